What follows belongs to an exercise in optimizing a design on an open flow for a short achievable clock period; a production flow would make more cautious choices.
In this exercise RTL edits were held to simulation tests only and were not proved equivalent to the original.
Runs are listed by start time; runs that overlapped did not see each other's results, and the first one shown may already differ from the original design.
Not every run is shown, and edits may drop behaviour that the tests do not exercise.
No driver is modelled on the clock port, so clocking that relies on it looks cheaper here than on a real chip.
Power figures rest on the tool's default switching activity, not on a simulated workload.

`flow/run.sh`:
```
#!/bin/bash
# synth_recipe.tcl (not shown) runs the flow's synth.tcl, then flattens the netlist and writes it again
# the make line also repeats each setting of config.mk as NAME=value (left out here)
make -C /OpenROAD-flow-scripts/flow DESIGN_CONFIG=/design/flow/config.mk WORK_HOME=/design/flow/orfs CLKGATE_MAP_FILE= SYNTH_SCRIPT=/design/flow/synth_recipe.tcl finish
```
`flow/config.mk`:
```
export PLATFORM = sky130hd
export DESIGN_NAME = register_file_scoreboard
export DESIGN_NICKNAME = register_file_scoreboard
export VERILOG_FILES = /design/flow/design.v
export SDC_FILE = /design/flow/constraint.sdc
export NUM_CORES = 4
export LEC_CHECK = 0
export CAP_MARGIN = 20
export CORE_AREA = 10 10 390 390
export DIE_AREA = 0 0 400 400
export SETUP_SLACK_MARGIN = 3.0
export SLEW_MARGIN = 20
```
`flow/constraint.sdc`:
```
create_clock -name core_clock -period 6.7 [get_ports {Clk}]
set_input_delay 1.3400 -clock core_clock [delete_from_list [all_inputs] [get_ports {Clk}]]
set_output_delay 1.3400 -clock core_clock [all_outputs]
set_load 0.01 [all_outputs]
```
`flow/design.v`:
```
package regfile_pkg;
   localparam int DEFAULT_DATA_WIDTH     = 32;
   localparam int DEFAULT_ADDR_WIDTH     = 5;
   localparam int DEFAULT_NUM_READ_PORTS = 2;
   localparam int ZERO_IDX = 0;
   function automatic int popcount_width(input int addr_width);
      popcount_width = addr_width + 1;
   endfunction
endpackage
module reg_scoreboard #(
   parameter int ADDR_WIDTH = regfile_pkg::DEFAULT_ADDR_WIDTH,
   parameter int ZERO_REG   = 1
) (
   input  logic                                clk,
   input  logic                                rst,
   input  logic [ADDR_WIDTH-1:0]               issue_reg,
   input  logic                                sig_issue,
   input  logic                                flush,
   input  logic [ADDR_WIDTH-1:0]               write_reg,
   input  logic                                sig_reg_write,
   output logic [(2**ADDR_WIDTH)-1:0]          busy,
   output logic                                issue_ready,
   output logic [regfile_pkg::popcount_width(ADDR_WIDTH)-1:0] busy_count
);
   localparam int NUM_REGS = 2**ADDR_WIDTH;
   localparam int CW       = regfile_pkg::popcount_width(ADDR_WIDTH);
   logic [NUM_REGS-1:0] busy_q, busy_d;
   logic [CW-1:0]       count_q, count_d;
   logic                issue_is_zero;
   logic                accept;
   assign issue_is_zero = (ZERO_REG != 0) && (issue_reg == ADDR_WIDTH'(regfile_pkg::ZERO_IDX));
   assign issue_ready   = !busy_q[issue_reg] || issue_is_zero;
   assign accept        = sig_issue && issue_ready && !flush;
   always_comb begin
      busy_d = busy_q;
      if (sig_reg_write) begin
         busy_d[write_reg] = 1'b0;
      end
      if (accept && !issue_is_zero) begin
         busy_d[issue_reg] = 1'b1;
      end
      if (flush) begin
         busy_d = '0;
      end
   end
   always_comb begin
      count_d = '0;
      for (int i = 0; i < NUM_REGS; i++) begin
         count_d = count_d + CW'(busy_d[i]);
      end
   end
   always_ff @(posedge clk or posedge rst) begin
      if (rst) begin
         busy_q  <= '0;
         count_q <= '0;
      end else begin
         busy_q  <= busy_d;
         count_q <= count_d;
      end
   end
   assign busy       = busy_q;
   assign busy_count = count_q;
endmodule
module register_file_scoreboard #(
   parameter int DATA_WIDTH     = regfile_pkg::DEFAULT_DATA_WIDTH,
   parameter int ADDR_WIDTH     = regfile_pkg::DEFAULT_ADDR_WIDTH,
   parameter int NUM_READ_PORTS = regfile_pkg::DEFAULT_NUM_READ_PORTS,
   parameter int ZERO_REG       = 1
) (
   input  logic                                   Clk,
   input  logic                                   Reset,
   input  logic [NUM_READ_PORTS*ADDR_WIDTH-1:0]   Read_Register,
   output logic [NUM_READ_PORTS*DATA_WIDTH-1:0]   Read_Data,
   output logic [NUM_READ_PORTS-1:0]              Read_Busy,
   input  logic [ADDR_WIDTH-1:0]                  Write_Register,
   input  logic [DATA_WIDTH-1:0]                  Write_Data,
   input  logic                                   Sig_Reg_Write,
   input  logic [ADDR_WIDTH-1:0]                  Issue_Register,
   input  logic                                   Sig_Issue,
   output logic                                   Issue_Ready,
   input  logic                                   Flush,
   output logic [regfile_pkg::popcount_width(ADDR_WIDTH)-1:0]  Busy_Count
);
   localparam int NUM_REGS = 2**ADDR_WIDTH;
   logic [NUM_REGS-1:0][DATA_WIDTH-1:0] regs_q;
   logic [NUM_REGS-1:0][DATA_WIDTH-1:0] regs_d;
   logic [NUM_REGS-1:0]   busy;
   logic                  writable;
   assign writable = Sig_Reg_Write &&
                     !((ZERO_REG != 0) && (Write_Register == ADDR_WIDTH'(regfile_pkg::ZERO_IDX)));
   always_comb begin
      regs_d = regs_q;
      if (writable) begin
         regs_d[Write_Register] = Write_Data;
      end
   end
   always_ff @(posedge Clk or posedge Reset) begin
      if (Reset) begin
         regs_q <= '0;
      end else begin
         regs_q <= regs_d;
      end
   end
   for (genvar p = 0; p < NUM_READ_PORTS; p++) begin : g_read
      logic [ADDR_WIDTH-1:0] idx;
      logic                  idx_zero;
      logic                  fwd_hit;
      assign idx      = Read_Register[p*ADDR_WIDTH +: ADDR_WIDTH];
      assign idx_zero = (ZERO_REG != 0) && (idx == ADDR_WIDTH'(regfile_pkg::ZERO_IDX));
      assign fwd_hit  = writable && (Write_Register == idx);
      assign Read_Data[p*DATA_WIDTH +: DATA_WIDTH] =
         idx_zero ? '0 : (fwd_hit ? Write_Data : regs_q[idx]);
      assign Read_Busy[p] = busy[idx] && !fwd_hit && !idx_zero;
   end
   reg_scoreboard #(
      .ADDR_WIDTH (ADDR_WIDTH),
      .ZERO_REG   (ZERO_REG)
   ) u_scoreboard (
      .clk           (Clk),
      .rst           (Reset),
      .issue_reg     (Issue_Register),
      .sig_issue     (Sig_Issue),
      .flush         (Flush),
      .write_reg     (Write_Register),
      .sig_reg_write (Sig_Reg_Write),
      .busy          (busy),
      .issue_ready   (Issue_Ready),
      .busy_count    (Busy_Count)
   );
endmodule
```
==> out/results.md, run 1 <==
| Stage | Metric | This run |
|:---|:---|:---|
| synthesis | Syn_area_per_cell | 14.9 µm² |
| cells and area | Summed area of non-filler cells in the final layout | 0.0699 mm² |
| synthesis | Number of flops mapped to enable cells by yosys | 0 |
| pwr | Power per standard cell area | 301 mW/mm² |
| clock tree | Clock sinks | 1062 |
| grt | Overall track demand over capacity in global routing | 25.4% |
| drt | WL/cell | 34.1 µm |
| worst setup path | Critical path's largest stage delay | 550 ps |
| synthesis | Most instantiated flip-flop cell in the synthesis netlist | sky130_fd_sc_hd__dfrtp_1 |
| grt | Pin count of the biggest net entering global routing | 140 |
| synthesis | Share of synthesized registers carrying an async set or reset | 100% |
| grt | Number of antenna violations at the first check in global routing | 17 |
| timing | Total Negative Setup Slacks | 0 ps |
| worst setup path | Cell repeated most along the worst path | sky130_fd_sc_hd__fa_2 |
| pwr | Total leakage power | 30.6 nW |
| drt | Via count | 39417 |
| pwr | Switching part of the total power | 28.3% |
| pwr | IR Drop Worst-Case VDD | 269 µV |
| run status | Status | complete, no violations |
| timing | Post-layout min period | 6460 ps |
| clock tree | CTS tree | done |
| floorplan | Area enclosed by the die boundary | 0.160 mm² |
| clock tree | Clock-pin transition on the worst setup and hold timing paths | 60 ps |
| worst setup path | Category of the critical setup timing path | in2reg |
| worst setup path | Critical Path Start | Issue_Register[0] |
| timing | Final worst path period share | 96.4% |
| worst setup path | Worst endpoint data arrival time | 7070 ps |
| worst setup path | CP endpoint kind | register |
| cells and area | Area delta synth->final | 20.7% |
| drt | Initial DRC Count | 3875 |
| grt | Global-route wire length before repair | 296000 µm |
| floorplan | DIE HEIGHT | 400 µm |
| pwr | Combinational share of power | 24.9% |
| floorplan | Number of placed I/O pins | 130 |
| pwr | Int Power | 0.0151 W |
| clock tree | Total clock buffers created by CTS | 114 |
| clock tree | Cell at the root of the clock tree | sky130_fd_sc_hd__clkbuf_16 |
| placement | HPWL reported at the end of detailed placement | 116000 µm |
| synthesis | Synthesized area | 0.0579 mm² |
| drt | DRC | 0 |
| worst setup path | Crit path max-delay cell type | sky130_fd_sc_hd__fa_2 |
| worst setup path | Crit-path max FO | 6 |
| job | Max cap viols | 0 |
| floorplan | Width of the die | 400 µm |
| clock tree | Clock insertion delay at the later pin of the skew report | 730 ps |
| timing | Final hold vios | 0 |
| cells and area | Proportion of layout cells with a drive suffix above 1 | 58.5% |
| synthesis | Syn. warnings | 2 |
| synthesis | Proportion of synthesized chip area in sequential cells | 45.9% |
| grt | Number of global-route vias before repair | 39774 |
| worst hold path | Hold path startpoint | regs_q[22]$_DFFE_PP0P_ |
| drt | Antenna Violating Nets Remaining | 0 |
| timing | Unrepaired setup endpoints after global routing | yes |
| placement | Instance area at placement | 0.0626 mm² |
| floorplan | Core Rows | 139 |
| worst setup path | Cell breakdown of the critical path | buf_8 > buf_8 > mux4_2 > o2111ai_2 > nand3_4 > buf_6 > a31o_4 > ha_4 > inv_4 > fa_1 > fa_2 > fa_2 > fa_1 > fa_2 > fa_1 > fa_2 > inv_2 > fa_2 > buf_4 > buf_4 > xor2_1 |
| pwr | Clock share of power | 31.6% |
| pwr | Part of the total power dissipated in sequential elements | 43.5% |
| timing | Transition time at the pin with the least slew margin | 1140 ps |
| timing | Count of pins over their slew limit | 0 |
| placement | Placer's final routability congestion estimate | 0.904 |
| timing | Worst slew margin | 23.7% |
| drt | Number of iterations in the first detailed-routing pass | 5 |
| synthesis | Number of distinct library cell variants in the gate-level netlist after synthesis | 57 |
| timing | Fin Clk Skew | 6.55 ps |
| timing | Fmax | 155 MHz |
| clock tree | Number of H-tree levels | 3 |
| floorplan | Total core area | 0.143 mm² |
| worst setup path | Required arrival time at the worst endpoint | 7320 ps |
| cells and area | Net count of the finished layout | 4187 |
| floorplan | Initial Util | 40.4% |
| worst setup path | Worst reg-to-reg setup slack | 460 ps |
| synthesis | Cells after Synth | 3898 |
| worst setup path | Worst reg2reg path startpoint | u_scoreboard.busy_q[30]$_DFF_PP0_ |
| worst setup path | Startpoint types | primary input |
| drt | Ratio of routed vias to standard cells | 6.46 |
| clock tree | Number of buffers on the longest clock path | 3 |
| placement | Count of input and output buffers | 129 |
| worst hold path | Worst Hold Class | reg2reg |
| synthesis | FF+latch count, synth | 1062 |
| pwr | Switch Pwr | 0.00595 W |
| grt | Overall overflow remaining after global route | 0 |
| timing | Total of endpoints with negative setup slack in the final report | 0 |
| drt | Wire length reported by the detailed router | 208000 µm |
[registers in the layout, summed over array words and instances (netlist names)]
name and flops:
u_scoreboard.busy_q 32, u_scoreboard.count_q 6, regs_q 1024
[critical path, delay by kind of cell]
family	cells	cell delay, ps
xor gates and xnor gates	1	130
muxes	1	510
and+or+nand+nor	1	160
AOI/OAI and AO/OA	2	470
buffers and inverters	7	670
adders and majority gates	9	3790
[final cells by class]
type | count | area (µm²)
clock inverters | 29 | 352
multi-input cells | 2321 | 30800
repair buffers | 528 | 6020
inverters | 63 | 260
well taps | 1903 | 2380
clock buffers | 185 | 3560
diodes | 7 | 17.5
fillers | 12246 | 73600
flip-flops and latches | 1062 | 26600
[cell usage in the layout (no fill, tap or decap), types with 40 or more instances in the layout]
| master | instances |
|---|---|
| sky130_fd_sc_hd__mux2_2 | 993 |
| sky130_fd_sc_hd__o22ai_1 | 61 |
| sky130_fd_sc_hd__inv_1 | 50 |
| sky130_fd_sc_hd__buf_12 | 50 |
| sky130_fd_sc_hd__mux4_2 | 536 |
| sky130_fd_sc_hd__mux2i_1 | 84 |
| sky130_fd_sc_hd__clkbuf_16 | 125 |
| sky130_fd_sc_hd__clkbuf_8 | 40 |
| sky130_fd_sc_hd__buf_4 | 247 |
| sky130_fd_sc_hd__a22oi_1 | 114 |
| sky130_fd_sc_hd__nand3_1 | 67 |
| sky130_fd_sc_hd__buf_6 | 89 |
| sky130_fd_sc_hd__dfrtp_1 | 1062 |
[final timing paths]
check                                                          to  cells past startpoint
worst max-delay path            u_scoreboard.count_q[2]$_DFF_PP0_                     21
worst min-delay path                       regs_q[22]$_DFFE_PP0P_                      0
worst max register to register  u_scoreboard.count_q[2]$_DFF_PP0_                     20
worst min register to register             regs_q[22]$_DFFE_PP0P_                      0
max in group asynchronous                 regs_q[767]$_DFFE_PP0P_                      4
min in group asynchronous                 regs_q[366]$_DFFE_PP0P_                      2
[power by group through the flow]
stage / clock network (W) / registers (W) / logic (W)
floorplan: 0 / 0.00888 / 0.00375
global placement: 0 / 0.00910 / 0.00481
detailed placement: 0 / 0.00920 / 0.00490
CTS: 0.00672 / 0.00909 / 0.00508
global route: 0.00697 / 0.00934 / 0.00558
finish: 0.00664 / 0.00915 / 0.00525
[through the flow]
| stage | std cells | power, W | util [%] | hold WS (ps) | setup WS, ps |
|---|---|---|---|---|---|
| 6_report | 6098 | 0.0210 | 48.7 | 392 | 244 |
| 5_1_grt | 6098 | 0.0219 | 48.7 | 410 | 85.3 |
| 4_1_cts | 6028 | 0.0209 | 47.7 | 396 | 202 |
| 3_5_place_dp | 5732 | 0.0141 | 43.6 | 382 | -1120 |
| 3_3_place_gp | 5731 | 0.0139 | 43.6 | 377 | -1090 |
| 2_1_floorplan | 3898 | 0.0126 | - | 441 | -9290 |
[cell families after synthesis]
kind of cell             count (synthesis)  share of synthesized area, %
XOR/XNOR                                17                         0.257
multiplexers                          1615                          41.6
AND/OR/NAND/NOR                        230                          2.10
flip-flops                            1062                          45.9
buffers and inverters                  515                          3.50
adder cells (fa/ha/maj)                 40                          1.17
AO/OA/AOI/OAI                          419                          5.46
[Yosys cell counts (4+ instances only)]
master / number / area, µm²
sky130_fd_sc_hd__xnor2_1: 10 / 87.6
sky130_fd_sc_hd__ha_1: 16 / 200
sky130_fd_sc_hd__buf_2: 76 / 380
sky130_fd_sc_hd__a311oi_1: 20 / 175
sky130_fd_sc_hd__nand2b_1: 12 / 75.1
sky130_fd_sc_hd__nor2b_1: 19 / 119
sky130_fd_sc_hd__clkbuf_1: 282 / 1060
sky130_fd_sc_hd__nor3b_1: 7 / 52.6
sky130_fd_sc_hd__a211oi_1: 64 / 480
sky130_fd_sc_hd__nor3_1: 10 / 50.1
sky130_fd_sc_hd__nand2_1: 48 / 180
sky130_fd_sc_hd__o22ai_1: 63 / 394
sky130_fd_sc_hd__a21oi_1: 15 / 75.1
sky130_fd_sc_hd__xor2_1: 7 / 61.3
sky130_fd_sc_hd__a22o_1: 60 / 526
sky130_fd_sc_hd__nor4_1: 8 / 50.1
sky130_fd_sc_hd__fa_1: 24 / 480
sky130_fd_sc_hd__a32oi_1: 4 / 35.0
sky130_fd_sc_hd__a22oi_1: 116 / 871
sky130_fd_sc_hd__a31oi_1: 21 / 131
sky130_fd_sc_hd__a31o_2: 29 / 254
sky130_fd_sc_hd__nand3_1: 77 / 385
sky130_fd_sc_hd__inv_1: 61 / 229
sky130_fd_sc_hd__nor2_1: 18 / 67.6
sky130_fd_sc_hd__buf_1: 93 / 349
sky130_fd_sc_hd__dfrtp_1: 1062 / 26600
sky130_fd_sc_hd__a21o_1: 4 / 30.0
sky130_fd_sc_hd__a32o_1: 6 / 60.1
sky130_fd_sc_hd__and2_1: 12 / 75.1
sky130_fd_sc_hd__mux2i_1: 86 / 861
sky130_fd_sc_hd__mux4_2: 536 / 12100
sky130_fd_sc_hd__mux2_2: 993 / 11200
[metal layers]
layer | up-vias | routed length, µm | global-route usage (%)
met5 | - | 13 | 0
met4 | 2 | 8640 | 9.40
met3 | 475 | 18100 | 6.44
met2 | 1825 | 94700 | 38.7
met1 | 21488 | 86600 | 35.0
li1 | 15627 | - | -
[timing repair]
action | CTS | global route
hold buffers | 0 | 0
gates cloned | 17 | 9
setup buffers | 65 | 54
gates resized for setup | 440 | 316
pin swaps | 65 | 70
setup endpoints to repair | 974 | 476
==> inputs of run 2 (changes only) <==
==> flow/design.v (replaced) <==
package regfile_pkg;
   localparam int DEFAULT_DATA_WIDTH     = 32;
   localparam int DEFAULT_ADDR_WIDTH     = 5;
   localparam int DEFAULT_NUM_READ_PORTS = 2;
   localparam int ZERO_IDX = 0;
   function automatic int popcount_width(input int addr_width);
      popcount_width = addr_width + 1;
   endfunction
endpackage
module reg_scoreboard (
   input  logic        clk,
   input  logic        rst,
   input  logic [4:0]  issue_reg,
   input  logic        sig_issue,
   input  logic        flush,
   input  logic [4:0]  write_reg,
   input  logic        sig_reg_write,
   output logic [31:0] busy,
   output logic        issue_ready,
   output logic [5:0]  busy_count
);
   logic [31:1] busy_q, busy_d;
   logic [5:0]  count_q, count_d;
   logic [31:0] issue_dec, write_dec;
   logic        issue_busy, write_busy;
   logic        inc, dec;
   always_comb begin
      issue_dec = '0;
      write_dec = '0;
      issue_dec[issue_reg] = 1'b1;
      write_dec[write_reg] = 1'b1;
   end
   assign issue_busy  = |(issue_dec[31:1] & busy_q);
   assign write_busy  = |(write_dec[31:1] & busy_q);
   assign issue_ready = !issue_busy;
   assign inc = sig_issue && !flush && !issue_busy && (issue_reg != 5'd0);
   assign dec = sig_reg_write && write_busy;
   always_comb begin
      for (int i = 1; i < 32; i++) begin
         if (flush)
            busy_d[i] = 1'b0;
         else if (sig_issue && !issue_busy && issue_dec[i])
            busy_d[i] = 1'b1;
         else if (sig_reg_write && write_dec[i])
            busy_d[i] = 1'b0;
         else
            busy_d[i] = busy_q[i];
      end
   end
   always_comb begin
      if (flush)
         count_d = 6'd0;
      else if (inc && !dec)
         count_d = count_q + 6'd1;
      else if (dec && !inc)
         count_d = count_q - 6'd1;
      else
         count_d = count_q;
   end
   always_ff @(posedge clk or posedge rst) begin
      if (rst) begin
         busy_q  <= '0;
         count_q <= '0;
      end else begin
         busy_q  <= busy_d;
         count_q <= count_d;
      end
   end
   assign busy       = {busy_q, 1'b0};
   assign busy_count = count_q;
endmodule
module register_file_scoreboard (
   input  logic        Clk,
   input  logic        Reset,
   input  logic [9:0]  Read_Register,
   output logic [63:0] Read_Data,
   output logic [1:0]  Read_Busy,
   input  logic [4:0]  Write_Register,
   input  logic [31:0] Write_Data,
   input  logic        Sig_Reg_Write,
   input  logic [4:0]  Issue_Register,
   input  logic        Sig_Issue,
   output logic        Issue_Ready,
   input  logic        Flush,
   output logic [5:0]  Busy_Count
);
   logic [31:1][31:0] regs_q;
   logic [31:0]       busy;
   logic [31:0]       wdec;
   logic              writable;
   assign writable = Sig_Reg_Write && (Write_Register != 5'd0);
   always_comb begin
      wdec = '0;
      wdec[Write_Register] = writable;
   end
   always_ff @(posedge Clk or posedge Reset) begin
      if (Reset) begin
         regs_q <= '0;
      end else begin
         for (int i = 1; i < 32; i++)
            if (wdec[i]) regs_q[i] <= Write_Data;
      end
   end
   for (genvar p = 0; p < 2; p++) begin : g_read
      logic [4:0]  idx;
      logic [31:0] rdec;
      logic        fwd_hit;
      logic [31:0] stored;
      logic        busy_hit;
      assign idx     = Read_Register[p*5 +: 5];
      assign fwd_hit = writable && (Write_Register == idx);
      always_comb begin
         rdec = '0;
         rdec[idx] = 1'b1;
         stored   = '0;
         busy_hit = 1'b0;
         for (int i = 1; i < 32; i++) begin
            stored   = stored | ({32{rdec[i]}} & regs_q[i]);
            busy_hit = busy_hit | (rdec[i] & busy[i]);
         end
      end
      assign Read_Data[p*32 +: 32] = fwd_hit ? Write_Data : stored;
      assign Read_Busy[p]          = busy_hit && !fwd_hit;
   end
   reg_scoreboard u_scoreboard (
      .clk           (Clk),
      .rst           (Reset),
      .issue_reg     (Issue_Register),
      .sig_issue     (Sig_Issue),
      .flush         (Flush),
      .write_reg     (Write_Register),
      .sig_reg_write (Sig_Reg_Write),
      .busy          (busy),
      .issue_ready   (Issue_Ready),
      .busy_count    (Busy_Count)
   );
endmodule
==> run 2 against run 1 <==
  * Fmax up 11%
  * Largest power group unchanged
  * Critical path depth down 4
  * Core utilization up 1.7 points
  * Sequential cell count down 33
  * Largest cell class unchanged
  * Clock power up 2%
  * Via count up 34%
  * Still clean
==> out/results.md, run 2 <==
| Stage | Metric | This run | Change |
|:---|:---|:---|:---|
| clock tree | Cell at the root of the clock tree | sky130_fd_sc_hd__clkbuf_16 | unchanged |
| worst setup path | Category of the critical setup timing path | in2out | was in2reg |
| timing | Fmax | 172 MHz | was 155 MHz |
| synthesis | Proportion of synthesized chip area in sequential cells | 48.3% | was 45.9% |
| pwr | Total leakage power | 31.6 nW | was 30.6 nW |
| timing | Post-layout min period | 5810 ps | was 6460 ps |
| synthesis | Commonest cells in the netlist | sky130_fd_sc_hd__dfrtp_1, sky130_fd_sc_hd__mux2_2, sky130_fd_sc_hd__a22oi_1 | was sky130_fd_sc_hd__dfrtp_1, sky130_fd_sc_hd__mux2_2, sky130_fd_sc_hd__mux4_2 |
| pwr | Clock share of power | 31.5% | was 31.6% |
| placement | HPWL reported at the end of detailed placement | 190000 µm | was 116000 µm |
| synthesis | FF+latch count, synth | 1029 | was 1062 |
| synthesis | Compound-cell area share of the yosys netlist | 17.7% | was 5.46% |
| synthesis | Number of flops mapped to enable cells by yosys | 0 | unchanged |
| synthesis | Main area contributors after synthesis | sky130_fd_sc_hd__dfrtp_1, sky130_fd_sc_hd__mux2_2, sky130_fd_sc_hd__a22oi_1 | was sky130_fd_sc_hd__dfrtp_1, sky130_fd_sc_hd__mux4_2, sky130_fd_sc_hd__mux2_2 |
| drt | Number of iterations in the first detailed-routing pass | 12 | was 5 |
| worst setup path | Worst reg2reg path startpoint | u_scoreboard.busy_q[10]$_DFFE_PP0P_ | was u_scoreboard.busy_q[30]$_DFF_PP0_ |
| pwr | Power per standard cell area | 296 mW/mm² | was 301 mW/mm² |
| placement | Setup WS pre-CTS | -185 ps | was -1120 ps |
| cells and area | Core utilization of the finished layout | 50.5% | was 48.7% |
| clock tree | Number of buffers on the longest clock path | 3 | unchanged |
| worst hold path | Hold path startpoint | regs_q[707]$_DFFE_PP0P_ | was regs_q[22]$_DFFE_PP0P_ |
| pwr | IR Drop Worst-Case VDD | 285 µV | was 269 µV |
| timing | Post-Route Hold Slack | 534 ps | was 392 ps |
| synthesis | Area fraction of the dominant cell type after synthesis | 48.3% | was 45.9% |
| drt | Antenna Violating Nets Remaining | 0 | unchanged |
| grt | Number of antenna violations at the first check in global routing | 26 | was 17 |
| timing | Unrepaired setup endpoints after global routing | yes | unchanged |
| floorplan | DIE HEIGHT | 400 µm | unchanged |
| synthesis | Xor and xnor area share after synthesis | 0.446% | was 0.257% |
| grt | Global-route wire length before repair | 399000 µm | was 296000 µm |
| floorplan | Total core area | 0.143 mm² | unchanged |
| clock tree | Clock sinks | 1029 | was 1062 |
| grt | GRT met1 Usage | 41.8% | was 35.0% |
| timing | Total of endpoints with negative setup slack in the final report | 0 | unchanged |
| worst setup path | CP endpoint kind | output pin | was register |
| timing | Final worst slack | 890 ps | was 244 ps |
| worst setup path | Worst flop-to-flop path endpoint | u_scoreboard.count_q[5]$_DFFE_PP0P_ | was u_scoreboard.count_q[2]$_DFF_PP0_ |
| worst hold path | Sink of the worst hold path | regs_q[707]$_DFFE_PP0P_ | was regs_q[22]$_DFFE_PP0P_ |
| cells and area | Most used cells in the layout excluding fill and tap cells | sky130_fd_sc_hd__dfrtp_1, sky130_fd_sc_hd__mux2_2, sky130_fd_sc_hd__buf_4 | was sky130_fd_sc_hd__dfrtp_1, sky130_fd_sc_hd__mux2_2, sky130_fd_sc_hd__mux4_2 |
| timing | Final worst path period share | 86.7% | was 96.4% |
| timing | Count of pins over their slew limit | 0 | unchanged |
| clock tree | Total clock buffers created by CTS | 112 | was 114 |
| job | Max cap viols | 0 | unchanged |
| drt | Initial DRC Count | 10095 | was 3875 |
| drt | Via count | 52876 | was 39417 |
| clock tree | Clock insertion delay at the later pin of the skew report | 780 ps | was 730 ps |
| synthesis | Cells after Synth | 4711 | was 3898 |
| pwr | Switch Pwr | 0.00706 W | was 0.00595 W |
| grt | Pin count of the biggest net entering global routing | 152 | was 140 |
| pwr | Int Power | 0.0144 W | was 0.0151 W |
| pwr | Combinational share of power | 22.9% | was 24.9% |
| cells and area | Most common library cell in the layout ignoring fill and taps | sky130_fd_sc_hd__dfrtp_1 | unchanged |
| synthesis | Post-synthesis cell type with the largest combined area | sky130_fd_sc_hd__dfrtp_1 | unchanged |
| synthesis | Most instantiated flip-flop cell in the synthesis netlist | sky130_fd_sc_hd__dfrtp_1 | unchanged |
| synthesis | Arithmetic-cell share of the synthesized area counting full adders, half adders and majority gates | 0.507% | was 1.17% |
| drt | DRC | 0 | unchanged |
| floorplan | Core Rows | 139 | unchanged |
| synthesis | Number of distinct library cell variants in the gate-level netlist after synthesis | 76 | was 57 |
| drt | Ratio of routed vias to standard cells | 7.13 | was 6.46 |
| floorplan | Width of the die | 400 µm | unchanged |
| worst hold path | Worst Hold Class | reg2reg | unchanged |
| timing | Total Negative Setup Slacks | 0 ps | unchanged |
| timing | Fin Clk Skew | 9.36 ps | was 6.55 ps |
| grt | Busiest metal layer after global routing | met2 | unchanged |
| worst setup path | Worst reg-to-reg setup slack | 2690 ps | was 460 ps |
| worst setup path | Required arrival time at the worst endpoint | 5360 ps | was 7320 ps |
| grt | Global-route track usage on met2 | 49.6% | was 38.7% |
| pwr | Total power after layout | 0.0214 W | was 0.0210 W |
| floorplan | Initial Util | 37.1% | was 40.4% |
| cells and area | Most flops, register | regs_q | unchanged |
| cells and area | Registers with the most flip-flops | regs_q: 992 flops, u_scoreboard.busy_q: 31 flops, u_scoreboard.count_q: 6 flops | was regs_q: 1024 flops, u_scoreboard.busy_q: 32 flops, u_scoreboard.count_q: 6 flops |
| clock tree | CTS tree | done | unchanged |
| grt | Met3 Resource Use GR | 14.2% | was 6.44% |
| synthesis | Share of synthesized registers carrying an async set or reset | 100% | unchanged |
| cells and area | Largest register FFs | 992 | was 1024 |
| cells and area | Area delta synth->final | 36.0% | was 20.7% |
| grt | Overall overflow remaining after global route | 0 | unchanged |
| floorplan | Area enclosed by the die boundary | 0.160 mm² | unchanged |
| cells and area | Proportion of layout cells with a drive suffix above 1 | 49.3% | was 58.5% |
| synthesis | Largest family of logic cells by synthesized area | multiplexers | unchanged |
| run status | Status | complete, no violations | unchanged |
| synthesis | Simple-gate share of the synthesized area | 8.03% | was 2.10% |
| clock tree | Clock-pin transition on the worst setup and hold timing paths | 60 ps | about the same |
| synthesis | Count leader, synth | sky130_fd_sc_hd__dfrtp_1 | unchanged |
| pwr | Part of the total power dissipated in sequential elements | 45.6% | was 43.5% |
| grt | Number of global-route vias before repair | 50027 | was 39774 |
| synthesis | Synthesized area | 0.0533 mm² | was 0.0579 mm² |
| synthesis | Syn. warnings | 2 | unchanged |
| synthesis | Syn_area_per_cell | 11.3 µm² | was 14.9 µm² |
| timing | Final hold vios | 0 | unchanged |
| drt | WL/cell | 40.0 µm | was 34.1 µm |
| pwr | Switching part of the total power | 32.9% | was 28.3% |
| floorplan | Number of placed I/O pins | 130 | unchanged |
| synthesis | Multiplexer fraction of the synthesized cell area | 21.7% | was 41.6% |
| cells and area | Filler cell count | 12562 | was 12246 |
| worst setup path | Register-to-Register Path Depth | 16 | was 20 |
| worst setup path | Worst endpoint data arrival time | 4470 ps | was 7070 ps |
| worst setup path | Crit-path max FO | 7 | was 6 |
| drt | Wire length reported by the detailed router | 296000 µm | was 208000 µm |
| worst setup path | Startpoint types | primary input | unchanged |
| grt | Overall track demand over capacity in global routing | 35.2% | was 25.4% |
| cells and area | Net count of the finished layout | 5477 | was 4187 |
| worst hold path | Count of cells along the worst hold path | 1 | was 0 |
| placement | Count of input and output buffers | 129 | unchanged |
| timing | Transition time at the pin with the least slew margin | 1230 ps | was 1140 ps |
| timing | Worst slew margin | 17.6% | was 23.7% |
| clock tree | Number of H-tree levels | 3 | unchanged |
| placement | Placer's final routability congestion estimate | 1.02 | was 0.904 |
run 2: changes by cell type in the layout (fill, tap and decap cells not counted), sizes merged, moves of 61 or more:
cell and change:
a221oi +89, a222oi +61, a22oi +473, nand4 +111
buf +487, a21oi +122, o21ai +65, nand2 +323
nor2 +89, mux4 -535
run 2: per-layer routing:
metal	share of wire, %	vias up
li1	-	19600
met3	14	1752
met4	11	18
met2	40	5117
met1	35	26389
met5	0.058	-
run 2: per-stage QoR:
| step | cells | instance area (µm²) |
|---|---|---|
| final | 7414 | 72400 |
| after global routing | 7393 | 72400 |
| after CTS | 7230 | 68900 |
| after detailed placement | 6839 | 61500 |
| after global placement | 6838 | 61500 |
| after floorplan | 4711 | 53700 |
run 2: kinds of logic (layout without fill, tap and decap cells):
kind of cell	Yosys count	after routing
AOI/OAI and AO/OA	1254	1254
DFF	1029	1029
muxes	1026	1026
and+or+nand+nor	888	889
buffers and inverters	468	1245
xor gates and xnor gates	25	25
adders and majority gates	21	21
other	0	22
run 2: power groups by stage:
stage | combinational [W] | sequential [W] | clock (W)
after global placement | 0.00420 | 0.00960 | 0
after global routing | 0.00511 | 0.00986 | 0.00700
final | 0.00492 | 0.00979 | 0.00675
after floorplan | 0.00264 | 0.00897 | 0
after detailed placement | 0.00430 | 0.00963 | 0
after CTS | 0.00450 | 0.00957 | 0.00675
run 2: repair_timing:
action | 4_1_cts | 5_1_grt
setup buffers | 176 | 154
pin swaps | 185 | 253
setup endpoints to repair | 979 | 427
hold buffers | 0 | 0
gates cloned | 11 | 8
hold endpoints to repair | 0 | 0
gates resized for setup | 623 | 546
run 2: worst max path at each step:
stage                       endpoint              from  cells after the start  slack [ps]
3_3_place_gp           Read_Data[15]  Read_Register[0]                     16        -340
2_1_floorplan  regs_q[0]$_DFFE_PP0P_             Reset                      1       -8820
3_5_place_dp           Read_Data[15]  Read_Register[0]                     15        -180
6_report               Read_Data[34]  Read_Register[6]                     17         890
5_1_grt                Read_Data[50]  Read_Register[5]                     18         930
4_1_cts                 Read_Data[6]  Read_Register[1]                     14        1070
run 2: area by class of cell:
cell class	count	area, µm²	share of cell area, %
flip-flops and latches	1029	25700	35.6
multi-input cells	3215	29300	40.4
clock buffers	157	3300	4.55
clock inverters	47	636	0.878
well taps	1903	2380	3.29
diodes	22	55.1	0.0760
inverters	19	130	0.180
repair buffers	1022	10900	15.0
run 2: worst max-delay path, stage by stage:
cell                              delay, ps
sky130_fd_sc_hd__buf_6                   80
sky130_fd_sc_hd__buf_12                 120
sky130_fd_sc_hd__inv_6                   40
sky130_fd_sc_hd__ha_4                   180
sky130_fd_sc_hd__buf_6                  140
sky130_fd_sc_hd__xor2_4                 180
sky130_fd_sc_hd__buf_12                 150
sky130_fd_sc_hd__buf_6                  130
sky130_fd_sc_hd__and2_4                 180
sky130_fd_sc_hd__buf_12                 140
sky130_fd_sc_hd__a221oi_4               530
sky130_fd_sc_hd__o22ai_1                160
sky130_fd_sc_hd__nor4_1                 380
sky130_fd_sc_hd__buf_4                  200
sky130_fd_sc_hd__a21oi_1                 70
sky130_fd_sc_hd__buf_4                  190
sky130_fd_sc_hd__clkdlybuf4s15_2        240
==> inputs of run 3 (changes only) <==
==> flow/design.v (replaced) <==
package regfile_pkg;
   localparam int DEFAULT_DATA_WIDTH     = 32;
   localparam int DEFAULT_ADDR_WIDTH     = 5;
   localparam int DEFAULT_NUM_READ_PORTS = 2;
   localparam int ZERO_IDX = 0;
   function automatic int popcount_width(input int addr_width);
      popcount_width = addr_width + 1;
   endfunction
endpackage
module rf_inv (input logic a, output logic y);
   assign y = !a;
endmodule
module rf_nand2 (input logic a, b, output logic y);
   assign y = !(a && b);
endmodule
module rf_nand3 (input logic a, b, c, output logic y);
   assign y = !(a && b && c);
endmodule
module rf_nand4 (input logic a, b, c, d, output logic y);
   assign y = !(a && b && c && d);
endmodule
module rf_nor2 (input logic a, b, output logic y);
   assign y = !(a || b);
endmodule
module rf_nor3 (input logic a, b, c, output logic y);
   assign y = !(a || b || c);
endmodule
module rf_aoi22 (input logic a1, a2, b1, b2, output logic y);
   assign y = !((a1 && a2) || (b1 && b2));
endmodule
module reg_scoreboard (
   input  logic        clk,
   input  logic        rst,
   input  logic [31:1] issue_sel,
   input  logic        sig_issue,
   input  logic        flush,
   input  logic [31:1] write_dec,
   output logic [31:1] busy,
   output logic        issue_ready,
   output logic [5:0]  busy_count
);
   logic [31:1] busy_q, busy_d;
   logic [5:0]  count_q, count_d;
   logic        issue_busy, write_busy;
   logic        inc, dec;
   rf_or31 u_issue_busy (.s(issue_sel), .d(busy_q), .y(issue_busy));
   rf_or31 u_write_busy (.s(write_dec), .d(busy_q), .y(write_busy));
   assign issue_ready = !issue_busy;
   assign inc = sig_issue && !flush && !issue_busy && |issue_sel;
   assign dec = write_busy;
   always_comb begin
      for (int i = 1; i < 32; i++) begin
         if (flush)
            busy_d[i] = 1'b0;
         else if (sig_issue && !issue_busy && issue_sel[i])
            busy_d[i] = 1'b1;
         else if (write_dec[i])
            busy_d[i] = 1'b0;
         else
            busy_d[i] = busy_q[i];
      end
   end
   always_comb begin
      if (flush)
         count_d = 6'd0;
      else if (inc && !dec)
         count_d = count_q + 6'd1;
      else if (dec && !inc)
         count_d = count_q - 6'd1;
      else
         count_d = count_q;
   end
   always_ff @(posedge clk or posedge rst) begin
      if (rst) begin
         busy_q  <= '0;
         count_q <= '0;
      end else begin
         busy_q  <= busy_d;
         count_q <= count_d;
      end
   end
   assign busy       = busy_q;
   assign busy_count = count_q;
endmodule
module rf_predec (
   input  logic [4:0] a,
   output logic [3:0] lo,
   output logic [7:0] hi
);
   logic [4:0] an;
   for (genvar n = 0; n < 5; n++) begin : g_inv
      rf_inv u_inv (.a(a[n]), .y(an[n]));
   end
   for (genvar j = 0; j < 4; j++) begin : g_lo
      rf_nor2 u_lo (.a(j[0] ? an[0] : a[0]), .b(j[1] ? an[1] : a[1]), .y(lo[j]));
   end
   for (genvar k = 0; k < 8; k++) begin : g_hi
      rf_nor3 u_hi (.a(k[0] ? an[2] : a[2]), .b(k[1] ? an[3] : a[3]),
                    .c(k[2] ? an[4] : a[4]), .y(hi[k]));
   end
endmodule
module rf_rsel (
   input  logic [3:0]  lo,
   input  logic [7:0]  hi,
   input  logic [31:1] wn,
   output logic [31:1] sel
);
   for (genvar i = 1; i < 32; i++) begin : g_sel
      logic sn;
      rf_nand3 u_n (.a(lo[i % 4]), .b(hi[i / 4]), .c(wn[i]), .y(sn));
      rf_inv   u_i (.a(sn), .y(sel[i]));
   end
endmodule
module rf_or31_n (
   input  logic [31:1] s,
   input  logic [31:1] d,
   output logic        xn,
   output logic        yn
);
   logic [15:0] t;
   logic [3:0]  o;
   for (genvar k = 0; k < 15; k++) begin : g_t
      rf_aoi22 u_t (.a1(s[2*k+1]), .a2(d[2*k+1]), .b1(s[2*k+2]), .b2(d[2*k+2]), .y(t[k]));
   end
   rf_nand2 u_t15 (.a(s[31]), .b(d[31]), .y(t[15]));
   for (genvar m = 0; m < 4; m++) begin : g_o
      rf_nand4 u_o (.a(t[4*m]), .b(t[4*m+1]), .c(t[4*m+2]), .d(t[4*m+3]), .y(o[m]));
   end
   rf_nor2 u_x (.a(o[0]), .b(o[1]), .y(xn));
   rf_nor2 u_y (.a(o[2]), .b(o[3]), .y(yn));
endmodule
module rf_or31 (
   input  logic [31:1] s,
   input  logic [31:1] d,
   output logic        y
);
   logic xn, yn;
   rf_or31_n u_or (.s(s), .d(d), .xn(xn), .yn(yn));
   rf_nand2  u_y (.a(xn), .b(yn), .y(y));
endmodule
module rf_rbit (
   input  logic [31:1] s,
   input  logic [31:1] d,
   input  logic        fn,
   output logic        y
);
   logic xn, yn;
   rf_or31_n u_or (.s(s), .d(d), .xn(xn), .yn(yn));
   rf_nand3  u_y (.a(xn), .b(yn), .c(fn), .y(y));
endmodule
module rf_fwd (
   input  logic [3:0] rlo,
   input  logic [7:0] rhi,
   input  logic [3:0] wlo,
   input  logic [7:0] whi,
   input  logic       wnz,
   output logic       hit
);
   assign hit = |(rlo & wlo) && |(rhi & whi) && wnz;
endmodule
module register_file_scoreboard (
   input  logic        Clk,
   input  logic        Reset,
   input  logic [9:0]  Read_Register,
   output logic [63:0] Read_Data,
   output logic [1:0]  Read_Busy,
   input  logic [4:0]  Write_Register,
   input  logic [31:0] Write_Data,
   input  logic        Sig_Reg_Write,
   input  logic [4:0]  Issue_Register,
   input  logic        Sig_Issue,
   output logic        Issue_Ready,
   input  logic        Flush,
   output logic [5:0]  Busy_Count
);
   logic [31:1][31:0] regs_q;
   logic [31:1]       busy;
   logic [3:0]        wlo0, wlo, ilo;
   logic [7:0]        whi, ihi;
   logic [31:1]       wn, wen, isel;
   logic              wnz;
   rf_predec u_wpre (.a(Write_Register), .lo(wlo0), .hi(whi));
   assign wlo = wlo0 & {4{Sig_Reg_Write}};
   assign wnz = Write_Register != 5'd0;
   for (genvar i = 1; i < 32; i++) begin : g_wdec
      rf_nand2 u_wn (.a(wlo[i % 4]), .b(whi[i / 4]), .y(wn[i]));
      assign wen[i] = wlo[i % 4] && whi[i / 4];
   end
   always_ff @(posedge Clk or posedge Reset) begin
      if (Reset) begin
         regs_q <= '0;
      end else begin
         for (int i = 1; i < 32; i++)
            if (wen[i]) regs_q[i] <= Write_Data;
      end
   end
   for (genvar p = 0; p < 2; p++) begin : g_read
      logic [3:0]  rlo;
      logic [7:0]  rhi;
      logic [31:1] sel;
      logic        fwd_hit;
      rf_predec u_rpre (.a(Read_Register[p*5 +: 5]), .lo(rlo), .hi(rhi));
      rf_rsel   u_rsel (.lo(rlo), .hi(rhi), .wn(wn), .sel(sel));
      rf_fwd    u_fwd (.rlo(rlo), .rhi(rhi), .wlo(wlo), .whi(whi), .wnz(wnz),
                       .hit(fwd_hit));
      for (genvar b = 0; b < 32; b++) begin : g_bit
         logic [31:1] col;
         logic        fn;
         for (genvar i = 1; i < 32; i++) begin : g_col
            assign col[i] = regs_q[i][b];
         end
         rf_nand2 u_fn (.a(fwd_hit), .b(Write_Data[b]), .y(fn));
         rf_rbit  u_bit (.s(sel), .d(col), .fn(fn), .y(Read_Data[p*32 + b]));
      end
      rf_or31 u_busy (.s(sel), .d(busy), .y(Read_Busy[p]));
   end
   rf_predec u_ipre (.a(Issue_Register), .lo(ilo), .hi(ihi));
   rf_rsel   u_isel (.lo(ilo), .hi(ihi), .wn({31{1'b1}}), .sel(isel));
   reg_scoreboard u_scoreboard (
      .clk         (Clk),
      .rst         (Reset),
      .issue_sel   (isel),
      .sig_issue   (Sig_Issue),
      .flush       (Flush),
      .write_dec   (wen),
      .busy        (busy),
      .issue_ready (Issue_Ready),
      .busy_count  (Busy_Count)
   );
endmodule
--- a/flow/config.mk
+++ b/flow/config.mk
@@ -11,2 +11,3 @@
 export SETUP_SLACK_MARGIN = 3.0
 export SLEW_MARGIN = 20
+export SYNTH_HIERARCHICAL = 1
==> run 3 against run 2 <==
  * First-iteration DRC count down 53%
  * Global-route usage shrank 8.6 points
  * Synthesized cell count shrank 7.8%
  * Critical path type unchanged
  * Power down 14%
==> out/results.md, run 3 <==
| Stage | Metric | This run | Change |
|:---|:---|:---|:---|
| cells and area | Registers with the most flip-flops | regs_q: 992 flops, u_scoreboard.busy_q: 31 flops, u_scoreboard.count_q: 6 flops | unchanged |
| worst setup path | Worst path top cell family by delay | simple AND/OR/NAND/NOR gates | was buffers and inverters |
| clock tree | Number of buffers on the longest clock path | 3 | unchanged |
| synthesis | FF+latch count, synth | 1029 | unchanged |
| worst setup path | Required arrival time at the worst endpoint | 5360 ps | about the same |
| timing | Transition time at the pin with the least slew margin | 1090 ps | was 1230 ps |
| grt | Number of global-route vias before repair | 44275 | was 50027 |
| timing | Fin Clk Skew | 13.1 ps | was 9.36 ps |
| floorplan | Core Rows | 139 | unchanged |
| drt | Wire length reported by the detailed router | 229000 µm | was 296000 µm |
| synthesis | Synthesized area | 0.0572 mm² | was 0.0533 mm² |
| synthesis | Main area contributors after synthesis | sky130_fd_sc_hd__dfrtp_1, sky130_fd_sc_hd__a22oi_2, sky130_fd_sc_hd__mux2_2 | was sky130_fd_sc_hd__dfrtp_1, sky130_fd_sc_hd__mux2_2, sky130_fd_sc_hd__a22oi_1 |
| pwr | Power per standard cell area | 251 mW/mm² | was 296 mW/mm² |
| cells and area | Most common library cell in the layout ignoring fill and taps | sky130_fd_sc_hd__dfrtp_1 | unchanged |
| synthesis | Syn_area_per_cell | 13.2 µm² | was 11.3 µm² |
| clock tree | Clock sinks | 1029 | unchanged |
| pwr | IR Drop Worst-Case VDD | 235 µV | was 285 µV |
| synthesis | Cells after Synth | 4342 | was 4711 |
| synthesis | Proportion of synthesized chip area in sequential cells | 45.0% | was 48.3% |
| grt | Pin count of the biggest net entering global routing | 166 | was 152 |
| clock tree | Cell at the root of the clock tree | sky130_fd_sc_hd__clkbuf_16 | unchanged |
| timing | Final worst path period share | 75.0% | was 86.7% |
| synthesis | Commonest cells in the netlist | sky130_fd_sc_hd__dfrtp_1, sky130_fd_sc_hd__a22oi_2, sky130_fd_sc_hd__mux2_2 | was sky130_fd_sc_hd__dfrtp_1, sky130_fd_sc_hd__mux2_2, sky130_fd_sc_hd__a22oi_1 |
| placement | Count of input and output buffers | 129 | unchanged |
| grt | Global-route wire length before repair | 318000 µm | was 399000 µm |
| worst setup path | CP endpoint kind | output pin | unchanged |
| cells and area | Most flops, register | regs_q | unchanged |
| clock tree | Total clock buffers created by CTS | 112 | unchanged |
| worst setup path | Category of the critical setup timing path | in2out | unchanged |
| grt | Number of antenna violations at the first check in global routing | 7 | was 26 |
| timing | Final hold vios | 0 | unchanged |
| pwr | Int Power | 0.0128 W | was 0.0144 W |
| drt | WL/cell | 32.6 µm | was 40.0 µm |
| drt | DRC | 0 | unchanged |
| timing | Total Negative Setup Slacks | 0 ps | unchanged |
| synthesis | Share of synthesized registers carrying an async set or reset | 100% | unchanged |
| job | Max cap viols | 0 | unchanged |
| worst setup path | Crit path max-delay cell type | sky130_fd_sc_hd__nand4_1 | was sky130_fd_sc_hd__a221oi_4 |
| cells and area | Non-Filler Instances | 7030 | was 7414 |
| worst hold path | Worst Hold Class | reg2reg | unchanged |
| worst setup path | Startpoint types | primary input | unchanged |
| timing | Worst slew margin | 27.7% | was 17.6% |
| drt | Antenna Violating Nets Remaining | 0 | unchanged |
| clock tree | CTS tree | done | unchanged |
| timing | Total of endpoints with negative setup slack in the final report | 0 | unchanged |
| synthesis | Number of flops mapped to enable cells by yosys | 0 | unchanged |
| timing | Count of pins over their slew limit | 0 | unchanged |
| pwr | Clock share of power | 35.3% | was 31.5% |
| clock tree | Number of H-tree levels | 3 | unchanged |
| synthesis | Count leader, synth | sky130_fd_sc_hd__dfrtp_1 | unchanged |
| floorplan | Area enclosed by the die boundary | 0.160 mm² | unchanged |
| timing | Post-layout min period | 5030 ps | was 5810 ps |
| pwr | Part of the total power dissipated in sequential elements | 47.3% | was 45.6% |
| synthesis | Most instantiated flip-flop cell in the synthesis netlist | sky130_fd_sc_hd__dfrtp_1 | unchanged |
| synthesis | Number of distinct library cell variants in the gate-level netlist after synthesis | 43 | was 76 |
| cells and area | Proportion of layout cells with a drive suffix above 1 | 64.9% | was 49.3% |
| placement | Placer's final routability congestion estimate | 0.914 | was 1.02 |
| timing | Fmax | 199 MHz | was 172 MHz |
| drt | Initial DRC Count | 4736 | was 10095 |
| worst setup path | Number of buffer and inverter stages on the critical path | 5 | was 10 |
| cells and area | Core utilization of the finished layout | 51.2% | was 50.5% |
| pwr | Switch Pwr | 0.00561 W | was 0.00706 W |
| pwr | Combinational share of power | 17.3% | was 22.9% |
| worst setup path | Cell breakdown of the critical path | buf_12 > buf_12 > nor3_4 > nand2_2 > nand3_4 > inv_12 > buf_12 > a22oi_2 > nand4_1 > nor2_2 > nand3_2 > buf_6 | was buf_6 > buf_12 > inv_6 > ha_4 > buf_6 > xor2_4 > buf_12 > buf_6 > and2_4 > buf_12 > a221oi_4 > o22ai_1 > nor4_1 > buf_4 > a21oi_1 > buf_4 > clkdlybuf4s15_2 |
| cells and area | Most used cells in the layout excluding fill and tap cells | sky130_fd_sc_hd__dfrtp_1, sky130_fd_sc_hd__a22oi_2, sky130_fd_sc_hd__mux2_2 | was sky130_fd_sc_hd__dfrtp_1, sky130_fd_sc_hd__mux2_2, sky130_fd_sc_hd__buf_4 |
| grt | Overall track demand over capacity in global routing | 26.7% | was 35.2% |
| placement | Instance area at placement | 0.0620 mm² | was 0.0615 mm² |
| synthesis | Post-synthesis cell type with the largest combined area | sky130_fd_sc_hd__dfrtp_1 | unchanged |
| worst setup path | Cell repeated most along the worst path | sky130_fd_sc_hd__buf_12 |  |
| run status | Status | complete, no violations | unchanged |
| placement | Placed Cells incl. Taps | 6453 | was 6839 |
| clock tree | Clock insertion delay at the later pin of the skew report | 750 ps | was 780 ps |
| floorplan | Total core area | 0.143 mm² | unchanged |
| cells and area | Net count of the finished layout | 5099 | was 5477 |
| cells and area | Summed area of non-filler cells in the final layout | 0.0735 mm² | was 0.0724 mm² |
| worst setup path | Crit-path max FO | 7 | unchanged |
| timing | Unrepaired setup endpoints after global routing | yes | unchanged |
| worst setup path | Critical path's largest stage delay | 390 ps | was 530 ps |
| pwr | Total leakage power | 30.5 nW | was 31.6 nW |
| floorplan | Width of the die | 400 µm | unchanged |
| floorplan | Initial Util | 39.8% | was 37.1% |
| cells and area | Area delta synth->final | 28.6% | was 36.0% |
| cells and area | Count of inserted antenna diode cells | 0 | was 22 |
| floorplan | Number of placed I/O pins | 130 | unchanged |
| synthesis | Syn. warnings | 8 | was 2 |
| pwr | Switching part of the total power | 30.4% | was 32.9% |
| placement | HPWL reported at the end of detailed placement | 131000 µm | was 190000 µm |
| cells and area | Largest register FFs | 992 | unchanged |
| drt | Via count | 45248 | was 52876 |
| worst setup path | Worst endpoint data arrival time | 3690 ps | was 4470 ps |
| floorplan | DIE HEIGHT | 400 µm | unchanged |
| synthesis | Area fraction of the dominant cell type after synthesis | 45.0% | was 48.3% |
| drt | Ratio of routed vias to standard cells | 6.44 | was 7.13 |
| drt | Number of iterations in the first detailed-routing pass | 5 | was 12 |
| grt | Overall overflow remaining after global route | 0 | unchanged |
| clock tree | Clock-pin transition on the worst setup and hold timing paths | 60 ps | about the same |
## run 3: power by group through the flow
stage               combinational, W  clock [W]  sequential (W)
floorplan                    0.00188          0         0.00852
global placement             0.00271          0         0.00874
detailed placement           0.00278          0         0.00880
CTS                          0.00303    0.00656         0.00869
global route                 0.00339    0.00683         0.00888
finish                       0.00320    0.00651         0.00872
## run 3: modules after synthesis (local to each module, per instance), excerpt
module	cell area, µm²	flops+latches
rf_nor3	10.0	0
rf_nand4	6.26	0
register_file_scoreboard	38100	992
rf_nor2	3.75	0
reg_scoreboard	1730	37
rf_fwd	67.6	0
rf_nand2	3.75	0
rf_inv	3.75	0
rf_aoi22	12.5	0
rf_nand3	5.00	0
## run 3: per-stage QoR
| step | setup slack [ps] | hold slack [ps] | power, W |
|---|---|---|---|
| after global placement | 481 | 500 | 0.0114 |
| final | 1670 | 527 | 0.0184 |
| after detailed placement | 446 | 503 | 0.0116 |
| after CTS | 1800 | 521 | 0.0183 |
| after global routing | 1710 | 540 | 0.0191 |
| after floorplan | -8310 | 502 | 0.0104 |
## run 3: repair_timing
item / in CTS / in global routing
setup buffers: 168 / 143
setup endpoints to repair: 73 / 69
pin swaps: 368 / 303
hold endpoints to repair: 0 / 0
resized for setup: 1112 / 268
cloned: 37 / 25
hold buffers: 0 / 0
## run 3: path summary, 6_finish.rpt
path	startpoint	to	slack [ps]	cells past startpoint
max in group asynchronous	Reset	regs_q[934]$_DFFE_PP0P_	4030	4
min in group asynchronous	Reset	regs_q[38]$_DFFE_PP0P_	1070	2
max reg2reg	u_scoreboard.busy_q[21]$_DFFE_PP0P_	u_scoreboard.count_q[5]$_DFFE_PP0P_	3380	15
min reg2reg	u_scoreboard.count_q[4]$_DFFE_PP0P_	u_scoreboard.count_q[4]$_DFFE_PP0P_	530	2
max	Write_Register[2]	Read_Data[30]	1670	12
min	u_scoreboard.count_q[4]$_DFFE_PP0P_	u_scoreboard.count_q[4]$_DFFE_PP0P_	530	2
## run 3: metal layers
| metal | vias up | wire, µm | GRT usage (%) |
|---|---|---|---|
| met5 | - | 88 | 0 |
| met2 | 2443 | 98400 | 39.8 |
| met3 | 654 | 22600 | 6.22 |
| met1 | 23761 | 96400 | 36.7 |
| li1 | 18374 | - | - |
| met4 | 16 | 12000 | 11.5 |
## run 3: cells by family after synthesis
kind of cell	synth area share, %
other	0.00656
XOR/XNOR	0.0306
adder cells (fa/ha/maj)	0.123
buffers and inverters	3.53
AO/OA/AOI/OAI	23.3
AND/OR/NAND/NOR	8.38
multiplexers	19.6
flip-flops	45.0
## run 3: tightest hold or removal path, delay by kind of cell, from the launching register on
family,cells,cell delay (ps)
AND/OR/NAND/NOR,1,60
AO/OA/AOI/OAI,1,60
flip-flops,1,370
## run 3: final cells by class
class	count	area, µm²
Inverter	152	1310
Timing Repair inverter	15	136
Tap cell	1903	2380
Fill cell	12000	70000
Clock inverter	44	539
Sequential cell	1029	25700
Clock buffer	160	3290
Timing Repair Buffer	740	8580
Multi-Input combinational cell	2987	31500
==> inputs of run 4 (changes only) <==
==> flow/flow/run.sh (new file) <==
#!/bin/bash
# Layout flow: the standard flow, with the standard synthesis unchanged.
# After synthesis, the delay cells are kept out of the layout (the resizer
# otherwise uses them as port buffers on the critical path), and timing
# repair after clock tree synthesis is given more passes.
set -euo pipefail
HERE=$(pwd)
bash standard.sh synth > synth.log 2>&1
DLY="sky130_fd_sc_hd__dlygate4sd1_1 sky130_fd_sc_hd__dlygate4sd2_1 sky130_fd_sc_hd__dlygate4sd3_1"
DLY="$DLY sky130_fd_sc_hd__clkdlybuf4s15_1 sky130_fd_sc_hd__clkdlybuf4s15_2"
DLY="$DLY sky130_fd_sc_hd__clkdlybuf4s18_1 sky130_fd_sc_hd__clkdlybuf4s18_2"
DLY="$DLY sky130_fd_sc_hd__clkdlybuf4s25_1 sky130_fd_sc_hd__clkdlybuf4s25_2"
DLY="$DLY sky130_fd_sc_hd__clkdlybuf4s50_1 sky130_fd_sc_hd__clkdlybuf4s50_2"
DLY="$DLY sky130_fd_sc_hd__dlymetal6s2s_1 sky130_fd_sc_hd__dlymetal6s4s_1 sky130_fd_sc_hd__dlymetal6s6s_1"
export DONT_USE_CELLS="$DLY"
export POST_CTS_TCL="$HERE/flow/post_cts.tcl"
bash standard.sh > layout.log 2>&1
==> flow/flow/post_cts.tcl (new file) <==
# More setup repair after clock tree synthesis, then legalise again
repair_timing -setup -setup_margin $::env(SETUP_SLACK_MARGIN) -repair_tns 100 \
  -match_cell_footprint -max_passes 1000 -verbose
detailed_placement
check_placement -verbose
==> flow/standard.sh (new file) <==
#!/bin/bash
# synth_recipe.tcl (not shown) runs the flow's synth.tcl, then flattens the netlist and writes it again
# the make line also repeats each setting of config.mk as NAME=value (left out here)
make -C /OpenROAD-flow-scripts/flow DESIGN_CONFIG=/design/flow/config.mk WORK_HOME=/design/flow/orfs CLKGATE_MAP_FILE= SYNTH_SCRIPT=/design/flow/synth_recipe.tcl "${@:-finish}"
removed: flow/run.sh
==> run 4 against run 3 <==
  * Still clean
  * Design area is 0.41% lower
  * Core utilization is 0.21 points lower
  * Sequential cell count stayed put
  * Sequential share of layout area is 0.15 points higher
  * Synthesized area stayed put
  * Routed wire length is 0.90% lower
  * Power hardly changed
  * Sequential power hardly changed
==> out/results.md, run 4 <==
| Stage | Metric | This run | Change |
|:---|:---|:---|:---|
| cells and area | Most flops, register | regs_q | unchanged |
| synthesis | FF+latch count, synth | 1029 | unchanged |
| worst setup path | Cell repeated most along the worst path | sky130_fd_sc_hd__buf_6 | was sky130_fd_sc_hd__buf_12 |
| worst hold path | Hold path startpoint | u_scoreboard.count_q[3]$_DFFE_PP0P_ | was u_scoreboard.count_q[4]$_DFFE_PP0P_ |
| pwr | IR Drop Worst-Case VDD | 245 µV | was 235 µV |
| synthesis | Main area contributors after synthesis | sky130_fd_sc_hd__dfrtp_1, sky130_fd_sc_hd__a22oi_2, sky130_fd_sc_hd__mux2_2 | unchanged |
| drt | WL/cell | 32.5 µm | was 32.6 µm |
| synthesis | Syn_area_per_cell | 13.2 µm² | unchanged |
| synthesis | Synthesized area | 0.0572 mm² | unchanged |
| timing | Fin Clk Skew | 8.00 ps | was 13.1 ps |
| worst setup path | Crit path max-delay cell type | sky130_fd_sc_hd__a22oi_2 | was sky130_fd_sc_hd__nand4_1 |
| worst setup path | Cell breakdown of the critical path | buf_8 > buf_8 > buf_4 > nor3_4 > buf_6 > nand2_1 > nand3_2 > inv_4 > buf_6 > a22oi_2 > nand4_1 > nor2_4 > nand3_2 > buf_6 | was buf_12 > buf_12 > nor3_4 > nand2_2 > nand3_4 > inv_12 > buf_12 > a22oi_2 > nand4_1 > nor2_2 > nand3_2 > buf_6 |
| synthesis | Syn. warnings | 8 | unchanged |
| drt | Wire length reported by the detailed router | 227000 µm | was 229000 µm |
| clock tree | Clock sinks | 1029 | unchanged |
| cells and area | Area delta synth->final | 28.1% | was 28.6% |
| synthesis | Number of flops mapped to enable cells by yosys | 0 | unchanged |
| cells and area | Proportion of layout cells with a drive suffix above 1 | 64.7% | was 64.9% |
| worst setup path | Critical Path Start | Write_Register[4] | was Write_Register[2] |
| synthesis | Count leader, synth | sky130_fd_sc_hd__dfrtp_1 | unchanged |
| cells and area | Reg area | 0.0257 mm² | unchanged |
| pwr | Total leakage power | 30.2 nW | was 30.5 nW |
| grt | Global-route track usage on met2 | 40.6% | was 39.8% |
| floorplan | Width of the die | 400 µm | unchanged |
| floorplan | Area enclosed by the die boundary | 0.160 mm² | unchanged |
| worst setup path | Category of the critical setup timing path | in2out | unchanged |
| drt | Antenna Violating Nets Remaining | 0 | unchanged |
| timing | Fmax | 201 MHz | was 199 MHz |
| cells and area | Most used cells in the layout excluding fill and tap cells | sky130_fd_sc_hd__dfrtp_1, sky130_fd_sc_hd__a22oi_2, sky130_fd_sc_hd__mux2_2 | unchanged |
| drt | Via count | 44977 | was 45248 |
| placement | Count of input and output buffers | 129 | unchanged |
| synthesis | Proportion of synthesized chip area in sequential cells | 45.0% | unchanged |
| grt | Overall track demand over capacity in global routing | 27.3% | was 26.7% |
| grt | GRT met1 Usage | 37.8% | was 36.7% |
| clock tree | Clock insertion delay at the later pin of the skew report | 750 ps | about the same |
| pwr | Power per standard cell area | 252 mW/mm² | was 251 mW/mm² |
| worst setup path | CP endpoint kind | output pin | unchanged |
| floorplan | Initial Util | 39.8% | unchanged |
| timing | Count of pins over their slew limit | 0 | unchanged |
| worst setup path | Worst reg2reg path startpoint | u_scoreboard.busy_q[29]$_DFFE_PP0P_ | was u_scoreboard.busy_q[21]$_DFFE_PP0P_ |
| worst setup path | Required arrival time at the worst endpoint | 5360 ps | about the same |
| worst setup path | Number of buffer and inverter stages on the critical path | 7 | was 5 |
| timing | Post-layout min period | 4970 ps | was 5030 ps |
| grt | Number of global-route vias before repair | 44800 | was 44275 |
| grt | Number of antenna violations at the first check in global routing | 1 | was 7 |
| clock tree | Clock-pin transition on the worst setup and hold timing paths | 60 ps | about the same |
| placement | Setup WS pre-CTS | 446 ps | unchanged |
| grt | Busiest metal layer after global routing | met2 | unchanged |
| cells and area | Registers with the most flip-flops | regs_q: 992 flops, u_scoreboard.busy_q: 31 flops, u_scoreboard.count_q: 6 flops | unchanged |
| synthesis | Commonest cells in the netlist | sky130_fd_sc_hd__dfrtp_1, sky130_fd_sc_hd__a22oi_2, sky130_fd_sc_hd__mux2_2 | unchanged |
| timing | Final worst path period share | 74.2% | was 75.0% |
| floorplan | Total core area | 0.143 mm² | unchanged |
| cells and area | Most common library cell in the layout ignoring fill and taps | sky130_fd_sc_hd__dfrtp_1 | unchanged |
| clock tree | CTS tree | done | unchanged |
| grt | Global-route wire length before repair | 324000 µm | was 318000 µm |
| floorplan | Core Rows | 139 | unchanged |
| timing | Unrepaired setup endpoints after global routing | yes | unchanged |
| synthesis | Cells after Synth | 4342 | unchanged |
| worst setup path | Startpoint types | primary input | unchanged |
| synthesis | Area fraction of the dominant cell type after synthesis | 45.0% | unchanged |
| drt | Number of iterations in the first detailed-routing pass | 5 | unchanged |
| placement | Placer's final routability congestion estimate | 0.914 | unchanged |
| job | Max cap viols | 0 | unchanged |
| run status | Status | complete, no violations | unchanged |
| timing | Final hold vios | 0 | unchanged |
| drt | DRC | 0 | unchanged |
| cells and area | Net count of the finished layout | 5050 | was 5099 |
| grt | Pin count of the biggest net entering global routing | 166 | unchanged |
| worst setup path | Critical path's largest stage delay | 320 ps | was 390 ps |
| grt | Met3 Resource Use GR | 6.60% | was 6.22% |
| synthesis | Post-synthesis cell type with the largest combined area | sky130_fd_sc_hd__dfrtp_1 | unchanged |
| worst hold path | Worst Hold Class | reg2reg | unchanged |
| timing | Worst slew margin | 24.5% | was 27.7% |
| synthesis | Number of distinct library cell variants in the gate-level netlist after synthesis | 43 | unchanged |
| timing | Post-Route Hold Slack | 519 ps | was 527 ps |
| cells and area | Total area of multi-input combinational cells | 0.0316 mm² | was 0.0315 mm² |
| timing | Final worst slack | 1730 ps | was 1670 ps |
| cells and area | Core utilization of the finished layout | 51.0% | was 51.2% |
| floorplan | DIE HEIGHT | 400 µm | unchanged |
| drt | Initial DRC Count | 4533 | was 4736 |
| placement | Instance area at placement | 0.0620 mm² | unchanged |
| synthesis | Share of synthesized registers carrying an async set or reset | 100% | unchanged |
| floorplan | Number of placed I/O pins | 130 | unchanged |
| worst setup path | Worst path top cell family by delay | simple AND/OR/NAND/NOR gates | unchanged |
| cells and area | Filler cell count | 12030 | was 12000 |
| worst setup path | Worst endpoint data arrival time | 3630 ps | was 3690 ps |
| grt | Overall overflow remaining after global route | 0 | unchanged |
| timing | Transition time at the pin with the least slew margin | 1130 ps | was 1090 ps |
| synthesis | Most instantiated flip-flop cell in the synthesis netlist | sky130_fd_sc_hd__dfrtp_1 | unchanged |
| cells and area | Summed area of non-filler cells in the final layout | 0.0732 mm² | was 0.0735 mm² |
| cells and area | Largest register FFs | 992 | unchanged |
| pwr | Total power after layout | 0.0184 W | about the same |
| placement | HPWL reported at the end of detailed placement | 131000 µm | unchanged |
| drt | Ratio of routed vias to standard cells | 6.44 | about the same |
| timing | Total of endpoints with negative setup slack in the final report | 0 | unchanged |
| worst setup path | Crit-path max FO | 10 | was 7 |
[run 4: cell types whose count changed in the layout (fill, tap and decap cells not counted), moves of 9 or more]
cell	before	now
sky130_fd_sc_hd__buf_4	354	319
sky130_fd_sc_hd__buf_6	164	149
sky130_fd_sc_hd__clkbuf_16	130	120
sky130_fd_sc_hd__nand3_2	86	77
sky130_fd_sc_hd__inv_2	30	40
sky130_fd_sc_hd__inv_6	21	11
sky130_fd_sc_hd__inv_8	13	22
[run 4: worst min-delay path, stage by stage (launching register included)]
cell and delay (ps):
sky130_fd_sc_hd__dfrtp_1 360, sky130_fd_sc_hd__nand2_1 80, sky130_fd_sc_hd__o41ai_2 50
[run 4: power by group]
part	switching, W	internal [W]	total [W]
Clock	0.00276	0.00373	0.00649
Combinational	0.00152	0.00170	0.00322
Sequential	0.00132	0.00740	0.00872
Total	0.00560	0.0128	0.0184
[run 4: worst paths after layout]
kind                            slack [ps]  cells after the start                                   to
min in group asynchronous             1070                      2               regs_q[38]$_DFFE_PP0P_
worst max-delay path                  1730                     14                         Read_Data[6]
worst max register to register        3320                     15  u_scoreboard.count_q[5]$_DFFE_PP0P_
max in group asynchronous             4050                      4              regs_q[968]$_DFFE_PP0P_
worst min register to register         520                      2  u_scoreboard.count_q[3]$_DFFE_PP0P_
worst min-delay path                   520                      2  u_scoreboard.count_q[3]$_DFFE_PP0P_
[run 4: layout make-up]
| cell class | count | area share (%) |
|---|---|---|
| clock buffer | 160 | 4.50 |
| tap | 1903 | 3.25 |
| clock inverter | 44 | 0.737 |
| antenna | 5 | 0.0171 |
| multi-input combinational | 2987 | 43.2 |
| timing repair buffer | 694 | 11.2 |
| timing repair inverter | 12 | 0.164 |
| inverter | 152 | 1.77 |
| sequential | 1029 | 35.2 |
[run 4: cell families after synthesis]
kind of cell    share of synthesized area [%]
xor+xnor                               0.0306
compound gates                           23.3
simple gates                             8.38
fa+ha+maj                               0.123
other cells                           0.00656
buf+inv                                  3.53
flops                                    45.0
mux                                      19.6
[run 4: through the flow]
step,cells,setup TNS (ps)
detailed placement,6453,0
global route,6981,0
floorplan,4372,-8239880
global placement,6453,0
finish,6986,0
[run 4: Yosys stat by module, one instance, submodules excluded, excerpt]
| module | copies in the design | cell area (µm²) | cells | flops+latches |
|---|---|---|---|---|
| rf_nand3 | 157 | 5.00 | 1 | 0 |
| rf_nand4 | 272 | 6.26 | 1 | 0 |
| rf_nor3 | 32 | 10.0 | 1 | 0 |
| register_file_scoreboard | 1 | 38100 | 2252 | 992 |
| rf_aoi22 | 1020 | 12.5 | 1 | 0 |
| rf_nor2 | 152 | 3.75 | 1 | 0 |
| reg_scoreboard | 1 | 1730 | 161 | 37 |
| rf_inv | 113 | 3.75 | 1 | 0 |
[run 4: layer usage]
| metal | wire, µm | share of wire [%] |
|---|---|---|
| met5 | 0 | 0 |
| met2 | 98100 | 43 |
| met3 | 22500 | 9.9 |
| met4 | 11100 | 4.9 |
| met1 | 95700 | 42 |
==> inputs of run 5 (changes only) <==
--- a/flow/design.v
+++ b/flow/design.v
@@ -29,4 +29,7 @@
    assign y = !((a1 && a2) || (b1 && b2));
 endmodule
+module rf_o21ai (input logic a1, a2, b1, output logic y);
+   assign y = !((a1 || a2) && b1);
+endmodule
 module reg_scoreboard (
    input  logic        clk,
@@ -44,6 +47,6 @@
    logic        issue_busy, write_busy;
    logic        inc, dec;
-   rf_or31 u_issue_busy (.s(issue_sel), .d(busy_q), .y(issue_busy));
-   rf_or31 u_write_busy (.s(write_dec), .d(busy_q), .y(write_busy));
+   rf_or31 u_issue_busy (.s(issue_sel), .d(busy_q), .en(1'b1), .y(issue_busy));
+   rf_or31 u_write_busy (.s(write_dec), .d(busy_q), .en(1'b1), .y(write_busy));
    assign issue_ready = !issue_busy;
    assign inc = sig_issue && !flush && !issue_busy && |issue_sel;
@@ -85,6 +88,6 @@
 module rf_predec (
    input  logic [4:0] a,
-   output logic [3:0] lo,
-   output logic [7:0] hi
+   output logic [3:0] lo_n,
+   output logic [7:0] hi_n
 );
    logic [4:0] an;
@@ -93,21 +96,18 @@
    end
    for (genvar j = 0; j < 4; j++) begin : g_lo
-      rf_nor2 u_lo (.a(j[0] ? an[0] : a[0]), .b(j[1] ? an[1] : a[1]), .y(lo[j]));
+      rf_nand2 u_lo (.a(j[0] ? a[0] : an[0]), .b(j[1] ? a[1] : an[1]), .y(lo_n[j]));
    end
    for (genvar k = 0; k < 8; k++) begin : g_hi
-      rf_nor3 u_hi (.a(k[0] ? an[2] : a[2]), .b(k[1] ? an[3] : a[3]),
-                    .c(k[2] ? an[4] : a[4]), .y(hi[k]));
+      rf_nand3 u_hi (.a(k[0] ? a[2] : an[2]), .b(k[1] ? a[3] : an[3]),
+                     .c(k[2] ? a[4] : an[4]), .y(hi_n[k]));
    end
 endmodule
 module rf_rsel (
-   input  logic [3:0]  lo,
-   input  logic [7:0]  hi,
-   input  logic [31:1] wn,
+   input  logic [3:0]  lo_n,
+   input  logic [7:0]  hi_n,
    output logic [31:1] sel
 );
    for (genvar i = 1; i < 32; i++) begin : g_sel
-      logic sn;
-      rf_nand3 u_n (.a(lo[i % 4]), .b(hi[i / 4]), .c(wn[i]), .y(sn));
-      rf_inv   u_i (.a(sn), .y(sel[i]));
+      rf_nor2 u_s (.a(lo_n[i % 4]), .b(hi_n[i / 4]), .y(sel[i]));
    end
 endmodule
@@ -115,4 +115,5 @@
    input  logic [31:1] s,
    input  logic [31:1] d,
+   input  logic        en,
    output logic        xn,
    output logic        yn
@@ -127,14 +128,15 @@
       rf_nand4 u_o (.a(t[4*m]), .b(t[4*m+1]), .c(t[4*m+2]), .d(t[4*m+3]), .y(o[m]));
    end
-   rf_nor2 u_x (.a(o[0]), .b(o[1]), .y(xn));
-   rf_nor2 u_y (.a(o[2]), .b(o[3]), .y(yn));
+   rf_o21ai u_x (.a1(o[0]), .a2(o[1]), .b1(en), .y(xn));
+   rf_o21ai u_y (.a1(o[2]), .a2(o[3]), .b1(en), .y(yn));
 endmodule
 module rf_or31 (
    input  logic [31:1] s,
    input  logic [31:1] d,
+   input  logic        en,
    output logic        y
 );
    logic xn, yn;
-   rf_or31_n u_or (.s(s), .d(d), .xn(xn), .yn(yn));
+   rf_or31_n u_or (.s(s), .d(d), .en(en), .xn(xn), .yn(yn));
    rf_nand2  u_y (.a(xn), .b(yn), .y(y));
 endmodule
@@ -142,20 +144,21 @@
    input  logic [31:1] s,
    input  logic [31:1] d,
+   input  logic        fwdn,
    input  logic        fn,
    output logic        y
 );
    logic xn, yn;
-   rf_or31_n u_or (.s(s), .d(d), .xn(xn), .yn(yn));
+   rf_or31_n u_or (.s(s), .d(d), .en(fwdn), .xn(xn), .yn(yn));
    rf_nand3  u_y (.a(xn), .b(yn), .c(fn), .y(y));
 endmodule
 module rf_fwd (
-   input  logic [3:0] rlo,
-   input  logic [7:0] rhi,
-   input  logic [3:0] wlo,
-   input  logic [7:0] whi,
-   input  logic       wnz,
+   input  logic [3:0] rlo_n,
+   input  logic [7:0] rhi_n,
+   input  logic [3:0] wlo_n,
+   input  logic [7:0] whi_n,
+   input  logic       wok,
    output logic       hit
 );
-   assign hit = |(rlo & wlo) && |(rhi & whi) && wnz;
+   assign hit = |(~rlo_n & ~wlo_n) && |(~rhi_n & ~whi_n) && wok;
 endmodule
 module register_file_scoreboard (
@@ -176,15 +179,13 @@
    logic [31:1][31:0] regs_q;
    logic [31:1]       busy;
-   logic [3:0]        wlo0, wlo, ilo;
-   logic [7:0]        whi, ihi;
-   logic [31:1]       wn, wen, isel;
-   logic              wnz;
-   rf_predec u_wpre (.a(Write_Register), .lo(wlo0), .hi(whi));
-   assign wlo = wlo0 & {4{Sig_Reg_Write}};
-   assign wnz = Write_Register != 5'd0;
-   for (genvar i = 1; i < 32; i++) begin : g_wdec
-      rf_nand2 u_wn (.a(wlo[i % 4]), .b(whi[i / 4]), .y(wn[i]));
-      assign wen[i] = wlo[i % 4] && whi[i / 4];
-   end
+   logic [3:0]        wlo_n, flo_n, ilo_n;
+   logic [7:0]        whi_n, fhi_n, ihi_n;
+   logic [31:1]       wsel, wen, isel;
+   logic              writable;
+   assign writable = Sig_Reg_Write && (Write_Register != 5'd0);
+   rf_predec u_wpre (.a(Write_Register), .lo_n(wlo_n), .hi_n(whi_n));
+   rf_predec u_fpre (.a(Write_Register), .lo_n(flo_n), .hi_n(fhi_n));
+   rf_rsel   u_wsel (.lo_n(wlo_n), .hi_n(whi_n), .sel(wsel));
+   assign wen = wsel & {31{Sig_Reg_Write}};
    always_ff @(posedge Clk or posedge Reset) begin
       if (Reset) begin
@@ -196,12 +197,16 @@
    end
    for (genvar p = 0; p < 2; p++) begin : g_read
-      logic [3:0]  rlo;
-      logic [7:0]  rhi;
-      logic [31:1] sel;
-      logic        fwd_hit;
-      rf_predec u_rpre (.a(Read_Register[p*5 +: 5]), .lo(rlo), .hi(rhi));
-      rf_rsel   u_rsel (.lo(rlo), .hi(rhi), .wn(wn), .sel(sel));
-      rf_fwd    u_fwd (.rlo(rlo), .rhi(rhi), .wlo(wlo), .whi(whi), .wnz(wnz),
-                       .hit(fwd_hit));
+      logic [3:0]  rlo_n, rflo_n;
+      logic [7:0]  rhi_n, rfhi_n;
+      logic [31:1] sel [0:3];
+      logic [3:0]  fwd_hit, fwd_n;
+      rf_predec u_rpre (.a(Read_Register[p*5 +: 5]), .lo_n(rlo_n), .hi_n(rhi_n));
+      rf_predec u_rfpre (.a(Read_Register[p*5 +: 5]), .lo_n(rflo_n), .hi_n(rfhi_n));
+      for (genvar c = 0; c < 4; c++) begin : g_copy
+         rf_rsel u_rsel (.lo_n(rlo_n), .hi_n(rhi_n), .sel(sel[c]));
+         rf_fwd  u_fwd (.rlo_n(rflo_n), .rhi_n(rfhi_n), .wlo_n(flo_n), .whi_n(fhi_n),
+                        .wok(writable), .hit(fwd_hit[c]));
+         rf_inv  u_fwd_n (.a(fwd_hit[c]), .y(fwd_n[c]));
+      end
       for (genvar b = 0; b < 32; b++) begin : g_bit
          logic [31:1] col;
@@ -210,11 +215,12 @@
             assign col[i] = regs_q[i][b];
          end
-         rf_nand2 u_fn (.a(fwd_hit), .b(Write_Data[b]), .y(fn));
-         rf_rbit  u_bit (.s(sel), .d(col), .fn(fn), .y(Read_Data[p*32 + b]));
-      end
-      rf_or31 u_busy (.s(sel), .d(busy), .y(Read_Busy[p]));
-   end
-   rf_predec u_ipre (.a(Issue_Register), .lo(ilo), .hi(ihi));
-   rf_rsel   u_isel (.lo(ilo), .hi(ihi), .wn({31{1'b1}}), .sel(isel));
+         rf_nand2 u_fn (.a(fwd_hit[b / 8]), .b(Write_Data[b]), .y(fn));
+         rf_rbit  u_bit (.s(sel[b / 8]), .d(col), .fwdn(fwd_n[b / 8]), .fn(fn),
+                         .y(Read_Data[p*32 + b]));
+      end
+      rf_or31 u_busy (.s(sel[0]), .d(busy), .en(fwd_n[0]), .y(Read_Busy[p]));
+   end
+   rf_predec u_ipre (.a(Issue_Register), .lo_n(ilo_n), .hi_n(ihi_n));
+   rf_rsel   u_isel (.lo_n(ilo_n), .hi_n(ihi_n), .sel(isel));
    reg_scoreboard u_scoreboard (
       .clk         (Clk),
--- a/flow/flow/run.sh
+++ b/flow/flow/run.sh
@@ -2,5 +2,6 @@
 # Layout flow: the standard flow, with the standard synthesis unchanged.
 # After synthesis, the delay cells are kept out of the layout (the resizer
-# otherwise uses them as port buffers on the critical path), and timing
+# otherwise uses them as port buffers on the critical path), the port
+# buffers are plain buffers, and timing
 # repair after clock tree synthesis is given more passes.
 set -euo pipefail
@@ -14,4 +15,6 @@
 DLY="$DLY sky130_fd_sc_hd__dlymetal6s2s_1 sky130_fd_sc_hd__dlymetal6s4s_1 sky130_fd_sc_hd__dlymetal6s6s_1"
 export DONT_USE_CELLS="$DLY"
+# buffer_ports picks a delay cell by itself; name the port buffer instead
+export BUFFER_PORTS_ARGS="-buffer_cell sky130_fd_sc_hd__buf_4"
 export POST_CTS_TCL="$HERE/flow/post_cts.tcl"
 bash standard.sh > layout.log 2>&1
==> run 5 against run 4 <==
  * Still clean on timing, DRC and antenna
  * Synthesized cell count rose by 4.6%
  * Combinational power rose by 4%
  * Sequential power barely moved
  * First-iteration DRC count fell by 4.5%
  * Fmax rose by 6.2%
  * Critical path depth fell by 2
  * Power rose by 2.4%
  * Non-clock buffer count fell by 118
  * Global-route usage fell by 1.1 points
  * Clock skew rose by 9.0 ps
  * Core utilization fell by 0.085 points
  * Critical path type unchanged
  * Critical endpoint is now Read_Data[11]
  * Largest power group unchanged
  * Highest routed layer is now met5
==> out/results.md, run 5 <==
| Stage | Metric | This run | Change |
|:---|:---|:---|:---|
| run status | Status | complete, no violations | unchanged |
| clock tree | Clock insertion delay at the later pin of the skew report | 750 ps | about the same |
| timing | Unrepaired setup endpoints after global routing | yes | unchanged |
| synthesis | Most instantiated flip-flop cell in the synthesis netlist | sky130_fd_sc_hd__dfrtp_1 | unchanged |
| synthesis | Share of synthesized registers carrying an async set or reset | 100% | unchanged |
| cells and area | Most flops, register | regs_q | unchanged |
| timing | Total of endpoints with negative setup slack in the final report | 0 | unchanged |
| synthesis | Number of distinct library cell variants in the gate-level netlist after synthesis | 38 | was 43 |
| worst setup path | Startpoint types | primary input | unchanged |
| cells and area | Largest register FFs | 992 | unchanged |
| worst setup path | Crit path to | Read_Data[11] | was Read_Data[6] |
| placement | Setup WS pre-CTS | 918 ps | was 446 ps |
| floorplan | Total core area | 0.143 mm² | unchanged |
| worst setup path | Worst reg2reg path startpoint | u_scoreboard.busy_q[27]$_DFFE_PP0P_ | was u_scoreboard.busy_q[29]$_DFFE_PP0P_ |
| timing | Final hold vios | 0 | unchanged |
| worst setup path | Category of the critical setup timing path | in2out | unchanged |
| cells and area | Area delta synth->final | 27.0% | was 28.1% |
| synthesis | FF+latch count, synth | 1029 | unchanged |
| floorplan | Area enclosed by the die boundary | 0.160 mm² | unchanged |
| pwr | Switch Pwr | 0.00568 W | was 0.00560 W |
| synthesis | Main area contributors after synthesis | sky130_fd_sc_hd__dfrtp_1, sky130_fd_sc_hd__a22oi_2, sky130_fd_sc_hd__mux2_2 | unchanged |
| synthesis | Commonest cells in the netlist | sky130_fd_sc_hd__dfrtp_1, sky130_fd_sc_hd__a22oi_2, sky130_fd_sc_hd__mux2_2 | unchanged |
| drt | Wire length reported by the detailed router | 214000 µm | was 227000 µm |
| worst setup path | CP endpoint kind | output pin | unchanged |
| synthesis | Cells after Synth | 4541 | was 4342 |
| worst setup path | Crit-path max FO | 8 | was 10 |
| timing | Final worst path period share | 69.9% | was 74.2% |
| timing | Transition time at the pin with the least slew margin | 961 ps | was 1130 ps |
| drt | Via count | 44635 | was 44977 |
| synthesis | Count leader, synth | sky130_fd_sc_hd__dfrtp_1 | unchanged |
| grt | Number of global-route vias before repair | 44920 | was 44800 |
| clock tree | CTS tree | done | unchanged |
| timing | Count of pins over their slew limit | 0 | unchanged |
| cells and area | Net count of the finished layout | 5105 | was 5050 |
| worst setup path | Register-to-Register Path Depth | 15 | unchanged |
| pwr | Switching part of the total power | 30.1% | was 30.4% |
| floorplan | Core Rows | 139 | unchanged |
| timing | Worst slew margin | 35.9% | was 24.5% |
| cells and area | Most common library cell in the layout ignoring fill and taps | sky130_fd_sc_hd__dfrtp_1 | unchanged |
| drt | Antenna Violating Nets Remaining | 0 | unchanged |
| cells and area | Filler cell count | 12254 | was 12030 |
| worst setup path | Worst reg-to-reg setup slack | 3280 ps | was 3320 ps |
| cells and area | Core utilization of the finished layout | 50.9% | was 51.0% |
| timing | Final worst slack | 2020 ps | was 1730 ps |
| floorplan | Initial Util | 40.1% | was 39.8% |
| job | Max cap viols | 0 | unchanged |
| pwr | Total leakage power | 28.7 nW | was 30.2 nW |
| grt | Number of antenna violations at the first check in global routing | 12 | was 1 |
| clock tree | Clock sinks | 1029 | unchanged |
| pwr | Clock share of power | 36.0% | was 35.2% |
| pwr | IR Drop Worst-Case VDD | 215 µV | was 245 µV |
| pwr | Part of the total power dissipated in sequential elements | 46.2% | was 47.3% |
| worst setup path | Required arrival time at the worst endpoint | 5360 ps | about the same |
| grt | Overall track demand over capacity in global routing | 26.2% | was 27.3% |
| worst setup path | Worst endpoint data arrival time | 3340 ps | was 3630 ps |
| drt | Number of iterations in the first detailed-routing pass | 5 | unchanged |
| synthesis | Area fraction of the dominant cell type after synthesis | 44.7% | was 45.0% |
| worst setup path | Critical Path Start | Read_Register[1] | was Write_Register[4] |
| timing | Post-layout min period | 4680 ps | was 4970 ps |
| clock tree | Clock-pin transition on the worst setup and hold timing paths | 60 ps | about the same |
| cells and area | Registers with the most flip-flops | regs_q: 992 flops, u_scoreboard.busy_q: 31 flops, u_scoreboard.count_q: 6 flops | unchanged |
| synthesis | Syn_area_per_cell | 12.7 µm² | was 13.2 µm² |
| synthesis | Syn. warnings | 10 | was 8 |
| cells and area | Most used cells in the layout excluding fill and tap cells | sky130_fd_sc_hd__dfrtp_1, sky130_fd_sc_hd__a22oi_2, sky130_fd_sc_hd__mux2_2 | unchanged |
| timing | Total Negative Setup Slacks | 0 ps | unchanged |
| synthesis | Synthesized area | 0.0576 mm² | was 0.0572 mm² |
| timing | Post-Route Hold Slack | 528 ps | was 519 ps |
| floorplan | Width of the die | 400 µm | unchanged |
| pwr | Power per standard cell area | 258 mW/mm² | was 252 mW/mm² |
| pwr | Total power after layout | 0.0189 W | was 0.0184 W |
| drt | WL/cell | 30.4 µm | was 32.5 µm |
| grt | Overall overflow remaining after global route | 0 | unchanged |
| floorplan | DIE HEIGHT | 400 µm | unchanged |
| worst hold path | Worst Hold Class | reg2reg | unchanged |
| drt | Ratio of routed vias to standard cells | 6.34 | was 6.44 |
| placement | HPWL reported at the end of detailed placement | 137000 µm | was 131000 µm |
| grt | Global-route wire length before repair | 316000 µm | was 324000 µm |
| synthesis | Post-synthesis cell type with the largest combined area | sky130_fd_sc_hd__dfrtp_1 | unchanged |
| pwr | Combinational share of power | 17.7% | was 17.5% |
| synthesis | Proportion of synthesized chip area in sequential cells | 44.7% | was 45.0% |
| timing | Fin Clk Skew | 17.0 ps | was 8.00 ps |
| floorplan | Number of placed I/O pins | 130 | unchanged |
| grt | Pin count of the biggest net entering global routing | 163 | was 166 |
| placement | Placer's final routability congestion estimate | 0.949 | was 0.914 |
| drt | Initial DRC Count | 4328 | was 4533 |
| worst setup path | Worst flop-to-flop path endpoint | u_scoreboard.count_q[5]$_DFFE_PP0P_ | unchanged |
| cells and area | Proportion of layout cells with a drive suffix above 1 | 66.2% | was 64.7% |
| placement | Count of input and output buffers | 129 | unchanged |
| timing | Fmax | 214 MHz | was 201 MHz |
| synthesis | Number of flops mapped to enable cells by yosys | 0 | unchanged |
| drt | DRC | 0 | unchanged |
| pwr | Int Power | 0.0132 W | was 0.0128 W |
==> run 5: cell types whose count changed after synthesis, moves of 26 or more <==
| cell | before | now |
|---|---|---|
| sky130_fd_sc_hd__nand3_4 | 26 | 0 |
| sky130_fd_sc_hd__nand3_1 | 158 | 121 |
| sky130_fd_sc_hd__nor2_1 | 186 | 351 |
| sky130_fd_sc_hd__o21ai_1 | 0 | 136 |
| sky130_fd_sc_hd__inv_1 | 152 | 82 |
| sky130_fd_sc_hd__mux2_1 | 64 | 0 |
| sky130_fd_sc_hd__nor3_2 | 32 | 0 |
| sky130_fd_sc_hd__o22ai_1 | 0 | 48 |
| sky130_fd_sc_hd__mux2_2 | 918 | 992 |
| sky130_fd_sc_hd__nand2_2 | 0 | 29 |
==> run 5: kinds of logic after synthesis <==
logic type	count (synthesis)	synth area share (%)
xor+xnor	2	0.0304
flops	1029	44.7
other cells	1	0.00651
simple gates	968	7.99
buf+inv	282	3.03
compound gates	1261	24.7
mux	993	19.4
fa+ha+maj	5	0.122
==> run 5: modules after synthesis (local to each module, per instance), a selection <==
module | area [µm²] | flip-flops and latches | times used | cells
register_file_scoreboard | 37700 | 992 | 1 | 2242
reg_scoreboard | 1730 | 37 | 1 | 162
rf_fwd | 52.6 | 0 | 8 | 9
rf_aoi22 | 12.5 | 0 | 1020 | 1
rf_nand4 | 6.26 | 0 | 272 | 1
rf_nand3 | 5.00 | 0 | 120 | 1
rf_o21ai | 5.00 | 0 | 136 | 1
rf_inv | 3.75 | 0 | 43 | 1
rf_nand2 | 3.75 | 0 | 164 | 1
rf_nor2 | 3.75 | 0 | 310 | 1
==> run 5: cell type report <==
class / instances / area, µm² / share of cell area, %
Clock inverter: 43 / 659 / 0.902
Inverter: 82 / 428 / 0.585
Timing Repair inverter: 1 / 7.51 / 0.0103
Clock buffer: 167 / 3370 / 4.61
Antenna cell: 3 / 7.51 / 0.0103
Timing Repair Buffer: 576 / 6750 / 9.23
Sequential cell: 1029 / 25700 / 35.2
Multi-Input combinational cell: 3239 / 33700 / 46.2
Tap cell: 1903 / 2380 / 3.26
==> run 5: routing by layer <==
layer | global-route usage [%] | part of all wire, % | up-vias
li1 | - | - | 18863
met1 | 36.2 | 43 | 23207
met2 | 39.3 | 43 | 2014
met3 | 6.88 | 9.3 | 539
met4 | 9.68 | 4.6 | 12
met5 | 0 | 0.036 | -
==> run 5: per-stage QoR <==
step                std cells  cell area [µm²]
finish                   7043            73100
global route             7043            73100
detailed placement       6497            61000
global placement         6497            61000
floorplan                4544            58100
==> run 5: how the worst min path moves through the flow <==
stage | startpoint | to | cells after the start
floorplan | regs_q[988]$_DFFE_PP0P_ | regs_q[988]$_DFFE_PP0P_ | 1
global placement | u_scoreboard.count_q[4]$_DFFE_PP0P_ | u_scoreboard.count_q[4]$_DFFE_PP0P_ | 2
detailed placement | regs_q[985]$_DFFE_PP0P_ | regs_q[985]$_DFFE_PP0P_ | 1
global route | regs_q[975]$_DFFE_PP0P_ | regs_q[975]$_DFFE_PP0P_ | 1
finish | u_scoreboard.count_q[4]$_DFFE_PP0P_ | u_scoreboard.count_q[4]$_DFFE_PP0P_ | 2
==> run 5: power groups by stage <==
stage | Sequential, W | Clock, W | Combinational (W)
5_1_grt | 0.00890 | 0.00715 | 0.00356
2_1_floorplan | 0.00853 | 0 | 0.00196
3_5_place_dp | 0.00880 | 0 | 0.00278
6_report | 0.00873 | 0.00680 | 0.00335
3_3_place_gp | 0.00875 | 0 | 0.00271
==> run 5: worst max-delay path: stages <==
cell and delay [ps]:
sky130_fd_sc_hd__buf_12 100, sky130_fd_sc_hd__clkinvlp_4 190, sky130_fd_sc_hd__buf_6 170, sky130_fd_sc_hd__buf_4 180, sky130_fd_sc_hd__nand2_8 170, sky130_fd_sc_hd__nor2_1 90
sky130_fd_sc_hd__buf_6 160, sky130_fd_sc_hd__a22oi_2 140, sky130_fd_sc_hd__nand4_1 240, sky130_fd_sc_hd__o21ai_4 250, sky130_fd_sc_hd__nand3_4 120, sky130_fd_sc_hd__buf_6 150
==> inputs of run 6 (changes only) <==
--- a/flow/design.v
+++ b/flow/design.v
@@ -153,12 +153,20 @@
 endmodule
 module rf_fwd (
-   input  logic [3:0] rlo_n,
-   input  logic [7:0] rhi_n,
-   input  logic [3:0] wlo_n,
-   input  logic [7:0] whi_n,
-   input  logic       wok,
-   output logic       hit
-);
-   assign hit = |(~rlo_n & ~wlo_n) && |(~rhi_n & ~whi_n) && wok;
+   input  logic [4:0] r,
+   input  logic [4:0] rn,
+   input  logic [4:0] w,
+   input  logic [4:0] wn,
+   input  logic       wrn,
+   output logic       f1,
+   output logic       f2,
+   output logic       fwd_n
+);
+   logic [4:0] m;
+   for (genvar k = 0; k < 5; k++) begin : g_m
+      rf_aoi22 u_m (.a1(r[k]), .a2(w[k]), .b1(rn[k]), .b2(wn[k]), .y(m[k]));
+   end
+   rf_nor3  u_f1 (.a(m[0]), .b(m[1]), .c(m[2]), .y(f1));
+   rf_nor3  u_f2 (.a(m[3]), .b(m[4]), .c(wrn), .y(f2));
+   rf_nand2 u_fn (.a(f1), .b(f2), .y(fwd_n));
 endmodule
 module register_file_scoreboard (
@@ -179,11 +187,14 @@
    logic [31:1][31:0] regs_q;
    logic [31:1]       busy;
-   logic [3:0]        wlo_n, flo_n, ilo_n;
-   logic [7:0]        whi_n, fhi_n, ihi_n;
+   logic [3:0]        wlo_n, ilo_n;
+   logic [7:0]        whi_n, ihi_n;
    logic [31:1]       wsel, wen, isel;
-   logic              writable;
-   assign writable = Sig_Reg_Write && (Write_Register != 5'd0);
+   logic [4:0]        wr_n;
+   logic              wrn;
+   assign wrn = !(Sig_Reg_Write && (Write_Register != 5'd0));
    rf_predec u_wpre (.a(Write_Register), .lo_n(wlo_n), .hi_n(whi_n));
-   rf_predec u_fpre (.a(Write_Register), .lo_n(flo_n), .hi_n(fhi_n));
+   for (genvar n = 0; n < 5; n++) begin : g_wr_n
+      rf_inv u_inv (.a(Write_Register[n]), .y(wr_n[n]));
+   end
    rf_rsel   u_wsel (.lo_n(wlo_n), .hi_n(whi_n), .sel(wsel));
    assign wen = wsel & {31{Sig_Reg_Write}};
@@ -197,15 +208,17 @@
    end
    for (genvar p = 0; p < 2; p++) begin : g_read
-      logic [3:0]  rlo_n, rflo_n;
-      logic [7:0]  rhi_n, rfhi_n;
+      logic [3:0]  rlo_n;
+      logic [7:0]  rhi_n;
+      logic [4:0]  rd_n;
       logic [31:1] sel [0:3];
-      logic [3:0]  fwd_hit, fwd_n;
+      logic [3:0]  f1, f2, fwd_n;
       rf_predec u_rpre (.a(Read_Register[p*5 +: 5]), .lo_n(rlo_n), .hi_n(rhi_n));
-      rf_predec u_rfpre (.a(Read_Register[p*5 +: 5]), .lo_n(rflo_n), .hi_n(rfhi_n));
+      for (genvar n = 0; n < 5; n++) begin : g_rd_n
+         rf_inv u_inv (.a(Read_Register[p*5 + n]), .y(rd_n[n]));
+      end
       for (genvar c = 0; c < 4; c++) begin : g_copy
          rf_rsel u_rsel (.lo_n(rlo_n), .hi_n(rhi_n), .sel(sel[c]));
-         rf_fwd  u_fwd (.rlo_n(rflo_n), .rhi_n(rfhi_n), .wlo_n(flo_n), .whi_n(fhi_n),
-                        .wok(writable), .hit(fwd_hit[c]));
-         rf_inv  u_fwd_n (.a(fwd_hit[c]), .y(fwd_n[c]));
+         rf_fwd  u_fwd (.r(Read_Register[p*5 +: 5]), .rn(rd_n), .w(Write_Register),
+                        .wn(wr_n), .wrn(wrn), .f1(f1[c]), .f2(f2[c]), .fwd_n(fwd_n[c]));
       end
       for (genvar b = 0; b < 32; b++) begin : g_bit
@@ -215,5 +228,5 @@
             assign col[i] = regs_q[i][b];
          end
-         rf_nand2 u_fn (.a(fwd_hit[b / 8]), .b(Write_Data[b]), .y(fn));
+         rf_nand3 u_fn (.a(f1[b / 8]), .b(f2[b / 8]), .c(Write_Data[b]), .y(fn));
          rf_rbit  u_bit (.s(sel[b / 8]), .d(col), .fwdn(fwd_n[b / 8]), .fn(fn),
                          .y(Read_Data[p*32 + b]));
==> run 6 against run 5 <==
  * Fmax down 0.98%
  * Sequential share of layout area down 0.19 points
  * Clock power up 0.7%
  * Sequential power about the same
  * Global-route usage up 1.2 points
  * Clock skew up 0.68 ps
  * Routed wire length up 4.5%
  * Design area up 0.54%
  * Register-to-register slack better by 130 ps
  * Critical path type unchanged
  * Highest routed layer unchanged
==> out/results.md, run 6 <==
| Stage | Metric | This run | Change |
|:---|:---|:---|:---|
| run status | Status | complete, no violations | unchanged |
| synthesis | Count leader, synth | sky130_fd_sc_hd__a22oi_2 | was sky130_fd_sc_hd__dfrtp_1 |
| grt | Global-route wire length before repair | 326000 µm | was 316000 µm |
| grt | Pin count of the biggest net entering global routing | 155 | was 163 |
| pwr | Int Power | 0.0133 W | was 0.0132 W |
| synthesis | Most instantiated flip-flop cell in the synthesis netlist | sky130_fd_sc_hd__dfrtp_1 | unchanged |
| worst setup path | Register-to-Register Path Depth | 15 | unchanged |
| drt | DRC | 0 | unchanged |
| cells and area | Most common library cell in the layout ignoring fill and taps | sky130_fd_sc_hd__a22oi_2 | was sky130_fd_sc_hd__dfrtp_1 |
| synthesis | Area fraction of the dominant cell type after synthesis | 44.6% | was 44.7% |
| grt | Number of antenna violations at the first check in global routing | 4 | was 12 |
| synthesis | Main area contributors after synthesis | sky130_fd_sc_hd__dfrtp_1, sky130_fd_sc_hd__a22oi_2, sky130_fd_sc_hd__mux2_2 | unchanged |
| pwr | Switching part of the total power | 30.3% | was 30.1% |
| grt | Overall track demand over capacity in global routing | 27.4% | was 26.2% |
| timing | Final worst slack | 1970 ps | was 2020 ps |
| clock tree | CTS tree | done | unchanged |
| timing | Unrepaired setup endpoints after global routing | yes | unchanged |
| timing | Fmax | 212 MHz | was 214 MHz |
| synthesis | Share of synthesized registers carrying an async set or reset | 100% | unchanged |
| synthesis | Syn_area_per_cell | 12.9 µm² | was 12.7 µm² |
| floorplan | Area enclosed by the die boundary | 0.160 mm² | unchanged |
| synthesis | Proportion of synthesized chip area in sequential cells | 44.6% | was 44.7% |
| pwr | Switch Pwr | 0.00577 W | was 0.00568 W |
| placement | Placer's final routability congestion estimate | 0.921 | was 0.949 |
| placement | Instance area at placement | 0.0617 mm² | was 0.0610 mm² |
| synthesis | Post-synthesis cell type with the largest combined area | sky130_fd_sc_hd__dfrtp_1 | unchanged |
| worst setup path | Category of the critical setup timing path | in2out | unchanged |
| cells and area | Filler cell count | 12245 | was 12254 |
| timing | Final hold vios | 0 | unchanged |
| placement | HPWL reported at the end of detailed placement | 140000 µm | was 137000 µm |
| timing | Count of pins over their slew limit | 0 | unchanged |
| grt | Overall overflow remaining after global route | 0 | unchanged |
| cells and area | Most used cells in the layout excluding fill and tap cells | sky130_fd_sc_hd__a22oi_2, sky130_fd_sc_hd__dfrtp_1, sky130_fd_sc_hd__mux2_2 | was sky130_fd_sc_hd__dfrtp_1, sky130_fd_sc_hd__a22oi_2, sky130_fd_sc_hd__mux2_2 |
| drt | Ratio of routed vias to standard cells | 6.41 | was 6.34 |
| cells and area | Total area of multi-input combinational cells | 0.0336 mm² | was 0.0337 mm² |
| pwr | Combinational share of power | 18.1% | was 17.7% |
| timing | Post-layout min period | 4730 ps | was 4680 ps |
| cells and area | Summed area of non-filler cells in the final layout | 0.0735 mm² | was 0.0731 mm² |
| job | Max cap viols | 0 | unchanged |
| pwr | Clock share of power | 36.0% | about the same |
| cells and area | Largest register FFs | 992 | unchanged |
| drt | Via count | 45130 | was 44635 |
| synthesis | Number of flops mapped to enable cells by yosys | 0 | unchanged |
| timing | Worst slew margin | 34.0% | was 35.9% |
| pwr | IR Drop Worst-Case VDD | 248 µV | was 215 µV |
| worst hold path | Hold path startpoint | regs_q[960]$_DFFE_PP0P_ | was u_scoreboard.count_q[4]$_DFFE_PP0P_ |
| worst setup path | Worst reg2reg path startpoint | u_scoreboard.busy_q[29]$_DFFE_PP0P_ | was u_scoreboard.busy_q[27]$_DFFE_PP0P_ |
| worst hold path | Worst Hold Class | reg2reg | unchanged |
| worst setup path | Startpoint types | primary input | unchanged |
| cells and area | Net count of the finished layout | 5103 | was 5105 |
| pwr | Part of the total power dissipated in sequential elements | 46.0% | was 46.2% |
| clock tree | Clock sinks | 1029 | unchanged |
| synthesis | FF+latch count, synth | 1029 | unchanged |
| cells and area | Reg area | 0.0257 mm² | unchanged |
| timing | Total of endpoints with negative setup slack in the final report | 0 | unchanged |
| worst setup path | Worst reg-to-reg setup slack | 3410 ps | was 3280 ps |
| drt | WL/cell | 31.8 µm | was 30.4 µm |
| floorplan | Number of placed I/O pins | 130 | unchanged |
| drt | Wire length reported by the detailed router | 224000 µm | was 214000 µm |
| cells and area | Registers with the most flip-flops | regs_q: 992 flops, u_scoreboard.busy_q: 31 flops, u_scoreboard.count_q: 6 flops | unchanged |
| placement | Setup WS pre-CTS | 1090 ps | was 918 ps |
| synthesis | Synthesized area | 0.0577 mm² | was 0.0576 mm² |
| synthesis | Number of distinct library cell variants in the gate-level netlist after synthesis | 38 | unchanged |
| floorplan | DIE HEIGHT | 400 µm | unchanged |
| worst setup path | Crit-path max FO | 6 | was 8 |
| worst setup path | Worst flop-to-flop path endpoint | u_scoreboard.count_q[5]$_DFFE_PP0P_ | unchanged |
| worst hold path | Sink of the worst hold path | regs_q[960]$_DFFE_PP0P_ | was u_scoreboard.count_q[4]$_DFFE_PP0P_ |
| timing | Fin Clk Skew | 17.7 ps | was 17.0 ps |
| timing | Final worst path period share | 70.6% | was 69.9% |
| floorplan | Core Rows | 139 | unchanged |
| timing | Transition time at the pin with the least slew margin | 990 ps | was 961 ps |
| synthesis | Syn. warnings | 10 | unchanged |
| grt | Number of global-route vias before repair | 45926 | was 44920 |
| cells and area | Area delta synth->final | 27.3% | was 27.0% |
| cells and area | Proportion of layout cells with a drive suffix above 1 | 66.1% | was 66.2% |
| worst hold path | Count of cells along the worst hold path | 1 | was 2 |
| synthesis | Cells after Synth | 4489 | was 4541 |
| floorplan | Width of the die | 400 µm | unchanged |
| floorplan | Initial Util | 40.2% | was 40.1% |
| pwr | Power per standard cell area | 259 mW/mm² | was 258 mW/mm² |
| clock tree | Clock insertion delay at the later pin of the skew report | 760 ps | was 750 ps |
| worst setup path | CP endpoint kind | output pin | unchanged |
| pwr | Total leakage power | 29.1 nW | was 28.7 nW |
| floorplan | Total core area | 0.143 mm² | unchanged |
| worst setup path | Worst endpoint data arrival time | 3390 ps | was 3340 ps |
| placement | Count of input and output buffers | 129 | unchanged |
| drt | Initial DRC Count | 4207 | was 4328 |
| synthesis | Commonest cells in the netlist | sky130_fd_sc_hd__a22oi_2, sky130_fd_sc_hd__dfrtp_1, sky130_fd_sc_hd__mux2_2 | was sky130_fd_sc_hd__dfrtp_1, sky130_fd_sc_hd__a22oi_2, sky130_fd_sc_hd__mux2_2 |
| clock tree | Clock-pin transition on the worst setup and hold timing paths | 60 ps | about the same |
| drt | Antenna Violating Nets Remaining | 0 | unchanged |
| cells and area | Most flops, register | regs_q | unchanged |
| worst setup path | Required arrival time at the worst endpoint | 5360 ps | about the same |
| drt | Number of iterations in the first detailed-routing pass | 6 | was 5 |
## run 6: changes by cell type after synthesis
cell and delta:
sky130_fd_sc_hd__nor4_1 -8, sky130_fd_sc_hd__nor2_1 -8, sky130_fd_sc_hd__nor3_2 +16, sky130_fd_sc_hd__inv_1 -8
sky130_fd_sc_hd__o22ai_1 -48, sky130_fd_sc_hd__a22oi_2 +40, sky130_fd_sc_hd__o21a_1 -1, sky130_fd_sc_hd__nand3_1 +40
sky130_fd_sc_hd__o21ai_0 -7, sky130_fd_sc_hd__nand2_1 -68
## run 6: power by group through the flow
stage	logic (W)	registers, W	clock network, W
2_1_floorplan	0.00197	0.00853	0
3_3_place_gp	0.00279	0.00877	0
3_5_place_dp	0.00286	0.00883	0
5_1_grt	0.00365	0.00892	0.00717
6_report	0.00344	0.00875	0.00685
## run 6: cell type report
cell class              count  share of cell area [%]
well taps                1903                    3.24
diodes                      2                 0.00681
repair buffers            615                    10.0
clock buffers             159                    4.44
clock inverters            48                    1.03
inverters                  74                   0.449
multi-input cells        3209                    45.8
flip-flops and latches   1029                    35.0
## run 6: critical path: stages
cell	delay, ps
sky130_fd_sc_hd__buf_16	100
sky130_fd_sc_hd__clkinvlp_4	190
sky130_fd_sc_hd__nand2_8	240
sky130_fd_sc_hd__buf_12	140
sky130_fd_sc_hd__buf_16	130
sky130_fd_sc_hd__nor2_4	70
sky130_fd_sc_hd__buf_12	150
sky130_fd_sc_hd__a22oi_2	150
sky130_fd_sc_hd__nand4_1	280
sky130_fd_sc_hd__o21ai_1	250
sky130_fd_sc_hd__nand3_2	160
sky130_fd_sc_hd__buf_6	160
## run 6: worst max-delay path by stage
stage          depth (start not counted)                    end        startpoint  slack (ps)
2_1_floorplan                          1  regs_q[0]$_DFFE_PP0P_             Reset       -8310
3_3_place_gp                          10          Read_Data[12]  Read_Register[2]        1020
3_5_place_dp                          10          Read_Data[46]  Read_Register[6]        1090
5_1_grt                               12          Read_Data[32]  Read_Register[6]        1960
6_report                              12          Read_Data[39]  Read_Register[6]        1970
## run 6: per-module statistics from Yosys, one instance, submodules excluded, excerpt
module          times used  cells  cell area [µm²]
rf_nor2                310      1             3.75
rf_nand4               272      1             6.26
rf_o21ai               136      1             5.00
rf_nand2                96      1             3.75
reg_scoreboard           1    162             1730
rf_nand3               160      1             5.00
rf_inv                  35      1             3.75
rf_nor3                 16      1             10.0
rf_aoi22              1060      1             12.5
## run 6: through the flow
step / instances / hold slack [ps] / utilization, % / TNS, ps / power [W]
after floorplan: 4492 / 502 / - / -8239880 / 0.0105
after global placement: 6501 / 504 / 43.0 / 0 / 0.0116
after detailed placement: 6501 / 520 / 43.0 / 0 / 0.0117
after global routing: 7038 / 550 / 51.2 / 0 / 0.0197
final: 7039 / 536 / 51.2 / 0 / 0.0190
## run 6: logic make-up (layout without fill, tap and decap cells)
kind of cell,after synthesis,after routing,synth area share (%)
simple gates,940,960,8.01
compound gates,1245,1245,24.9
buf+inv,274,896,2.97
xor+xnor,2,2,0.0304
mux,993,993,19.4
flops,1029,1029,44.6
other cells,1,6,0.00650
fa+ha+maj,5,5,0.121
## run 6: routing by layer
metal / part of all wire [%] / vias up / track usage [%]
li1: - / 18827 / -
met1: 42 / 23609 / 36.9
met2: 44 / 2143 / 41.5
met3: 9.4 / 547 / 7.19
met4: 4.5 / 4 / 11.3
met5: 0.010 / - / 0
==> inputs of run 7 (changes only) <==
--- a/flow/design.v
+++ b/flow/design.v
@@ -120,14 +120,22 @@
 );
    logic [15:0] t;
-   logic [3:0]  o;
+   logic [7:0]  o2;
+   logic [3:0]  o4n;
+   logic [1:0]  o8;
    for (genvar k = 0; k < 15; k++) begin : g_t
       rf_aoi22 u_t (.a1(s[2*k+1]), .a2(d[2*k+1]), .b1(s[2*k+2]), .b2(d[2*k+2]), .y(t[k]));
    end
    rf_nand2 u_t15 (.a(s[31]), .b(d[31]), .y(t[15]));
-   for (genvar m = 0; m < 4; m++) begin : g_o
-      rf_nand4 u_o (.a(t[4*m]), .b(t[4*m+1]), .c(t[4*m+2]), .d(t[4*m+3]), .y(o[m]));
-   end
-   rf_o21ai u_x (.a1(o[0]), .a2(o[1]), .b1(en), .y(xn));
-   rf_o21ai u_y (.a1(o[2]), .a2(o[3]), .b1(en), .y(yn));
+   for (genvar m = 0; m < 8; m++) begin : g_o2
+      rf_nand2 u_o (.a(t[2*m]), .b(t[2*m+1]), .y(o2[m]));
+   end
+   for (genvar m = 0; m < 4; m++) begin : g_o4
+      rf_nor2 u_o (.a(o2[2*m]), .b(o2[2*m+1]), .y(o4n[m]));
+   end
+   for (genvar m = 0; m < 2; m++) begin : g_o8
+      rf_nand2 u_o (.a(o4n[2*m]), .b(o4n[2*m+1]), .y(o8[m]));
+   end
+   rf_nand2 u_x (.a(o8[0]), .b(en), .y(xn));
+   rf_nand2 u_y (.a(o8[1]), .b(en), .y(yn));
 endmodule
 module rf_or31 (
--- a/flow/flow/run.sh
+++ b/flow/flow/run.sh
@@ -1,5 +1,5 @@
 #!/bin/bash
 # Layout flow: the standard flow, with the standard synthesis unchanged.
-# After synthesis, the delay cells are kept out of the layout (the resizer
+# After synthesis, the delay cells are kept out of the layout and the slow low-power clock inverters (the resizer
 # otherwise uses them as port buffers on the critical path), the port
 # buffers are plain buffers, and timing
@@ -14,4 +14,5 @@
 DLY="$DLY sky130_fd_sc_hd__clkdlybuf4s50_1 sky130_fd_sc_hd__clkdlybuf4s50_2"
 DLY="$DLY sky130_fd_sc_hd__dlymetal6s2s_1 sky130_fd_sc_hd__dlymetal6s4s_1 sky130_fd_sc_hd__dlymetal6s6s_1"
+DLY="$DLY sky130_fd_sc_hd__clkinvlp_2 sky130_fd_sc_hd__clkinvlp_4"
 export DONT_USE_CELLS="$DLY"
 # buffer_ports picks a delay cell by itself; name the port buffer instead
--- a/flow/config.mk
+++ b/flow/config.mk
@@ -9,4 +9,5 @@
 export CORE_AREA = 10 10 390 390
 export DIE_AREA = 0 0 400 400
+export GPL_TIMING_DRIVEN = 0
 export SETUP_SLACK_MARGIN = 3.0
 export SLEW_MARGIN = 20
==> run 7 against run 6 <==
  * Synthesized cell count up 15%
  * Combinational power up 6.7%
  * Sequential cell count unchanged
  * Still clean
  * Worst hold slack worse by 10 ps
  * Highest routed layer is now met4
  * Power up 0.29%
  * Setup slack better by 120 ps
  * Sequential power down 0.6%
  * Critical path depth up 2
  * Register-to-register slack worse by 30 ps
  * Clock power down 2%
  * Clock skew down 1.4 ps
  * Count of clock-buffer cells in the layout up 26
==> out/results.md, run 7 <==
| Stage | Metric | This run | Change |
|:---|:---|:---|:---|
| clock tree | Clock-pin transition on the worst setup and hold timing paths | 60 ps | about the same |
| synthesis | Number of flops mapped to enable cells by yosys | 0 | unchanged |
| grt | Overall overflow remaining after global route | 0 | unchanged |
| floorplan | Width of the die | 400 µm | unchanged |
| placement | Placer's final routability congestion estimate | 0.924 | was 0.921 |
| floorplan | Core Rows | 139 | unchanged |
| cells and area | Most common library cell in the layout ignoring fill and taps | sky130_fd_sc_hd__a22oi_2 | unchanged |
| clock tree | CTS tree | done | unchanged |
| floorplan | DIE HEIGHT | 400 µm | unchanged |
| synthesis | Synthesized area | 0.0594 mm² | was 0.0577 mm² |
| synthesis | Area fraction of the dominant cell type after synthesis | 43.3% | was 44.6% |
| worst setup path | Worst reg-to-reg setup slack | 3380 ps | was 3410 ps |
| timing | Final hold vios | 0 | unchanged |
| synthesis | Syn. warnings | 10 | unchanged |
| worst hold path | Worst Hold Class | reg2reg | unchanged |
| timing | Unrepaired setup endpoints after global routing | yes | unchanged |
| synthesis | Share of synthesized registers carrying an async set or reset | 100% | unchanged |
| grt | Number of antenna violations at the first check in global routing | 1 | was 4 |
| synthesis | Post-synthesis cell type with the largest combined area | sky130_fd_sc_hd__dfrtp_1 | unchanged |
| clock tree | Clock insertion delay at the later pin of the skew report | 740 ps | was 760 ps |
| floorplan | Area enclosed by the die boundary | 0.160 mm² | unchanged |
| pwr | Switch Pwr | 0.00583 W | was 0.00577 W |
| worst hold path | Hold path startpoint | u_scoreboard.count_q[3]$_DFFE_PP0P_ | was regs_q[960]$_DFFE_PP0P_ |
| worst setup path | Startpoint types | primary input | unchanged |
| pwr | Clock share of power | 35.2% | was 36.0% |
| pwr | Part of the total power dissipated in sequential elements | 45.6% | was 46.0% |
| pwr | Total leakage power | 33.4 nW | was 29.1 nW |
| timing | Count of pins over their slew limit | 0 | unchanged |
| cells and area | Registers with the most flip-flops | regs_q: 992 flops, u_scoreboard.busy_q: 31 flops, u_scoreboard.count_q: 6 flops | unchanged |
| drt | Via count | 46298 | was 45130 |
| timing | Total of endpoints with negative setup slack in the final report | 0 | unchanged |
| pwr | Switching part of the total power | 30.5% | was 30.3% |
| placement | Instance area at placement | 0.0645 mm² | was 0.0617 mm² |
| worst hold path | Sink of the worst hold path | u_scoreboard.count_q[3]$_DFFE_PP0P_ | was regs_q[960]$_DFFE_PP0P_ |
| pwr | Power per standard cell area | 246 mW/mm² | was 259 mW/mm² |
| worst hold path | Count of cells along the worst hold path | 2 | was 1 |
| run status | Status | complete, no violations | unchanged |
| grt | Global-route wire length before repair | 314000 µm | was 326000 µm |
| drt | Ratio of routed vias to standard cells | 5.95 | was 6.41 |
| synthesis | Proportion of synthesized chip area in sequential cells | 43.3% | was 44.6% |
| synthesis | FF+latch count, synth | 1029 | unchanged |
| worst setup path | Worst flop-to-flop path endpoint | u_scoreboard.count_q[5]$_DFFE_PP0P_ | unchanged |
| cells and area | Summed area of non-filler cells in the final layout | 0.0777 mm² | was 0.0735 mm² |
| clock tree | Clock sinks | 1029 | unchanged |
| worst setup path | CP endpoint kind | output pin | unchanged |
| cells and area | Proportion of layout cells with a drive suffix above 1 | 62.9% | was 66.1% |
| synthesis | Syn_area_per_cell | 11.5 µm² | was 12.9 µm² |
| synthesis | Most instantiated flip-flop cell in the synthesis netlist | sky130_fd_sc_hd__dfrtp_1 | unchanged |
| drt | Number of iterations in the first detailed-routing pass | 5 | was 6 |
| job | Max cap viols | 0 | unchanged |
| floorplan | Initial Util | 41.4% | was 40.2% |
| placement | Placed Cells incl. Taps | 7248 | was 6501 |
| pwr | Combinational share of power | 19.2% | was 18.1% |
| drt | WL/cell | 27.3 µm | was 31.8 µm |
| timing | Worst slew margin | 47.4% | was 34.0% |
| placement | Count of input and output buffers | 128 | was 129 |
| synthesis | Commonest cells in the netlist | sky130_fd_sc_hd__a22oi_2, sky130_fd_sc_hd__dfrtp_1, sky130_fd_sc_hd__mux2_2 | unchanged |
| grt | Overall track demand over capacity in global routing | 25.9% | was 27.4% |
| worst setup path | Worst endpoint data arrival time | 3270 ps | was 3390 ps |
| timing | Final worst path period share | 68.8% | was 70.6% |
| cells and area | Non-Filler Instances | 7778 | was 7039 |
| drt | Antenna Violating Nets Remaining | 0 | unchanged |
| timing | Fin Clk Skew | 16.2 ps | was 17.7 ps |
| drt | Wire length reported by the detailed router | 212000 µm | was 224000 µm |
| placement | HPWL reported at the end of detailed placement | 146000 µm | was 140000 µm |
| timing | Post-layout min period | 4610 ps | was 4730 ps |
| timing | Post-Route Hold Slack | 526 ps | was 536 ps |
| synthesis | Main area contributors after synthesis | sky130_fd_sc_hd__dfrtp_1, sky130_fd_sc_hd__a22oi_2, sky130_fd_sc_hd__mux2_2 | unchanged |
| synthesis | Number of distinct library cell variants in the gate-level netlist after synthesis | 37 | was 38 |
| cells and area | Most flops, register | regs_q | unchanged |
| pwr | Int Power | 0.0133 W | about the same |
| grt | Number of global-route vias before repair | 47591 | was 45926 |
| worst setup path | Register-to-Register Path Depth | 17 | was 15 |
| cells and area | Most used cells in the layout excluding fill and tap cells | sky130_fd_sc_hd__a22oi_2, sky130_fd_sc_hd__dfrtp_1, sky130_fd_sc_hd__mux2_2 | unchanged |
| cells and area | Core utilization of the finished layout | 54.2% | was 51.2% |
| synthesis | Count leader, synth | sky130_fd_sc_hd__a22oi_2 | unchanged |
| worst setup path | Worst reg2reg path startpoint | u_scoreboard.busy_q[17]$_DFFE_PP0P_ | was u_scoreboard.busy_q[29]$_DFFE_PP0P_ |
| synthesis | Cells after Synth | 5169 | was 4489 |
| worst setup path | Required arrival time at the worst endpoint | 5360 ps | about the same |
| cells and area | Largest register FFs | 992 | unchanged |
| timing | Fmax | 217 MHz | was 212 MHz |
| drt | DRC | 0 | unchanged |
| floorplan | Total core area | 0.143 mm² | unchanged |
| timing | Transition time at the pin with the least slew margin | 789 ps | was 990 ps |
| cells and area | Count of inserted antenna diode cells | 0 | was 2 |
| worst setup path | Crit-path max FO | 5 | was 6 |
| worst setup path | Category of the critical setup timing path | in2out | unchanged |
| floorplan | Number of placed I/O pins | 130 | unchanged |
| grt | Pin count of the biggest net entering global routing | 35 | was 155 |
| drt | Initial DRC Count | 3543 | was 4207 |
| pwr | IR Drop Worst-Case VDD | 225 µV | was 248 µV |
| pwr | Total power after layout | 0.0191 W | was 0.0190 W |
| cells and area | Net count of the finished layout | 5836 | was 5103 |
| cells and area | Area delta synth->final | 30.7% | was 27.3% |
run 7: metrics by stage:
stage,setup WS (ps),TNS [ps]
floorplan,-8310,-8239880
global placement,-14440,-
detailed placement,917,0
global route,2100,0
finish,2090,0
run 7: layout make-up:
cell class	instances	area [µm²]
Clock buffer	185	3600
Buffer	200	1600
Sequential cell	1029	25700
Clock inverter	34	452
Tap cell	1903	2380
Fill cell	11994	65800
Timing Repair Buffer	475	6750
Inverter	74	330
Multi-Input combinational cell	3878	36800
run 7: kinds of logic after synthesis:
| family | share of synthesized area (%) |
|---|---|
| AOI/OAI and AO/OA | 23.0 |
| and+or+nand+nor | 11.8 |
| other | 0.00631 |
| buffers and inverters | 2.89 |
| DFF | 43.3 |
| xor gates and xnor gates | 0.0295 |
| adders and majority gates | 0.118 |
| muxes | 18.8 |
run 7: worst max-delay path, cell delays in order:
cell and delay [ps]:
sky130_fd_sc_hd__buf_12 90, sky130_fd_sc_hd__clkinvlp_4 180, sky130_fd_sc_hd__buf_12 190, sky130_fd_sc_hd__nand2_8 100, sky130_fd_sc_hd__buf_16 200, sky130_fd_sc_hd__nor2_4 40
sky130_fd_sc_hd__buf_4 160, sky130_fd_sc_hd__a22oi_2 140, sky130_fd_sc_hd__nand2_1 80, sky130_fd_sc_hd__nor2_2 200, sky130_fd_sc_hd__nand2_2 130, sky130_fd_sc_hd__nand2_2 100
sky130_fd_sc_hd__nand3_2 100, sky130_fd_sc_hd__buf_4 170
run 7: worst max-delay path by stage:
stage,start,to,cells past startpoint
after floorplan,Reset,regs_q[0]$_DFFE_PP0P_,1
final,Read_Register[5],Read_Data[51],14
after global routing,Read_Register[5],Read_Data[46],15
after global placement,Reset,regs_q[761]$_DFFE_PP0P_,2
after detailed placement,Read_Register[2],Read_Data[8],11
run 7: modules after synthesis (local to each module, per instance), a selection:
module	area, µm²	cells	flops+latches
register_file_scoreboard	37700	2242	992
reg_scoreboard	1730	162	37
rf_aoi22	12.5	1	0
rf_nor3	10.0	1	0
rf_nand3	5.00	1	0
rf_inv	3.75	1	0
rf_nand2	3.75	1	0
rf_nor2	3.75	1	0
run 7: metal layers:
metal,wire (µm),GRT usage (%),vias up
met5,0,0,-
met4,11900,12.0,0
met3,12400,4.74,523
met2,100000,42.3,1511
met1,87800,33.1,23969
li1,-,-,20295
run 7: power by group through the flow:
stage | Sequential (W) | Combinational (W) | Clock (W)
after floorplan | 0.00853 | 0.00204 | 0
after global placement | 0.00871 | 0.00280 | 0
after detailed placement | 0.00877 | 0.00295 | 0
after global routing | 0.00886 | 0.00390 | 0.00707
final | 0.00870 | 0.00367 | 0.00672
==> inputs of run 8 (changes only) <==
--- a/flow/design.v
+++ b/flow/design.v
@@ -216,15 +216,15 @@
    end
    for (genvar p = 0; p < 2; p++) begin : g_read
-      logic [3:0]  rlo_n;
-      logic [7:0]  rhi_n;
+      logic [3:0]  rlo_n [0:3];
+      logic [7:0]  rhi_n [0:3];
       logic [4:0]  rd_n;
       logic [31:1] sel [0:3];
       logic [3:0]  f1, f2, fwd_n;
-      rf_predec u_rpre (.a(Read_Register[p*5 +: 5]), .lo_n(rlo_n), .hi_n(rhi_n));
       for (genvar n = 0; n < 5; n++) begin : g_rd_n
          rf_inv u_inv (.a(Read_Register[p*5 + n]), .y(rd_n[n]));
       end
       for (genvar c = 0; c < 4; c++) begin : g_copy
-         rf_rsel u_rsel (.lo_n(rlo_n), .hi_n(rhi_n), .sel(sel[c]));
+         rf_predec u_rpre (.a(Read_Register[p*5 +: 5]), .lo_n(rlo_n[c]), .hi_n(rhi_n[c]));
+         rf_rsel   u_rsel (.lo_n(rlo_n[c]), .hi_n(rhi_n[c]), .sel(sel[c]));
          rf_fwd  u_fwd (.r(Read_Register[p*5 +: 5]), .rn(rd_n), .w(Write_Register),
                         .wn(wr_n), .wrn(wrn), .f1(f1[c]), .f2(f2[c]), .fwd_n(fwd_n[c]));
==> flow/flow/run.sh (replaced) <==
#!/bin/bash
# Layout flow: the standard flow, with the standard synthesis unchanged.
# After synthesis:
# - every placement, clock tree and routing step first marks the delay cells
#   and the low-power clock inverters don't-use (flow/dont_use.tcl); the
#   resizer otherwise sizes buffers and inverters on the critical path to them,
# - the port buffers are plain buffers (buffer_ports picks a delay cell),
# - timing repair after clock tree synthesis is given more passes.
set -euo pipefail
HERE=$(pwd)
bash standard.sh synth > synth.log 2>&1
DU="$HERE/flow/dont_use.tcl"
export PRE_GLOBAL_PLACE_TCL="$DU" PRE_RESIZE_TCL="$DU" PRE_DETAIL_PLACE_TCL="$DU"
export PRE_REPAIR_TIMING_POST_PLACE_TCL="$DU" PRE_CTS_TCL="$DU" PRE_GLOBAL_ROUTE_TCL="$DU"
export PRE_DETAIL_ROUTE_TCL="$DU"
export BUFFER_PORTS_ARGS="-buffer_cell sky130_fd_sc_hd__buf_4"
export POST_CTS_TCL="$HERE/flow/post_cts.tcl"
bash standard.sh > layout.log 2>&1
==> flow/flow/dont_use.tcl (new file) <==
# Keep the delay cells and the slow low-power clock inverters out of the
# resizer's choices: it otherwise sizes port buffers and inverters on the
# critical path to them
set_dont_use {
  sky130_fd_sc_hd__dlygate4sd1_1 sky130_fd_sc_hd__dlygate4sd2_1 sky130_fd_sc_hd__dlygate4sd3_1
  sky130_fd_sc_hd__clkdlybuf4s15_1 sky130_fd_sc_hd__clkdlybuf4s15_2
  sky130_fd_sc_hd__clkdlybuf4s18_1 sky130_fd_sc_hd__clkdlybuf4s18_2
  sky130_fd_sc_hd__clkdlybuf4s25_1 sky130_fd_sc_hd__clkdlybuf4s25_2
  sky130_fd_sc_hd__clkdlybuf4s50_1 sky130_fd_sc_hd__clkdlybuf4s50_2
  sky130_fd_sc_hd__dlymetal6s2s_1 sky130_fd_sc_hd__dlymetal6s4s_1 sky130_fd_sc_hd__dlymetal6s6s_1
  sky130_fd_sc_hd__clkinvlp_2 sky130_fd_sc_hd__clkinvlp_4
}
==> run 8 against run 7 <==
  * Cell count up 4.9%
  * Fmax up 2.5%
  * Sequential share of layout area is 1.6 points lower
  * Still clean
  * Setup slack better by 110 ps
  * Die area did not move
  * Power grew 4.1%
  * Largest cell class unchanged
==> out/results.md, run 8 <==
| Stage | Metric | This run | Change |
|:---|:---|:---|:---|
| cells and area | Proportion of layout cells with a drive suffix above 1 | 62.8% | was 62.9% |
| timing | Fin Clk Skew | 12.2 ps | was 16.2 ps |
| cells and area | Largest register FFs | 992 | unchanged |
| timing | Fmax | 223 MHz | was 217 MHz |
| placement | Placer's final routability congestion estimate | 0.942 | was 0.924 |
| grt | Overall overflow remaining after global route | 0 | unchanged |
| drt | WL/cell | 28.5 µm | was 27.3 µm |
| worst setup path | Worst flop-to-flop path endpoint | u_scoreboard.count_q[5]$_DFFE_PP0P_ | unchanged |
| synthesis | Number of distinct library cell variants in the gate-level netlist after synthesis | 37 | unchanged |
| cells and area | Count of inserted antenna diode cells | 0 | unchanged |
| drt | Antenna Violating Nets Remaining | 0 | unchanged |
| worst setup path | Register-to-Register Path Depth | 17 | unchanged |
| timing | Transition time at the pin with the least slew margin | 991 ps | was 789 ps |
| worst setup path | Critical Path Start | Read_Register[3] | was Read_Register[5] |
| floorplan | Total core area | 0.143 mm² | unchanged |
| pwr | IR Drop Worst-Case VDD | 229 µV | was 225 µV |
| run status | Status | complete, no violations | unchanged |
| drt | Via count | 50073 | was 46298 |
| job | Max cap viols | 0 | unchanged |
| synthesis | FF+latch count, synth | 1029 | unchanged |
| synthesis | Number of flops mapped to enable cells by yosys | 0 | unchanged |
| grt | GRT met1 Usage | 35.5% | was 33.1% |
| synthesis | Commonest cells in the netlist | sky130_fd_sc_hd__a22oi_2, sky130_fd_sc_hd__dfrtp_1, sky130_fd_sc_hd__mux2_2 | unchanged |
| worst setup path | Worst endpoint data arrival time | 3150 ps | was 3270 ps |
| worst setup path | Startpoint types | primary input | unchanged |
| clock tree | CTS tree | done | unchanged |
| cells and area | Most flops, register | regs_q | unchanged |
| worst setup path | Crit path to | Read_Data[6] | was Read_Data[51] |
| worst setup path | Cell repeated most along the worst path | sky130_fd_sc_hd__nand2_1 |  |
| pwr | Total leakage power | 34.8 nW | was 33.4 nW |
| worst setup path | CP endpoint kind | output pin | unchanged |
| synthesis | Most instantiated flip-flop cell in the synthesis netlist | sky130_fd_sc_hd__dfrtp_1 | unchanged |
| worst setup path | Worst reg2reg path startpoint | u_scoreboard.busy_q[19]$_DFFE_PP0P_ | was u_scoreboard.busy_q[17]$_DFFE_PP0P_ |
| grt | Global-route wire length before repair | 335000 µm | was 314000 µm |
| floorplan | Number of placed I/O pins | 130 | unchanged |
| cells and area | Summed area of non-filler cells in the final layout | 0.0817 mm² | was 0.0777 mm² |
| cells and area | Registers with the most flip-flops | regs_q: 992 flops, u_scoreboard.busy_q: 31 flops, u_scoreboard.count_q: 6 flops | unchanged |
| synthesis | Proportion of synthesized chip area in sequential cells | 43.0% | was 43.3% |
| placement | Instance area at placement | 0.0645 mm² | about the same |
| grt | Number of antenna violations at the first check in global routing | 2 | was 1 |
| grt | Overall track demand over capacity in global routing | 27.7% | was 25.9% |
| timing | Count of pins over their slew limit | 0 | unchanged |
| synthesis | Synthesized area | 0.0599 mm² | was 0.0594 mm² |
| synthesis | Post-synthesis cell type with the largest combined area | sky130_fd_sc_hd__dfrtp_1 | unchanged |
| floorplan | DIE HEIGHT | 400 µm | unchanged |
| drt | DRC | 0 | unchanged |
| timing | Total of endpoints with negative setup slack in the final report | 0 | unchanged |
| synthesis | Cells after Synth | 5271 | was 5169 |
| cells and area | Most used cells in the layout excluding fill and tap cells | sky130_fd_sc_hd__a22oi_2, sky130_fd_sc_hd__dfrtp_1, sky130_fd_sc_hd__mux2_2 | unchanged |
| worst setup path | Number of buffer and inverter stages on the critical path | 4 | was 6 |
| timing | Post-Route Hold Slack | 528 ps | was 526 ps |
| synthesis | Syn. warnings | 14 | was 10 |
| clock tree | Clock-pin transition on the worst setup and hold timing paths | 60 ps | about the same |
| floorplan | Initial Util | 41.7% | was 41.4% |
| grt | Busiest metal layer after global routing | met2 | unchanged |
| cells and area | Area delta synth->final | 36.4% | was 30.7% |
| timing | Post-layout min period | 4490 ps | was 4610 ps |
| drt | Number of iterations in the first detailed-routing pass | 8 | was 5 |
| grt | Pin count of the biggest net entering global routing | 35 | unchanged |
| drt | Wire length reported by the detailed router | 233000 µm | was 212000 µm |
| drt | Ratio of routed vias to standard cells | 6.14 | was 5.95 |
| synthesis | Main area contributors after synthesis | sky130_fd_sc_hd__dfrtp_1, sky130_fd_sc_hd__a22oi_2, sky130_fd_sc_hd__mux2_2 | unchanged |
| placement | Count of input and output buffers | 128 | unchanged |
| floorplan | Area enclosed by the die boundary | 0.160 mm² | unchanged |
| cells and area | Filler cell count | 11242 | was 11994 |
| worst setup path | Worst path top cell family by delay | simple AND/OR/NAND/NOR gates | was buffers and inverters |
| worst setup path | Critical path's largest stage delay | 260 ps | was 200 ps |
| synthesis | Share of synthesized registers carrying an async set or reset | 100% | unchanged |
| pwr | Power per standard cell area | 243 mW/mm² | was 246 mW/mm² |
| cells and area | Net count of the finished layout | 6218 | was 5836 |
| placement | HPWL reported at the end of detailed placement | 148000 µm | was 146000 µm |
| grt | Global-route track usage on met2 | 42.2% | was 42.3% |
| worst setup path | Crit path max-delay cell type | sky130_fd_sc_hd__nand3_2 | was sky130_fd_sc_hd__buf_16 |
| synthesis | Area fraction of the dominant cell type after synthesis | 43.0% | was 43.3% |
| synthesis | Count leader, synth | sky130_fd_sc_hd__a22oi_2 | unchanged |
| timing | Worst slew margin | 33.9% | was 47.4% |
| grt | Met3 Resource Use GR | 6.42% | was 4.74% |
| grt | Number of global-route vias before repair | 50312 | was 47591 |
| drt | Initial DRC Count | 4098 | was 3543 |
| worst setup path | Category of the critical setup timing path | in2out | unchanged |
| timing | Unrepaired setup endpoints after global routing | yes | unchanged |
| worst setup path | Cell breakdown of the critical path | buf_16 > inv_2 > nand3_2 > nor2_4 > buf_8 > a22oi_2 > nand2_1 > nor2_1 > nand2_1 > nand2_2 > nand3_4 > buf_6 | was buf_12 > clkinvlp_4 > buf_12 > nand2_8 > buf_16 > nor2_4 > buf_4 > a22oi_2 > nand2_1 > nor2_2 > nand2_2 > nand2_2 > nand3_2 > buf_4 |
| clock tree | Clock sinks | 1029 | unchanged |
| worst setup path | Crit-path max FO | 12 | was 5 |
| worst setup path | Worst reg-to-reg setup slack | 3330 ps | was 3380 ps |
| worst setup path | Depth of the critical timing path with buffers and inverters included | 12 | was 14 |
| worst setup path | Required arrival time at the worst endpoint | 5360 ps | about the same |
| floorplan | Width of the die | 400 µm | unchanged |
| floorplan | Core Rows | 139 | unchanged |
| clock tree | Clock insertion delay at the later pin of the skew report | 770 ps | was 740 ps |
| cells and area | Most common library cell in the layout ignoring fill and taps | sky130_fd_sc_hd__a22oi_2 | unchanged |
| synthesis | Syn_area_per_cell | 11.4 µm² | was 11.5 µm² |
| worst hold path | Worst Hold Class | reg2reg | unchanged |
| timing | Final worst path period share | 67.1% | was 68.8% |
| timing | Final hold vios | 0 | unchanged |
## run 8: cell count changes after synthesis
cell                      previous run  this run
sky130_fd_sc_hd__nand2_1           919       943
sky130_fd_sc_hd__inv_1              74       104
sky130_fd_sc_hd__nand3_1           161       209
## run 8: area by class of cell
class | instances | area [µm²] | area share (%)
clock inverter | 61 | 951 | 1.16
inverter | 104 | 487 | 0.596
sequential | 1029 | 25700 | 31.5
timing repair buffer | 747 | 8070 | 9.88
clock buffer | 162 | 3380 | 4.14
multi-input combinational | 3955 | 39000 | 47.8
tap | 1903 | 2380 | 2.91
buffer | 200 | 1650 | 2.02
## run 8: worst reg2reg max path: stages, from the launching register on
cell and delay [ps]:
sky130_fd_sc_hd__dfrtp_1 470, sky130_fd_sc_hd__a22oi_2 210, sky130_fd_sc_hd__nand2_1 80, sky130_fd_sc_hd__nor2_2 110, sky130_fd_sc_hd__nand2_1 80, sky130_fd_sc_hd__nand2_1 90
sky130_fd_sc_hd__nand2_2 70, sky130_fd_sc_hd__buf_2 130, sky130_fd_sc_hd__nor3b_4 270, sky130_fd_sc_hd__o21ai_4 140, sky130_fd_sc_hd__or2_4 320, sky130_fd_sc_hd__ha_4 250
sky130_fd_sc_hd__a211oi_4 230, sky130_fd_sc_hd__o21bai_1 110, sky130_fd_sc_hd__a21oi_2 220, sky130_fd_sc_hd__o21a_1 150, sky130_fd_sc_hd__nor3_2 60, sky130_fd_sc_hd__o32ai_2 270
## run 8: worst min-delay path by stage
stage                                              startpoint                                   to  slack [ps]  cells after the start
after detailed placement  u_scoreboard.count_q[2]$_DFFE_PP0P_  u_scoreboard.count_q[2]$_DFFE_PP0P_         510                      2
after global placement    u_scoreboard.count_q[4]$_DFFE_PP0P_  u_scoreboard.count_q[4]$_DFFE_PP0P_         490                      2
after global routing                  regs_q[962]$_DFFE_PP0P_              regs_q[962]$_DFFE_PP0P_         540                      1
after floorplan                       regs_q[988]$_DFFE_PP0P_              regs_q[988]$_DFFE_PP0P_         500                      1
final                     u_scoreboard.count_q[4]$_DFFE_PP0P_  u_scoreboard.count_q[4]$_DFFE_PP0P_         530                      2
## run 8: per-stage QoR
step / utilization [%] / setup slack [ps] / power (W) / instances / TNS [ps]
after floorplan: - / -8310 / 0.0106 / 5274 / -8239880
after global placement: 44.3 / -14670 / 0.0115 / 7305 / -
after detailed placement: 44.9 / 1120 / 0.0117 / 7345 / 0
after global routing: 56.9 / 2180 / 0.0206 / 8161 / 0
final: 56.9 / 2210 / 0.0199 / 8161 / 0
## run 8: per-layer routing
layer	vias up	wire, µm
met5	-	14
met4	2	17000
met3	777	19100
met2	2360	103000
met1	25688	93200
li1	21246	-
## run 8: report_power, final
group | internal (W) | total (W) | switching, W
registers | 0.00740 | 0.00872 | 0.00132
clock network | 0.00438 | 0.00728 | 0.00290
logic | 0.00197 | 0.00388 | 0.00191
total | 0.0138 | 0.0199 | 0.00612
## run 8: cells by family (layout without fill, tap and decap cells)
kind of cell             Yosys count  count (layout)  synth area share [%]
AND/OR/NAND/NOR                 1828            1842                  12.3
AO/OA/AOI/OAI                   1109            1109                  22.8
flip-flops                      1029            1029                  43.0
multiplexers                     993             993                  18.7
buffers and inverters            304            1274                  3.05
adder cells (fa/ha/maj)            5               5                 0.117
XOR/XNOR                           2               2                0.0293
other                              1               4               0.00626
## run 8: per-module statistics from Yosys (local to each module, per instance), a selection
module,cells inside,copies in the design,flip-flops and latches,cell area (µm²)
reg_scoreboard,162,1,37,1730
rf_nor2,1,582,0,3.75
rf_nand3,1,208,0,5.00
rf_aoi22,1,1060,0,12.5
rf_nand2,1,936,0,3.75
rf_inv,1,65,0,3.75
rf_nor3,1,16,0,10.0
==> inputs of run 9 (changes only) <==
--- a/flow/flow/run.sh
+++ b/flow/flow/run.sh
@@ -2,5 +2,5 @@
 # Layout flow: the standard flow, with the standard synthesis unchanged.
 # After synthesis:
-# - every placement, clock tree and routing step first marks the delay cells
+# - every floorplan, placement, clock tree and routing step first marks the delay cells
 #   and the low-power clock inverters don't-use (flow/dont_use.tcl); the
 #   resizer otherwise sizes buffers and inverters on the critical path to them,
@@ -11,5 +11,5 @@
 bash standard.sh synth > synth.log 2>&1
 DU="$HERE/flow/dont_use.tcl"
-export PRE_GLOBAL_PLACE_TCL="$DU" PRE_RESIZE_TCL="$DU" PRE_DETAIL_PLACE_TCL="$DU"
+export PRE_FLOORPLAN_TCL="$DU" PRE_GLOBAL_PLACE_TCL="$DU" PRE_RESIZE_TCL="$DU" PRE_DETAIL_PLACE_TCL="$DU"
 export PRE_REPAIR_TIMING_POST_PLACE_TCL="$DU" PRE_CTS_TCL="$DU" PRE_GLOBAL_ROUTE_TCL="$DU"
 export PRE_DETAIL_ROUTE_TCL="$DU"
==> run 9 against run 8 <==
  * Still clean
  * Die area is the same
  * Combinational power shrank 3%
  * First-iteration DRC count grew 7.2%
  * Cell count shrank 1.1%
  * Global-route usage shrank 0.46 points
==> out/results.md, run 9 <==
| Stage | Metric | This run | Change |
|:---|:---|:---|:---|
| timing | Fmax | 222 MHz | was 223 MHz |
| grt | Pin count of the biggest net entering global routing | 162 | was 35 |
| synthesis | Main area contributors after synthesis | sky130_fd_sc_hd__dfrtp_1, sky130_fd_sc_hd__a22oi_2, sky130_fd_sc_hd__mux2_2 | unchanged |
| timing | Total of endpoints with negative setup slack in the final report | 0 | unchanged |
| floorplan | Initial Util | 41.7% | unchanged |
| cells and area | Filler cell count | 11535 | was 11242 |
| grt | Global-route wire length before repair | 329000 µm | was 335000 µm |
| synthesis | Cells after Synth | 5271 | unchanged |
| worst hold path | Count of cells along the worst hold path | 1 | was 2 |
| worst setup path | Critical path's largest stage delay | 310 ps | was 260 ps |
| floorplan | Total core area | 0.143 mm² | unchanged |
| synthesis | Commonest cells in the netlist | sky130_fd_sc_hd__a22oi_2, sky130_fd_sc_hd__dfrtp_1, sky130_fd_sc_hd__mux2_2 | unchanged |
| timing | Count of pins over their slew limit | 0 | unchanged |
| worst setup path | Crit-path max FO | 12 | unchanged |
| clock tree | Clock-pin transition on the worst setup and hold timing paths | 60 ps | about the same |
| cells and area | Core utilization of the finished layout | 55.7% | was 56.9% |
| timing | Final worst path period share | 67.3% | was 67.1% |
| placement | Placed Cells incl. Taps | 7313 | was 7345 |
| run status | Status | complete, no violations | unchanged |
| cells and area | Registers with the most flip-flops | regs_q: 992 flops, u_scoreboard.busy_q: 31 flops, u_scoreboard.count_q: 6 flops | unchanged |
| cells and area | Reg area | 0.0257 mm² | unchanged |
| worst setup path | Required arrival time at the worst endpoint | 5360 ps | about the same |
| job | Max cap viols | 0 | unchanged |
| worst setup path | Worst flop-to-flop path endpoint | u_scoreboard.count_q[5]$_DFFE_PP0P_ | unchanged |
| placement | HPWL reported at the end of detailed placement | 145000 µm | was 148000 µm |
| floorplan | Width of the die | 400 µm | unchanged |
| worst hold path | Worst Hold Class | reg2reg | unchanged |
| grt | Overall track demand over capacity in global routing | 27.2% | was 27.7% |
| drt | Via count | 49499 | was 50073 |
| clock tree | CTS tree | done | unchanged |
| synthesis | Syn_area_per_cell | 11.4 µm² | unchanged |
| cells and area | Summed area of non-filler cells in the final layout | 0.0799 mm² | was 0.0817 mm² |
| worst setup path | Crit path max-delay cell type | sky130_fd_sc_hd__bufbuf_16 | was sky130_fd_sc_hd__nand3_2 |
| worst setup path | Crit path to | Read_Data[4] | was Read_Data[6] |
| drt | Ratio of routed vias to standard cells | 6.13 | was 6.14 |
| placement | Placer's final routability congestion estimate | 0.922 | was 0.942 |
| floorplan | Area enclosed by the die boundary | 0.160 mm² | unchanged |
| synthesis | Count leader, synth | sky130_fd_sc_hd__a22oi_2 | unchanged |
| synthesis | Synthesized area | 0.0599 mm² | unchanged |
| timing | Post-Route Hold Slack | 534 ps | was 528 ps |
| worst setup path | CP endpoint kind | output pin | unchanged |
| synthesis | Most instantiated flip-flop cell in the synthesis netlist | sky130_fd_sc_hd__dfrtp_1 | unchanged |
| synthesis | FF+latch count, synth | 1029 | unchanged |
| floorplan | DIE HEIGHT | 400 µm | unchanged |
| cells and area | Most used cells in the layout excluding fill and tap cells | sky130_fd_sc_hd__a22oi_2, sky130_fd_sc_hd__dfrtp_1, sky130_fd_sc_hd__mux2_2 | unchanged |
| worst setup path | Critical Path Start | Read_Register[2] | was Read_Register[3] |
| placement | Count of input and output buffers | 128 | unchanged |
| timing | Post-layout min period | 4510 ps | was 4490 ps |
| worst setup path | Number of buffer and inverter stages on the critical path | 3 | was 4 |
| cells and area | Non-Filler Instances | 8074 | was 8161 |
| synthesis | Proportion of synthesized chip area in sequential cells | 43.0% | unchanged |
| grt | Number of antenna violations at the first check in global routing | 4 | was 2 |
| synthesis | Share of synthesized registers carrying an async set or reset | 100% | unchanged |
| timing | Fin Clk Skew | 12.8 ps | was 12.2 ps |
| synthesis | Area fraction of the dominant cell type after synthesis | 43.0% | unchanged |
| timing | Total Negative Setup Slacks | 0 ps | unchanged |
| grt | Overall overflow remaining after global route | 0 | unchanged |
| worst setup path | Category of the critical setup timing path | in2out | unchanged |
| cells and area | Net count of the finished layout | 6140 | was 6218 |
| synthesis | Number of distinct library cell variants in the gate-level netlist after synthesis | 37 | unchanged |
| worst setup path | Startpoint types | primary input | unchanged |
| cells and area | Proportion of layout cells with a drive suffix above 1 | 61.2% | was 62.8% |
| pwr | Power per standard cell area | 239 mW/mm² | was 243 mW/mm² |
| drt | WL/cell | 28.3 µm | was 28.5 µm |
| cells and area | Most common library cell in the layout ignoring fill and taps | sky130_fd_sc_hd__a22oi_2 | unchanged |
| grt | Number of global-route vias before repair | 49534 | was 50312 |
| worst setup path | Worst reg2reg path startpoint | u_scoreboard.busy_q[19]$_DFFE_PP0P_ | unchanged |
| placement | Instance area at placement | 0.0638 mm² | was 0.0645 mm² |
| timing | Unrepaired setup endpoints after global routing | yes | unchanged |
| clock tree | Clock sinks | 1029 | unchanged |
| worst setup path | Worst reg-to-reg setup slack | 3460 ps | was 3330 ps |
| drt | DRC | 0 | unchanged |
| worst setup path | Worst path top cell family by delay | simple AND/OR/NAND/NOR gates | unchanged |
| synthesis | Syn. warnings | 14 | unchanged |
| drt | Antenna Violating Nets Remaining | 0 | unchanged |
| drt | Wire length reported by the detailed router | 229000 µm | was 233000 µm |
| floorplan | Number of placed I/O pins | 130 | unchanged |
| floorplan | Core Rows | 139 | unchanged |
| cells and area | Total area of multi-input combinational cells | 0.0388 mm² | was 0.0390 mm² |
| timing | Final hold vios | 0 | unchanged |
| cells and area | Largest register FFs | 992 | unchanged |
| timing | Transition time at the pin with the least slew margin | 1020 ps | was 991 ps |
| pwr | Total leakage power | 33.9 nW | was 34.8 nW |
| drt | Number of iterations in the first detailed-routing pass | 5 | was 8 |
| worst setup path | Worst endpoint data arrival time | 3170 ps | was 3150 ps |
| cells and area | Most flops, register | regs_q | unchanged |
| worst setup path | Cell breakdown of the critical path | bufbuf_16 > nand3_4 > nor2_4 > buf_12 > a22oi_2 > nand2_1 > nor2_2 > nand2_2 > nand2_2 > nand3_4 > buf_6 | was buf_16 > inv_2 > nand3_2 > nor2_4 > buf_8 > a22oi_2 > nand2_1 > nor2_1 > nand2_1 > nand2_2 > nand3_4 > buf_6 |
| timing | Worst slew margin | 32.1% | was 33.9% |
| drt | Initial DRC Count | 4393 | was 4098 |
| clock tree | Clock insertion delay at the later pin of the skew report | 770 ps | about the same |
| synthesis | Post-synthesis cell type with the largest combined area | sky130_fd_sc_hd__dfrtp_1 | unchanged |
| worst setup path | Register-to-Register Path Depth | 16 | was 17 |
| synthesis | Number of flops mapped to enable cells by yosys | 0 | unchanged |
| cells and area | Area delta synth->final | 33.5% | was 36.4% |
| pwr | IR Drop Worst-Case VDD | 236 µV | was 229 µV |
| worst setup path | Depth of the critical timing path with buffers and inverters included | 11 | was 12 |
run 9: changes by cell type in the layout (fill, tap and decap cells not counted), moves of 12 or more:
cell                        change
sky130_fd_sc_hd__buf_2         +19
sky130_fd_sc_hd__inv_4         -15
sky130_fd_sc_hd__buf_8         -17
sky130_fd_sc_hd__buf_4         -13
sky130_fd_sc_hd__nand2_2       -18
sky130_fd_sc_hd__nand2_4       -22
sky130_fd_sc_hd__buf_6         -61
sky130_fd_sc_hd__nor2_2        -13
sky130_fd_sc_hd__bufinv_16     -12
sky130_fd_sc_hd__nand2_1       +53
run 9: power breakdown:
part / switching [W] / internal [W]
combinational: 0.00187 / 0.00189
sequential: 0.00131 / 0.00740
clock: 0.00278 / 0.00388
run 9: logic make-up after synthesis:
kind of cell               synth area share, %
AOI/OAI and AO/OA                         22.8
buffers and inverters                     3.05
adders and majority gates                0.117
other                                  0.00626
muxes                                     18.7
DFF                                       43.0
and+or+nand+nor                           12.3
xor gates and xnor gates                0.0293
run 9: per-module statistics from Yosys, one instance, submodules excluded, a selection:
module | flops+latches | cell area (µm²) | cells inside | copies in the design
rf_nor2 | 0 | 3.75 | 1 | 582
rf_nand2 | 0 | 3.75 | 1 | 936
rf_inv | 0 | 3.75 | 1 | 65
register_file_scoreboard | 992 | 37700 | 2242 | 1
rf_aoi22 | 0 | 12.5 | 1 | 1060
rf_nand3 | 0 | 5.00 | 1 | 208
rf_nor3 | 0 | 10.0 | 1 | 16
reg_scoreboard | 37 | 1730 | 162 | 1
run 9: worst register-to-register path, cell delays in order, from the launching register on:
cell and delay (ps):
sky130_fd_sc_hd__dfrtp_1 470, sky130_fd_sc_hd__a22oi_2 210, sky130_fd_sc_hd__nand2_1 80, sky130_fd_sc_hd__nor2_2 130, sky130_fd_sc_hd__nand2_1 90, sky130_fd_sc_hd__nand2_1 90, sky130_fd_sc_hd__nand2_2 90, sky130_fd_sc_hd__nor3b_4 240
sky130_fd_sc_hd__o21ai_2 160, sky130_fd_sc_hd__or2_4 320, sky130_fd_sc_hd__ha_4 230, sky130_fd_sc_hd__a211oi_2 240, sky130_fd_sc_hd__o21bai_1 100, sky130_fd_sc_hd__a21oi_2 260, sky130_fd_sc_hd__nand3_1 120, sky130_fd_sc_hd__o211a_1 140
sky130_fd_sc_hd__o32ai_2 190
run 9: final cells by class:
class / count / area share, %
well taps: 1903 / 2.98
clock inverters: 38 / 0.612
multi-input cells: 3958 / 48.5
inverters: 104 / 0.593
flip-flops and latches: 1029 / 32.2
diodes: 1 / 0.00313
clock buffers: 171 / 4.26
repair buffers: 670 / 8.81
plain buffers: 200 / 2.03
run 9: metal layers:
metal  part of all wire (%)  track usage [%]  vias up
li1                       -                -    21046
met1                     41             35.7    25416
met2                     45             41.8     2316
met3                    8.3             5.70      721
met4                    6.6             15.1        0
met5                      0                0        -
run 9: how the worst min path moves through the flow:
stage                                          end                                start
6_report                   regs_q[972]$_DFFE_PP0P_              regs_q[972]$_DFFE_PP0P_
5_1_grt                    regs_q[970]$_DFFE_PP0P_              regs_q[970]$_DFFE_PP0P_
3_5_place_dp   u_scoreboard.count_q[2]$_DFFE_PP0P_  u_scoreboard.count_q[2]$_DFFE_PP0P_
3_3_place_gp   u_scoreboard.count_q[4]$_DFFE_PP0P_  u_scoreboard.count_q[4]$_DFFE_PP0P_
2_1_floorplan              regs_q[988]$_DFFE_PP0P_              regs_q[988]$_DFFE_PP0P_
run 9: stage by stage:
stage	total power [W]	worst slack (ps)
2_1_floorplan	0.0106	2560
3_3_place_gp	0.0115	809
3_5_place_dp	0.0117	1400
5_1_grt	0.0198	2200
6_report	0.0191	2190
==> inputs of run 10 (changes only) <==
--- a/flow/design.v
+++ b/flow/design.v
@@ -89,25 +89,26 @@
    input  logic [4:0] a,
    output logic [3:0] lo_n,
-   output logic [7:0] hi_n
-);
-   logic [4:0] an;
-   for (genvar n = 0; n < 5; n++) begin : g_inv
+   output logic [3:0] mid_n,
+   output logic [1:0] top_n
+);
+   logic [3:0] an;
+   for (genvar n = 0; n < 4; n++) begin : g_inv
       rf_inv u_inv (.a(a[n]), .y(an[n]));
    end
    for (genvar j = 0; j < 4; j++) begin : g_lo
       rf_nand2 u_lo (.a(j[0] ? a[0] : an[0]), .b(j[1] ? a[1] : an[1]), .y(lo_n[j]));
-   end
-   for (genvar k = 0; k < 8; k++) begin : g_hi
-      rf_nand3 u_hi (.a(k[0] ? a[2] : an[2]), .b(k[1] ? a[3] : an[3]),
-                     .c(k[2] ? a[4] : an[4]), .y(hi_n[k]));
-   end
+      rf_nand2 u_mid (.a(j[0] ? a[2] : an[2]), .b(j[1] ? a[3] : an[3]), .y(mid_n[j]));
+   end
+   assign top_n[0] = a[4];
+   rf_inv u_top (.a(a[4]), .y(top_n[1]));
 endmodule
 module rf_rsel (
    input  logic [3:0]  lo_n,
-   input  logic [7:0]  hi_n,
+   input  logic [3:0]  mid_n,
+   input  logic [1:0]  top_n,
    output logic [31:1] sel
 );
    for (genvar i = 1; i < 32; i++) begin : g_sel
-      rf_nor2 u_s (.a(lo_n[i % 4]), .b(hi_n[i / 4]), .y(sel[i]));
+      rf_nor3 u_s (.a(lo_n[i % 4]), .b(mid_n[(i / 4) % 4]), .c(top_n[i / 16]), .y(sel[i]));
    end
 endmodule
@@ -195,15 +196,15 @@
    logic [31:1][31:0] regs_q;
    logic [31:1]       busy;
-   logic [3:0]        wlo_n, ilo_n;
-   logic [7:0]        whi_n, ihi_n;
+   logic [3:0]        wlo_n, ilo_n, wmid_n, imid_n;
+   logic [1:0]        wtop_n, itop_n;
    logic [31:1]       wsel, wen, isel;
    logic [4:0]        wr_n;
    logic              wrn;
    assign wrn = !(Sig_Reg_Write && (Write_Register != 5'd0));
-   rf_predec u_wpre (.a(Write_Register), .lo_n(wlo_n), .hi_n(whi_n));
+   rf_predec u_wpre (.a(Write_Register), .lo_n(wlo_n), .mid_n(wmid_n), .top_n(wtop_n));
    for (genvar n = 0; n < 5; n++) begin : g_wr_n
       rf_inv u_inv (.a(Write_Register[n]), .y(wr_n[n]));
    end
-   rf_rsel   u_wsel (.lo_n(wlo_n), .hi_n(whi_n), .sel(wsel));
+   rf_rsel   u_wsel (.lo_n(wlo_n), .mid_n(wmid_n), .top_n(wtop_n), .sel(wsel));
    assign wen = wsel & {31{Sig_Reg_Write}};
    always_ff @(posedge Clk or posedge Reset) begin
@@ -217,5 +218,6 @@
    for (genvar p = 0; p < 2; p++) begin : g_read
       logic [3:0]  rlo_n [0:3];
-      logic [7:0]  rhi_n [0:3];
+      logic [3:0]  rmid_n [0:3];
+      logic [1:0]  rtop_n [0:3];
       logic [4:0]  rd_n;
       logic [31:1] sel [0:3];
@@ -225,6 +227,7 @@
       end
       for (genvar c = 0; c < 4; c++) begin : g_copy
-         rf_predec u_rpre (.a(Read_Register[p*5 +: 5]), .lo_n(rlo_n[c]), .hi_n(rhi_n[c]));
-         rf_rsel   u_rsel (.lo_n(rlo_n[c]), .hi_n(rhi_n[c]), .sel(sel[c]));
+         rf_predec u_rpre (.a(Read_Register[p*5 +: 5]), .lo_n(rlo_n[c]), .mid_n(rmid_n[c]),
+                           .top_n(rtop_n[c]));
+         rf_rsel   u_rsel (.lo_n(rlo_n[c]), .mid_n(rmid_n[c]), .top_n(rtop_n[c]), .sel(sel[c]));
          rf_fwd  u_fwd (.r(Read_Register[p*5 +: 5]), .rn(rd_n), .w(Write_Register),
                         .wn(wr_n), .wrn(wrn), .f1(f1[c]), .f2(f2[c]), .fwd_n(fwd_n[c]));
@@ -242,6 +245,6 @@
       rf_or31 u_busy (.s(sel[0]), .d(busy), .en(fwd_n[0]), .y(Read_Busy[p]));
    end
-   rf_predec u_ipre (.a(Issue_Register), .lo_n(ilo_n), .hi_n(ihi_n));
-   rf_rsel   u_isel (.lo_n(ilo_n), .hi_n(ihi_n), .sel(isel));
+   rf_predec u_ipre (.a(Issue_Register), .lo_n(ilo_n), .mid_n(imid_n), .top_n(itop_n));
+   rf_rsel   u_isel (.lo_n(ilo_n), .mid_n(imid_n), .top_n(itop_n), .sel(isel));
    reg_scoreboard u_scoreboard (
       .clk         (Clk),
==> run 10 against run 9 <==
  * Still clean on timing, DRC and antenna
  * Via count grew 5.2%
  * Worst hold slack worse by 56 ps
  * Non-clock buffer count rose by 253
  * First-iteration DRC count is 13% higher
  * Sequential cell count is the same
  * Largest cell class unchanged
==> out/results.md, run 10 <==
| Stage | Metric | This run | Change |
|:---|:---|:---|:---|
| timing | Final worst path period share | 69.3% | was 67.3% |
| synthesis | Syn_area_per_cell | 11.8 µm² | was 11.4 µm² |
| worst setup path | Cell breakdown of the critical path | buf_16 > buf_8 > buf_6 > nand2_8 > buf_6 > nor3_4 > buf_8 > a22oi_2 > nand2_1 > nor2_1 > nand2_1 > nand2_2 > nand3_4 > buf_6 | was bufbuf_16 > nand3_4 > nor2_4 > buf_12 > a22oi_2 > nand2_1 > nor2_2 > nand2_2 > nand2_2 > nand3_4 > buf_6 |
| grt | Global-route wire length before repair | 354000 µm | was 329000 µm |
| timing | Post-layout min period | 4640 ps | was 4510 ps |
| synthesis | Number of distinct library cell variants in the gate-level netlist after synthesis | 37 | unchanged |
| synthesis | Cells after Synth | 5241 | was 5271 |
| worst setup path | Number of buffer and inverter stages on the critical path | 6 | was 3 |
| drt | Antenna Violating Nets Remaining | 0 | unchanged |
| cells and area | Core utilization of the finished layout | 58.3% | was 55.7% |
| worst setup path | Category of the critical setup timing path | in2out | unchanged |
| grt | Number of global-route vias before repair | 52132 | was 49534 |
| timing | Post-Route Hold Slack | 478 ps | was 534 ps |
| synthesis | FF+latch count, synth | 1029 | unchanged |
| timing | Final hold vios | 0 | unchanged |
| floorplan | Area enclosed by the die boundary | 0.160 mm² | unchanged |
| worst setup path | Crit path max-delay cell type | sky130_fd_sc_hd__a22oi_2 | was sky130_fd_sc_hd__bufbuf_16 |
| drt | Via count | 52097 | was 49499 |
| pwr | Total leakage power | 36.8 nW | was 33.9 nW |
| cells and area | Most flops, register | regs_q | unchanged |
| placement | Count of input and output buffers | 128 | unchanged |
| grt | Overall overflow remaining after global route | 0 | unchanged |
| cells and area | Proportion of layout cells with a drive suffix above 1 | 62.9% | was 61.2% |
| timing | Fin Clk Skew | 11.5 ps | was 12.8 ps |
| synthesis | Post-synthesis cell type with the largest combined area | sky130_fd_sc_hd__dfrtp_1 | unchanged |
| pwr | Clock share of power | 34.9% | was 34.8% |
| floorplan | Core Rows | 139 | unchanged |
| drt | Number of iterations in the first detailed-routing pass | 8 | was 5 |
| timing | Fmax | 215 MHz | was 222 MHz |
| placement | Placer's final routability congestion estimate | 0.923 | was 0.922 |
| placement | Instance area at placement | 0.0658 mm² | was 0.0638 mm² |
| floorplan | Width of the die | 400 µm | unchanged |
| synthesis | Synthesized area | 0.0616 mm² | was 0.0599 mm² |
| worst setup path | Startpoint types | primary input | unchanged |
| clock tree | CTS tree | done | unchanged |
| timing | Total of endpoints with negative setup slack in the final report | 0 | unchanged |
| cells and area | Net count of the finished layout | 6352 | was 6140 |
| run status | Status | complete, no violations | unchanged |
| cells and area | Area delta synth->final | 35.8% | was 33.5% |
| worst setup path | Required arrival time at the worst endpoint | 5360 ps | about the same |
| cells and area | Largest register FFs | 992 | unchanged |
| clock tree | Clock insertion delay at the later pin of the skew report | 760 ps | was 770 ps |
| cells and area | Summed area of non-filler cells in the final layout | 0.0837 mm² | was 0.0799 mm² |
| worst setup path | Critical path's largest stage delay | 260 ps | was 310 ps |
| placement | HPWL reported at the end of detailed placement | 150000 µm | was 145000 µm |
| grt | Pin count of the biggest net entering global routing | 157 | was 162 |
| drt | Initial DRC Count | 4948 | was 4393 |
| floorplan | DIE HEIGHT | 400 µm | unchanged |
| timing | Final worst slack | 2060 ps | was 2190 ps |
| pwr | Switch Pwr | 0.00610 W | was 0.00596 W |
| drt | Ratio of routed vias to standard cells | 6.29 | was 6.13 |
| timing | Total Negative Setup Slacks | 0 ps | unchanged |
| cells and area | Most used cells in the layout excluding fill and tap cells | sky130_fd_sc_hd__a22oi_2, sky130_fd_sc_hd__dfrtp_1, sky130_fd_sc_hd__mux2_2 | unchanged |
| synthesis | Area fraction of the dominant cell type after synthesis | 41.8% | was 43.0% |
| placement | Setup WS pre-CTS | 1240 ps | was 1400 ps |
| pwr | Int Power | 0.0134 W | was 0.0132 W |
| synthesis | Commonest cells in the netlist | sky130_fd_sc_hd__a22oi_2, sky130_fd_sc_hd__dfrtp_1, sky130_fd_sc_hd__mux2_2 | unchanged |
| pwr | Part of the total power dissipated in sequential elements | 44.7% | was 45.6% |
| synthesis | Most instantiated flip-flop cell in the synthesis netlist | sky130_fd_sc_hd__dfrtp_1 | unchanged |
| worst setup path | Worst endpoint data arrival time | 3300 ps | was 3170 ps |
| synthesis | Share of synthesized registers carrying an async set or reset | 100% | unchanged |
| clock tree | Clock sinks | 1029 | unchanged |
| pwr | Switching part of the total power | 31.2% | was 31.1% |
| cells and area | Registers with the most flip-flops | regs_q: 992 flops, u_scoreboard.busy_q: 31 flops, u_scoreboard.count_q: 6 flops | unchanged |
| floorplan | Total core area | 0.143 mm² | unchanged |
| timing | Transition time at the pin with the least slew margin | 1060 ps | was 1020 ps |
| job | Max cap viols | 0 | unchanged |
| synthesis | Proportion of synthesized chip area in sequential cells | 41.8% | was 43.0% |
| synthesis | Syn. warnings | 16 | was 14 |
| synthesis | Number of flops mapped to enable cells by yosys | 0 | unchanged |
| timing | Unrepaired setup endpoints after global routing | yes | unchanged |
| timing | Worst slew margin | 29.6% | was 32.1% |
| drt | WL/cell | 29.7 µm | was 28.3 µm |
| worst setup path | Crit-path max FO | 8 | was 12 |
| worst setup path | Cell repeated most along the worst path | sky130_fd_sc_hd__buf_6 |  |
| pwr | Power per standard cell area | 233 mW/mm² | was 239 mW/mm² |
| synthesis | Count leader, synth | sky130_fd_sc_hd__a22oi_2 | unchanged |
| pwr | IR Drop Worst-Case VDD | 230 µV | was 236 µV |
| grt | Number of antenna violations at the first check in global routing | 8 | was 4 |
| floorplan | Number of placed I/O pins | 130 | unchanged |
| grt | Overall track demand over capacity in global routing | 29.5% | was 27.2% |
| worst setup path | Worst path top cell family by delay | simple AND/OR/NAND/NOR gates | unchanged |
| floorplan | Initial Util | 43.0% | was 41.7% |
| clock tree | Clock-pin transition on the worst setup and hold timing paths | 60 ps | about the same |
| worst setup path | CP endpoint kind | output pin | unchanged |
| worst hold path | Worst Hold Class | in2async | was reg2reg |
| pwr | Combinational share of power | 20.4% | was 19.6% |
| drt | DRC | 0 | unchanged |
| drt | Wire length reported by the detailed router | 246000 µm | was 229000 µm |
| cells and area | Most common library cell in the layout ignoring fill and taps | sky130_fd_sc_hd__a22oi_2 | unchanged |
| synthesis | Main area contributors after synthesis | sky130_fd_sc_hd__dfrtp_1, sky130_fd_sc_hd__a22oi_2, sky130_fd_sc_hd__mux2_2 | unchanged |
| timing | Count of pins over their slew limit | 0 | unchanged |
-- run 10: layout make-up --
type	instances	area, µm²
clock inverter	36	492
timing repair inverter	1	8.76
sequential	1029	25700
clock buffer	179	3550
fill	11197	59800
multi-input combinational	3913	40000
antenna	1	2.50
timing repair buffer	913	8990
tap	1903	2380
inverter	104	584
buffer	210	1930
-- run 10: final timing paths --
kind                                                startpoint                                  end  slack [ps]  cells after the start
min in group core_clock    u_scoreboard.count_q[4]$_DFFE_PP0P_  u_scoreboard.count_q[4]$_DFFE_PP0P_         530                      2
hold reg to reg            u_scoreboard.count_q[4]$_DFFE_PP0P_  u_scoreboard.count_q[4]$_DFFE_PP0P_         530                      2
setup reg to reg           u_scoreboard.busy_q[21]$_DFFE_PP0P_  u_scoreboard.count_q[5]$_DFFE_PP0P_        3450                     17
setup / recovery                              Read_Register[5]                        Read_Data[49]        2060                     14
hold / removal                                           Reset              regs_q[453]$_DFFE_PP0P_         480                      2
max in group asynchronous                                Reset               regs_q[53]$_DFFE_PP0P_        3640                      5
-- run 10: power groups by stage --
stage	logic [W]	registers (W)	clock network, W
global route	0.00419	0.00888	0.00714
global placement	0.00293	0.00869	0
floorplan	0.00215	0.00851	0
finish	0.00398	0.00872	0.00683
detailed placement	0.00302	0.00877	0
-- run 10: Yosys stat by module (local to each module, per instance), excerpt --
module | flip-flops and latches | area (µm²) | times used
reg_scoreboard | 37 | 1730 | 1
register_file_scoreboard | 992 | 37700 | 1
rf_aoi22 | 0 | 12.5 | 1060
rf_inv | 0 | 3.75 | 65
rf_nand3 | 0 | 5.00 | 128
rf_nor2 | 0 | 3.75 | 272
rf_predec | 0 | 7.51 | 10
-- run 10: cell families (layout without fill, tap and decap cells) --
group           count (synthesis)  count (layout)  synth area share, %
mux                           993             993                 18.1
other cells                     1               5              0.00608
simple gates                 1788            1800                 14.6
fa+ha+maj                       5               5                0.114
flops                        1029            1029                 41.8
buf+inv                       314            1443                 3.09
xor+xnor                        2               2               0.0284
compound gates               1109            1109                 22.2
-- run 10: routing by layer --
layer / up-vias / track usage (%) / wire (µm)
li1: 21710 / - / -
met1: 26809 / 38.3 / 96100
met2: 2710 / 45.6 / 111000
met3: 858 / 6.30 / 22000
met4: 10 / 16.7 / 16800
met5: - / 0 / 61
-- run 10: metrics by stage --
stage	total power (W)	instances
2_1_floorplan	0.0107	5244
3_3_place_gp	0.0116	7275
3_5_place_dp	0.0118	7284
5_1_grt	0.0202	8289
6_report	0.0195	8289

[static timing again, ports no longer ideal]
No port has a modelled driver above. Below, the same layouts with a new extraction and two added sets of constraints.
Step 1, drivers: a clkbuf_16 drives Clk and a buf_2 each remaining input, both assumed.
Step 2, shift: input delay + t, output delay - t, t = (earliest + latest rising clock arrival at the registers) / 2. This alone moves slack from input paths to output paths.
Slacks: no drivers / after step 1 / after step 2; pairs: no drivers / after step 1.
run	t (ns)	setup slack, ns	worst slew at a driven data input, ns
run 1	0.815	0.244 / 0.266 / -0.548	0.39
run 2	0.863	0.890 / 0.822 / 0.822	0.20
run 3	0.833	1.674 / 1.610 / 1.610	0.13
run 4	0.829	1.728 / 1.674 / 1.674	0.14
run 5	0.810	2.018 / 1.832 / 1.750	0.23
run 6	0.819	1.972 / 1.699 / 1.699	0.32
run 7	0.832	2.094 / 1.984 / 1.818	0.23
run 8	0.830	2.207 / 1.949 / 1.897	0.37
run 9	0.834	2.189 / 1.890 / 1.890	0.40
run 10	0.820	2.059 / 1.822 / 1.822	0.34
With both steps, setup timing fails in run 1, where it was met with ideal ports. For run 1, which loses most, drivers alone change the setup slack by +0.022 ns; drivers and shift together by -0.792 ns.
